Background: an optimization exercise with open tools, aiming at small area, a short achievable clock period and few clock cycles per item. Do not read the settings as production practice. In this exercise RTL edits were held to simulation tests only and were not proved equivalent to the original. Order is by start time. A run may have started before the one above it ended, and the first run may already hold edits. Not every run is shown, and edits may drop behaviour that the tests do not exercise. Power is estimated from default activity; no workload was simulated.

<file path="run.sh">
#!/bin/bash
# synth_recipe.tcl (not shown) runs the flow's synth.tcl, then flattens the netlist and writes it again
# the make line also repeats each setting of config.mk as NAME=value (left out here)
make -C /OpenROAD-flow-scripts/flow DESIGN_CONFIG=/design/flow/config.mk WORK_HOME=/design/flow/orfs CLKGATE_MAP_FILE= SYNTH_SCRIPT=/design/flow/synth_recipe.tcl finish
</file>
<file path="config.mk">
export PLATFORM = sky130hd
export DESIGN_NAME = diff_drive_odometry
export DESIGN_NICKNAME = diff_drive_odometry
export VERILOG_FILES = /design/flow/design.v
export SDC_FILE = /design/flow/constraint.sdc
export NUM_CORES = 4
export LEC_CHECK = 0
export CAP_MARGIN = 20
export CORE_MARGIN = 2
export CORE_UTILIZATION = 40
export SLEW_MARGIN = 20
</file>
<file path="constraint.sdc">
create_clock -name core_clock -period 13.0 [get_ports {i_clk}]
set_input_delay 2.6000 -clock core_clock [delete_from_list [all_inputs] [get_ports {i_clk}]]
set_output_delay 2.6000 -clock core_clock [all_outputs]
set_load 0.01 [all_outputs]
</file>
<file path="design.v">
`timescale 1ns / 1ps
package ddo_pkg;
    localparam int CORDIC_STEPS_DFLT   = 16;
    localparam int POSITION_WIDTH_DFLT = 32;
    localparam int RATE_W    = 24;
    localparam int DT_W      = 16;
    localparam int CFG_W     = 16;
    localparam int CFG_IDX_W = 8;
    localparam int OUT_W     = 32;
    localparam logic [CFG_IDX_W-1:0] REG_WHEEL_RADIUS = 8'd0;
    localparam logic [CFG_IDX_W-1:0] REG_INV_SEP      = 8'd1;
    localparam logic [CFG_W-1:0] RST_WHEEL_RADIUS = 16'd135;
    localparam logic [CFG_W-1:0] RST_INV_SEP      = 16'd2560;
    localparam int CRD_W   = 34;
    localparam int MUL_A_W = 42;
    localparam int MUL_B_W = 18;
    localparam int MUL_P_W = MUL_A_W + MUL_B_W;
    localparam int ACC_W   = 68;
    localparam int ANG_W   = 33;
    localparam logic signed [CRD_W-1:0] CORDIC_X0 = 34'sd652032874;
    localparam logic [30:0]            RAD_TO_BAM = 31'd683565276;
    localparam logic [MUL_B_W-1:0]     BAM_K_LO   = {2'b00, RAD_TO_BAM[15:0]};
    localparam logic [MUL_B_W-1:0]     BAM_K_HI   = {3'b000, RAD_TO_BAM[30:16]};
    localparam int ATAN_N     = 32;
    localparam int ATAN_IDX_W = 5;
endpackage
`timescale 1ns / 1ps
import ddo_pkg::*;
module diff_drive_odometry #(
    parameter int CORDIC_STEPS   = CORDIC_STEPS_DFLT,
    parameter int POSITION_WIDTH = POSITION_WIDTH_DFLT
) (
    input  logic                        i_clk,
    input  logic                        i_rst_n,
    input  logic                        i_cfg_valid,
    output logic                        o_cfg_ready,
    input  logic [CFG_IDX_W-1:0]        i_cfg_index,
    input  logic [CFG_W-1:0]            i_cfg_data,
    input  logic                        i_in_valid,
    output logic                        o_in_stall,
    input  logic signed [RATE_W-1:0]    i_first_wheel_rate,
    input  logic signed [RATE_W-1:0]    i_second_wheel_rate,
    input  logic [DT_W-1:0]             i_time_step,
    output logic                        o_out_valid,
    input  logic                        i_out_stall,
    output logic signed [OUT_W-1:0]     o_position_x,
    output logic signed [OUT_W-1:0]     o_position_y,
    output logic [OUT_W-1:0]            o_heading,
    output logic signed [OUT_W-1:0]     o_forward_speed,
    output logic signed [OUT_W-1:0]     o_turn_rate
);
    localparam int ITER_N = (CORDIC_STEPS > ATAN_N) ? ATAN_N : CORDIC_STEPS;
    localparam logic [ATAN_IDX_W-1:0] ITER_LAST = ATAN_IDX_W'(ITER_N - 1);
    localparam int STEP_W = 38;
    localparam int SUM_W  = ((POSITION_WIDTH > STEP_W) ? POSITION_WIDTH : STEP_W) + 1;
    localparam int WIDE_W = (POSITION_WIDTH > OUT_W) ? POSITION_WIDTH : OUT_W + 1;
    localparam logic signed [SUM_W-1:0] POS_MAX =
        {{(SUM_W-POSITION_WIDTH+1){1'b0}}, {(POSITION_WIDTH-1){1'b1}}};
    localparam logic signed [SUM_W-1:0] POS_MIN = ~POS_MAX;
    localparam logic signed [WIDE_W-1:0] OUT_MAX =
        {{(WIDE_W-OUT_W+1){1'b0}}, {(OUT_W-1){1'b1}}};
    localparam logic signed [WIDE_W-1:0] OUT_MIN = ~OUT_MAX;
    typedef enum logic [3:0] {
        S_IDLE,
        S_CORDIC,
        S_MUL_SPD,
        S_MUL_RD,
        S_MUL_TRN,
        S_MUL_XL,
        S_MUL_XH,
        S_MUL_XDT,
        S_MUL_YL,
        S_MUL_YH,
        S_MUL_YDT,
        S_MUL_TDT,
        S_MUL_KL,
        S_MUL_KH,
        S_HEAD,
        S_DONE
    } t_state;
    t_state                         r_state;
    logic [CFG_W-1:0]               r_radius;
    logic [CFG_W-1:0]               r_inv_sep;
    logic signed [POSITION_WIDTH-1:0] r_px;
    logic signed [POSITION_WIDTH-1:0] r_py;
    logic [OUT_W-1:0]               r_head;
    logic signed [RATE_W:0]         r_sum;
    logic signed [RATE_W:0]         r_diff;
    logic [DT_W-1:0]                r_dt;
    logic signed [CRD_W-1:0]        r_cx;
    logic signed [CRD_W-1:0]        r_cy;
    logic signed [CRD_W-1:0]        r_cz;
    logic                           r_flip;
    logic [ATAN_IDX_W-1:0]          r_iter;
    logic signed [ACC_W-1:0]        r_acc;
    logic signed [OUT_W-1:0]        r_speed;
    logic signed [OUT_W-1:0]        r_turn;
    logic signed [ANG_W-1:0]        r_ang;
    logic                           r_out_valid;
    logic signed [OUT_W-1:0]        r_out_x;
    logic signed [OUT_W-1:0]        r_out_y;
    logic [OUT_W-1:0]               r_out_head;
    logic signed [OUT_W-1:0]        r_out_speed;
    logic signed [OUT_W-1:0]        r_out_turn;
    logic                           in_acc;
    logic                           out_free;
    logic signed [CRD_W-1:0]        dx;
    logic signed [CRD_W-1:0]        dy;
    logic signed [CRD_W-1:0]        atan_z;
    logic signed [CRD_W-1:0]        n_cx;
    logic signed [CRD_W-1:0]        n_cy;
    logic signed [CRD_W-1:0]        n_cz;
    logic                           fold_flip;
    logic [OUT_W-1:0]               fold_ang;
    logic signed [CRD_W-1:0]        cos_v;
    logic signed [CRD_W-1:0]        sin_v;
    logic signed [CRD_W-1:0]        trig_v;
    logic signed [MUL_A_W-1:0]      mul_a;
    logic signed [MUL_B_W-1:0]      mul_b;
    logic signed [MUL_P_W-1:0]      mul_a_x;
    logic signed [MUL_P_W-1:0]      mul_b_x;
    logic signed [MUL_P_W-1:0]      mul_p;
    logic signed [ACC_W-1:0]        acc_hi;
    logic signed [ACC_W-1:0]        acc_sh9;
    logic signed [ACC_W-1:0]        acc_sh16;
    logic signed [ACC_W-1:0]        acc_sh30;
    logic signed [POSITION_WIDTH-1:0] pos_cur;
    logic signed [SUM_W-1:0]        pos_sum;
    logic signed [POSITION_WIDTH-1:0] n_pos;
    logic signed [WIDE_W-1:0]       px_wide;
    logic signed [WIDE_W-1:0]       py_wide;
    logic signed [OUT_W-1:0]        px_sat;
    logic signed [OUT_W-1:0]        py_sat;
    assign o_cfg_ready = 1'b1;
    assign o_in_stall  = (r_state != S_IDLE);
    assign in_acc      = i_in_valid && (r_state == S_IDLE);
    assign out_free    = !r_out_valid || !i_out_stall;
    assign fold_flip = r_head[31] ^ r_head[30];
    assign fold_ang  = fold_flip ? (r_head + 32'h8000_0000) : r_head;
    assign dx     = r_cy >>> r_iter;
    assign dy     = r_cx >>> r_iter;
    assign atan_z = $signed({2'b00, atan_v});
    logic [31:0]                    atan_v;
    always_comb begin
        unique case (r_iter)
            5'd0: atan_v = 32'h20000000;
            5'd1: atan_v = 32'h12E4051E;
            5'd2: atan_v = 32'h09FB385B;
            5'd3: atan_v = 32'h051111D4;
            5'd4: atan_v = 32'h028B0D43;
            5'd5: atan_v = 32'h0145D7E1;
            5'd6: atan_v = 32'h00A2F61E;
            5'd7: atan_v = 32'h00517C55;
            5'd8: atan_v = 32'h0028BE53;
            5'd9: atan_v = 32'h00145F2F;
            5'd10: atan_v = 32'h000A2F98;
            5'd11: atan_v = 32'h000517CC;
            5'd12: atan_v = 32'h00028BE6;
            5'd13: atan_v = 32'h000145F3;
            5'd14: atan_v = 32'h0000A2FA;
            5'd15: atan_v = 32'h0000517D;
            5'd16: atan_v = 32'h000028BE;
            5'd17: atan_v = 32'h0000145F;
            5'd18: atan_v = 32'h00000A30;
            5'd19: atan_v = 32'h00000518;
            5'd20: atan_v = 32'h0000028C;
            5'd21: atan_v = 32'h00000146;
            5'd22: atan_v = 32'h000000A3;
            5'd23: atan_v = 32'h00000051;
            5'd24: atan_v = 32'h00000029;
            5'd25: atan_v = 32'h00000014;
            5'd26: atan_v = 32'h0000000A;
            5'd27: atan_v = 32'h00000005;
            5'd28: atan_v = 32'h00000003;
            5'd29: atan_v = 32'h00000001;
            5'd30: atan_v = 32'h00000001;
            5'd31: atan_v = 32'h00000000;
            default: atan_v = 32'h00000000;
        endcase
    end
    localparam logic signed [ACC_W-1:0] SAT_HI = {{(ACC_W-OUT_W+1){1'b0}}, {(OUT_W-1){1'b1}}};
    localparam logic signed [ACC_W-1:0] SAT_LO = ~SAT_HI;
    logic signed [OUT_W-1:0]        sat_sh9;
    logic signed [OUT_W-1:0]        sat_sh16;
    always_comb begin
        if (acc_sh9 > SAT_HI) begin
            sat_sh9 = SAT_HI[OUT_W-1:0];
        end else if (acc_sh9 < SAT_LO) begin
            sat_sh9 = SAT_LO[OUT_W-1:0];
        end else begin
            sat_sh9 = acc_sh9[OUT_W-1:0];
        end
        if (acc_sh16 > SAT_HI) begin
            sat_sh16 = SAT_HI[OUT_W-1:0];
        end else if (acc_sh16 < SAT_LO) begin
            sat_sh16 = SAT_LO[OUT_W-1:0];
        end else begin
            sat_sh16 = acc_sh16[OUT_W-1:0];
        end
    end
    always_comb begin
        if (!r_cz[CRD_W-1]) begin
            n_cx = r_cx - dx;
            n_cy = r_cy + dy;
            n_cz = r_cz - atan_z;
        end else begin
            n_cx = r_cx + dx;
            n_cy = r_cy - dy;
            n_cz = r_cz + atan_z;
        end
    end
    assign cos_v  = r_flip ? -r_cx : r_cx;
    assign sin_v  = r_flip ? -r_cy : r_cy;
    assign trig_v = ((r_state == S_MUL_XL) || (r_state == S_MUL_XH)) ? cos_v : sin_v;
    assign acc_sh9  = r_acc >>> 9;
    assign acc_sh16 = r_acc >>> 16;
    assign acc_sh30 = r_acc >>> 30;
    always_comb begin
        mul_a = '0;
        mul_b = '0;
        unique case (r_state)
            S_MUL_SPD: begin
                mul_a = MUL_A_W'(r_sum);
                mul_b = $signed({2'b00, r_radius});
            end
            S_MUL_RD: begin
                mul_a = MUL_A_W'(r_diff);
                mul_b = $signed({2'b00, r_radius});
            end
            S_MUL_TRN: begin
                mul_a = r_acc[MUL_A_W-1:0];
                mul_b = $signed({2'b00, r_inv_sep});
            end
            S_MUL_XL, S_MUL_YL: begin
                mul_a = MUL_A_W'(r_speed);
                mul_b = $signed({2'b00, trig_v[15:0]});
            end
            S_MUL_XH, S_MUL_YH: begin
                mul_a = MUL_A_W'(r_speed);
                mul_b = trig_v[CRD_W-1:16];
            end
            S_MUL_XDT, S_MUL_YDT: begin
                mul_a = acc_sh30[MUL_A_W-1:0];
                mul_b = $signed({2'b00, r_dt});
            end
            S_MUL_TDT: begin
                mul_a = MUL_A_W'(r_turn);
                mul_b = $signed({2'b00, r_dt});
            end
            S_MUL_KL: begin
                mul_a = MUL_A_W'($signed(acc_sh16[ANG_W-1:0]));
                mul_b = $signed(BAM_K_LO);
            end
            S_MUL_KH: begin
                mul_a = MUL_A_W'(r_ang);
                mul_b = $signed(BAM_K_HI);
            end
            default: begin
                mul_a = '0;
                mul_b = '0;
            end
        endcase
    end
    assign mul_a_x = MUL_P_W'(mul_a);
    assign mul_b_x = MUL_P_W'(mul_b);
    assign mul_p   = mul_a_x * mul_b_x;
    assign acc_hi  = r_acc + (ACC_W'(mul_p) <<< 16);
    assign pos_cur = (r_state == S_MUL_YL) ? r_px : r_py;
    assign pos_sum = SUM_W'(pos_cur) + SUM_W'($signed(acc_sh16[STEP_W-1:0]));
    always_comb begin
        if (pos_sum > POS_MAX) begin
            n_pos = POS_MAX[POSITION_WIDTH-1:0];
        end else if (pos_sum < POS_MIN) begin
            n_pos = POS_MIN[POSITION_WIDTH-1:0];
        end else begin
            n_pos = pos_sum[POSITION_WIDTH-1:0];
        end
    end
    assign px_wide = WIDE_W'(r_px);
    assign py_wide = WIDE_W'(r_py);
    always_comb begin
        if (px_wide > OUT_MAX) begin
            px_sat = OUT_MAX[OUT_W-1:0];
        end else if (px_wide < OUT_MIN) begin
            px_sat = OUT_MIN[OUT_W-1:0];
        end else begin
            px_sat = px_wide[OUT_W-1:0];
        end
        if (py_wide > OUT_MAX) begin
            py_sat = OUT_MAX[OUT_W-1:0];
        end else if (py_wide < OUT_MIN) begin
            py_sat = OUT_MIN[OUT_W-1:0];
        end else begin
            py_sat = py_wide[OUT_W-1:0];
        end
    end
    always_ff @(posedge i_clk) begin
        if (!i_rst_n) begin
            r_state     <= S_IDLE;
            r_radius    <= RST_WHEEL_RADIUS;
            r_inv_sep   <= RST_INV_SEP;
            r_px        <= '0;
            r_py        <= '0;
            r_head      <= '0;
            r_out_valid <= 1'b0;
        end else begin
            if (i_cfg_valid) begin
                unique case (i_cfg_index)
                    REG_WHEEL_RADIUS: r_radius  <= i_cfg_data;
                    REG_INV_SEP:      r_inv_sep <= i_cfg_data;
                    default:          ;
                endcase
            end
            if ((r_state == S_DONE) && out_free) begin
                r_out_valid <= 1'b1;
            end else if (r_out_valid && !i_out_stall) begin
                r_out_valid <= 1'b0;
            end
            unique case (r_state)
                S_IDLE: begin
                    if (in_acc) begin
                        r_sum  <= (RATE_W+1)'(i_first_wheel_rate)
                                + (RATE_W+1)'(i_second_wheel_rate);
                        r_diff <= (RATE_W+1)'(i_first_wheel_rate)
                                - (RATE_W+1)'(i_second_wheel_rate);
                        r_dt   <= i_time_step;
                        r_cx   <= CORDIC_X0;
                        r_cy   <= '0;
                        r_cz   <= CRD_W'($signed(fold_ang));
                        r_flip <= fold_flip;
                        r_iter <= '0;
                        r_state <= S_CORDIC;
                    end
                end
                S_CORDIC: begin
                    r_cx   <= n_cx;
                    r_cy   <= n_cy;
                    r_cz   <= n_cz;
                    r_iter <= r_iter + 1'b1;
                    if (r_iter == ITER_LAST) begin
                        r_state <= S_MUL_SPD;
                    end
                end
                S_MUL_SPD: begin
                    r_acc   <= ACC_W'(mul_p);
                    r_state <= S_MUL_RD;
                end
                S_MUL_RD: begin
                    r_speed <= sat_sh9;
                    r_acc   <= ACC_W'(mul_p);
                    r_state <= S_MUL_TRN;
                end
                S_MUL_TRN: begin
                    r_acc   <= ACC_W'(mul_p);
                    r_state <= S_MUL_XL;
                end
                S_MUL_XL: begin
                    r_turn  <= sat_sh16;
                    r_acc   <= ACC_W'(mul_p);
                    r_state <= S_MUL_XH;
                end
                S_MUL_XH: begin
                    r_acc   <= acc_hi;
                    r_state <= S_MUL_XDT;
                end
                S_MUL_XDT: begin
                    r_acc   <= ACC_W'(mul_p);
                    r_state <= S_MUL_YL;
                end
                S_MUL_YL: begin
                    r_px    <= n_pos;
                    r_acc   <= ACC_W'(mul_p);
                    r_state <= S_MUL_YH;
                end
                S_MUL_YH: begin
                    r_acc   <= acc_hi;
                    r_state <= S_MUL_YDT;
                end
                S_MUL_YDT: begin
                    r_acc   <= ACC_W'(mul_p);
                    r_state <= S_MUL_TDT;
                end
                S_MUL_TDT: begin
                    r_py    <= n_pos;
                    r_acc   <= ACC_W'(mul_p);
                    r_state <= S_MUL_KL;
                end
                S_MUL_KL: begin
                    r_ang   <= acc_sh16[ANG_W-1:0];
                    r_acc   <= ACC_W'(mul_p);
                    r_state <= S_MUL_KH;
                end
                S_MUL_KH: begin
                    r_acc   <= acc_hi;
                    r_state <= S_HEAD;
                end
                S_HEAD: begin
                    r_head  <= r_head + r_acc[47:16];
                    r_state <= S_DONE;
                end
                S_DONE: begin
                    if (out_free) begin
                        r_out_x     <= px_sat;
                        r_out_y     <= py_sat;
                        r_out_head  <= r_head;
                        r_out_speed <= r_speed;
                        r_out_turn  <= r_turn;
                        r_state     <= S_IDLE;
                    end
                end
                default: begin
                    r_state <= S_IDLE;
                end
            endcase
        end
    end
    assign o_out_valid     = r_out_valid;
    assign o_position_x    = r_out_x;
    assign o_position_y    = r_out_y;
    assign o_heading       = r_out_head;
    assign o_forward_speed = r_out_speed;
    assign o_turn_rate     = r_out_turn;
endmodule
</file>
==> summary.txt, run 1 <==
status - timing/DRC/antenna clean
Post-synth EDFFs - 498
slowest CP cell - or4_4
relative slew slack - 26.5%
vias per cell - 5.73
core footprint - 179000 um2
mapped cell area - 72100 um2
Peak supply drop - 0.102 mV
Setup TNS - 0 ns
f_max - 79.8 MHz
Power Internal - 5.33 mW
startpoint types - flop
GRT Util Overall - 26.9%
Fill cells - 17200
Total Power - 8.94 mW
Synth Register Bits - 661
Clock Pin Slew Worst Setup and Hold Paths - 0.06 ns
Seq/Total Area, Yosys - 25.3%
pre-CTS setup slack - 0.195 ns
Flop pwr share - 30.0%
1st-pass router iterations - 7
Comb power frac - 44.2%
Post-Syn Instances - 7884
Main synth FF type - edfxtp_1
grt ovf - 0
area leader, netlist - edfxtp_1
synth warn - 1
post-synthesis cell type count - 101
Least-Margin Pin Slew - 1.10 ns
Leak - 34.0 nW
worst skew pair latency - 0.74 ns
area grow syn2layout - 12.2%
Final Non-Filler Cells - 10400
Worst EP arrival - 12.98 ns
area share of the largest cell type after synthesis - 20.7%
total CTS buffers - 81
antenna viol nets, final - 0
critical path capture point type - flop
Iter 0 DRT Violations - 5259
Initial Utilization - 40.3%
Syn Nets - 9122
number of global-route vias before repair - 60100
critical path's most frequent cell - fa_1
fraction of layout cells with a size suffix above 1 - 8.50%
first-pass GRT wire length - 379000 um
Placed Cells - 10300
final worst slack - 0.463 ns
Psw - 3.61 mW
clk root buf - clkbuf_16
IO buf count - 254
DRC errors left - 0
CTS tree - done
multi-input logic area - 48700 um2
via count - 59900
cell row count - 155
largest net degree at the start of global routing - 87
Max Cap Violations - 0
WL/cell - 24.0 um
nets@finish - 9262
Final Hold Viols - 0
chip height - 429 um
Hold WC Path Type - reg -> reg
Clock Power Share - 25.8%
Post-synth ARST share - 0%
Clock Path Buffers - 3
I/O pin total - 256
Tmin final - 12.54 ns
worst path required time - 13.44 ns
Clock Sinks - 661
max reg flops - 68
H-tree depth - 3
Reg area - 18200 um2
Setup violations, final - 0
Final Wtd Congestion - 0.972
most common cell after layout, fill and taps aside - nand2_1
leading post-synthesis cells by cell area - edfxtp_1 21%, fa_1 20%, ha_1 7.4%
total die area - 184000 um2
P per Cell Area - 110 nW/um2
register with the most flip-flops - r_acc
DP HPWL - 195000 um
kind of critical path - reg -> reg
Crit Path Max Fanout - 7
Final Cycle Share - 96.4%
antenna violations before repair - 5
Die Wd - 429 um
slowest stage delay, CP - 0.57 ns
Syn Area/Cell - 9.15 um2
most frequent cells in the layout - 996 x nand2_1, 960 x inv_1, 721 x fa_1
skew final - 0.0998 ns
routed wire length - 251000 um
# hold bufs at CTS - 0
fin. max-slew vios - 0
switching fraction of total power - 40.4%
-- stage by stage --
stage | hold slack [ns] | area (um2) | util (%)
4_1_cts | 0.443 | 80900 | 45.2
6_report | 0.448 | 81000 | 45.3
5_1_grt | 0.460 | 80900 | 45.3
2_1_floorplan | 0.426 | 72100 | -
3_3_place_gp | 0.431 | 78200 | 43.7
3_5_place_dp | 0.433 | 78200 | 43.7
-- cell type report --
class                      count  area share, %
inverter                     968           4.50
tap                         2355           3.64
multi-input combinational   5787           60.2
antenna                        2        0.00618
timing repair buffer         525           5.83
clock inverter                44          0.569
clock buffer                 105           2.74
sequential                   661           22.5
-- metal layers --
metal / up-vias / GRT usage [%] / wire (um)
li1: 27100 / - / -
met1: 30100 / 36.0 / 106000
met2: 2229 / 42.9 / 115000
met3: 438 / 3.99 / 16700
met4: 4 / 12.6 / 13500
met5: - / 0 / 27
-- worst max-delay path: cells and delay by family, from the launching register on --
family                     cells  cell delay, ns
AOI/OAI and AO/OA             13            3.02
xor gates and xnor gates       2            0.52
and+or+nand+nor               16            4.16
DFF                            1            0.43
adders and majority gates      8            3.87
buffers and inverters          3            0.27
-- path summary, 6_finish.rpt --
| path | slack (ns) | cells past startpoint | endpoint | from |
|---|---|---|---|---|
| worst max-delay path | 0.46 | 42 | r_acc[66] | r_cy[10] |
| worst min-delay path | 0.45 | 0 | r_out_x[5] | r_px[5] |
| worst max register to register | 0.46 | 42 | r_acc[66] | r_cy[10] |
| worst min register to register | 0.45 | 0 | r_out_x[5] | r_px[5] |
-- cells in the mapped netlist, drive strengths merged, types with 17 or more instances --
cell type / n
nand2: 996
inv: 967
fa: 721
nor2: 583
edfxtp: 498
a21oi: 458
ha: 424
clkbuf: 379
o21ai: 361
xnor2: 232
xor2: 179
dfxtp: 163
a21o: 135
nand3: 126
nor3: 111
nand2b: 103
nor2b: 97
and2: 94
a22oi: 92
mux4: 90
buf: 89
mux2i: 86
mux2: 70
a31oi: 65
o21a: 54
a211oi: 51
o21bai: 47
o31ai: 47
a221o: 44
and3: 44
nand4: 43
o211ai: 42
or3: 41
a221oi: 35
a21boi: 21
or2: 21
nor4: 20
o41ai: 19
or4: 17
-- power groups by stage --
| stage | Sequential, mW | Combinational [mW] | Clock [mW] |
|---|---|---|---|
| 6_report | 2.69 | 3.95 | 2.30 |
| 3_3_place_gp | 2.71 | 3.81 | 0 |
| 3_5_place_dp | 2.71 | 3.85 | 0 |
| 4_1_cts | 2.68 | 3.89 | 2.35 |
| 5_1_grt | 2.70 | 4.32 | 2.42 |
| 2_1_floorplan | 2.62 | 2.85 | 0 |
-- cell families (layout without fill, tap and decap cells) --
| kind of cell | Yosys count | in the layout | synth area share, % |
|---|---|---|---|
| AOI/OAI and AO/OA | 1641 | 1641 | 14.8 |
| xor gates and xnor gates | 411 | 411 | 4.99 |
| adders and majority gates | 1145 | 1145 | 27.4 |
| buffers and inverters | 1436 | 1642 | 7.66 |
| DFF | 661 | 661 | 25.3 |
| muxes | 246 | 246 | 5.10 |
| other | 1 | 3 | 0.00520 |
| and+or+nand+nor | 2343 | 2343 | 14.8 |
-- timing repair --
action / 4_1_cts / 5_1_grt
endpoints found under the setup margin: 0 / 8
setup buffers: 0 / 1
resized for setup: 0 / 18
Testbench counts, summed over its fixed seeds: cycles 99,208, items 3,200.
==> run 2: changes to the inputs <==
==> design.v (replaced) <==
`timescale 1ns / 1ps
package ddo_pkg;
    localparam int CORDIC_STEPS_DFLT   = 16;
    localparam int POSITION_WIDTH_DFLT = 32;
    localparam int RATE_W    = 24;
    localparam int DT_W      = 16;
    localparam int CFG_W     = 16;
    localparam int CFG_IDX_W = 8;
    localparam int OUT_W     = 32;
    localparam logic [CFG_IDX_W-1:0] REG_WHEEL_RADIUS = 8'd0;
    localparam logic [CFG_IDX_W-1:0] REG_INV_SEP      = 8'd1;
    localparam logic [CFG_W-1:0] RST_WHEEL_RADIUS = 16'd135;
    localparam logic [CFG_W-1:0] RST_INV_SEP      = 16'd2560;
    localparam int CRD_W   = 34;
    localparam int MUL_A_W = 42;
    localparam int MUL_B_W = 18;
    localparam int MUL_P_W = MUL_A_W + MUL_B_W;
    localparam int ACC_W   = 68;
    localparam int ANG_W   = 33;
    localparam logic signed [CRD_W-1:0] CORDIC_X0 = 34'sd652032874;
    localparam logic [30:0]            RAD_TO_BAM = 31'd683565276;
    localparam logic [MUL_B_W-1:0]     BAM_K_LO   = {2'b00, RAD_TO_BAM[15:0]};
    localparam logic [MUL_B_W-1:0]     BAM_K_HI   = {3'b000, RAD_TO_BAM[30:16]};
    localparam int ATAN_N     = 32;
    localparam int ATAN_IDX_W = 5;
endpackage
`timescale 1ns / 1ps
module diff_drive_odometry (
    input  logic               i_clk,
    input  logic               i_rst_n,
    input  logic               i_cfg_valid,
    output logic               o_cfg_ready,
    input  logic [7:0]         i_cfg_index,
    input  logic [15:0]        i_cfg_data,
    input  logic               i_in_valid,
    output logic               o_in_stall,
    input  logic signed [23:0] i_first_wheel_rate,
    input  logic signed [23:0] i_second_wheel_rate,
    input  logic [15:0]        i_time_step,
    output logic               o_out_valid,
    input  logic               i_out_stall,
    output logic signed [31:0] o_position_x,
    output logic signed [31:0] o_position_y,
    output logic [31:0]        o_heading,
    output logic signed [31:0] o_forward_speed,
    output logic signed [31:0] o_turn_rate
);
    logic [15:0] r_radius, r_inv_sep;
    logic [31:0] rs_reg;
    logic [32:0] rs_s;
    logic [8:0] v;
    logic adv, en0;
    logic [31:0] h_reg;
    logic signed [31:0] px_reg, py_reg;
    logic [31:0] o_h, o_spd, o_trn;
    logic signed [24:0] s0_sum, s0_diff; logic [15:0] s0_dt;
    logic signed [24:0] s1_sum; logic signed [31:0] s1_trn; logic [15:0] s1_dt;
    logic signed [24:0] s2_sum; logic signed [31:0] s2_trn, s2_a; logic [15:0] s2_dt;
    logic signed [24:0] p3_sum; logic signed [31:0] p3_trn; logic [31:0] p3_h; logic [15:0] p3_dt; logic p3_f;
    logic signed [24:0] p4_sum; logic signed [31:0] p4_trn; logic [31:0] p4_h; logic [15:0] p4_dt; logic p4_f;
    logic signed [24:0] p5_sum; logic signed [31:0] p5_trn; logic [31:0] p5_h; logic [15:0] p5_dt; logic p5_f;
    logic signed [31:0] q_x, q_y, q_spd, q_trn; logic [31:0] q_h; logic [15:0] q_dt; logic q_f;
    logic signed [31:0] pm_pc, pm_ps, pm_spd, pm_trn; logic [31:0] pm_h; logic [15:0] pm_dt;
    logic [2:0] m2_g0;
    logic m2_o0, m2_t0, m2_n0;
    logic [33:0] m2_r0;
    logic [56:0] m2_u0;
    logic [2:0] m2_g1;
    logic m2_o1, m2_t1, m2_n1;
    logic [33:0] m2_r1;
    logic [56:0] m2_u1;
    logic [2:0] m2_g2;
    logic m2_o2, m2_t2, m2_n2;
    logic [33:0] m2_r2;
    logic [56:0] m2_u2;
    logic [2:0] m2_g3;
    logic m2_o3, m2_t3, m2_n3;
    logic [33:0] m2_r3;
    logic [56:0] m2_u3;
    logic [2:0] m2_g4;
    logic m2_o4, m2_t4, m2_n4;
    logic [33:0] m2_r4;
    logic [56:0] m2_u4;
    logic [2:0] m2_g5;
    logic m2_o5, m2_t5, m2_n5;
    logic [33:0] m2_r5;
    logic [56:0] m2_u5;
    logic [2:0] m2_g6;
    logic m2_o6, m2_t6, m2_n6;
    logic [33:0] m2_r6;
    logic [56:0] m2_u6;
    logic [2:0] m2_g7;
    logic m2_o7, m2_t7, m2_n7;
    logic [33:0] m2_r7;
    logic [56:0] m2_u7;
    logic [2:0] m2_g8;
    logic m2_o8, m2_t8, m2_n8;
    logic [33:0] m2_r8;
    logic [56:0] m2_u8;
    logic [2:0] m2_g9;
    logic m2_o9, m2_t9, m2_n9;
    logic [33:0] m2_r9;
    logic [56:0] m2_u9;
    logic [2:0] m2_g10;
    logic m2_o10, m2_t10, m2_n10;
    logic [33:0] m2_r10;
    logic [56:0] m2_u10;
    logic [2:0] m2_g11;
    logic m2_o11, m2_t11, m2_n11;
    logic [33:0] m2_r11;
    logic [56:0] m2_u11;
    logic [2:0] m2_g12;
    logic m2_o12, m2_t12, m2_n12;
    logic [33:0] m2_r12;
    logic [56:0] m2_u12;
    logic [56:0] m2_neg;
    logic [56:0] m2_acc;
    logic [31:0] m2_trn;
    logic [40:0] m2_trn_w;
    logic [2:0] m3_g0;
    logic m3_o0, m3_t0, m3_n0;
    logic [32:0] m3_r0;
    logic [47:0] m3_u0;
    logic [2:0] m3_g1;
    logic m3_o1, m3_t1, m3_n1;
    logic [32:0] m3_r1;
    logic [47:0] m3_u1;
    logic [2:0] m3_g2;
    logic m3_o2, m3_t2, m3_n2;
    logic [32:0] m3_r2;
    logic [47:0] m3_u2;
    logic [2:0] m3_g3;
    logic m3_o3, m3_t3, m3_n3;
    logic [32:0] m3_r3;
    logic [47:0] m3_u3;
    logic [2:0] m3_g4;
    logic m3_o4, m3_t4, m3_n4;
    logic [32:0] m3_r4;
    logic [47:0] m3_u4;
    logic [2:0] m3_g5;
    logic m3_o5, m3_t5, m3_n5;
    logic [32:0] m3_r5;
    logic [47:0] m3_u5;
    logic [2:0] m3_g6;
    logic m3_o6, m3_t6, m3_n6;
    logic [32:0] m3_r6;
    logic [47:0] m3_u6;
    logic [2:0] m3_g7;
    logic m3_o7, m3_t7, m3_n7;
    logic [32:0] m3_r7;
    logic [47:0] m3_u7;
    logic [2:0] m3_g8;
    logic m3_o8, m3_t8, m3_n8;
    logic [32:0] m3_r8;
    logic [47:0] m3_u8;
    logic [47:0] m3_neg;
    logic [47:0] m3_acc;
    logic [47:0] m4_c2;
    logic [47:0] m4_c5;
    logic [47:0] m4_c8;
    logic [47:0] m4_c13;
    logic [47:0] m4_c15;
    logic [47:0] m4_c17;
    logic [47:0] m4_c22;
    logic [47:0] m4_c24;
    logic [47:0] m4_c27;
    logic [47:0] m4_c29;
    logic [47:0] h_acc;
    logic [31:0] cz0;
    logic cf0;
    logic cd0;
    logic signed [31:0] czs1;
    logic signed [30:0] cz1;
    logic cd1;
    logic signed [30:0] czs2;
    logic signed [29:0] cz2;
    logic cd2;
    logic signed [29:0] czs3;
    logic signed [28:0] cz3;
    logic cd3;
    logic signed [28:0] czs4;
    logic signed [27:0] cz4;
    logic signed [31:0] cx4, cy4;
    logic cd4;
    logic signed [27:0] czs5;
    logic signed [26:0] cz5;
    logic signed [26:0] rz5;
    logic signed [31:0] cx5, cy5;
    logic signed [31:0] rx5, ry5;
    logic cd5;
    logic signed [26:0] czs6;
    logic signed [25:0] cz6;
    logic signed [31:0] cx6, cy6;
    logic cd6;
    logic signed [25:0] czs7;
    logic signed [24:0] cz7;
    logic signed [31:0] cx7, cy7;
    logic cd7;
    logic signed [24:0] czs8;
    logic signed [23:0] cz8;
    logic signed [31:0] cx8, cy8;
    logic cd8;
    logic signed [23:0] czs9;
    logic signed [22:0] cz9;
    logic signed [22:0] rz9;
    logic signed [31:0] cx9, cy9;
    logic signed [31:0] rx9, ry9;
    logic cd9;
    logic signed [22:0] czs10;
    logic signed [21:0] cz10;
    logic signed [31:0] cx10, cy10;
    logic cd10;
    logic signed [21:0] czs11;
    logic signed [20:0] cz11;
    logic signed [31:0] cx11, cy11;
    logic cd11;
    logic signed [20:0] czs12;
    logic signed [19:0] cz12;
    logic signed [31:0] cx12, cy12;
    logic cd12;
    logic signed [19:0] czs13;
    logic signed [18:0] cz13;
    logic signed [18:0] rz13;
    logic signed [31:0] cx13, cy13;
    logic signed [31:0] rx13, ry13;
    logic cd13;
    logic signed [18:0] czs14;
    logic signed [17:0] cz14;
    logic signed [31:0] cx14, cy14;
    logic cd14;
    logic signed [17:0] czs15;
    logic signed [16:0] cz15;
    logic signed [31:0] cx15, cy15;
    logic cd15;
    logic signed [31:0] cx16, cy16;
    logic [2:0] m1_g0;
    logic m1_o0, m1_t0, m1_n0;
    logic [25:0] m1_r0;
    logic [40:0] m1_u0;
    logic [2:0] m1_g1;
    logic m1_o1, m1_t1, m1_n1;
    logic [25:0] m1_r1;
    logic [40:0] m1_u1;
    logic [2:0] m1_g2;
    logic m1_o2, m1_t2, m1_n2;
    logic [25:0] m1_r2;
    logic [40:0] m1_u2;
    logic [2:0] m1_g3;
    logic m1_o3, m1_t3, m1_n3;
    logic [25:0] m1_r3;
    logic [40:0] m1_u3;
    logic [2:0] m1_g4;
    logic m1_o4, m1_t4, m1_n4;
    logic [25:0] m1_r4;
    logic [40:0] m1_u4;
    logic [2:0] m1_g5;
    logic m1_o5, m1_t5, m1_n5;
    logic [25:0] m1_r5;
    logic [40:0] m1_u5;
    logic [2:0] m1_g6;
    logic m1_o6, m1_t6, m1_n6;
    logic [25:0] m1_r6;
    logic [40:0] m1_u6;
    logic [2:0] m1_g7;
    logic m1_o7, m1_t7, m1_n7;
    logic [25:0] m1_r7;
    logic [40:0] m1_u7;
    logic [2:0] m1_g8;
    logic m1_o8, m1_t8, m1_n8;
    logic [25:0] m1_r8;
    logic [40:0] m1_u8;
    logic [40:0] m1_neg;
    logic [40:0] m1_acc;
    logic signed [31:0] m1_spd;
    logic [2:0] m5_g0;
    logic m5_o0, m5_t0, m5_n0;
    logic [32:0] m5_r0;
    logic [61:0] m5_u0;
    logic [2:0] m5_g1;
    logic m5_o1, m5_t1, m5_n1;
    logic [32:0] m5_r1;
    logic [61:0] m5_u1;
    logic [2:0] m5_g2;
    logic m5_o2, m5_t2, m5_n2;
    logic [32:0] m5_r2;
    logic [61:0] m5_u2;
    logic [2:0] m5_g3;
    logic m5_o3, m5_t3, m5_n3;
    logic [32:0] m5_r3;
    logic [61:0] m5_u3;
    logic [2:0] m5_g4;
    logic m5_o4, m5_t4, m5_n4;
    logic [32:0] m5_r4;
    logic [61:0] m5_u4;
    logic [2:0] m5_g5;
    logic m5_o5, m5_t5, m5_n5;
    logic [32:0] m5_r5;
    logic [61:0] m5_u5;
    logic [2:0] m5_g6;
    logic m5_o6, m5_t6, m5_n6;
    logic [32:0] m5_r6;
    logic [61:0] m5_u6;
    logic [2:0] m5_g7;
    logic m5_o7, m5_t7, m5_n7;
    logic [32:0] m5_r7;
    logic [61:0] m5_u7;
    logic [2:0] m5_g8;
    logic m5_o8, m5_t8, m5_n8;
    logic [32:0] m5_r8;
    logic [61:0] m5_u8;
    logic [2:0] m5_g9;
    logic m5_o9, m5_t9, m5_n9;
    logic [32:0] m5_r9;
    logic [61:0] m5_u9;
    logic [2:0] m5_g10;
    logic m5_o10, m5_t10, m5_n10;
    logic [32:0] m5_r10;
    logic [61:0] m5_u10;
    logic [2:0] m5_g11;
    logic m5_o11, m5_t11, m5_n11;
    logic [32:0] m5_r11;
    logic [61:0] m5_u11;
    logic [2:0] m5_g12;
    logic m5_o12, m5_t12, m5_n12;
    logic [32:0] m5_r12;
    logic [61:0] m5_u12;
    logic [2:0] m5_g13;
    logic m5_o13, m5_t13, m5_n13;
    logic [32:0] m5_r13;
    logic [61:0] m5_u13;
    logic [2:0] m5_g14;
    logic m5_o14, m5_t14, m5_n14;
    logic [32:0] m5_r14;
    logic [61:0] m5_u14;
    logic [2:0] m5_g15;
    logic m5_o15, m5_t15, m5_n15;
    logic [32:0] m5_r15;
    logic [61:0] m5_u15;
    logic [61:0] m5_neg;
    logic [61:0] m5_acc;
    logic [2:0] m6_g0;
    logic m6_o0, m6_t0, m6_n0;
    logic [32:0] m6_r0;
    logic [61:0] m6_u0;
    logic [2:0] m6_g1;
    logic m6_o1, m6_t1, m6_n1;
    logic [32:0] m6_r1;
    logic [61:0] m6_u1;
    logic [2:0] m6_g2;
    logic m6_o2, m6_t2, m6_n2;
    logic [32:0] m6_r2;
    logic [61:0] m6_u2;
    logic [2:0] m6_g3;
    logic m6_o3, m6_t3, m6_n3;
    logic [32:0] m6_r3;
    logic [61:0] m6_u3;
    logic [2:0] m6_g4;
    logic m6_o4, m6_t4, m6_n4;
    logic [32:0] m6_r4;
    logic [61:0] m6_u4;
    logic [2:0] m6_g5;
    logic m6_o5, m6_t5, m6_n5;
    logic [32:0] m6_r5;
    logic [61:0] m6_u5;
    logic [2:0] m6_g6;
    logic m6_o6, m6_t6, m6_n6;
    logic [32:0] m6_r6;
    logic [61:0] m6_u6;
    logic [2:0] m6_g7;
    logic m6_o7, m6_t7, m6_n7;
    logic [32:0] m6_r7;
    logic [61:0] m6_u7;
    logic [2:0] m6_g8;
    logic m6_o8, m6_t8, m6_n8;
    logic [32:0] m6_r8;
    logic [61:0] m6_u8;
    logic [2:0] m6_g9;
    logic m6_o9, m6_t9, m6_n9;
    logic [32:0] m6_r9;
    logic [61:0] m6_u9;
    logic [2:0] m6_g10;
    logic m6_o10, m6_t10, m6_n10;
    logic [32:0] m6_r10;
    logic [61:0] m6_u10;
    logic [2:0] m6_g11;
    logic m6_o11, m6_t11, m6_n11;
    logic [32:0] m6_r11;
    logic [61:0] m6_u11;
    logic [2:0] m6_g12;
    logic m6_o12, m6_t12, m6_n12;
    logic [32:0] m6_r12;
    logic [61:0] m6_u12;
    logic [2:0] m6_g13;
    logic m6_o13, m6_t13, m6_n13;
    logic [32:0] m6_r13;
    logic [61:0] m6_u13;
    logic [2:0] m6_g14;
    logic m6_o14, m6_t14, m6_n14;
    logic [32:0] m6_r14;
    logic [61:0] m6_u14;
    logic [2:0] m6_g15;
    logic m6_o15, m6_t15, m6_n15;
    logic [32:0] m6_r15;
    logic [61:0] m6_u15;
    logic [61:0] m6_neg;
    logic [61:0] m6_acc;
    logic [2:0] m7_g0;
    logic m7_o0, m7_t0, m7_n0;
    logic [32:0] m7_r0;
    logic [49:0] m7_u0;
    logic [2:0] m7_g1;
    logic m7_o1, m7_t1, m7_n1;
    logic [32:0] m7_r1;
    logic [49:0] m7_u1;
    logic [2:0] m7_g2;
    logic m7_o2, m7_t2, m7_n2;
    logic [32:0] m7_r2;
    logic [49:0] m7_u2;
    logic [2:0] m7_g3;
    logic m7_o3, m7_t3, m7_n3;
    logic [32:0] m7_r3;
    logic [49:0] m7_u3;
    logic [2:0] m7_g4;
    logic m7_o4, m7_t4, m7_n4;
    logic [32:0] m7_r4;
    logic [49:0] m7_u4;
    logic [2:0] m7_g5;
    logic m7_o5, m7_t5, m7_n5;
    logic [32:0] m7_r5;
    logic [49:0] m7_u5;
    logic [2:0] m7_g6;
    logic m7_o6, m7_t6, m7_n6;
    logic [32:0] m7_r6;
    logic [49:0] m7_u6;
    logic [2:0] m7_g7;
    logic m7_o7, m7_t7, m7_n7;
    logic [32:0] m7_r7;
    logic [49:0] m7_u7;
    logic [2:0] m7_g8;
    logic m7_o8, m7_t8, m7_n8;
    logic [32:0] m7_r8;
    logic [49:0] m7_u8;
    logic [49:0] m7_neg;
    logic [49:0] px_t;
    logic [49:0] px_acc;
    logic [31:0] px_new;
    logic [33:0] px_new_w;
    logic [2:0] m8_g0;
    logic m8_o0, m8_t0, m8_n0;
    logic [32:0] m8_r0;
    logic [49:0] m8_u0;
    logic [2:0] m8_g1;
    logic m8_o1, m8_t1, m8_n1;
    logic [32:0] m8_r1;
    logic [49:0] m8_u1;
    logic [2:0] m8_g2;
    logic m8_o2, m8_t2, m8_n2;
    logic [32:0] m8_r2;
    logic [49:0] m8_u2;
    logic [2:0] m8_g3;
    logic m8_o3, m8_t3, m8_n3;
    logic [32:0] m8_r3;
    logic [49:0] m8_u3;
    logic [2:0] m8_g4;
    logic m8_o4, m8_t4, m8_n4;
    logic [32:0] m8_r4;
    logic [49:0] m8_u4;
    logic [2:0] m8_g5;
    logic m8_o5, m8_t5, m8_n5;
    logic [32:0] m8_r5;
    logic [49:0] m8_u5;
    logic [2:0] m8_g6;
    logic m8_o6, m8_t6, m8_n6;
    logic [32:0] m8_r6;
    logic [49:0] m8_u6;
    logic [2:0] m8_g7;
    logic m8_o7, m8_t7, m8_n7;
    logic [32:0] m8_r7;
    logic [49:0] m8_u7;
    logic [2:0] m8_g8;
    logic m8_o8, m8_t8, m8_n8;
    logic [32:0] m8_r8;
    logic [49:0] m8_u8;
    logic [49:0] m8_neg;
    logic [49:0] py_t;
    logic [49:0] py_acc;
    logic [31:0] py_new;
    logic [33:0] py_new_w;
    assign o_cfg_ready = 1'b1;
    assign adv = !(v[8] && i_out_stall);
    assign en0 = adv || !v[0];
    assign o_in_stall = !en0;
    assign rs_s = {1'b0, rs_reg};
    assign m2_g0 = {s0_diff[1], s0_diff[0], 1'b0};
    assign m2_o0 = m2_g0[1] ^ m2_g0[0];
    assign m2_t0 = (m2_g0[2] ^ m2_g0[1]) & ~(m2_g0[1] ^ m2_g0[0]);
    assign m2_n0 = m2_g0[2];
    assign m2_r0 = (({34{m2_o0}} & {rs_s[32], rs_s}) | ({34{m2_t0}} & {rs_s, 1'b0})) ^ {34{m2_n0}};
    assign m2_u0 = 57'({~m2_r0[33], m2_r0[32:0]}) << 0;
    assign m2_g1 = {s0_diff[3], s0_diff[2], s0_diff[1]};
    assign m2_o1 = m2_g1[1] ^ m2_g1[0];
    assign m2_t1 = (m2_g1[2] ^ m2_g1[1]) & ~(m2_g1[1] ^ m2_g1[0]);
    assign m2_n1 = m2_g1[2];
    assign m2_r1 = (({34{m2_o1}} & {rs_s[32], rs_s}) | ({34{m2_t1}} & {rs_s, 1'b0})) ^ {34{m2_n1}};
    assign m2_u1 = 57'({~m2_r1[33], m2_r1[32:0]}) << 2;
    assign m2_g2 = {s0_diff[5], s0_diff[4], s0_diff[3]};
    assign m2_o2 = m2_g2[1] ^ m2_g2[0];
    assign m2_t2 = (m2_g2[2] ^ m2_g2[1]) & ~(m2_g2[1] ^ m2_g2[0]);
    assign m2_n2 = m2_g2[2];
    assign m2_r2 = (({34{m2_o2}} & {rs_s[32], rs_s}) | ({34{m2_t2}} & {rs_s, 1'b0})) ^ {34{m2_n2}};
    assign m2_u2 = 57'({~m2_r2[33], m2_r2[32:0]}) << 4;
    assign m2_g3 = {s0_diff[7], s0_diff[6], s0_diff[5]};
    assign m2_o3 = m2_g3[1] ^ m2_g3[0];
    assign m2_t3 = (m2_g3[2] ^ m2_g3[1]) & ~(m2_g3[1] ^ m2_g3[0]);
    assign m2_n3 = m2_g3[2];
    assign m2_r3 = (({34{m2_o3}} & {rs_s[32], rs_s}) | ({34{m2_t3}} & {rs_s, 1'b0})) ^ {34{m2_n3}};
    assign m2_u3 = 57'({~m2_r3[33], m2_r3[32:0]}) << 6;
    assign m2_g4 = {s0_diff[9], s0_diff[8], s0_diff[7]};
    assign m2_o4 = m2_g4[1] ^ m2_g4[0];
    assign m2_t4 = (m2_g4[2] ^ m2_g4[1]) & ~(m2_g4[1] ^ m2_g4[0]);
    assign m2_n4 = m2_g4[2];
    assign m2_r4 = (({34{m2_o4}} & {rs_s[32], rs_s}) | ({34{m2_t4}} & {rs_s, 1'b0})) ^ {34{m2_n4}};
    assign m2_u4 = 57'({~m2_r4[33], m2_r4[32:0]}) << 8;
    assign m2_g5 = {s0_diff[11], s0_diff[10], s0_diff[9]};
    assign m2_o5 = m2_g5[1] ^ m2_g5[0];
    assign m2_t5 = (m2_g5[2] ^ m2_g5[1]) & ~(m2_g5[1] ^ m2_g5[0]);
    assign m2_n5 = m2_g5[2];
    assign m2_r5 = (({34{m2_o5}} & {rs_s[32], rs_s}) | ({34{m2_t5}} & {rs_s, 1'b0})) ^ {34{m2_n5}};
    assign m2_u5 = 57'({~m2_r5[33], m2_r5[32:0]}) << 10;
    assign m2_g6 = {s0_diff[13], s0_diff[12], s0_diff[11]};
    assign m2_o6 = m2_g6[1] ^ m2_g6[0];
    assign m2_t6 = (m2_g6[2] ^ m2_g6[1]) & ~(m2_g6[1] ^ m2_g6[0]);
    assign m2_n6 = m2_g6[2];
    assign m2_r6 = (({34{m2_o6}} & {rs_s[32], rs_s}) | ({34{m2_t6}} & {rs_s, 1'b0})) ^ {34{m2_n6}};
    assign m2_u6 = 57'({~m2_r6[33], m2_r6[32:0]}) << 12;
    assign m2_g7 = {s0_diff[15], s0_diff[14], s0_diff[13]};
    assign m2_o7 = m2_g7[1] ^ m2_g7[0];
    assign m2_t7 = (m2_g7[2] ^ m2_g7[1]) & ~(m2_g7[1] ^ m2_g7[0]);
    assign m2_n7 = m2_g7[2];
    assign m2_r7 = (({34{m2_o7}} & {rs_s[32], rs_s}) | ({34{m2_t7}} & {rs_s, 1'b0})) ^ {34{m2_n7}};
    assign m2_u7 = 57'({~m2_r7[33], m2_r7[32:0]}) << 14;
    assign m2_g8 = {s0_diff[17], s0_diff[16], s0_diff[15]};
    assign m2_o8 = m2_g8[1] ^ m2_g8[0];
    assign m2_t8 = (m2_g8[2] ^ m2_g8[1]) & ~(m2_g8[1] ^ m2_g8[0]);
    assign m2_n8 = m2_g8[2];
    assign m2_r8 = (({34{m2_o8}} & {rs_s[32], rs_s}) | ({34{m2_t8}} & {rs_s, 1'b0})) ^ {34{m2_n8}};
    assign m2_u8 = 57'({~m2_r8[33], m2_r8[32:0]}) << 16;
    assign m2_g9 = {s0_diff[19], s0_diff[18], s0_diff[17]};
    assign m2_o9 = m2_g9[1] ^ m2_g9[0];
    assign m2_t9 = (m2_g9[2] ^ m2_g9[1]) & ~(m2_g9[1] ^ m2_g9[0]);
    assign m2_n9 = m2_g9[2];
    assign m2_r9 = (({34{m2_o9}} & {rs_s[32], rs_s}) | ({34{m2_t9}} & {rs_s, 1'b0})) ^ {34{m2_n9}};
    assign m2_u9 = 57'({~m2_r9[33], m2_r9[32:0]}) << 18;
    assign m2_g10 = {s0_diff[21], s0_diff[20], s0_diff[19]};
    assign m2_o10 = m2_g10[1] ^ m2_g10[0];
    assign m2_t10 = (m2_g10[2] ^ m2_g10[1]) & ~(m2_g10[1] ^ m2_g10[0]);
    assign m2_n10 = m2_g10[2];
    assign m2_r10 = (({34{m2_o10}} & {rs_s[32], rs_s}) | ({34{m2_t10}} & {rs_s, 1'b0})) ^ {34{m2_n10}};
    assign m2_u10 = 57'({~m2_r10[33], m2_r10[32:0]}) << 20;
    assign m2_g11 = {s0_diff[23], s0_diff[22], s0_diff[21]};
    assign m2_o11 = m2_g11[1] ^ m2_g11[0];
    assign m2_t11 = (m2_g11[2] ^ m2_g11[1]) & ~(m2_g11[1] ^ m2_g11[0]);
    assign m2_n11 = m2_g11[2];
    assign m2_r11 = (({34{m2_o11}} & {rs_s[32], rs_s}) | ({34{m2_t11}} & {rs_s, 1'b0})) ^ {34{m2_n11}};
    assign m2_u11 = 57'({~m2_r11[33], m2_r11[32:0]}) << 22;
    assign m2_g12 = {s0_diff[24], s0_diff[24], s0_diff[23]};
    assign m2_o12 = m2_g12[1] ^ m2_g12[0];
    assign m2_t12 = (m2_g12[2] ^ m2_g12[1]) & ~(m2_g12[1] ^ m2_g12[0]);
    assign m2_n12 = m2_g12[2];
    assign m2_r12 = (({34{m2_o12}} & {rs_s[32], rs_s}) | ({34{m2_t12}} & {rs_s, 1'b0})) ^ {34{m2_n12}};
    assign m2_u12 = 57'({~m2_r12[33], m2_r12[32:0]}) << 24;
    always_comb begin m2_neg = '0; m2_neg[0] = m2_n0; m2_neg[2] = m2_n1; m2_neg[4] = m2_n2; m2_neg[6] = m2_n3; m2_neg[8] = m2_n4; m2_neg[10] = m2_n5; m2_neg[12] = m2_n6; m2_neg[14] = m2_n7; m2_neg[16] = m2_n8; m2_neg[18] = m2_n9; m2_neg[20] = m2_n10; m2_neg[22] = m2_n11; m2_neg[24] = m2_n12; end
    assign m2_acc = m2_u0 + m2_u1 + m2_u2 + m2_u3 + m2_u4 + m2_u5 + m2_u6 + m2_u7 + m2_u8 + m2_u9 + m2_u10 + m2_u11 + m2_u12 + m2_neg + 57'h155555600000000;
    assign m2_trn_w = m2_acc[56:16];
    assign m2_trn = (&m2_trn_w[40:31] | ~|m2_trn_w[40:31]) ? m2_trn_w[31:0] : (m2_trn_w[40] ? 32'h8000_0000 : 32'h7fff_ffff);
    assign m3_g0 = {s1_dt[1], s1_dt[0], 1'b0};
    assign m3_o0 = m3_g0[1] ^ m3_g0[0];
    assign m3_t0 = (m3_g0[2] ^ m3_g0[1]) & ~(m3_g0[1] ^ m3_g0[0]);
    assign m3_n0 = m3_g0[2];
    assign m3_r0 = (({33{m3_o0}} & {s1_trn[31], s1_trn}) | ({33{m3_t0}} & {s1_trn, 1'b0})) ^ {33{m3_n0}};
    assign m3_u0 = 48'({~m3_r0[32], m3_r0[31:0]}) << 0;
    assign m3_g1 = {s1_dt[3], s1_dt[2], s1_dt[1]};
    assign m3_o1 = m3_g1[1] ^ m3_g1[0];
    assign m3_t1 = (m3_g1[2] ^ m3_g1[1]) & ~(m3_g1[1] ^ m3_g1[0]);
    assign m3_n1 = m3_g1[2];
    assign m3_r1 = (({33{m3_o1}} & {s1_trn[31], s1_trn}) | ({33{m3_t1}} & {s1_trn, 1'b0})) ^ {33{m3_n1}};
    assign m3_u1 = 48'({~m3_r1[32], m3_r1[31:0]}) << 2;
    assign m3_g2 = {s1_dt[5], s1_dt[4], s1_dt[3]};
    assign m3_o2 = m3_g2[1] ^ m3_g2[0];
    assign m3_t2 = (m3_g2[2] ^ m3_g2[1]) & ~(m3_g2[1] ^ m3_g2[0]);
    assign m3_n2 = m3_g2[2];
    assign m3_r2 = (({33{m3_o2}} & {s1_trn[31], s1_trn}) | ({33{m3_t2}} & {s1_trn, 1'b0})) ^ {33{m3_n2}};
    assign m3_u2 = 48'({~m3_r2[32], m3_r2[31:0]}) << 4;
    assign m3_g3 = {s1_dt[7], s1_dt[6], s1_dt[5]};
    assign m3_o3 = m3_g3[1] ^ m3_g3[0];
    assign m3_t3 = (m3_g3[2] ^ m3_g3[1]) & ~(m3_g3[1] ^ m3_g3[0]);
    assign m3_n3 = m3_g3[2];
    assign m3_r3 = (({33{m3_o3}} & {s1_trn[31], s1_trn}) | ({33{m3_t3}} & {s1_trn, 1'b0})) ^ {33{m3_n3}};
    assign m3_u3 = 48'({~m3_r3[32], m3_r3[31:0]}) << 6;
    assign m3_g4 = {s1_dt[9], s1_dt[8], s1_dt[7]};
    assign m3_o4 = m3_g4[1] ^ m3_g4[0];
    assign m3_t4 = (m3_g4[2] ^ m3_g4[1]) & ~(m3_g4[1] ^ m3_g4[0]);
    assign m3_n4 = m3_g4[2];
    assign m3_r4 = (({33{m3_o4}} & {s1_trn[31], s1_trn}) | ({33{m3_t4}} & {s1_trn, 1'b0})) ^ {33{m3_n4}};
    assign m3_u4 = 48'({~m3_r4[32], m3_r4[31:0]}) << 8;
    assign m3_g5 = {s1_dt[11], s1_dt[10], s1_dt[9]};
    assign m3_o5 = m3_g5[1] ^ m3_g5[0];
    assign m3_t5 = (m3_g5[2] ^ m3_g5[1]) & ~(m3_g5[1] ^ m3_g5[0]);
    assign m3_n5 = m3_g5[2];
    assign m3_r5 = (({33{m3_o5}} & {s1_trn[31], s1_trn}) | ({33{m3_t5}} & {s1_trn, 1'b0})) ^ {33{m3_n5}};
    assign m3_u5 = 48'({~m3_r5[32], m3_r5[31:0]}) << 10;
    assign m3_g6 = {s1_dt[13], s1_dt[12], s1_dt[11]};
    assign m3_o6 = m3_g6[1] ^ m3_g6[0];
    assign m3_t6 = (m3_g6[2] ^ m3_g6[1]) & ~(m3_g6[1] ^ m3_g6[0]);
    assign m3_n6 = m3_g6[2];
    assign m3_r6 = (({33{m3_o6}} & {s1_trn[31], s1_trn}) | ({33{m3_t6}} & {s1_trn, 1'b0})) ^ {33{m3_n6}};
    assign m3_u6 = 48'({~m3_r6[32], m3_r6[31:0]}) << 12;
    assign m3_g7 = {s1_dt[15], s1_dt[14], s1_dt[13]};
    assign m3_o7 = m3_g7[1] ^ m3_g7[0];
    assign m3_t7 = (m3_g7[2] ^ m3_g7[1]) & ~(m3_g7[1] ^ m3_g7[0]);
    assign m3_n7 = m3_g7[2];
    assign m3_r7 = (({33{m3_o7}} & {s1_trn[31], s1_trn}) | ({33{m3_t7}} & {s1_trn, 1'b0})) ^ {33{m3_n7}};
    assign m3_u7 = 48'({~m3_r7[32], m3_r7[31:0]}) << 14;
    assign m3_g8 = {1'b0, 1'b0, s1_dt[15]};
    assign m3_o8 = m3_g8[1] ^ m3_g8[0];
    assign m3_t8 = (m3_g8[2] ^ m3_g8[1]) & ~(m3_g8[1] ^ m3_g8[0]);
    assign m3_n8 = m3_g8[2];
    assign m3_r8 = (({33{m3_o8}} & {s1_trn[31], s1_trn}) | ({33{m3_t8}} & {s1_trn, 1'b0})) ^ {33{m3_n8}};
    assign m3_u8 = 48'({~m3_r8[32], m3_r8[31:0]}) << 16;
    always_comb begin m3_neg = '0; m3_neg[0] = m3_n0; m3_neg[2] = m3_n1; m3_neg[4] = m3_n2; m3_neg[6] = m3_n3; m3_neg[8] = m3_n4; m3_neg[10] = m3_n5; m3_neg[12] = m3_n6; m3_neg[14] = m3_n7; m3_neg[16] = m3_n8; end
    assign m3_acc = m3_u0 + m3_u1 + m3_u2 + m3_u3 + m3_u4 + m3_u5 + m3_u6 + m3_u7 + m3_u8 + m3_neg + 48'haaab00000000;
    assign m4_c2 = 48'({s2_a[31], ~s2_a[30:0]}) << 2;
    assign m4_c5 = 48'({s2_a[31], ~s2_a[30:0]}) << 5;
    assign m4_c8 = 48'({~s2_a[31], s2_a[30:0]}) << 8;
    assign m4_c13 = 48'({s2_a[31], ~s2_a[30:0]}) << 13;
    assign m4_c15 = 48'({~s2_a[31], s2_a[30:0]}) << 15;
    assign m4_c17 = 48'({s2_a[31], ~s2_a[30:0]}) << 17;
    assign m4_c22 = 48'({s2_a[31], ~s2_a[30:0]}) << 22;
    assign m4_c24 = 48'({~s2_a[31], s2_a[30:0]}) << 24;
    assign m4_c27 = 48'({~s2_a[31], s2_a[30:0]}) << 27;
    assign m4_c29 = 48'({~s2_a[31], s2_a[30:0]}) << 29;
    assign h_acc = m4_c2 + m4_c5 + m4_c8 + m4_c13 + m4_c15 + m4_c17 + m4_c22 + m4_c24 + m4_c27 + m4_c29 + {h_reg, 16'b0} + 48'haf6e00422024;
    assign cz0 = {h_reg[30], h_reg[30:0]};
    assign cf0 = h_reg[31] ^ h_reg[30];
    assign cd0 = cz0[31];
    assign czs1 = cd0 ? ($signed(cz0) + 32'sd536870912) : ($signed(cz0) - 32'sd536870912);
    assign cz1 = czs1[30:0];
    assign cd1 = cz1[30];
    assign czs2 = cd1 ? ($signed(cz1) + 31'sd316933406) : ($signed(cz1) - 31'sd316933406);
    assign cz2 = czs2[29:0];
    assign cd2 = cz2[29];
    assign czs3 = cd2 ? ($signed(cz2) + 30'sd167458907) : ($signed(cz2) - 30'sd167458907);
    assign cz3 = czs3[28:0];
    assign cd3 = cz3[28];
    assign czs4 = cd3 ? ($signed(cz3) + 29'sd85004756) : ($signed(cz3) - 29'sd85004756);
    assign cz4 = czs4[27:0];
    always_comb begin
        unique case ({cd3, cd2, cd1, cd0})
            4'd0: begin cx4 = 32'hfcf6b75d; cy4 = 32'h3fc2f579; end
            4'd1: begin cx4 = 32'h3fc2f57b; cy4 = 32'h030948a3; end
            4'd2: begin cx4 = 32'h312fff33; cy4 = 32'h28af9a32; end
            4'd3: begin cx4 = 32'h28af9a34; cy4 = 32'hced000cd; end
            4'd4: begin cx4 = 32'h1b538dc6; cy4 = 32'h39b06431; end
            4'd5: begin cx4 = 32'h39b06431; cy4 = 32'he4ac723a; end
            4'd6: begin cx4 = 32'h3e8c0b9f; cy4 = 32'h0cc0977f; end
            4'd7: begin cx4 = 32'h0cc0977f; cy4 = 32'hc173f461; end
            4'd8: begin cx4 = 32'h0cc0977f; cy4 = 32'h3e8c0b9f; end
            4'd9: begin cx4 = 32'h3e8c0b9f; cy4 = 32'hf33f6881; end
            4'd10: begin cx4 = 32'h39b06431; cy4 = 32'h1b538dc6; end
            4'd11: begin cx4 = 32'h1b538dc6; cy4 = 32'hc64f9bcf; end
            4'd12: begin cx4 = 32'h28af9a32; cy4 = 32'h312fff33; end
            4'd13: begin cx4 = 32'h312fff31; cy4 = 32'hd75065ce; end
            4'd14: begin cx4 = 32'h3fc2f579; cy4 = 32'hfcf6b75d; end
            4'd15: begin cx4 = 32'hfcf6b75b; cy4 = 32'hc03d0a87; end
            default: begin cx4 = '0; cy4 = '0; end
        endcase
    end
    assign cd4 = cz4[27];
    assign czs5 = cd4 ? ($signed(cz4) + 28'sd42667331) : ($signed(cz4) - 28'sd42667331);
    assign cz5 = czs5[26:0];
    assign cx5 = cd4 ? (cx4 + (cy4 >>> 4)) : (cx4 - (cy4 >>> 4));
    assign cy5 = cd4 ? (cy4 - (cx4 >>> 4)) : (cy4 + (cx4 >>> 4));
    assign cd5 = rz5[26];
    assign czs6 = cd5 ? ($signed(rz5) + 27'sd21354465) : ($signed(rz5) - 27'sd21354465);
    assign cz6 = czs6[25:0];
    assign cx6 = cd5 ? (rx5 + (ry5 >>> 5)) : (rx5 - (ry5 >>> 5));
    assign cy6 = cd5 ? (ry5 - (rx5 >>> 5)) : (ry5 + (rx5 >>> 5));
    assign cd6 = cz6[25];
    assign czs7 = cd6 ? ($signed(cz6) + 26'sd10679838) : ($signed(cz6) - 26'sd10679838);
    assign cz7 = czs7[24:0];
    assign cx7 = cd6 ? (cx6 + (cy6 >>> 6)) : (cx6 - (cy6 >>> 6));
    assign cy7 = cd6 ? (cy6 - (cx6 >>> 6)) : (cy6 + (cx6 >>> 6));
    assign cd7 = cz7[24];
    assign czs8 = cd7 ? ($signed(cz7) + 25'sd5340245) : ($signed(cz7) - 25'sd5340245);
    assign cz8 = czs8[23:0];
    assign cx8 = cd7 ? (cx7 + (cy7 >>> 7)) : (cx7 - (cy7 >>> 7));
    assign cy8 = cd7 ? (cy7 - (cx7 >>> 7)) : (cy7 + (cx7 >>> 7));
    assign cd8 = cz8[23];
    assign czs9 = cd8 ? ($signed(cz8) + 24'sd2670163) : ($signed(cz8) - 24'sd2670163);
    assign cz9 = czs9[22:0];
    assign cx9 = cd8 ? (cx8 + (cy8 >>> 8)) : (cx8 - (cy8 >>> 8));
    assign cy9 = cd8 ? (cy8 - (cx8 >>> 8)) : (cy8 + (cx8 >>> 8));
    assign cd9 = rz9[22];
    assign czs10 = cd9 ? ($signed(rz9) + 23'sd1335087) : ($signed(rz9) - 23'sd1335087);
    assign cz10 = czs10[21:0];
    assign cx10 = cd9 ? (rx9 + (ry9 >>> 9)) : (rx9 - (ry9 >>> 9));
    assign cy10 = cd9 ? (ry9 - (rx9 >>> 9)) : (ry9 + (rx9 >>> 9));
    assign cd10 = cz10[21];
    assign czs11 = cd10 ? ($signed(cz10) + 22'sd667544) : ($signed(cz10) - 22'sd667544);
    assign cz11 = czs11[20:0];
    assign cx11 = cd10 ? (cx10 + (cy10 >>> 10)) : (cx10 - (cy10 >>> 10));
    assign cy11 = cd10 ? (cy10 - (cx10 >>> 10)) : (cy10 + (cx10 >>> 10));
    assign cd11 = cz11[20];
    assign czs12 = cd11 ? ($signed(cz11) + 21'sd333772) : ($signed(cz11) - 21'sd333772);
    assign cz12 = czs12[19:0];
    assign cx12 = cd11 ? (cx11 + (cy11 >>> 11)) : (cx11 - (cy11 >>> 11));
    assign cy12 = cd11 ? (cy11 - (cx11 >>> 11)) : (cy11 + (cx11 >>> 11));
    assign cd12 = cz12[19];
    assign czs13 = cd12 ? ($signed(cz12) + 20'sd166886) : ($signed(cz12) - 20'sd166886);
    assign cz13 = czs13[18:0];
    assign cx13 = cd12 ? (cx12 + (cy12 >>> 12)) : (cx12 - (cy12 >>> 12));
    assign cy13 = cd12 ? (cy12 - (cx12 >>> 12)) : (cy12 + (cx12 >>> 12));
    assign cd13 = rz13[18];
    assign czs14 = cd13 ? ($signed(rz13) + 19'sd83443) : ($signed(rz13) - 19'sd83443);
    assign cz14 = czs14[17:0];
    assign cx14 = cd13 ? (rx13 + (ry13 >>> 13)) : (rx13 - (ry13 >>> 13));
    assign cy14 = cd13 ? (ry13 - (rx13 >>> 13)) : (ry13 + (rx13 >>> 13));
    assign cd14 = cz14[17];
    assign czs15 = cd14 ? ($signed(cz14) + 18'sd41722) : ($signed(cz14) - 18'sd41722);
    assign cz15 = czs15[16:0];
    assign cx15 = cd14 ? (cx14 + (cy14 >>> 14)) : (cx14 - (cy14 >>> 14));
    assign cy15 = cd14 ? (cy14 - (cx14 >>> 14)) : (cy14 + (cx14 >>> 14));
    assign cd15 = cz15[16];
    assign cx16 = cd15 ? (cx15 + (cy15 >>> 15)) : (cx15 - (cy15 >>> 15));
    assign cy16 = cd15 ? (cy15 - (cx15 >>> 15)) : (cy15 + (cx15 >>> 15));
    assign m1_g0 = {r_radius[1], r_radius[0], 1'b0};
    assign m1_o0 = m1_g0[1] ^ m1_g0[0];
    assign m1_t0 = (m1_g0[2] ^ m1_g0[1]) & ~(m1_g0[1] ^ m1_g0[0]);
    assign m1_n0 = m1_g0[2];
    assign m1_r0 = (({26{m1_o0}} & {p5_sum[24], p5_sum}) | ({26{m1_t0}} & {p5_sum, 1'b0})) ^ {26{m1_n0}};
    assign m1_u0 = 41'({~m1_r0[25], m1_r0[24:0]}) << 0;
    assign m1_g1 = {r_radius[3], r_radius[2], r_radius[1]};
    assign m1_o1 = m1_g1[1] ^ m1_g1[0];
    assign m1_t1 = (m1_g1[2] ^ m1_g1[1]) & ~(m1_g1[1] ^ m1_g1[0]);
    assign m1_n1 = m1_g1[2];
    assign m1_r1 = (({26{m1_o1}} & {p5_sum[24], p5_sum}) | ({26{m1_t1}} & {p5_sum, 1'b0})) ^ {26{m1_n1}};
    assign m1_u1 = 41'({~m1_r1[25], m1_r1[24:0]}) << 2;
    assign m1_g2 = {r_radius[5], r_radius[4], r_radius[3]};
    assign m1_o2 = m1_g2[1] ^ m1_g2[0];
    assign m1_t2 = (m1_g2[2] ^ m1_g2[1]) & ~(m1_g2[1] ^ m1_g2[0]);
    assign m1_n2 = m1_g2[2];
    assign m1_r2 = (({26{m1_o2}} & {p5_sum[24], p5_sum}) | ({26{m1_t2}} & {p5_sum, 1'b0})) ^ {26{m1_n2}};
    assign m1_u2 = 41'({~m1_r2[25], m1_r2[24:0]}) << 4;
    assign m1_g3 = {r_radius[7], r_radius[6], r_radius[5]};
    assign m1_o3 = m1_g3[1] ^ m1_g3[0];
    assign m1_t3 = (m1_g3[2] ^ m1_g3[1]) & ~(m1_g3[1] ^ m1_g3[0]);
    assign m1_n3 = m1_g3[2];
    assign m1_r3 = (({26{m1_o3}} & {p5_sum[24], p5_sum}) | ({26{m1_t3}} & {p5_sum, 1'b0})) ^ {26{m1_n3}};
    assign m1_u3 = 41'({~m1_r3[25], m1_r3[24:0]}) << 6;
    assign m1_g4 = {r_radius[9], r_radius[8], r_radius[7]};
    assign m1_o4 = m1_g4[1] ^ m1_g4[0];
    assign m1_t4 = (m1_g4[2] ^ m1_g4[1]) & ~(m1_g4[1] ^ m1_g4[0]);
    assign m1_n4 = m1_g4[2];
    assign m1_r4 = (({26{m1_o4}} & {p5_sum[24], p5_sum}) | ({26{m1_t4}} & {p5_sum, 1'b0})) ^ {26{m1_n4}};
    assign m1_u4 = 41'({~m1_r4[25], m1_r4[24:0]}) << 8;
    assign m1_g5 = {r_radius[11], r_radius[10], r_radius[9]};
    assign m1_o5 = m1_g5[1] ^ m1_g5[0];
    assign m1_t5 = (m1_g5[2] ^ m1_g5[1]) & ~(m1_g5[1] ^ m1_g5[0]);
    assign m1_n5 = m1_g5[2];
    assign m1_r5 = (({26{m1_o5}} & {p5_sum[24], p5_sum}) | ({26{m1_t5}} & {p5_sum, 1'b0})) ^ {26{m1_n5}};
    assign m1_u5 = 41'({~m1_r5[25], m1_r5[24:0]}) << 10;
    assign m1_g6 = {r_radius[13], r_radius[12], r_radius[11]};
    assign m1_o6 = m1_g6[1] ^ m1_g6[0];
    assign m1_t6 = (m1_g6[2] ^ m1_g6[1]) & ~(m1_g6[1] ^ m1_g6[0]);
    assign m1_n6 = m1_g6[2];
    assign m1_r6 = (({26{m1_o6}} & {p5_sum[24], p5_sum}) | ({26{m1_t6}} & {p5_sum, 1'b0})) ^ {26{m1_n6}};
    assign m1_u6 = 41'({~m1_r6[25], m1_r6[24:0]}) << 12;
    assign m1_g7 = {r_radius[15], r_radius[14], r_radius[13]};
    assign m1_o7 = m1_g7[1] ^ m1_g7[0];
    assign m1_t7 = (m1_g7[2] ^ m1_g7[1]) & ~(m1_g7[1] ^ m1_g7[0]);
    assign m1_n7 = m1_g7[2];
    assign m1_r7 = (({26{m1_o7}} & {p5_sum[24], p5_sum}) | ({26{m1_t7}} & {p5_sum, 1'b0})) ^ {26{m1_n7}};
    assign m1_u7 = 41'({~m1_r7[25], m1_r7[24:0]}) << 14;
    assign m1_g8 = {1'b0, 1'b0, r_radius[15]};
    assign m1_o8 = m1_g8[1] ^ m1_g8[0];
    assign m1_t8 = (m1_g8[2] ^ m1_g8[1]) & ~(m1_g8[1] ^ m1_g8[0]);
    assign m1_n8 = m1_g8[2];
    assign m1_r8 = (({26{m1_o8}} & {p5_sum[24], p5_sum}) | ({26{m1_t8}} & {p5_sum, 1'b0})) ^ {26{m1_n8}};
    assign m1_u8 = 41'({~m1_r8[25], m1_r8[24:0]}) << 16;
    always_comb begin m1_neg = '0; m1_neg[0] = m1_n0; m1_neg[2] = m1_n1; m1_neg[4] = m1_n2; m1_neg[6] = m1_n3; m1_neg[8] = m1_n4; m1_neg[10] = m1_n5; m1_neg[12] = m1_n6; m1_neg[14] = m1_n7; m1_neg[16] = m1_n8; end
    assign m1_acc = m1_u0 + m1_u1 + m1_u2 + m1_u3 + m1_u4 + m1_u5 + m1_u6 + m1_u7 + m1_u8 + m1_neg + 41'h15556000000;
    assign m1_spd = m1_acc[40:9];
    assign m5_g0 = {q_spd[1], q_spd[0], 1'b0};
    assign m5_o0 = m5_g0[1] ^ m5_g0[0];
    assign m5_t0 = (m5_g0[2] ^ m5_g0[1]) & ~(m5_g0[1] ^ m5_g0[0]);
    assign m5_n0 = m5_g0[2] ^ q_f;
    assign m5_r0 = (({33{m5_o0}} & {q_x[31], q_x}) | ({33{m5_t0}} & {q_x, 1'b0})) ^ {33{m5_n0}};
    assign m5_u0 = 62'({~m5_r0[32], m5_r0[31:0]}) << 0;
    assign m5_g1 = {q_spd[3], q_spd[2], q_spd[1]};
    assign m5_o1 = m5_g1[1] ^ m5_g1[0];
    assign m5_t1 = (m5_g1[2] ^ m5_g1[1]) & ~(m5_g1[1] ^ m5_g1[0]);
    assign m5_n1 = m5_g1[2] ^ q_f;
    assign m5_r1 = (({33{m5_o1}} & {q_x[31], q_x}) | ({33{m5_t1}} & {q_x, 1'b0})) ^ {33{m5_n1}};
    assign m5_u1 = 62'({~m5_r1[32], m5_r1[31:0]}) << 2;
    assign m5_g2 = {q_spd[5], q_spd[4], q_spd[3]};
    assign m5_o2 = m5_g2[1] ^ m5_g2[0];
    assign m5_t2 = (m5_g2[2] ^ m5_g2[1]) & ~(m5_g2[1] ^ m5_g2[0]);
    assign m5_n2 = m5_g2[2] ^ q_f;
    assign m5_r2 = (({33{m5_o2}} & {q_x[31], q_x}) | ({33{m5_t2}} & {q_x, 1'b0})) ^ {33{m5_n2}};
    assign m5_u2 = 62'({~m5_r2[32], m5_r2[31:0]}) << 4;
    assign m5_g3 = {q_spd[7], q_spd[6], q_spd[5]};
    assign m5_o3 = m5_g3[1] ^ m5_g3[0];
    assign m5_t3 = (m5_g3[2] ^ m5_g3[1]) & ~(m5_g3[1] ^ m5_g3[0]);
    assign m5_n3 = m5_g3[2] ^ q_f;
    assign m5_r3 = (({33{m5_o3}} & {q_x[31], q_x}) | ({33{m5_t3}} & {q_x, 1'b0})) ^ {33{m5_n3}};
    assign m5_u3 = 62'({~m5_r3[32], m5_r3[31:0]}) << 6;
    assign m5_g4 = {q_spd[9], q_spd[8], q_spd[7]};
    assign m5_o4 = m5_g4[1] ^ m5_g4[0];
    assign m5_t4 = (m5_g4[2] ^ m5_g4[1]) & ~(m5_g4[1] ^ m5_g4[0]);
    assign m5_n4 = m5_g4[2] ^ q_f;
    assign m5_r4 = (({33{m5_o4}} & {q_x[31], q_x}) | ({33{m5_t4}} & {q_x, 1'b0})) ^ {33{m5_n4}};
    assign m5_u4 = 62'({~m5_r4[32], m5_r4[31:0]}) << 8;
    assign m5_g5 = {q_spd[11], q_spd[10], q_spd[9]};
    assign m5_o5 = m5_g5[1] ^ m5_g5[0];
    assign m5_t5 = (m5_g5[2] ^ m5_g5[1]) & ~(m5_g5[1] ^ m5_g5[0]);
    assign m5_n5 = m5_g5[2] ^ q_f;
    assign m5_r5 = (({33{m5_o5}} & {q_x[31], q_x}) | ({33{m5_t5}} & {q_x, 1'b0})) ^ {33{m5_n5}};
    assign m5_u5 = 62'({~m5_r5[32], m5_r5[31:0]}) << 10;
    assign m5_g6 = {q_spd[13], q_spd[12], q_spd[11]};
    assign m5_o6 = m5_g6[1] ^ m5_g6[0];
    assign m5_t6 = (m5_g6[2] ^ m5_g6[1]) & ~(m5_g6[1] ^ m5_g6[0]);
    assign m5_n6 = m5_g6[2] ^ q_f;
    assign m5_r6 = (({33{m5_o6}} & {q_x[31], q_x}) | ({33{m5_t6}} & {q_x, 1'b0})) ^ {33{m5_n6}};
    assign m5_u6 = 62'({~m5_r6[32], m5_r6[31:0]}) << 12;
    assign m5_g7 = {q_spd[15], q_spd[14], q_spd[13]};
    assign m5_o7 = m5_g7[1] ^ m5_g7[0];
    assign m5_t7 = (m5_g7[2] ^ m5_g7[1]) & ~(m5_g7[1] ^ m5_g7[0]);
    assign m5_n7 = m5_g7[2] ^ q_f;
    assign m5_r7 = (({33{m5_o7}} & {q_x[31], q_x}) | ({33{m5_t7}} & {q_x, 1'b0})) ^ {33{m5_n7}};
    assign m5_u7 = 62'({~m5_r7[32], m5_r7[31:0]}) << 14;
    assign m5_g8 = {q_spd[17], q_spd[16], q_spd[15]};
    assign m5_o8 = m5_g8[1] ^ m5_g8[0];
    assign m5_t8 = (m5_g8[2] ^ m5_g8[1]) & ~(m5_g8[1] ^ m5_g8[0]);
    assign m5_n8 = m5_g8[2] ^ q_f;
    assign m5_r8 = (({33{m5_o8}} & {q_x[31], q_x}) | ({33{m5_t8}} & {q_x, 1'b0})) ^ {33{m5_n8}};
    assign m5_u8 = 62'({~m5_r8[32], m5_r8[31:0]}) << 16;
    assign m5_g9 = {q_spd[19], q_spd[18], q_spd[17]};
    assign m5_o9 = m5_g9[1] ^ m5_g9[0];
    assign m5_t9 = (m5_g9[2] ^ m5_g9[1]) & ~(m5_g9[1] ^ m5_g9[0]);
    assign m5_n9 = m5_g9[2] ^ q_f;
    assign m5_r9 = (({33{m5_o9}} & {q_x[31], q_x}) | ({33{m5_t9}} & {q_x, 1'b0})) ^ {33{m5_n9}};
    assign m5_u9 = 62'({~m5_r9[32], m5_r9[31:0]}) << 18;
    assign m5_g10 = {q_spd[21], q_spd[20], q_spd[19]};
    assign m5_o10 = m5_g10[1] ^ m5_g10[0];
    assign m5_t10 = (m5_g10[2] ^ m5_g10[1]) & ~(m5_g10[1] ^ m5_g10[0]);
    assign m5_n10 = m5_g10[2] ^ q_f;
    assign m5_r10 = (({33{m5_o10}} & {q_x[31], q_x}) | ({33{m5_t10}} & {q_x, 1'b0})) ^ {33{m5_n10}};
    assign m5_u10 = 62'({~m5_r10[32], m5_r10[31:0]}) << 20;
    assign m5_g11 = {q_spd[23], q_spd[22], q_spd[21]};
    assign m5_o11 = m5_g11[1] ^ m5_g11[0];
    assign m5_t11 = (m5_g11[2] ^ m5_g11[1]) & ~(m5_g11[1] ^ m5_g11[0]);
    assign m5_n11 = m5_g11[2] ^ q_f;
    assign m5_r11 = (({33{m5_o11}} & {q_x[31], q_x}) | ({33{m5_t11}} & {q_x, 1'b0})) ^ {33{m5_n11}};
    assign m5_u11 = 62'({~m5_r11[32], m5_r11[31:0]}) << 22;
    assign m5_g12 = {q_spd[25], q_spd[24], q_spd[23]};
    assign m5_o12 = m5_g12[1] ^ m5_g12[0];
    assign m5_t12 = (m5_g12[2] ^ m5_g12[1]) & ~(m5_g12[1] ^ m5_g12[0]);
    assign m5_n12 = m5_g12[2] ^ q_f;
    assign m5_r12 = (({33{m5_o12}} & {q_x[31], q_x}) | ({33{m5_t12}} & {q_x, 1'b0})) ^ {33{m5_n12}};
    assign m5_u12 = 62'({~m5_r12[32], m5_r12[31:0]}) << 24;
    assign m5_g13 = {q_spd[27], q_spd[26], q_spd[25]};
    assign m5_o13 = m5_g13[1] ^ m5_g13[0];
    assign m5_t13 = (m5_g13[2] ^ m5_g13[1]) & ~(m5_g13[1] ^ m5_g13[0]);
    assign m5_n13 = m5_g13[2] ^ q_f;
    assign m5_r13 = (({33{m5_o13}} & {q_x[31], q_x}) | ({33{m5_t13}} & {q_x, 1'b0})) ^ {33{m5_n13}};
    assign m5_u13 = 62'({~m5_r13[32], m5_r13[31:0]}) << 26;
    assign m5_g14 = {q_spd[29], q_spd[28], q_spd[27]};
    assign m5_o14 = m5_g14[1] ^ m5_g14[0];
    assign m5_t14 = (m5_g14[2] ^ m5_g14[1]) & ~(m5_g14[1] ^ m5_g14[0]);
    assign m5_n14 = m5_g14[2] ^ q_f;
    assign m5_r14 = (({33{m5_o14}} & {q_x[31], q_x}) | ({33{m5_t14}} & {q_x, 1'b0})) ^ {33{m5_n14}};
    assign m5_u14 = 62'({~m5_r14[32], m5_r14[31:0]}) << 28;
    assign m5_g15 = {q_spd[31], q_spd[30], q_spd[29]};
    assign m5_o15 = m5_g15[1] ^ m5_g15[0];
    assign m5_t15 = (m5_g15[2] ^ m5_g15[1]) & ~(m5_g15[1] ^ m5_g15[0]);
    assign m5_n15 = m5_g15[2] ^ q_f;
    assign m5_r15 = (({33{m5_o15}} & {q_x[31], q_x}) | ({33{m5_t15}} & {q_x, 1'b0})) ^ {33{m5_n15}};
    assign m5_u15 = 62'({~m5_r15[32], m5_r15[31:0]}) << 30;
    always_comb begin m5_neg = '0; m5_neg[0] = m5_n0; m5_neg[2] = m5_n1; m5_neg[4] = m5_n2; m5_neg[6] = m5_n3; m5_neg[8] = m5_n4; m5_neg[10] = m5_n5; m5_neg[12] = m5_n6; m5_neg[14] = m5_n7; m5_neg[16] = m5_n8; m5_neg[18] = m5_n9; m5_neg[20] = m5_n10; m5_neg[22] = m5_n11; m5_neg[24] = m5_n12; m5_neg[26] = m5_n13; m5_neg[28] = m5_n14; m5_neg[30] = m5_n15; end
    assign m5_acc = m5_u0 + m5_u1 + m5_u2 + m5_u3 + m5_u4 + m5_u5 + m5_u6 + m5_u7 + m5_u8 + m5_u9 + m5_u10 + m5_u11 + m5_u12 + m5_u13 + m5_u14 + m5_u15 + m5_neg + 62'h2aaaaaab00000000;
    assign m6_g0 = {q_spd[1], q_spd[0], 1'b0};
    assign m6_o0 = m6_g0[1] ^ m6_g0[0];
    assign m6_t0 = (m6_g0[2] ^ m6_g0[1]) & ~(m6_g0[1] ^ m6_g0[0]);
    assign m6_n0 = m6_g0[2] ^ q_f;
    assign m6_r0 = (({33{m6_o0}} & {q_y[31], q_y}) | ({33{m6_t0}} & {q_y, 1'b0})) ^ {33{m6_n0}};
    assign m6_u0 = 62'({~m6_r0[32], m6_r0[31:0]}) << 0;
    assign m6_g1 = {q_spd[3], q_spd[2], q_spd[1]};
    assign m6_o1 = m6_g1[1] ^ m6_g1[0];
    assign m6_t1 = (m6_g1[2] ^ m6_g1[1]) & ~(m6_g1[1] ^ m6_g1[0]);
    assign m6_n1 = m6_g1[2] ^ q_f;
    assign m6_r1 = (({33{m6_o1}} & {q_y[31], q_y}) | ({33{m6_t1}} & {q_y, 1'b0})) ^ {33{m6_n1}};
    assign m6_u1 = 62'({~m6_r1[32], m6_r1[31:0]}) << 2;
    assign m6_g2 = {q_spd[5], q_spd[4], q_spd[3]};
    assign m6_o2 = m6_g2[1] ^ m6_g2[0];
    assign m6_t2 = (m6_g2[2] ^ m6_g2[1]) & ~(m6_g2[1] ^ m6_g2[0]);
    assign m6_n2 = m6_g2[2] ^ q_f;
    assign m6_r2 = (({33{m6_o2}} & {q_y[31], q_y}) | ({33{m6_t2}} & {q_y, 1'b0})) ^ {33{m6_n2}};
    assign m6_u2 = 62'({~m6_r2[32], m6_r2[31:0]}) << 4;
    assign m6_g3 = {q_spd[7], q_spd[6], q_spd[5]};
    assign m6_o3 = m6_g3[1] ^ m6_g3[0];
    assign m6_t3 = (m6_g3[2] ^ m6_g3[1]) & ~(m6_g3[1] ^ m6_g3[0]);
    assign m6_n3 = m6_g3[2] ^ q_f;
    assign m6_r3 = (({33{m6_o3}} & {q_y[31], q_y}) | ({33{m6_t3}} & {q_y, 1'b0})) ^ {33{m6_n3}};
    assign m6_u3 = 62'({~m6_r3[32], m6_r3[31:0]}) << 6;
    assign m6_g4 = {q_spd[9], q_spd[8], q_spd[7]};
    assign m6_o4 = m6_g4[1] ^ m6_g4[0];
    assign m6_t4 = (m6_g4[2] ^ m6_g4[1]) & ~(m6_g4[1] ^ m6_g4[0]);
    assign m6_n4 = m6_g4[2] ^ q_f;
    assign m6_r4 = (({33{m6_o4}} & {q_y[31], q_y}) | ({33{m6_t4}} & {q_y, 1'b0})) ^ {33{m6_n4}};
    assign m6_u4 = 62'({~m6_r4[32], m6_r4[31:0]}) << 8;
    assign m6_g5 = {q_spd[11], q_spd[10], q_spd[9]};
    assign m6_o5 = m6_g5[1] ^ m6_g5[0];
    assign m6_t5 = (m6_g5[2] ^ m6_g5[1]) & ~(m6_g5[1] ^ m6_g5[0]);
    assign m6_n5 = m6_g5[2] ^ q_f;
    assign m6_r5 = (({33{m6_o5}} & {q_y[31], q_y}) | ({33{m6_t5}} & {q_y, 1'b0})) ^ {33{m6_n5}};
    assign m6_u5 = 62'({~m6_r5[32], m6_r5[31:0]}) << 10;
    assign m6_g6 = {q_spd[13], q_spd[12], q_spd[11]};
    assign m6_o6 = m6_g6[1] ^ m6_g6[0];
    assign m6_t6 = (m6_g6[2] ^ m6_g6[1]) & ~(m6_g6[1] ^ m6_g6[0]);
    assign m6_n6 = m6_g6[2] ^ q_f;
    assign m6_r6 = (({33{m6_o6}} & {q_y[31], q_y}) | ({33{m6_t6}} & {q_y, 1'b0})) ^ {33{m6_n6}};
    assign m6_u6 = 62'({~m6_r6[32], m6_r6[31:0]}) << 12;
    assign m6_g7 = {q_spd[15], q_spd[14], q_spd[13]};
    assign m6_o7 = m6_g7[1] ^ m6_g7[0];
    assign m6_t7 = (m6_g7[2] ^ m6_g7[1]) & ~(m6_g7[1] ^ m6_g7[0]);
    assign m6_n7 = m6_g7[2] ^ q_f;
    assign m6_r7 = (({33{m6_o7}} & {q_y[31], q_y}) | ({33{m6_t7}} & {q_y, 1'b0})) ^ {33{m6_n7}};
    assign m6_u7 = 62'({~m6_r7[32], m6_r7[31:0]}) << 14;
    assign m6_g8 = {q_spd[17], q_spd[16], q_spd[15]};
    assign m6_o8 = m6_g8[1] ^ m6_g8[0];
    assign m6_t8 = (m6_g8[2] ^ m6_g8[1]) & ~(m6_g8[1] ^ m6_g8[0]);
    assign m6_n8 = m6_g8[2] ^ q_f;
    assign m6_r8 = (({33{m6_o8}} & {q_y[31], q_y}) | ({33{m6_t8}} & {q_y, 1'b0})) ^ {33{m6_n8}};
    assign m6_u8 = 62'({~m6_r8[32], m6_r8[31:0]}) << 16;
    assign m6_g9 = {q_spd[19], q_spd[18], q_spd[17]};
    assign m6_o9 = m6_g9[1] ^ m6_g9[0];
    assign m6_t9 = (m6_g9[2] ^ m6_g9[1]) & ~(m6_g9[1] ^ m6_g9[0]);
    assign m6_n9 = m6_g9[2] ^ q_f;
    assign m6_r9 = (({33{m6_o9}} & {q_y[31], q_y}) | ({33{m6_t9}} & {q_y, 1'b0})) ^ {33{m6_n9}};
    assign m6_u9 = 62'({~m6_r9[32], m6_r9[31:0]}) << 18;
    assign m6_g10 = {q_spd[21], q_spd[20], q_spd[19]};
    assign m6_o10 = m6_g10[1] ^ m6_g10[0];
    assign m6_t10 = (m6_g10[2] ^ m6_g10[1]) & ~(m6_g10[1] ^ m6_g10[0]);
    assign m6_n10 = m6_g10[2] ^ q_f;
    assign m6_r10 = (({33{m6_o10}} & {q_y[31], q_y}) | ({33{m6_t10}} & {q_y, 1'b0})) ^ {33{m6_n10}};
    assign m6_u10 = 62'({~m6_r10[32], m6_r10[31:0]}) << 20;
    assign m6_g11 = {q_spd[23], q_spd[22], q_spd[21]};
    assign m6_o11 = m6_g11[1] ^ m6_g11[0];
    assign m6_t11 = (m6_g11[2] ^ m6_g11[1]) & ~(m6_g11[1] ^ m6_g11[0]);
    assign m6_n11 = m6_g11[2] ^ q_f;
    assign m6_r11 = (({33{m6_o11}} & {q_y[31], q_y}) | ({33{m6_t11}} & {q_y, 1'b0})) ^ {33{m6_n11}};
    assign m6_u11 = 62'({~m6_r11[32], m6_r11[31:0]}) << 22;
    assign m6_g12 = {q_spd[25], q_spd[24], q_spd[23]};
    assign m6_o12 = m6_g12[1] ^ m6_g12[0];
    assign m6_t12 = (m6_g12[2] ^ m6_g12[1]) & ~(m6_g12[1] ^ m6_g12[0]);
    assign m6_n12 = m6_g12[2] ^ q_f;
    assign m6_r12 = (({33{m6_o12}} & {q_y[31], q_y}) | ({33{m6_t12}} & {q_y, 1'b0})) ^ {33{m6_n12}};
    assign m6_u12 = 62'({~m6_r12[32], m6_r12[31:0]}) << 24;
    assign m6_g13 = {q_spd[27], q_spd[26], q_spd[25]};
    assign m6_o13 = m6_g13[1] ^ m6_g13[0];
    assign m6_t13 = (m6_g13[2] ^ m6_g13[1]) & ~(m6_g13[1] ^ m6_g13[0]);
    assign m6_n13 = m6_g13[2] ^ q_f;
    assign m6_r13 = (({33{m6_o13}} & {q_y[31], q_y}) | ({33{m6_t13}} & {q_y, 1'b0})) ^ {33{m6_n13}};
    assign m6_u13 = 62'({~m6_r13[32], m6_r13[31:0]}) << 26;
    assign m6_g14 = {q_spd[29], q_spd[28], q_spd[27]};
    assign m6_o14 = m6_g14[1] ^ m6_g14[0];
    assign m6_t14 = (m6_g14[2] ^ m6_g14[1]) & ~(m6_g14[1] ^ m6_g14[0]);
    assign m6_n14 = m6_g14[2] ^ q_f;
    assign m6_r14 = (({33{m6_o14}} & {q_y[31], q_y}) | ({33{m6_t14}} & {q_y, 1'b0})) ^ {33{m6_n14}};
    assign m6_u14 = 62'({~m6_r14[32], m6_r14[31:0]}) << 28;
    assign m6_g15 = {q_spd[31], q_spd[30], q_spd[29]};
    assign m6_o15 = m6_g15[1] ^ m6_g15[0];
    assign m6_t15 = (m6_g15[2] ^ m6_g15[1]) & ~(m6_g15[1] ^ m6_g15[0]);
    assign m6_n15 = m6_g15[2] ^ q_f;
    assign m6_r15 = (({33{m6_o15}} & {q_y[31], q_y}) | ({33{m6_t15}} & {q_y, 1'b0})) ^ {33{m6_n15}};
    assign m6_u15 = 62'({~m6_r15[32], m6_r15[31:0]}) << 30;
    always_comb begin m6_neg = '0; m6_neg[0] = m6_n0; m6_neg[2] = m6_n1; m6_neg[4] = m6_n2; m6_neg[6] = m6_n3; m6_neg[8] = m6_n4; m6_neg[10] = m6_n5; m6_neg[12] = m6_n6; m6_neg[14] = m6_n7; m6_neg[16] = m6_n8; m6_neg[18] = m6_n9; m6_neg[20] = m6_n10; m6_neg[22] = m6_n11; m6_neg[24] = m6_n12; m6_neg[26] = m6_n13; m6_neg[28] = m6_n14; m6_neg[30] = m6_n15; end
    assign m6_acc = m6_u0 + m6_u1 + m6_u2 + m6_u3 + m6_u4 + m6_u5 + m6_u6 + m6_u7 + m6_u8 + m6_u9 + m6_u10 + m6_u11 + m6_u12 + m6_u13 + m6_u14 + m6_u15 + m6_neg + 62'h2aaaaaab00000000;
    assign m7_g0 = {pm_dt[1], pm_dt[0], 1'b0};
    assign m7_o0 = m7_g0[1] ^ m7_g0[0];
    assign m7_t0 = (m7_g0[2] ^ m7_g0[1]) & ~(m7_g0[1] ^ m7_g0[0]);
    assign m7_n0 = m7_g0[2];
    assign m7_r0 = (({33{m7_o0}} & {pm_pc[31], pm_pc}) | ({33{m7_t0}} & {pm_pc, 1'b0})) ^ {33{m7_n0}};
    assign m7_u0 = 50'({~m7_r0[32], m7_r0[31:0]}) << 0;
    assign m7_g1 = {pm_dt[3], pm_dt[2], pm_dt[1]};
    assign m7_o1 = m7_g1[1] ^ m7_g1[0];
    assign m7_t1 = (m7_g1[2] ^ m7_g1[1]) & ~(m7_g1[1] ^ m7_g1[0]);
    assign m7_n1 = m7_g1[2];
    assign m7_r1 = (({33{m7_o1}} & {pm_pc[31], pm_pc}) | ({33{m7_t1}} & {pm_pc, 1'b0})) ^ {33{m7_n1}};
    assign m7_u1 = 50'({~m7_r1[32], m7_r1[31:0]}) << 2;
    assign m7_g2 = {pm_dt[5], pm_dt[4], pm_dt[3]};
    assign m7_o2 = m7_g2[1] ^ m7_g2[0];
    assign m7_t2 = (m7_g2[2] ^ m7_g2[1]) & ~(m7_g2[1] ^ m7_g2[0]);
    assign m7_n2 = m7_g2[2];
    assign m7_r2 = (({33{m7_o2}} & {pm_pc[31], pm_pc}) | ({33{m7_t2}} & {pm_pc, 1'b0})) ^ {33{m7_n2}};
    assign m7_u2 = 50'({~m7_r2[32], m7_r2[31:0]}) << 4;
    assign m7_g3 = {pm_dt[7], pm_dt[6], pm_dt[5]};
    assign m7_o3 = m7_g3[1] ^ m7_g3[0];
    assign m7_t3 = (m7_g3[2] ^ m7_g3[1]) & ~(m7_g3[1] ^ m7_g3[0]);
    assign m7_n3 = m7_g3[2];
    assign m7_r3 = (({33{m7_o3}} & {pm_pc[31], pm_pc}) | ({33{m7_t3}} & {pm_pc, 1'b0})) ^ {33{m7_n3}};
    assign m7_u3 = 50'({~m7_r3[32], m7_r3[31:0]}) << 6;
    assign m7_g4 = {pm_dt[9], pm_dt[8], pm_dt[7]};
    assign m7_o4 = m7_g4[1] ^ m7_g4[0];
    assign m7_t4 = (m7_g4[2] ^ m7_g4[1]) & ~(m7_g4[1] ^ m7_g4[0]);
    assign m7_n4 = m7_g4[2];
    assign m7_r4 = (({33{m7_o4}} & {pm_pc[31], pm_pc}) | ({33{m7_t4}} & {pm_pc, 1'b0})) ^ {33{m7_n4}};
    assign m7_u4 = 50'({~m7_r4[32], m7_r4[31:0]}) << 8;
    assign m7_g5 = {pm_dt[11], pm_dt[10], pm_dt[9]};
    assign m7_o5 = m7_g5[1] ^ m7_g5[0];
    assign m7_t5 = (m7_g5[2] ^ m7_g5[1]) & ~(m7_g5[1] ^ m7_g5[0]);
    assign m7_n5 = m7_g5[2];
    assign m7_r5 = (({33{m7_o5}} & {pm_pc[31], pm_pc}) | ({33{m7_t5}} & {pm_pc, 1'b0})) ^ {33{m7_n5}};
    assign m7_u5 = 50'({~m7_r5[32], m7_r5[31:0]}) << 10;
    assign m7_g6 = {pm_dt[13], pm_dt[12], pm_dt[11]};
    assign m7_o6 = m7_g6[1] ^ m7_g6[0];
    assign m7_t6 = (m7_g6[2] ^ m7_g6[1]) & ~(m7_g6[1] ^ m7_g6[0]);
    assign m7_n6 = m7_g6[2];
    assign m7_r6 = (({33{m7_o6}} & {pm_pc[31], pm_pc}) | ({33{m7_t6}} & {pm_pc, 1'b0})) ^ {33{m7_n6}};
    assign m7_u6 = 50'({~m7_r6[32], m7_r6[31:0]}) << 12;
    assign m7_g7 = {pm_dt[15], pm_dt[14], pm_dt[13]};
    assign m7_o7 = m7_g7[1] ^ m7_g7[0];
    assign m7_t7 = (m7_g7[2] ^ m7_g7[1]) & ~(m7_g7[1] ^ m7_g7[0]);
    assign m7_n7 = m7_g7[2];
    assign m7_r7 = (({33{m7_o7}} & {pm_pc[31], pm_pc}) | ({33{m7_t7}} & {pm_pc, 1'b0})) ^ {33{m7_n7}};
    assign m7_u7 = 50'({~m7_r7[32], m7_r7[31:0]}) << 14;
    assign m7_g8 = {1'b0, 1'b0, pm_dt[15]};
    assign m7_o8 = m7_g8[1] ^ m7_g8[0];
    assign m7_t8 = (m7_g8[2] ^ m7_g8[1]) & ~(m7_g8[1] ^ m7_g8[0]);
    assign m7_n8 = m7_g8[2];
    assign m7_r8 = (({33{m7_o8}} & {pm_pc[31], pm_pc}) | ({33{m7_t8}} & {pm_pc, 1'b0})) ^ {33{m7_n8}};
    assign m7_u8 = 50'({~m7_r8[32], m7_r8[31:0]}) << 16;
    always_comb begin m7_neg = '0; m7_neg[0] = m7_n0; m7_neg[2] = m7_n1; m7_neg[4] = m7_n2; m7_neg[6] = m7_n3; m7_neg[8] = m7_n4; m7_neg[10] = m7_n5; m7_neg[12] = m7_n6; m7_neg[14] = m7_n7; m7_neg[16] = m7_n8; end
    assign px_t = 50'({~px_reg[31], px_reg[30:0]}) << 16;
    assign px_acc = m7_u0 + m7_u1 + m7_u2 + m7_u3 + m7_u4 + m7_u5 + m7_u6 + m7_u7 + m7_u8 + m7_neg + px_t + 50'h22aab00000000;
    assign px_new_w = px_acc[49:16];
    assign px_new = (&px_new_w[33:31] | ~|px_new_w[33:31]) ? px_new_w[31:0] : (px_new_w[33] ? 32'h8000_0000 : 32'h7fff_ffff);
    assign m8_g0 = {pm_dt[1], pm_dt[0], 1'b0};
    assign m8_o0 = m8_g0[1] ^ m8_g0[0];
    assign m8_t0 = (m8_g0[2] ^ m8_g0[1]) & ~(m8_g0[1] ^ m8_g0[0]);
    assign m8_n0 = m8_g0[2];
    assign m8_r0 = (({33{m8_o0}} & {pm_ps[31], pm_ps}) | ({33{m8_t0}} & {pm_ps, 1'b0})) ^ {33{m8_n0}};
    assign m8_u0 = 50'({~m8_r0[32], m8_r0[31:0]}) << 0;
    assign m8_g1 = {pm_dt[3], pm_dt[2], pm_dt[1]};
    assign m8_o1 = m8_g1[1] ^ m8_g1[0];
    assign m8_t1 = (m8_g1[2] ^ m8_g1[1]) & ~(m8_g1[1] ^ m8_g1[0]);
    assign m8_n1 = m8_g1[2];
    assign m8_r1 = (({33{m8_o1}} & {pm_ps[31], pm_ps}) | ({33{m8_t1}} & {pm_ps, 1'b0})) ^ {33{m8_n1}};
    assign m8_u1 = 50'({~m8_r1[32], m8_r1[31:0]}) << 2;
    assign m8_g2 = {pm_dt[5], pm_dt[4], pm_dt[3]};
    assign m8_o2 = m8_g2[1] ^ m8_g2[0];
    assign m8_t2 = (m8_g2[2] ^ m8_g2[1]) & ~(m8_g2[1] ^ m8_g2[0]);
    assign m8_n2 = m8_g2[2];
    assign m8_r2 = (({33{m8_o2}} & {pm_ps[31], pm_ps}) | ({33{m8_t2}} & {pm_ps, 1'b0})) ^ {33{m8_n2}};
    assign m8_u2 = 50'({~m8_r2[32], m8_r2[31:0]}) << 4;
    assign m8_g3 = {pm_dt[7], pm_dt[6], pm_dt[5]};
    assign m8_o3 = m8_g3[1] ^ m8_g3[0];
    assign m8_t3 = (m8_g3[2] ^ m8_g3[1]) & ~(m8_g3[1] ^ m8_g3[0]);
    assign m8_n3 = m8_g3[2];
    assign m8_r3 = (({33{m8_o3}} & {pm_ps[31], pm_ps}) | ({33{m8_t3}} & {pm_ps, 1'b0})) ^ {33{m8_n3}};
    assign m8_u3 = 50'({~m8_r3[32], m8_r3[31:0]}) << 6;
    assign m8_g4 = {pm_dt[9], pm_dt[8], pm_dt[7]};
    assign m8_o4 = m8_g4[1] ^ m8_g4[0];
    assign m8_t4 = (m8_g4[2] ^ m8_g4[1]) & ~(m8_g4[1] ^ m8_g4[0]);
    assign m8_n4 = m8_g4[2];
    assign m8_r4 = (({33{m8_o4}} & {pm_ps[31], pm_ps}) | ({33{m8_t4}} & {pm_ps, 1'b0})) ^ {33{m8_n4}};
    assign m8_u4 = 50'({~m8_r4[32], m8_r4[31:0]}) << 8;
    assign m8_g5 = {pm_dt[11], pm_dt[10], pm_dt[9]};
    assign m8_o5 = m8_g5[1] ^ m8_g5[0];
    assign m8_t5 = (m8_g5[2] ^ m8_g5[1]) & ~(m8_g5[1] ^ m8_g5[0]);
    assign m8_n5 = m8_g5[2];
    assign m8_r5 = (({33{m8_o5}} & {pm_ps[31], pm_ps}) | ({33{m8_t5}} & {pm_ps, 1'b0})) ^ {33{m8_n5}};
    assign m8_u5 = 50'({~m8_r5[32], m8_r5[31:0]}) << 10;
    assign m8_g6 = {pm_dt[13], pm_dt[12], pm_dt[11]};
    assign m8_o6 = m8_g6[1] ^ m8_g6[0];
    assign m8_t6 = (m8_g6[2] ^ m8_g6[1]) & ~(m8_g6[1] ^ m8_g6[0]);
    assign m8_n6 = m8_g6[2];
    assign m8_r6 = (({33{m8_o6}} & {pm_ps[31], pm_ps}) | ({33{m8_t6}} & {pm_ps, 1'b0})) ^ {33{m8_n6}};
    assign m8_u6 = 50'({~m8_r6[32], m8_r6[31:0]}) << 12;
    assign m8_g7 = {pm_dt[15], pm_dt[14], pm_dt[13]};
    assign m8_o7 = m8_g7[1] ^ m8_g7[0];
    assign m8_t7 = (m8_g7[2] ^ m8_g7[1]) & ~(m8_g7[1] ^ m8_g7[0]);
    assign m8_n7 = m8_g7[2];
    assign m8_r7 = (({33{m8_o7}} & {pm_ps[31], pm_ps}) | ({33{m8_t7}} & {pm_ps, 1'b0})) ^ {33{m8_n7}};
    assign m8_u7 = 50'({~m8_r7[32], m8_r7[31:0]}) << 14;
    assign m8_g8 = {1'b0, 1'b0, pm_dt[15]};
    assign m8_o8 = m8_g8[1] ^ m8_g8[0];
    assign m8_t8 = (m8_g8[2] ^ m8_g8[1]) & ~(m8_g8[1] ^ m8_g8[0]);
    assign m8_n8 = m8_g8[2];
    assign m8_r8 = (({33{m8_o8}} & {pm_ps[31], pm_ps}) | ({33{m8_t8}} & {pm_ps, 1'b0})) ^ {33{m8_n8}};
    assign m8_u8 = 50'({~m8_r8[32], m8_r8[31:0]}) << 16;
    always_comb begin m8_neg = '0; m8_neg[0] = m8_n0; m8_neg[2] = m8_n1; m8_neg[4] = m8_n2; m8_neg[6] = m8_n3; m8_neg[8] = m8_n4; m8_neg[10] = m8_n5; m8_neg[12] = m8_n6; m8_neg[14] = m8_n7; m8_neg[16] = m8_n8; end
    assign py_t = 50'({~py_reg[31], py_reg[30:0]}) << 16;
    assign py_acc = m8_u0 + m8_u1 + m8_u2 + m8_u3 + m8_u4 + m8_u5 + m8_u6 + m8_u7 + m8_u8 + m8_neg + py_t + 50'h22aab00000000;
    assign py_new_w = py_acc[49:16];
    assign py_new = (&py_new_w[33:31] | ~|py_new_w[33:31]) ? py_new_w[31:0] : (py_new_w[33] ? 32'h8000_0000 : 32'h7fff_ffff);
    always_ff @(posedge i_clk) begin
        rs_reg <= r_radius * r_inv_sep;
        if (!i_rst_n) begin
            r_radius  <= 16'd135;
            r_inv_sep <= 16'd2560;
            v         <= '0;
            h_reg     <= '0;
            px_reg    <= '0;
            py_reg    <= '0;
        end else begin
            if (i_cfg_valid) begin
                if (i_cfg_index == 8'd0) r_radius  <= i_cfg_data;
                if (i_cfg_index == 8'd1) r_inv_sep <= i_cfg_data;
            end
            if (en0) v[0] <= i_in_valid;
            if (adv) v[8:1] <= v[7:0];
            if (adv && v[2]) h_reg <= h_acc[47:16];
            if (adv && v[7]) begin
                px_reg <= px_new;
                py_reg <= py_new;
            end
        end
    end
    always_ff @(posedge i_clk) begin
        if (en0) begin
            s0_sum  <= 25'(i_first_wheel_rate) + 25'(i_second_wheel_rate);
            s0_diff <= 25'(i_first_wheel_rate) - 25'(i_second_wheel_rate);
            s0_dt   <= i_time_step;
        end
        if (adv) begin
            s1_sum <= s0_sum; s1_trn <= m2_trn; s1_dt <= s0_dt;
            s2_sum <= s1_sum; s2_trn <= s1_trn; s2_dt <= s1_dt; s2_a <= m3_acc[47:16];
            p3_sum <= s2_sum; p3_trn <= s2_trn; p3_dt <= s2_dt; p3_h <= h_acc[47:16]; p3_f <= cf0;
            p4_sum <= p3_sum; p4_trn <= p3_trn; p4_dt <= p3_dt; p4_h <= p3_h; p4_f <= p3_f;
            p5_sum <= p4_sum; p5_trn <= p4_trn; p5_dt <= p4_dt; p5_h <= p4_h; p5_f <= p4_f;
            q_trn <= p5_trn; q_dt <= p5_dt; q_h <= p5_h; q_f <= p5_f;
            q_x <= cx16; q_y <= cy16; q_spd <= m1_spd;
            rx5 <= cx5; ry5 <= cy5; rz5 <= cz5;
            rx9 <= cx9; ry9 <= cy9; rz9 <= cz9;
            rx13 <= cx13; ry13 <= cy13; rz13 <= cz13;
            pm_pc <= m5_acc[61:30]; pm_ps <= m6_acc[61:30]; pm_dt <= q_dt;
            pm_spd <= q_spd; pm_trn <= q_trn; pm_h <= q_h;
            o_h <= pm_h; o_spd <= pm_spd; o_trn <= pm_trn;
        end
    end
    assign o_out_valid     = v[8];
    assign o_position_x    = px_reg;
    assign o_position_y    = py_reg;
    assign o_heading       = o_h;
    assign o_forward_speed = o_spd;
    assign o_turn_rate     = o_trn;
endmodule
==> run 2 against run 1 <==
The layout now fails its checks (setup timing). First-iteration DRC count grew to 4.0 times the previous value. Area after synthesis grew to 3.6 times the previous value. Synthesized cell count rose to 3.9 times the previous value. Non-clock buffer count is 1746 higher. Sequential share of layout area fell by 8.2 points. Count of clock-buffer cells in the layout rose by 109. Cell count increased to 3.8 times the previous value. Core utilization fell by 0.58 points. Register-to-register slack lost 0.55 ns. Setup slack got worse by 0.55 ns. Via count grew to 3.8 times the previous value. Critical path depth is 18 higher. Critical path type unchanged.
==> summary.txt, run 2 <==
Fill cells - 63500 (+270%)
Clock Pin Slew Worst Setup and Hold Paths - 0.06 ns (about the same)
antenna viol nets, final - 0 (unchanged)
CTS tree - done
antenna violations before repair - 30 (+25)
mapped cell area - 261000 um2 (+260%)
core footprint - 650000 um2 (+260%)
WL/cell - 22.0 um (-8.3%)
GRT Util Overall - 25.4% (-1.5 points)
worst skew pair latency - 1.03 ns (+0.29 ns)
total die area - 660000 um2 (+260%)
Die Wd - 812 um (+89%)
skew final - 0.152 ns (+0.0518 ns)
critical path's most frequent cell - a21oi_2
hold slack - 0.303 ns (-0.144 ns)
Tmin final - 13.09 ns (+0.548 ns)
Iter 0 DRT Violations - 21100 (+300%)
Reg area - 41600 um2 (+130%)
synth warn - 1 (unchanged)
routed wire length - 869000 um (+250%)
kind of critical path - reg -> reg
via count - 230000 (+280%)
first-pass GRT wire length - 1330000 um (+250%)
Main synth FF type - edfxtp_1
H-tree depth - 4 (+1)
IO buf count - 254 (unchanged)
leading post-synthesis cells by cell area - fa_1 19%, edfxtp_1 15%, ha_1 12%
area share of the largest cell type after synthesis - 19.0% (-1.8 points)
area leader, netlist - fa_1
GR peak layer - met2
worst path required time - 13.66 ns (+0.22 ns)
clk root buf - clkbuf_16
f_max - 76.4 MHz (-4.2%)
fin. max-slew vios - 0 (unchanged)
1st-pass router iterations - 8 (+1)
Final Wtd Congestion - 0.960 (-1.2%)
Final Cycle Share - 101% (+4.2 points)
Syn Area/Cell - 8.47 um2 (-7.4%)
Initial Utilization - 40.2% (-0.17 points)
fraction of layout cells with a size suffix above 1 - 10.3% (+1.8 points)
relative slew slack - 20.0% (-6.5 points)
Hold Path Stages - 0 (unchanged)
pre-CTS setup slack - -0.994 ns (-1.19 ns)
Clock Path Buffers - 4 (+1)
Post-synth EDFFs - 1271 (+160%)
Worst EP arrival - 13.75 ns (+0.77 ns)
top-count cell post-synth - inv_1
slowest CP cell - or4_4
status - complete, but fails checks
post-synthesis cell type count - 112 (+11%)
total CTS buffers - 181 (+120%)
Setup TNS - -0.0852 ns (-0.0852 ns)
Final Non-Filler Cells - 39500 (+280%)
Least-Margin Pin Slew - 1.20 ns (+0.0975 ns)
Syn Nets - 35900 (+290%)
met2 Use GR - 41.7% (-1.2 points)
Hold WC Path Type - reg -> reg
Clock Sinks - 1440 (+120%)
Post-Syn Instances - 30800 (+290%)
Post-synth ARST share - 0% (unchanged)
most common cell after layout, fill and taps aside - inv_1
Setup violations, final - 1 (+1)
Synth Register Bits - 1440 (+120%)
area grow syn2layout - 11.3%
number of global-route vias before repair - 225000 (+280%)
largest net degree at the start of global routing - 195 (+120%)
critical path capture point type - flop
list of most frequent post-synthesis cells - 2911 x inv_1, 2543 x nor2_1, 2479 x ha_1, 2473 x fa_1, 2357 x a21oi_1
grt met3 use - 3.70% (-0.29 points)
final worst slack - -0.0852 ns (-0.548 ns)
Final Hold Viols - 0 (unchanged)
DRC errors left - 0 (unchanged)
layout check faults - setup timing
cell row count - 296 (+91%)
vias per cell - 5.83 (+1.8%)
Crit Path Max Fanout - 3 (-4)
Worst Reg2Reg Path Length in Cells - 60 (+43%)
multi-input logic area - 203000 um2 (+320%)
RSZ-0062 raised after global routing - yes
# hold bufs at CTS - 0 (unchanged)
Max Cap Violations - 0 (unchanged)
nets@finish - 35800 (+290%)
Placed Cells - 39000 (+280%)
I/O pin total - 256 (unchanged)
met1 Use GR - 33.9% (-2.2 points)
DP HPWL - 642000 um (+230%)
grt ovf - 0 (unchanged)
Seq/Total Area, Yosys - 15.9% (-9.4 points)
chip height - 812 um (+89%)
slowest stage delay, CP - 0.60 ns (+0.03 ns)
most frequent cells in the layout - 2900 x inv_1, 2498 x nor2_1, 2473 x fa_1
startpoint types - flop
## run 2: final cells by class
cell class,count,area share (%)
multi-input combinational,23900,69.8
inverter,2929,3.79
antenna,14,0.0121
clock inverter,115,0.435
sequential,1440,14.3
clock buffer,214,1.64
tap,8642,3.72
timing repair buffer,2271,6.24
## run 2: logic make-up after synthesis
| logic type | Yosys count | share of synthesized area (%) |
|---|---|---|
| flops | 1440 | 15.9 |
| buf+inv | 5505 | 7.92 |
| simple gates | 6544 | 11.3 |
| xor+xnor | 2926 | 9.88 |
| fa+ha+maj | 5290 | 32.1 |
| other cells | 1 | 0.00144 |
| compound gates | 8773 | 21.4 |
| mux | 348 | 1.39 |
## run 2: critical path: cells and delay by family, from the launching register on
kind                       cells  cell delay, ns
and+or+nand+nor               16            4.70
AOI/OAI and AO/OA             26            4.82
DFF                            1            0.40
buffers and inverters          5            0.60
adders and majority gates      4            1.05
xor gates and xnor gates       9            1.26
## run 2: final timing paths
path                  from  endpoint  slack [ns]
hold / removal    p4_dt[2]  p5_dt[2]        0.30
hold reg to reg   p4_dt[2]  p5_dt[2]        0.30
setup / recovery   ry9[18]  ry13[31]       -0.09
setup reg to reg   ry9[18]  ry13[31]       -0.09
## run 2: metal layers
metal	share of wire, %	wire length, um
met1	42	368000
met2	46	400000
met3	7.3	63800
met4	4.3	37500
met5	0.0015	13
## run 2: timing repair
action,4_1_cts,5_1_grt
cloned,0,1
setup buffers,20,107
pin swaps,58,283
gates resized for setup,126,590
endpoints found under the setup margin,32,101
## run 2: through the flow
stage          cell area, um2  util, %
2_1_floorplan          261000        -
3_3_place_gp           280000     43.1
3_5_place_dp           280000     43.1
4_1_cts                287000     44.2
5_1_grt                291000     44.7
6_report               291000     44.7
Testbench counts for the RTL of run 2, summed over its fixed seeds: cycles 3,272, items 3,200.
Power of run 2 is not shown: default switching activity piles up to over one toggle a cycle in this logic, so the estimate is an artifact.
==> run 3: too many edits to list; what changed since run 2 <==
design.v: 1158 -> 1416 lines; modules unchanged: 0
  diff_drive_odometry: edited, 1131 -> 1389 lines, shown in part
==> module diff_drive_odometry, changes in run 3, first 42 of 1987 lines <==
@@ -21,113 +21,91 @@
     logic [15:0] r_radius, r_inv_sep;
     logic [31:0] rs_reg;
     logic [32:0] rs_s;
-    logic [8:0] v;
+    logic [14:1] v;
     logic adv, en0;
     logic [31:0] h_reg;
     logic signed [31:0] px_reg, py_reg;
-    logic [31:0] o_h, o_spd, o_trn;
-    logic signed [24:0] s0_sum, s0_diff; logic [15:0] s0_dt;
-    logic signed [24:0] s1_sum; logic signed [31:0] s1_trn; logic [15:0] s1_dt;
-    logic signed [24:0] s2_sum; logic signed [31:0] s2_trn, s2_a; logic [15:0] s2_dt;
-    logic signed [24:0] p3_sum; logic signed [31:0] p3_trn; logic [31:0] p3_h; logic [15:0] p3_dt; logic p3_f;
-    logic signed [24:0] p4_sum; logic signed [31:0] p4_trn; logic [31:0] p4_h; logic [15:0] p4_dt; logic p4_f;
-    logic signed [24:0] p5_sum; logic signed [31:0] p5_trn; logic [31:0] p5_h; logic [15:0] p5_dt; logic p5_f;
-    logic signed [31:0] q_x, q_y, q_spd, q_trn; logic [31:0] q_h; logic [15:0] q_dt; logic q_f;
-    logic signed [31:0] pm_pc, pm_ps, pm_spd, pm_trn; logic [31:0] pm_h; logic [15:0] pm_dt;
-    logic [2:0] m2_g0;
-    logic m2_o0, m2_t0, m2_n0;
+    logic signed [24:0] in_sum;
+    logic signed [24:0] in_diff;
+    logic [15:0] in_dt;
+    logic signed [24:0] in_diff_q1;
+    logic [2:0] m2_g0; logic m2_o0, m2_t0, m2_n0;
     logic [33:0] m2_r0;
     logic [56:0] m2_u0;
-    logic [2:0] m2_g1;
-    logic m2_o1, m2_t1, m2_n1;
+    logic [2:0] m2_g1; logic m2_o1, m2_t1, m2_n1;
     logic [33:0] m2_r1;
     logic [56:0] m2_u1;
-    logic [2:0] m2_g2;
-    logic m2_o2, m2_t2, m2_n2;
+    logic [2:0] m2_g2; logic m2_o2, m2_t2, m2_n2;
     logic [33:0] m2_r2;
     logic [56:0] m2_u2;
-    logic [2:0] m2_g3;
-    logic m2_o3, m2_t3, m2_n3;
+    logic [2:0] m2_g3; logic m2_o3, m2_t3, m2_n3;
     logic [33:0] m2_r3;
     logic [56:0] m2_u3;
--- a/config.mk
+++ b/config.mk
@@ -8,4 +8,5 @@
 export CAP_MARGIN = 20
 export CORE_MARGIN = 2
 export CORE_UTILIZATION = 40
+export SETUP_SLACK_MARGIN = 3
 export SLEW_MARGIN = 20
==> run 3 against run 2 <==
Now clean on timing, DRC and antenna. Non-clock buffer count is 1404 lower. First-iteration DRC count is 3.8% higher. Critical path depth is 33 lower. Synthesized cell count is 2.6% lower. Hold slack better by 0.080 ns. Clock skew is 0.039 ns lower. Setup slack better by 3.4 ns. Sequential share of layout area is 7.6 points higher. Count of clock-buffer cells in the layout is 118 higher.
==> summary.txt, run 3 <==
1st-pass router iterations - 8 (unchanged)
met2 Use GR - 37.6% (-4.2 points)
worst skew pair latency - 0.99 ns (-0.04 ns)
routed wire length - 842000 um (-3.1%)
number of global-route vias before repair - 218000 (-3.1%)
Setup TNS - 0 ns (+0.0852 ns)
# hold bufs at CTS - 0 (unchanged)
Setup violations, final - 0 (-1)
Final Wtd Congestion - 0.902 (-6.0%)
Hold WC Path Type - reg -> reg
grt met3 use - 3.55% (-0.15 points)
via count - 219000 (-4.9%)
fraction of layout cells with a size suffix above 1 - 4.55% (-5.8 points)
relative slew slack - 17.1% (-2.9 points)
Final Hold Viols - 0 (unchanged)
f_max - 103 MHz (+35%)
Clock Path Buffers - 4 (unchanged)
RSZ-0062 raised after global routing - yes
list of most frequent post-synthesis cells - 3854 x inv_1, 3053 x fa_1, 2255 x ha_1, 2094 x edfxtp_1, 2048 x clkbuf_1
Seq/Total Area, Yosys - 23.4% (+7.5 points)
Post-synth ARST share - 0% (unchanged)
status - timing/DRC/antenna clean
Least-Margin Pin Slew - 1.24 ns (+0.0402 ns)
startpoint types - flop
total CTS buffers - 271 (+50%)
Post-Syn Instances - 30000 (-2.6%)
IO buf count - 254 (unchanged)
skew final - 0.113 ns (-0.0389 ns)
WL/cell - 22.0 um (+0.12%)
H-tree depth - 5 (+1)
Crit Path Max Fanout - 170 (+167)
Main synth FF type - edfxtp_1
I/O pin total - 256 (unchanged)
cell row count - 309 (+4.4%)
Syn Nets - 35400 (-1.2%)
Tmin final - 9.67 ns (-3.42 ns)
post-synthesis cell type count - 99 (-12%)
largest net degree at the start of global routing - 192 (-1.5%)
synth warn - 1 (unchanged)
Clock Sinks - 2268 (+57%)
DRC errors left - 0 (unchanged)
GR peak layer - met2
total die area - 716000 um2 (+8.5%)
area share of the largest cell type after synthesis - 22.2% (+3.2 points)
Initial Utilization - 40.1% (-0.073 points)
GRT Util Overall - 22.9% (-2.6 points)
first-pass GRT wire length - 1300000 um (-2.6%)
nets@finish - 34100 (-4.6%)
Clock Pin Slew Worst Setup and Hold Paths - 0.06 ns (about the same)
leading post-synthesis cells by cell area - edfxtp_1 22%, fa_1 22%, ha_1 10%
Die Wd - 846 um (+4.2%)
worst path required time - 13.78 ns (+0.12 ns)
area grow syn2layout - 7.05%
area leader, netlist - edfxtp_1
DP HPWL - 588000 um (-8.4%)
critical path capture point type - flop
Worst EP arrival - 10.45 ns (-3.30 ns)
Synth Register Bits - 2268 (+57%)
vias per cell - 5.73 (-1.8%)
mapped cell area - 284000 um2 (+8.5%)
antenna violations before repair - 30 (unchanged)
Syn Area/Cell - 9.44 um2 (+11%)
clk root buf - clkbuf_16
Iter 0 DRT Violations - 21900 (+3.8%)
Post-synth EDFFs - 2094 (+65%)
antenna viol nets, final - 0 (unchanged)
kind of critical path - reg -> reg
top-count cell post-synth - inv_1
most frequent cells in the layout - 3849 x inv_1, 3053 x fa_1, 2255 x ha_1
grt ovf - 0 (unchanged)
CTS tree - done
Final Cycle Share - 74.4% (-26 points)
fin. max-slew vios - 0 (unchanged)
met1 Use GR - 30.8% (-3.1 points)
core footprint - 707000 um2 (+8.7%)
most common cell after layout, fill and taps aside - inv_1
chip height - 846 um (+4.2%)
Max Cap Violations - 0 (unchanged)
==> run 3: area by class of cell <==
cell class	count	area, um2
well taps	9330	11700
flip-flops and latches	2268	66400
repair inverters	1	7.51
clock buffers	332	7160
fillers	67800	404000
repair buffers	867	7520
multi-input cells	21400	194000
inverters	3876	14600
clock inverters	155	1780
diodes	5	12.5
==> run 3: layer usage <==
layer | vias up | part of all wire, %
met5 | - | 0.0089
met3 | 1666 | 7.8
li1 | 100000 | -
met1 | 108000 | 42
met2 | 9020 | 47
met4 | 10 | 3.7
==> run 3: stage by stage <==
stage / setup slack (ns) / instances / utilization, % / cell area, um2 / hold WS, ns
after floorplan: 2.61 / 30000 / - / 284000 / 0.400
after global placement: 2.42 / 37700 / 41.6 / 294000 / 0.400
after detailed placement: 2.58 / 37700 / 41.6 / 294000 / 0.405
after CTS: 2.81 / 38200 / 42.9 / 303000 / 0.377
after global routing: 2.79 / 38200 / 42.9 / 304000 / 0.383
final: 3.33 / 38200 / 42.9 / 304000 / 0.384
==> run 3: worst paths after layout <==
check                           cells past startpoint       endpoint     startpoint  slack [ns]
worst max-delay path                               27     py_reg[17]   in_dt_q13[7]        3.33
worst min-delay path                                0  in_sum_q8[17]  in_sum_q7[17]        0.38
worst max register to register                     27     py_reg[17]   in_dt_q13[7]        3.33
worst min register to register                      0  in_sum_q8[17]  in_sum_q7[17]        0.38
==> run 3: critical path, stage by stage (launching register included) <==
cell and delay, ns:
edfxtp_1 0.37, buf_12 0.55, and2_4 0.61, buf_6 0.45, a211oi_1 0.17, o22ai_1 0.23
fa_1 0.49, fa_1 0.50, fa_1 0.50, inv_1 0.05, fa_1 0.43, ha_1 0.29
ha_1 0.29, a21o_1 0.18, a21oi_1 0.27, o21ai_0 0.25, a2111o_1 0.48, o2111ai_1 0.43
a211oi_2 0.19, o211ai_1 0.39, a211oi_1 0.19, or3_1 0.44, a2111oi_0 0.52, a31oi_1 0.08
nand3b_1 0.12, and2_1 0.40, buf_4 0.36, a221oi_1 0.12
==> run 3: timing repair <==
item	in CTS	in global routing
resized for setup	2	52
cloned	0	7
setup endpoints to repair	3	85
pin swaps	0	11
setup buffers	2	18
==> run 3: kinds of logic (layout without fill, tap and decap cells) <==
kind of cell,after synthesis,count (layout),share of synthesized area (%)
xor gates and xnor gates,2683,2684,8.29
muxes,177,177,0.640
DFF,2268,2268,23.4
adders and majority gates,5820,5820,33.3
other,1,6,0.00132
AOI/OAI and AO/OA,7448,7450,17.4
buffers and inverters,6373,5231,8.45
and+or+nand+nor,5269,5271,8.51
Testbench counts for the RTL of run 3, summed over its fixed seeds: cycles 3,312, items 3,200.
Power of run 3 is left out for the same reason.
==> run 4: changes to the inputs <==
--- a/design.v
+++ b/design.v
@@ -48,7 +48,7 @@
     logic [15:0] r_radius, r_inv_sep;
     logic [31:0] rs_reg;
     logic [32:0] rs_s;
-    logic [14:1] v;
+    logic [13:1] v;
     logic adv, en0;
     logic [31:0] h_reg;
     logic signed [31:0] px_reg, py_reg;
@@ -144,8 +144,6 @@
     logic [47:0] m4_c27;
     logic [47:0] m4_c29;
     logic [47:0] m4_acc;
-    logic [31:0] dh;
-    logic [31:0] dh_q4;
     logic [31:0] h_new;
     logic [0:0] cf;
     logic signed [31:0] cz0;
@@ -164,8 +162,8 @@
     logic signed [28:0] cz3_1;
     logic signed [28:0] cz3;
     logic [0:0] cd3;
-    logic signed [28:0] cz3_q5;
-    logic [0:0] cd3_q5;
+    logic signed [28:0] cz3_q4;
+    logic [0:0] cd3_q4;
     logic signed [28:0] cz4;
     logic [0:0] cd4;
     logic signed [28:0] cz5_0;
@@ -180,8 +178,8 @@
     logic signed [25:0] cz6_1;
     logic signed [25:0] cz6;
     logic [0:0] cd6;
-    logic signed [25:0] cz6_q6;
-    logic [0:0] cd6_q6;
+    logic signed [25:0] cz6_q5;
+    logic [0:0] cd6_q5;
     logic signed [25:0] cz7;
     logic [0:0] cd7;
     logic signed [25:0] cz8_0;
@@ -196,8 +194,8 @@
     logic signed [22:0] cz9_1;
     logic signed [22:0] cz9;
     logic [0:0] cd9;
-    logic signed [22:0] cz9_q7;
-    logic [0:0] cd9_q7;
+    logic signed [22:0] cz9_q6;
+    logic [0:0] cd9_q6;
     logic signed [22:0] cz10;
     logic [0:0] cd10;
     logic signed [22:0] cz11_0;
@@ -212,8 +210,8 @@
     logic signed [19:0] cz12_1;
     logic signed [19:0] cz12;
     logic [0:0] cd12;
-    logic signed [19:0] cz12_q8;
-    logic [0:0] cd12_q8;
+    logic signed [19:0] cz12_q7;
+    logic [0:0] cd12_q7;
     logic signed [19:0] cz13;
     logic [0:0] cd13;
     logic signed [19:0] cz14_0;
@@ -229,15 +227,15 @@
     logic signed [16:0] cz15;
     logic [0:0] cd15;
     logic signed [31:0] cx4, cy4;
-    logic signed [31:0] cx4_q5;
-    logic signed [31:0] cy4_q5;
+    logic signed [31:0] cx4_q4;
+    logic signed [31:0] cy4_q4;
     logic signed [31:0] c4_sy;
     logic signed [31:0] c4_sx;
     logic signed [31:0] cx5;
     logic signed [31:0] cy5;
-    logic signed [31:0] cx5_q6;
-    logic signed [31:0] cy5_q6;
-    logic [0:0] cd5_q6;
+    logic signed [31:0] cx5_q5;
+    logic signed [31:0] cy5_q5;
+    logic [0:0] cd5_q5;
     logic signed [31:0] c5_sy0;
     logic signed [31:0] c5_sx0;
     logic signed [31:0] c5_py;
@@ -250,10 +248,10 @@
     logic [6:0] c5_cxs;
     logic signed [31:0] cx7;
     logic signed [31:0] cy7;
-    logic signed [31:0] cx7_q7;
-    logic signed [31:0] cy7_q7;
-    logic [0:0] cd7_q7;
-    logic [0:0] cd8_q7;
+    logic signed [31:0] cx7_q6;
+    logic signed [31:0] cy7_q6;
+    logic [0:0] cd7_q6;
+    logic [0:0] cd8_q6;
     logic signed [31:0] c7_sy0;
     logic signed [31:0] c7_sx0;
     logic signed [31:0] c7_py;
@@ -266,10 +264,10 @@
     logic [8:0] c7_cxs;
     logic signed [31:0] cx9;
     logic signed [31:0] cy9;
-    logic signed [31:0] cx9_q8;
-    logic signed [31:0] cy9_q8;
-    logic [0:0] cd9_q8;
-    logic [0:0] cd10_q8;
+    logic signed [31:0] cx9_q7;
+    logic signed [31:0] cy9_q7;
+    logic [0:0] cd9_q7;
+    logic [0:0] cd10_q7;
     logic signed [31:0] c9_sy0;
     logic signed [31:0] c9_sx0;
     logic signed [31:0] c9_py;
@@ -282,11 +280,11 @@
     logic [10:0] c9_cxs;
     logic signed [31:0] cx11;
     logic signed [31:0] cy11;
-    logic signed [31:0] cx11_q9;
-    logic signed [31:0] cy11_q9;
+    logic signed [31:0] cx11_q8;
+    logic signed [31:0] cy11_q8;
+    logic [0:0] cd11_q7;
     logic [0:0] cd11_q8;
-    logic [0:0] cd11_q9;
-    logic [0:0] cd12_q9;
+    logic [0:0] cd12_q8;
     logic signed [31:0] c11_sy0;
     logic signed [31:0] c11_sx0;
     logic signed [31:0] c11_py;
@@ -299,12 +297,12 @@
     logic [12:0] c11_cxs;
     logic signed [31:0] cx13;
     logic signed [31:0] cy13;
-    logic signed [31:0] cx13_q10;
-    logic signed [31:0] cy13_q10;
+    logic signed [31:0] cx13_q9;
+    logic signed [31:0] cy13_q9;
+    logic [0:0] cd13_q8;
     logic [0:0] cd13_q9;
-    logic [0:0] cd13_q10;
+    logic [0:0] cd14_q8;
     logic [0:0] cd14_q9;
-    logic [0:0] cd14_q10;
     logic signed [31:0] c13_sy0;
     logic signed [31:0] c13_sx0;
     logic signed [31:0] c13_py;
@@ -317,11 +315,11 @@
     logic [14:0] c13_cxs;
     logic signed [31:0] cx15;
     logic signed [31:0] cy15;
-    logic signed [31:0] cx15_q11;
-    logic signed [31:0] cy15_q11;
+    logic signed [31:0] cx15_q10;
+    logic signed [31:0] cy15_q10;
+    logic [0:0] cd15_q8;
     logic [0:0] cd15_q9;
     logic [0:0] cd15_q10;
-    logic [0:0] cd15_q11;
     logic signed [31:0] c15_sy;
     logic signed [31:0] c15_sx;
     logic signed [31:0] cx16;
@@ -336,7 +334,6 @@
     logic signed [24:0] in_sum_q8;
     logic signed [24:0] in_sum_q9;
     logic signed [24:0] in_sum_q10;
-    logic signed [24:0] in_sum_q11;
     logic [2:0] m1_g0; logic m1_o0, m1_t0, m1_n0;
     logic [25:0] m1_r0;
     logic [40:0] m1_u0;
@@ -367,8 +364,9 @@
     logic [40:0] m1_neg;
     logic [40:0] m1_acc;
     logic signed [31:0] spd;
-    logic signed [31:0] cx16_q12;
-    logic signed [31:0] spd_q12;
+    logic signed [31:0] cx16_q11;
+    logic signed [31:0] spd_q11;
+    logic [0:0] cf_q4;
     logic [0:0] cf_q5;
     logic [0:0] cf_q6;
     logic [0:0] cf_q7;
@@ -376,7 +374,6 @@
     logic [0:0] cf_q9;
     logic [0:0] cf_q10;
     logic [0:0] cf_q11;
-    logic [0:0] cf_q12;
     logic [2:0] m5_g0; logic m5_o0, m5_t0, m5_n0;
     logic [32:0] m5_r0;
     logic [61:0] m5_u0;
@@ -428,7 +425,7 @@
     logic [61:0] m5_neg;
     logic [61:0] m5_acc;
     logic signed [31:0] pc;
-    logic signed [31:0] cy16_q12;
+    logic signed [31:0] cy16_q11;
     logic [2:0] m6_g0; logic m6_o0, m6_t0, m6_n0;
     logic [32:0] m6_r0;
     logic [61:0] m6_u0;
@@ -480,7 +477,7 @@
     logic [61:0] m6_neg;
     logic [61:0] m6_acc;
     logic signed [31:0] ps;
-    logic signed [31:0] pc_q13;
+    logic signed [31:0] pc_q12;
     logic [15:0] in_dt_q3;
     logic [15:0] in_dt_q4;
     logic [15:0] in_dt_q5;
@@ -491,7 +488,6 @@
     logic [15:0] in_dt_q10;
     logic [15:0] in_dt_q11;
     logic [15:0] in_dt_q12;
-    logic [15:0] in_dt_q13;
     logic [2:0] m7x_g0; logic m7x_o0, m7x_t0, m7x_n0;
     logic [32:0] m7x_r0;
     logic [49:0] m7x_u0;
@@ -524,7 +520,7 @@
     logic [49:0] px_acc;
     logic [33:0] px_raw;
     logic signed [31:0] px_new;
-    logic signed [31:0] ps_q13;
+    logic signed [31:0] ps_q12;
     logic [2:0] m7y_g0; logic m7y_o0, m7y_t0, m7y_n0;
     logic [32:0] m7y_r0;
     logic [49:0] m7y_u0;
@@ -557,6 +553,7 @@
     logic [49:0] py_acc;
     logic [33:0] py_raw;
     logic signed [31:0] py_new;
+    logic [31:0] h_new_q4;
     logic [31:0] h_new_q5;
     logic [31:0] h_new_q6;
     logic [31:0] h_new_q7;
@@ -566,9 +563,8 @@
     logic [31:0] h_new_q11;
     logic [31:0] h_new_q12;
     logic [31:0] h_new_q13;
-    logic [31:0] h_new_q14;
+    logic signed [31:0] spd_q12;
     logic signed [31:0] spd_q13;
-    logic signed [31:0] spd_q14;
     logic signed [31:0] trn_q3;
     logic signed [31:0] trn_q4;
     logic signed [31:0] trn_q5;
@@ -580,9 +576,8 @@
     logic signed [31:0] trn_q11;
     logic signed [31:0] trn_q12;
     logic signed [31:0] trn_q13;
-    logic signed [31:0] trn_q14;
     assign o_cfg_ready = 1'b1;
-    assign adv = !(v[14] && i_out_stall);
+    assign adv = !(v[13] && i_out_stall);
     assign en0 = adv || !v[1];
     assign o_in_stall = !en0;
     assign rs_s = {1'b0, rs_reg};
@@ -738,9 +733,8 @@
     assign m4_c24 = 48'({~ang_q3[31], ang_q3[30:0]}) << 24;
     assign m4_c27 = 48'({~ang_q3[31], ang_q3[30:0]}) << 27;
     assign m4_c29 = 48'({~ang_q3[31], ang_q3[30:0]}) << 29;
-    assign m4_acc = m4_c2 + m4_c5 + m4_c8 + m4_c13 + m4_c15 + m4_c17 + m4_c22 + m4_c24 + m4_c27 + m4_c29 + 48'haf6e00422024;
-    assign dh = m4_acc[47:16];
-    assign h_new = h_reg + dh_q4;
+    assign m4_acc = m4_c2 + m4_c5 + m4_c8 + m4_c13 + m4_c15 + m4_c17 + m4_c22 + m4_c24 + m4_c27 + m4_c29 + {h_reg, 16'b0} + 48'haf6e00422024;
+    assign h_new = m4_acc[47:16];
     assign cf = h_reg[31] ^ h_reg[30];
     assign cz0 = {h_reg[30], h_reg[30:0]};
     assign cd0 = cz0[31];
@@ -758,58 +752,58 @@
     assign cz3_1 = cd2 ? cz3_11[28:0] : cz3_10[28:0];
     assign cz3 = cd1 ? cz3_1 : cz3_0;
     assign cd3 = cz3[28];
-    assign cz4 = cz3_q5 + (cd3_q5 ? 29'h51111d4 : 29'h1aeeee2c);
+    assign cz4 = cz3_q4 + (cd3_q4 ? 29'h51111d4 : 29'h1aeeee2c);
     assign cd4 = cz4[28];
-    assign cz5_0 = cz3_q5 + (cd3_q5 ? 29'h2860491 : 29'h1863e0e9);
-    assign cz5_1 = cz3_q5 + (cd3_q5 ? 29'h79c1f17 : 29'h1d79fb6f);
+    assign cz5_0 = cz3_q4 + (cd3_q4 ? 29'h2860491 : 29'h1863e0e9);
+    assign cz5_1 = cz3_q4 + (cd3_q4 ? 29'h79c1f17 : 29'h1d79fb6f);
     assign cz5 = cd4 ? cz5_1 : cz5_0;
     assign cd5 = cz5[28];
-    assign cz6_00 = cz3_q5 + (cd3_q5 ? 29'h1402cb0 : 29'h171e0908);
-    assign cz6_01 = cz3_q5 + (cd3_q5 ? 29'h3cbdc72 : 29'h19a9b8ca);
-    assign cz6_10 = cz3_q5 + (cd3_q5 ? 29'h6564736 : 29'h1c34238e);
-    assign cz6_11 = cz3_q5 + (cd3_q5 ? 29'h8e1f6f8 : 29'h1ebfd350);
+    assign cz6_00 = cz3_q4 + (cd3_q4 ? 29'h1402cb0 : 29'h171e0908);
+    assign cz6_01 = cz3_q4 + (cd3_q4 ? 29'h3cbdc72 : 29'h19a9b8ca);
+    assign cz6_10 = cz3_q4 + (cd3_q4 ? 29'h6564736 : 29'h1c34238e);
+    assign cz6_11 = cz3_q4 + (cd3_q4 ? 29'h8e1f6f8 : 29'h1ebfd350);
     assign cz6_0 = cd5 ? cz6_01[25:0] : cz6_00[25:0];
     assign cz6_1 = cd5 ? cz6_11[25:0] : cz6_10[25:0];
     assign cz6 = cd4 ? cz6_1 : cz6_0;
     assign cd6 = cz6[25];
-    assign cz7 = cz6_q6 + (cd6_q6 ? 26'ha2f61e : 26'h35d09e2);
+    assign cz7 = cz6_q5 + (cd6_q5 ? 26'ha2f61e : 26'h35d09e2);
     assign cd7 = cz7[25];
-    assign cz8_0 = cz6_q6 + (cd6_q6 ? 26'h5179c9 : 26'h30b8d8d);
-    assign cz8_1 = cz6_q6 + (cd6_q6 ? 26'hf47273 : 26'h3ae8637);
+    assign cz8_0 = cz6_q5 + (cd6_q5 ? 26'h5179c9 : 26'h30b8d8d);
+    assign cz8_1 = cz6_q5 + (cd6_q5 ? 26'hf47273 : 26'h3ae8637);
     assign cz8 = cd7 ? cz8_1 : cz8_0;
     assign cd8 = cz8[25];
-    assign cz9_00 = cz6_q6 + (cd6_q6 ? 26'h28bb76 : 26'h2e2cf3a);
-    assign cz9_01 = cz6_q6 + (cd6_q6 ? 26'h7a381c : 26'h3344be0);
-    assign cz9_10 = cz6_q6 + (cd6_q6 ? 26'hcbb420 : 26'h385c7e4);
-    assign cz9_11 = cz6_q6 + (cd6_q6 ? 26'h11d30c6 : 26'h3d7448a);
+    assign cz9_00 = cz6_q5 + (cd6_q5 ? 26'h28bb76 : 26'h2e2cf3a);
+    assign cz9_01 = cz6_q5 + (cd6_q5 ? 26'h7a381c : 26'h3344be0);
+    assign cz9_10 = cz6_q5 + (cd6_q5 ? 26'hcbb420 : 26'h385c7e4);
+    assign cz9_11 = cz6_q5 + (cd6_q5 ? 26'h11d30c6 : 26'h3d7448a);
     assign cz9_0 = cd8 ? cz9_01[22:0] : cz9_00[22:0];
     assign cz9_1 = cd8 ? cz9_11[22:0] : cz9_10[22:0];
     assign cz9 = cd7 ? cz9_1 : cz9_0;
     assign cd9 = cz9[22];
-    assign cz10 = cz9_q7 + (cd9_q7 ? 23'h145f2f : 23'h6ba0d1);
+    assign cz10 = cz9_q6 + (cd9_q6 ? 23'h145f2f : 23'h6ba0d1);
     assign cd10 = cz10[22];
-    assign cz11_0 = cz9_q7 + (cd9_q7 ? 23'ha2f97 : 23'h617139);
-    assign cz11_1 = cz9_q7 + (cd9_q7 ? 23'h1e8ec7 : 23'h75d069);
+    assign cz11_0 = cz9_q6 + (cd9_q6 ? 23'ha2f97 : 23'h617139);
+    assign cz11_1 = cz9_q6 + (cd9_q6 ? 23'h1e8ec7 : 23'h75d069);
     assign cz11 = cd10 ? cz11_1 : cz11_0;
     assign cd11 = cz11[22];
-    assign cz12_00 = cz9_q7 + (cd9_q7 ? 23'h517cb : 23'h5c596d);
-    assign cz12_01 = cz9_q7 + (cd9_q7 ? 23'hf4763 : 23'h668905);
-    assign cz12_10 = cz9_q7 + (cd9_q7 ? 23'h1976fb : 23'h70b89d);
-    assign cz12_11 = cz9_q7 + (cd9_q7 ? 23'h23a693 : 23'h7ae835);
+    assign cz12_00 = cz9_q6 + (cd9_q6 ? 23'h517cb : 23'h5c596d);
+    assign cz12_01 = cz9_q6 + (cd9_q6 ? 23'hf4763 : 23'h668905);
+    assign cz12_10 = cz9_q6 + (cd9_q6 ? 23'h1976fb : 23'h70b89d);
+    assign cz12_11 = cz9_q6 + (cd9_q6 ? 23'h23a693 : 23'h7ae835);
     assign cz12_0 = cd11 ? cz12_01[19:0] : cz12_00[19:0];
     assign cz12_1 = cd11 ? cz12_11[19:0] : cz12_10[19:0];
     assign cz12 = cd10 ? cz12_1 : cz12_0;
     assign cd12 = cz12[19];
-    assign cz13 = cz12_q8 + (cd12_q8 ? 20'h28be6 : 20'hd741a);
+    assign cz13 = cz12_q7 + (cd12_q7 ? 20'h28be6 : 20'hd741a);
     assign cd13 = cz13[19];
-    assign cz14_0 = cz12_q8 + (cd12_q8 ? 20'h145f3 : 20'hc2e27);
-    assign cz14_1 = cz12_q8 + (cd12_q8 ? 20'h3d1d9 : 20'heba0d);
+    assign cz14_0 = cz12_q7 + (cd12_q7 ? 20'h145f3 : 20'hc2e27);
+    assign cz14_1 = cz12_q7 + (cd12_q7 ? 20'h3d1d9 : 20'heba0d);
     assign cz14 = cd13 ? cz14_1 : cz14_0;
     assign cd14 = cz14[19];
-    assign cz15_00 = cz12_q8 + (cd12_q8 ? 20'ha2f9 : 20'hb8b2d);
-    assign cz15_01 = cz12_q8 + (cd12_q8 ? 20'h1e8ed : 20'hcd121);
-    assign cz15_10 = cz12_q8 + (cd12_q8 ? 20'h32edf : 20'he1713);
-    assign cz15_11 = cz12_q8 + (cd12_q8 ? 20'h474d3 : 20'hf5d07);
+    assign cz15_00 = cz12_q7 + (cd12_q7 ? 20'ha2f9 : 20'hb8b2d);
+    assign cz15_01 = cz12_q7 + (cd12_q7 ? 20'h1e8ed : 20'hcd121);
+    assign cz15_10 = cz12_q7 + (cd12_q7 ? 20'h32edf : 20'he1713);
+    assign cz15_11 = cz12_q7 + (cd12_q7 ? 20'h474d3 : 20'hf5d07);
     assign cz15_0 = cd14 ? cz15_01[16:0] : cz15_00[16:0];
     assign cz15_1 = cd14 ? cz15_11[16:0] : cz15_10[16:0];
     assign cz15 = cd13 ? cz15_1 : cz15_0;
@@ -835,441 +829,441 @@
             default: begin cx4 = '0; cy4 = '0; end
         endcase
     end
-    assign c4_sy = cy4_q5 >>> 4;
-    assign c4_sx = cx4_q5 >>> 4;
-    assign cx5 = cx4_q5 + (c4_sy ^ {32{~cd4}}) + {31'b0, ~cd4};
-    assign cy5 = cy4_q5 + (c4_sx ^ {32{cd4}}) + {31'b0, cd4};
-    assign c5_sy0 = cy5_q6 >>> 5;
-    assign c5_sx0 = cx5_q6 >>> 5;
-    assign c5_py = cy5_q6 >>> 6;
-    assign c5_px = cx5_q6 >>> 6;
-    assign c5_qx = cx5_q6 >>> 11;
-    assign c5_qy = cy5_q6 >>> 11;
-    assign c5_ty = c5_sx0 ^ {32{cd5_q6}};
-    assign c5_tx = c5_sy0 ^ {32{~cd5_q6}};
-    assign c5_cys = {1'b0, cy5_q6[5:0]} + {1'b0, c5_ty[5:0]} + {6'b0, cd5_q6};
-    assign c5_cxs = {1'b0, cx5_q6[5:0]} + {1'b0, c5_tx[5:0]} + {6'b0, ~cd5_q6};
-    assign cx7 = cx5_q6 + c5_tx + (c5_py ^ {32{~cd6_q6}}) + (c5_qx ^ {32{cd5_q6}} ^ {32{~cd6_q6}}) + {31'b0, ~cd5_q6} + {31'b0, c5_cys[6] ^ ~cd6_q6} + {31'b0, ~cd6_q6};
-    assign cy7 = cy5_q6 + c5_ty + (c5_px ^ {32{cd6_q6}}) + (c5_qy ^ {32{~cd5_q6}} ^ {32{cd6_q6}}) + {31'b0, cd5_q6} + {31'b0, c5_cxs[6] ^ cd6_q6} + {31'b0, cd6_q6};
-    assign c7_sy0 = cy7_q7 >>> 7;
-    assign c7_sx0 = cx7_q7 >>> 7;
-    assign c7_py = cy7_q7 >>> 8;
-    assign c7_px = cx7_q7 >>> 8;
-    assign c7_qx = cx7_q7 >>> 15;
-    assign c7_qy = cy7_q7 >>> 15;
-    assign c7_ty = c7_sx0 ^ {32{cd7_q7}};
-    assign c7_tx = c7_sy0 ^ {32{~cd7_q7}};
-    assign c7_cys = {1'b0, cy7_q7[7:0]} + {1'b0, c7_ty[7:0]} + {8'b0, cd7_q7};
-    assign c7_cxs = {1'b0, cx7_q7[7:0]} + {1'b0, c7_tx[7:0]} + {8'b0, ~cd7_q7};
-    assign cx9 = cx7_q7 + c7_tx + (c7_py ^ {32{~cd8_q7}}) + (c7_qx ^ {32{cd7_q7}} ^ {32{~cd8_q7}}) + {31'b0, ~cd7_q7} + {31'b0, c7_cys[8] ^ ~cd8_q7} + {31'b0, ~cd8_q7};
-    assign cy9 = cy7_q7 + c7_ty + (c7_px ^ {32{cd8_q7}}) + (c7_qy ^ {32{~cd7_q7}} ^ {32{cd8_q7}}) + {31'b0, cd7_q7} + {31'b0, c7_cxs[8] ^ cd8_q7} + {31'b0, cd8_q7};
-    assign c9_sy0 = cy9_q8 >>> 9;
-    assign c9_sx0 = cx9_q8 >>> 9;
-    assign c9_py = cy9_q8 >>> 10;
-    assign c9_px = cx9_q8 >>> 10;
-    assign c9_qx = cx9_q8 >>> 19;
-    assign c9_qy = cy9_q8 >>> 19;
-    assign c9_ty = c9_sx0 ^ {32{cd9_q8}};
-    assign c9_tx = c9_sy0 ^ {32{~cd9_q8}};
-    assign c9_cys = {1'b0, cy9_q8[9:0]} + {1'b0, c9_ty[9:0]} + {10'b0, cd9_q8};
-    assign c9_cxs = {1'b0, cx9_q8[9:0]} + {1'b0, c9_tx[9:0]} + {10'b0, ~cd9_q8};
-    assign cx11 = cx9_q8 + c9_tx + (c9_py ^ {32{~cd10_q8}}) + (c9_qx ^ {32{cd9_q8}} ^ {32{~cd10_q8}}) + {31'b0, ~cd9_q8} + {31'b0, c9_cys[10] ^ ~cd10_q8} + {31'b0, ~cd10_q8};
-    assign cy11 = cy9_q8 + c9_ty + (c9_px ^ {32{cd10_q8}}) + (c9_qy ^ {32{~cd9_q8}} ^ {32{cd10_q8}}) + {31'b0, cd9_q8} + {31'b0, c9_cxs[10] ^ cd10_q8} + {31'b0, cd10_q8};
-    assign c11_sy0 = cy11_q9 >>> 11;
-    assign c11_sx0 = cx11_q9 >>> 11;
-    assign c11_py = cy11_q9 >>> 12;
-    assign c11_px = cx11_q9 >>> 12;
-    assign c11_qx = cx11_q9 >>> 23;
-    assign c11_qy = cy11_q9 >>> 23;
-    assign c11_ty = c11_sx0 ^ {32{cd11_q9}};
-    assign c11_tx = c11_sy0 ^ {32{~cd11_q9}};
-    assign c11_cys = {1'b0, cy11_q9[11:0]} + {1'b0, c11_ty[11:0]} + {12'b0, cd11_q9};
-    assign c11_cxs = {1'b0, cx11_q9[11:0]} + {1'b0, c11_tx[11:0]} + {12'b0, ~cd11_q9};
-    assign cx13 = cx11_q9 + c11_tx + (c11_py ^ {32{~cd12_q9}}) + (c11_qx ^ {32{cd11_q9}} ^ {32{~cd12_q9}}) + {31'b0, ~cd11_q9} + {31'b0, c11_cys[12] ^ ~cd12_q9} + {31'b0, ~cd12_q9};
-    assign cy13 = cy11_q9 + c11_ty + (c11_px ^ {32{cd12_q9}}) + (c11_qy ^ {32{~cd11_q9}} ^ {32{cd12_q9}}) + {31'b0, cd11_q9} + {31'b0, c11_cxs[12] ^ cd12_q9} + {31'b0, cd12_q9};
-    assign c13_sy0 = cy13_q10 >>> 13;
-    assign c13_sx0 = cx13_q10 >>> 13;
-    assign c13_py = cy13_q10 >>> 14;
-    assign c13_px = cx13_q10 >>> 14;
-    assign c13_qx = cx13_q10 >>> 27;
-    assign c13_qy = cy13_q10 >>> 27;
-    assign c13_ty = c13_sx0 ^ {32{cd13_q10}};
-    assign c13_tx = c13_sy0 ^ {32{~cd13_q10}};
-    assign c13_cys = {1'b0, cy13_q10[13:0]} + {1'b0, c13_ty[13:0]} + {14'b0, cd13_q10};
-    assign c13_cxs = {1'b0, cx13_q10[13:0]} + {1'b0, c13_tx[13:0]} + {14'b0, ~cd13_q10};
-    assign cx15 = cx13_q10 + c13_tx + (c13_py ^ {32{~cd14_q10}}) + (c13_qx ^ {32{cd13_q10}} ^ {32{~cd14_q10}}) + {31'b0, ~cd13_q10} + {31'b0, c13_cys[14] ^ ~cd14_q10} + {31'b0, ~cd14_q10};
-    assign cy15 = cy13_q10 + c13_ty + (c13_px ^ {32{cd14_q10}}) + (c13_qy ^ {32{~cd13_q10}} ^ {32{cd14_q10}}) + {31'b0, cd13_q10} + {31'b0, c13_cxs[14] ^ cd14_q10} + {31'b0, cd14_q10};
-    assign c15_sy = cy15_q11 >>> 15;
-    assign c15_sx = cx15_q11 >>> 15;
-    assign cx16 = cx15_q11 + (c15_sy ^ {32{~cd15_q11}}) + {31'b0, ~cd15_q11};
-    assign cy16 = cy15_q11 + (c15_sx ^ {32{cd15_q11}}) + {31'b0, cd15_q11};
+    assign c4_sy = cy4_q4 >>> 4;
+    assign c4_sx = cx4_q4 >>> 4;
+    assign cx5 = cx4_q4 + (c4_sy ^ {32{~cd4}}) + {31'b0, ~cd4};
+    assign cy5 = cy4_q4 + (c4_sx ^ {32{cd4}}) + {31'b0, cd4};
+    assign c5_sy0 = cy5_q5 >>> 5;
+    assign c5_sx0 = cx5_q5 >>> 5;
+    assign c5_py = cy5_q5 >>> 6;
+    assign c5_px = cx5_q5 >>> 6;
+    assign c5_qx = cx5_q5 >>> 11;
+    assign c5_qy = cy5_q5 >>> 11;
+    assign c5_ty = c5_sx0 ^ {32{cd5_q5}};
+    assign c5_tx = c5_sy0 ^ {32{~cd5_q5}};
+    assign c5_cys = {1'b0, cy5_q5[5:0]} + {1'b0, c5_ty[5:0]} + {6'b0, cd5_q5};
+    assign c5_cxs = {1'b0, cx5_q5[5:0]} + {1'b0, c5_tx[5:0]} + {6'b0, ~cd5_q5};
+    assign cx7 = cx5_q5 + c5_tx + (c5_py ^ {32{~cd6_q5}}) + (c5_qx ^ {32{cd5_q5}} ^ {32{~cd6_q5}}) + {31'b0, ~cd5_q5} + {31'b0, c5_cys[6] ^ ~cd6_q5} + {31'b0, ~cd6_q5};
+    assign cy7 = cy5_q5 + c5_ty + (c5_px ^ {32{cd6_q5}}) + (c5_qy ^ {32{~cd5_q5}} ^ {32{cd6_q5}}) + {31'b0, cd5_q5} + {31'b0, c5_cxs[6] ^ cd6_q5} + {31'b0, cd6_q5};
+    assign c7_sy0 = cy7_q6 >>> 7;
+    assign c7_sx0 = cx7_q6 >>> 7;
+    assign c7_py = cy7_q6 >>> 8;
+    assign c7_px = cx7_q6 >>> 8;
+    assign c7_qx = cx7_q6 >>> 15;
+    assign c7_qy = cy7_q6 >>> 15;
+    assign c7_ty = c7_sx0 ^ {32{cd7_q6}};
+    assign c7_tx = c7_sy0 ^ {32{~cd7_q6}};
+    assign c7_cys = {1'b0, cy7_q6[7:0]} + {1'b0, c7_ty[7:0]} + {8'b0, cd7_q6};
+    assign c7_cxs = {1'b0, cx7_q6[7:0]} + {1'b0, c7_tx[7:0]} + {8'b0, ~cd7_q6};
+    assign cx9 = cx7_q6 + c7_tx + (c7_py ^ {32{~cd8_q6}}) + (c7_qx ^ {32{cd7_q6}} ^ {32{~cd8_q6}}) + {31'b0, ~cd7_q6} + {31'b0, c7_cys[8] ^ ~cd8_q6} + {31'b0, ~cd8_q6};
+    assign cy9 = cy7_q6 + c7_ty + (c7_px ^ {32{cd8_q6}}) + (c7_qy ^ {32{~cd7_q6}} ^ {32{cd8_q6}}) + {31'b0, cd7_q6} + {31'b0, c7_cxs[8] ^ cd8_q6} + {31'b0, cd8_q6};
+    assign c9_sy0 = cy9_q7 >>> 9;
+    assign c9_sx0 = cx9_q7 >>> 9;
+    assign c9_py = cy9_q7 >>> 10;
+    assign c9_px = cx9_q7 >>> 10;
+    assign c9_qx = cx9_q7 >>> 19;
+    assign c9_qy = cy9_q7 >>> 19;
+    assign c9_ty = c9_sx0 ^ {32{cd9_q7}};
+    assign c9_tx = c9_sy0 ^ {32{~cd9_q7}};
+    assign c9_cys = {1'b0, cy9_q7[9:0]} + {1'b0, c9_ty[9:0]} + {10'b0, cd9_q7};
+    assign c9_cxs = {1'b0, cx9_q7[9:0]} + {1'b0, c9_tx[9:0]} + {10'b0, ~cd9_q7};
+    assign cx11 = cx9_q7 + c9_tx + (c9_py ^ {32{~cd10_q7}}) + (c9_qx ^ {32{cd9_q7}} ^ {32{~cd10_q7}}) + {31'b0, ~cd9_q7} + {31'b0, c9_cys[10] ^ ~cd10_q7} + {31'b0, ~cd10_q7};
+    assign cy11 = cy9_q7 + c9_ty + (c9_px ^ {32{cd10_q7}}) + (c9_qy ^ {32{~cd9_q7}} ^ {32{cd10_q7}}) + {31'b0, cd9_q7} + {31'b0, c9_cxs[10] ^ cd10_q7} + {31'b0, cd10_q7};
+    assign c11_sy0 = cy11_q8 >>> 11;
+    assign c11_sx0 = cx11_q8 >>> 11;
+    assign c11_py = cy11_q8 >>> 12;
+    assign c11_px = cx11_q8 >>> 12;
+    assign c11_qx = cx11_q8 >>> 23;
+    assign c11_qy = cy11_q8 >>> 23;
+    assign c11_ty = c11_sx0 ^ {32{cd11_q8}};
+    assign c11_tx = c11_sy0 ^ {32{~cd11_q8}};
+    assign c11_cys = {1'b0, cy11_q8[11:0]} + {1'b0, c11_ty[11:0]} + {12'b0, cd11_q8};
+    assign c11_cxs = {1'b0, cx11_q8[11:0]} + {1'b0, c11_tx[11:0]} + {12'b0, ~cd11_q8};
+    assign cx13 = cx11_q8 + c11_tx + (c11_py ^ {32{~cd12_q8}}) + (c11_qx ^ {32{cd11_q8}} ^ {32{~cd12_q8}}) + {31'b0, ~cd11_q8} + {31'b0, c11_cys[12] ^ ~cd12_q8} + {31'b0, ~cd12_q8};
+    assign cy13 = cy11_q8 + c11_ty + (c11_px ^ {32{cd12_q8}}) + (c11_qy ^ {32{~cd11_q8}} ^ {32{cd12_q8}}) + {31'b0, cd11_q8} + {31'b0, c11_cxs[12] ^ cd12_q8} + {31'b0, cd12_q8};
+    assign c13_sy0 = cy13_q9 >>> 13;
+    assign c13_sx0 = cx13_q9 >>> 13;
+    assign c13_py = cy13_q9 >>> 14;
+    assign c13_px = cx13_q9 >>> 14;
+    assign c13_qx = cx13_q9 >>> 27;
+    assign c13_qy = cy13_q9 >>> 27;
+    assign c13_ty = c13_sx0 ^ {32{cd13_q9}};
+    assign c13_tx = c13_sy0 ^ {32{~cd13_q9}};
+    assign c13_cys = {1'b0, cy13_q9[13:0]} + {1'b0, c13_ty[13:0]} + {14'b0, cd13_q9};
+    assign c13_cxs = {1'b0, cx13_q9[13:0]} + {1'b0, c13_tx[13:0]} + {14'b0, ~cd13_q9};
+    assign cx15 = cx13_q9 + c13_tx + (c13_py ^ {32{~cd14_q9}}) + (c13_qx ^ {32{cd13_q9}} ^ {32{~cd14_q9}}) + {31'b0, ~cd13_q9} + {31'b0, c13_cys[14] ^ ~cd14_q9} + {31'b0, ~cd14_q9};
+    assign cy15 = cy13_q9 + c13_ty + (c13_px ^ {32{cd14_q9}}) + (c13_qy ^ {32{~cd13_q9}} ^ {32{cd14_q9}}) + {31'b0, cd13_q9} + {31'b0, c13_cxs[14] ^ cd14_q9} + {31'b0, cd14_q9};
+    assign c15_sy = cy15_q10 >>> 15;
+    assign c15_sx = cx15_q10 >>> 15;
+    assign cx16 = cx15_q10 + (c15_sy ^ {32{~cd15_q10}}) + {31'b0, ~cd15_q10};
+    assign cy16 = cy15_q10 + (c15_sx ^ {32{cd15_q10}}) + {31'b0, cd15_q10};
     assign m1_g0 = {r_radius[1], r_radius[0], 1'b0};
     assign m1_o0 = m1_g0[1] ^ m1_g0[0];
     assign m1_t0 = (m1_g0[2] ^ m1_g0[1]) & ~(m1_g0[1] ^ m1_g0[0]);
     assign m1_n0 = m1_g0[2];
-    assign m1_r0 = (({26{m1_o0}} & {in_sum_q11[24], in_sum_q11}) | ({26{m1_t0}} & {in_sum_q11, 1'b0})) ^ {26{m1_n0}};
+    assign m1_r0 = (({26{m1_o0}} & {in_sum_q10[24], in_sum_q10}) | ({26{m1_t0}} & {in_sum_q10, 1'b0})) ^ {26{m1_n0}};
     assign m1_u0 = 41'({~m1_r0[25], m1_r0[24:0]}) << 0;
     assign m1_g1 = {r_radius[3], r_radius[2], r_radius[1]};
     assign m1_o1 = m1_g1[1] ^ m1_g1[0];
     assign m1_t1 = (m1_g1[2] ^ m1_g1[1]) & ~(m1_g1[1] ^ m1_g1[0]);
     assign m1_n1 = m1_g1[2];
-    assign m1_r1 = (({26{m1_o1}} & {in_sum_q11[24], in_sum_q11}) | ({26{m1_t1}} & {in_sum_q11, 1'b0})) ^ {26{m1_n1}};
+    assign m1_r1 = (({26{m1_o1}} & {in_sum_q10[24], in_sum_q10}) | ({26{m1_t1}} & {in_sum_q10, 1'b0})) ^ {26{m1_n1}};
     assign m1_u1 = 41'({~m1_r1[25], m1_r1[24:0]}) << 2;
     assign m1_g2 = {r_radius[5], r_radius[4], r_radius[3]};
     assign m1_o2 = m1_g2[1] ^ m1_g2[0];
     assign m1_t2 = (m1_g2[2] ^ m1_g2[1]) & ~(m1_g2[1] ^ m1_g2[0]);
     assign m1_n2 = m1_g2[2];
-    assign m1_r2 = (({26{m1_o2}} & {in_sum_q11[24], in_sum_q11}) | ({26{m1_t2}} & {in_sum_q11, 1'b0})) ^ {26{m1_n2}};
+    assign m1_r2 = (({26{m1_o2}} & {in_sum_q10[24], in_sum_q10}) | ({26{m1_t2}} & {in_sum_q10, 1'b0})) ^ {26{m1_n2}};
     assign m1_u2 = 41'({~m1_r2[25], m1_r2[24:0]}) << 4;
     assign m1_g3 = {r_radius[7], r_radius[6], r_radius[5]};
     assign m1_o3 = m1_g3[1] ^ m1_g3[0];
     assign m1_t3 = (m1_g3[2] ^ m1_g3[1]) & ~(m1_g3[1] ^ m1_g3[0]);
     assign m1_n3 = m1_g3[2];
-    assign m1_r3 = (({26{m1_o3}} & {in_sum_q11[24], in_sum_q11}) | ({26{m1_t3}} & {in_sum_q11, 1'b0})) ^ {26{m1_n3}};
+    assign m1_r3 = (({26{m1_o3}} & {in_sum_q10[24], in_sum_q10}) | ({26{m1_t3}} & {in_sum_q10, 1'b0})) ^ {26{m1_n3}};
     assign m1_u3 = 41'({~m1_r3[25], m1_r3[24:0]}) << 6;
     assign m1_g4 = {r_radius[9], r_radius[8], r_radius[7]};
     assign m1_o4 = m1_g4[1] ^ m1_g4[0];
     assign m1_t4 = (m1_g4[2] ^ m1_g4[1]) & ~(m1_g4[1] ^ m1_g4[0]);
     assign m1_n4 = m1_g4[2];
-    assign m1_r4 = (({26{m1_o4}} & {in_sum_q11[24], in_sum_q11}) | ({26{m1_t4}} & {in_sum_q11, 1'b0})) ^ {26{m1_n4}};
+    assign m1_r4 = (({26{m1_o4}} & {in_sum_q10[24], in_sum_q10}) | ({26{m1_t4}} & {in_sum_q10, 1'b0})) ^ {26{m1_n4}};
     assign m1_u4 = 41'({~m1_r4[25], m1_r4[24:0]}) << 8;
     assign m1_g5 = {r_radius[11], r_radius[10], r_radius[9]};
     assign m1_o5 = m1_g5[1] ^ m1_g5[0];
     assign m1_t5 = (m1_g5[2] ^ m1_g5[1]) & ~(m1_g5[1] ^ m1_g5[0]);
     assign m1_n5 = m1_g5[2];
-    assign m1_r5 = (({26{m1_o5}} & {in_sum_q11[24], in_sum_q11}) | ({26{m1_t5}} & {in_sum_q11, 1'b0})) ^ {26{m1_n5}};
+    assign m1_r5 = (({26{m1_o5}} & {in_sum_q10[24], in_sum_q10}) | ({26{m1_t5}} & {in_sum_q10, 1'b0})) ^ {26{m1_n5}};
     assign m1_u5 = 41'({~m1_r5[25], m1_r5[24:0]}) << 10;
     assign m1_g6 = {r_radius[13], r_radius[12], r_radius[11]};
     assign m1_o6 = m1_g6[1] ^ m1_g6[0];
     assign m1_t6 = (m1_g6[2] ^ m1_g6[1]) & ~(m1_g6[1] ^ m1_g6[0]);
     assign m1_n6 = m1_g6[2];
-    assign m1_r6 = (({26{m1_o6}} & {in_sum_q11[24], in_sum_q11}) | ({26{m1_t6}} & {in_sum_q11, 1'b0})) ^ {26{m1_n6}};
+    assign m1_r6 = (({26{m1_o6}} & {in_sum_q10[24], in_sum_q10}) | ({26{m1_t6}} & {in_sum_q10, 1'b0})) ^ {26{m1_n6}};
     assign m1_u6 = 41'({~m1_r6[25], m1_r6[24:0]}) << 12;
     assign m1_g7 = {r_radius[15], r_radius[14], r_radius[13]};
     assign m1_o7 = m1_g7[1] ^ m1_g7[0];
     assign m1_t7 = (m1_g7[2] ^ m1_g7[1]) & ~(m1_g7[1] ^ m1_g7[0]);
     assign m1_n7 = m1_g7[2];
-    assign m1_r7 = (({26{m1_o7}} & {in_sum_q11[24], in_sum_q11}) | ({26{m1_t7}} & {in_sum_q11, 1'b0})) ^ {26{m1_n7}};
+    assign m1_r7 = (({26{m1_o7}} & {in_sum_q10[24], in_sum_q10}) | ({26{m1_t7}} & {in_sum_q10, 1'b0})) ^ {26{m1_n7}};
     assign m1_u7 = 41'({~m1_r7[25], m1_r7[24:0]}) << 14;
     assign m1_g8 = {1'b0, 1'b0, r_radius[15]};
     assign m1_o8 = m1_g8[1] ^ m1_g8[0];
     assign m1_t8 = (m1_g8[2] ^ m1_g8[1]) & ~(m1_g8[1] ^ m1_g8[0]);
     assign m1_n8 = m1_g8[2];
-    assign m1_r8 = (({26{m1_o8}} & {in_sum_q11[24], in_sum_q11}) | ({26{m1_t8}} & {in_sum_q11, 1'b0})) ^ {26{m1_n8}};
+    assign m1_r8 = (({26{m1_o8}} & {in_sum_q10[24], in_sum_q10}) | ({26{m1_t8}} & {in_sum_q10, 1'b0})) ^ {26{m1_n8}};
     assign m1_u8 = 41'({~m1_r8[25], m1_r8[24:0]}) << 16;
     always_comb begin m1_neg = '0; m1_neg[0] = m1_n0; m1_neg[2] = m1_n1; m1_neg[4] = m1_n2; m1_neg[6] = m1_n3; m1_neg[8] = m1_n4; m1_neg[10] = m1_n5; m1_neg[12] = m1_n6; m1_neg[14] = m1_n7; m1_neg[16] = m1_n8; end
     assign m1_acc = m1_u0 + m1_u1 + m1_u2 + m1_u3 + m1_u4 + m1_u5 + m1_u6 + m1_u7 + m1_u8 + m1_neg + 41'h15556000000;
     assign spd = m1_acc[40:9];
-    assign m5_g0 = {spd_q12[1], spd_q12[0], 1'b0};
+    assign m5_g0 = {spd_q11[1], spd_q11[0], 1'b0};
     assign m5_o0 = m5_g0[1] ^ m5_g0[0];
     assign m5_t0 = (m5_g0[2] ^ m5_g0[1]) & ~(m5_g0[1] ^ m5_g0[0]);
-    assign m5_n0 = m5_g0[2] ^ cf_q12;
-    assign m5_r0 = (({33{m5_o0}} & {cx16_q12[31], cx16_q12}) | ({33{m5_t0}} & {cx16_q12, 1'b0})) ^ {33{m5_n0}};
+    assign m5_n0 = m5_g0[2] ^ cf_q11;
+    assign m5_r0 = (({33{m5_o0}} & {cx16_q11[31], cx16_q11}) | ({33{m5_t0}} & {cx16_q11, 1'b0})) ^ {33{m5_n0}};
     assign m5_u0 = 62'({~m5_r0[32], m5_r0[31:0]}) << 0;
-    assign m5_g1 = {spd_q12[3], spd_q12[2], spd_q12[1]};
+    assign m5_g1 = {spd_q11[3], spd_q11[2], spd_q11[1]};
     assign m5_o1 = m5_g1[1] ^ m5_g1[0];
     assign m5_t1 = (m5_g1[2] ^ m5_g1[1]) & ~(m5_g1[1] ^ m5_g1[0]);
-    assign m5_n1 = m5_g1[2] ^ cf_q12;
-    assign m5_r1 = (({33{m5_o1}} & {cx16_q12[31], cx16_q12}) | ({33{m5_t1}} & {cx16_q12, 1'b0})) ^ {33{m5_n1}};
+    assign m5_n1 = m5_g1[2] ^ cf_q11;
+    assign m5_r1 = (({33{m5_o1}} & {cx16_q11[31], cx16_q11}) | ({33{m5_t1}} & {cx16_q11, 1'b0})) ^ {33{m5_n1}};
     assign m5_u1 = 62'({~m5_r1[32], m5_r1[31:0]}) << 2;
-    assign m5_g2 = {spd_q12[5], spd_q12[4], spd_q12[3]};
+    assign m5_g2 = {spd_q11[5], spd_q11[4], spd_q11[3]};
     assign m5_o2 = m5_g2[1] ^ m5_g2[0];
     assign m5_t2 = (m5_g2[2] ^ m5_g2[1]) & ~(m5_g2[1] ^ m5_g2[0]);
-    assign m5_n2 = m5_g2[2] ^ cf_q12;
-    assign m5_r2 = (({33{m5_o2}} & {cx16_q12[31], cx16_q12}) | ({33{m5_t2}} & {cx16_q12, 1'b0})) ^ {33{m5_n2}};
+    assign m5_n2 = m5_g2[2] ^ cf_q11;
+    assign m5_r2 = (({33{m5_o2}} & {cx16_q11[31], cx16_q11}) | ({33{m5_t2}} & {cx16_q11, 1'b0})) ^ {33{m5_n2}};
     assign m5_u2 = 62'({~m5_r2[32], m5_r2[31:0]}) << 4;
-    assign m5_g3 = {spd_q12[7], spd_q12[6], spd_q12[5]};
+    assign m5_g3 = {spd_q11[7], spd_q11[6], spd_q11[5]};
     assign m5_o3 = m5_g3[1] ^ m5_g3[0];
     assign m5_t3 = (m5_g3[2] ^ m5_g3[1]) & ~(m5_g3[1] ^ m5_g3[0]);
-    assign m5_n3 = m5_g3[2] ^ cf_q12;
-    assign m5_r3 = (({33{m5_o3}} & {cx16_q12[31], cx16_q12}) | ({33{m5_t3}} & {cx16_q12, 1'b0})) ^ {33{m5_n3}};
+    assign m5_n3 = m5_g3[2] ^ cf_q11;
+    assign m5_r3 = (({33{m5_o3}} & {cx16_q11[31], cx16_q11}) | ({33{m5_t3}} & {cx16_q11, 1'b0})) ^ {33{m5_n3}};
     assign m5_u3 = 62'({~m5_r3[32], m5_r3[31:0]}) << 6;
-    assign m5_g4 = {spd_q12[9], spd_q12[8], spd_q12[7]};
+    assign m5_g4 = {spd_q11[9], spd_q11[8], spd_q11[7]};
     assign m5_o4 = m5_g4[1] ^ m5_g4[0];
     assign m5_t4 = (m5_g4[2] ^ m5_g4[1]) & ~(m5_g4[1] ^ m5_g4[0]);
-    assign m5_n4 = m5_g4[2] ^ cf_q12;
-    assign m5_r4 = (({33{m5_o4}} & {cx16_q12[31], cx16_q12}) | ({33{m5_t4}} & {cx16_q12, 1'b0})) ^ {33{m5_n4}};
+    assign m5_n4 = m5_g4[2] ^ cf_q11;
+    assign m5_r4 = (({33{m5_o4}} & {cx16_q11[31], cx16_q11}) | ({33{m5_t4}} & {cx16_q11, 1'b0})) ^ {33{m5_n4}};
     assign m5_u4 = 62'({~m5_r4[32], m5_r4[31:0]}) << 8;
-    assign m5_g5 = {spd_q12[11], spd_q12[10], spd_q12[9]};
+    assign m5_g5 = {spd_q11[11], spd_q11[10], spd_q11[9]};
     assign m5_o5 = m5_g5[1] ^ m5_g5[0];
     assign m5_t5 = (m5_g5[2] ^ m5_g5[1]) & ~(m5_g5[1] ^ m5_g5[0]);
-    assign m5_n5 = m5_g5[2] ^ cf_q12;
-    assign m5_r5 = (({33{m5_o5}} & {cx16_q12[31], cx16_q12}) | ({33{m5_t5}} & {cx16_q12, 1'b0})) ^ {33{m5_n5}};
+    assign m5_n5 = m5_g5[2] ^ cf_q11;
+    assign m5_r5 = (({33{m5_o5}} & {cx16_q11[31], cx16_q11}) | ({33{m5_t5}} & {cx16_q11, 1'b0})) ^ {33{m5_n5}};
     assign m5_u5 = 62'({~m5_r5[32], m5_r5[31:0]}) << 10;
-    assign m5_g6 = {spd_q12[13], spd_q12[12], spd_q12[11]};
+    assign m5_g6 = {spd_q11[13], spd_q11[12], spd_q11[11]};
     assign m5_o6 = m5_g6[1] ^ m5_g6[0];
     assign m5_t6 = (m5_g6[2] ^ m5_g6[1]) & ~(m5_g6[1] ^ m5_g6[0]);
-    assign m5_n6 = m5_g6[2] ^ cf_q12;
-    assign m5_r6 = (({33{m5_o6}} & {cx16_q12[31], cx16_q12}) | ({33{m5_t6}} & {cx16_q12, 1'b0})) ^ {33{m5_n6}};
+    assign m5_n6 = m5_g6[2] ^ cf_q11;
+    assign m5_r6 = (({33{m5_o6}} & {cx16_q11[31], cx16_q11}) | ({33{m5_t6}} & {cx16_q11, 1'b0})) ^ {33{m5_n6}};
     assign m5_u6 = 62'({~m5_r6[32], m5_r6[31:0]}) << 12;
-    assign m5_g7 = {spd_q12[15], spd_q12[14], spd_q12[13]};
+    assign m5_g7 = {spd_q11[15], spd_q11[14], spd_q11[13]};
     assign m5_o7 = m5_g7[1] ^ m5_g7[0];
     assign m5_t7 = (m5_g7[2] ^ m5_g7[1]) & ~(m5_g7[1] ^ m5_g7[0]);
-    assign m5_n7 = m5_g7[2] ^ cf_q12;
-    assign m5_r7 = (({33{m5_o7}} & {cx16_q12[31], cx16_q12}) | ({33{m5_t7}} & {cx16_q12, 1'b0})) ^ {33{m5_n7}};
+    assign m5_n7 = m5_g7[2] ^ cf_q11;
+    assign m5_r7 = (({33{m5_o7}} & {cx16_q11[31], cx16_q11}) | ({33{m5_t7}} & {cx16_q11, 1'b0})) ^ {33{m5_n7}};
     assign m5_u7 = 62'({~m5_r7[32], m5_r7[31:0]}) << 14;
-    assign m5_g8 = {spd_q12[17], spd_q12[16], spd_q12[15]};
+    assign m5_g8 = {spd_q11[17], spd_q11[16], spd_q11[15]};
     assign m5_o8 = m5_g8[1] ^ m5_g8[0];
     assign m5_t8 = (m5_g8[2] ^ m5_g8[1]) & ~(m5_g8[1] ^ m5_g8[0]);
-    assign m5_n8 = m5_g8[2] ^ cf_q12;
-    assign m5_r8 = (({33{m5_o8}} & {cx16_q12[31], cx16_q12}) | ({33{m5_t8}} & {cx16_q12, 1'b0})) ^ {33{m5_n8}};
+    assign m5_n8 = m5_g8[2] ^ cf_q11;
+    assign m5_r8 = (({33{m5_o8}} & {cx16_q11[31], cx16_q11}) | ({33{m5_t8}} & {cx16_q11, 1'b0})) ^ {33{m5_n8}};
     assign m5_u8 = 62'({~m5_r8[32], m5_r8[31:0]}) << 16;
-    assign m5_g9 = {spd_q12[19], spd_q12[18], spd_q12[17]};
+    assign m5_g9 = {spd_q11[19], spd_q11[18], spd_q11[17]};
     assign m5_o9 = m5_g9[1] ^ m5_g9[0];
     assign m5_t9 = (m5_g9[2] ^ m5_g9[1]) & ~(m5_g9[1] ^ m5_g9[0]);
-    assign m5_n9 = m5_g9[2] ^ cf_q12;
-    assign m5_r9 = (({33{m5_o9}} & {cx16_q12[31], cx16_q12}) | ({33{m5_t9}} & {cx16_q12, 1'b0})) ^ {33{m5_n9}};
+    assign m5_n9 = m5_g9[2] ^ cf_q11;
+    assign m5_r9 = (({33{m5_o9}} & {cx16_q11[31], cx16_q11}) | ({33{m5_t9}} & {cx16_q11, 1'b0})) ^ {33{m5_n9}};
     assign m5_u9 = 62'({~m5_r9[32], m5_r9[31:0]}) << 18;
-    assign m5_g10 = {spd_q12[21], spd_q12[20], spd_q12[19]};
+    assign m5_g10 = {spd_q11[21], spd_q11[20], spd_q11[19]};
     assign m5_o10 = m5_g10[1] ^ m5_g10[0];
     assign m5_t10 = (m5_g10[2] ^ m5_g10[1]) & ~(m5_g10[1] ^ m5_g10[0]);
-    assign m5_n10 = m5_g10[2] ^ cf_q12;
-    assign m5_r10 = (({33{m5_o10}} & {cx16_q12[31], cx16_q12}) | ({33{m5_t10}} & {cx16_q12, 1'b0})) ^ {33{m5_n10}};
+    assign m5_n10 = m5_g10[2] ^ cf_q11;
+    assign m5_r10 = (({33{m5_o10}} & {cx16_q11[31], cx16_q11}) | ({33{m5_t10}} & {cx16_q11, 1'b0})) ^ {33{m5_n10}};
     assign m5_u10 = 62'({~m5_r10[32], m5_r10[31:0]}) << 20;
-    assign m5_g11 = {spd_q12[23], spd_q12[22], spd_q12[21]};
+    assign m5_g11 = {spd_q11[23], spd_q11[22], spd_q11[21]};
     assign m5_o11 = m5_g11[1] ^ m5_g11[0];
     assign m5_t11 = (m5_g11[2] ^ m5_g11[1]) & ~(m5_g11[1] ^ m5_g11[0]);
-    assign m5_n11 = m5_g11[2] ^ cf_q12;
-    assign m5_r11 = (({33{m5_o11}} & {cx16_q12[31], cx16_q12}) | ({33{m5_t11}} & {cx16_q12, 1'b0})) ^ {33{m5_n11}};
+    assign m5_n11 = m5_g11[2] ^ cf_q11;
+    assign m5_r11 = (({33{m5_o11}} & {cx16_q11[31], cx16_q11}) | ({33{m5_t11}} & {cx16_q11, 1'b0})) ^ {33{m5_n11}};
     assign m5_u11 = 62'({~m5_r11[32], m5_r11[31:0]}) << 22;
-    assign m5_g12 = {spd_q12[25], spd_q12[24], spd_q12[23]};
+    assign m5_g12 = {spd_q11[25], spd_q11[24], spd_q11[23]};
     assign m5_o12 = m5_g12[1] ^ m5_g12[0];
     assign m5_t12 = (m5_g12[2] ^ m5_g12[1]) & ~(m5_g12[1] ^ m5_g12[0]);
-    assign m5_n12 = m5_g12[2] ^ cf_q12;
-    assign m5_r12 = (({33{m5_o12}} & {cx16_q12[31], cx16_q12}) | ({33{m5_t12}} & {cx16_q12, 1'b0})) ^ {33{m5_n12}};
+    assign m5_n12 = m5_g12[2] ^ cf_q11;
+    assign m5_r12 = (({33{m5_o12}} & {cx16_q11[31], cx16_q11}) | ({33{m5_t12}} & {cx16_q11, 1'b0})) ^ {33{m5_n12}};
     assign m5_u12 = 62'({~m5_r12[32], m5_r12[31:0]}) << 24;
-    assign m5_g13 = {spd_q12[27], spd_q12[26], spd_q12[25]};
+    assign m5_g13 = {spd_q11[27], spd_q11[26], spd_q11[25]};
     assign m5_o13 = m5_g13[1] ^ m5_g13[0];
     assign m5_t13 = (m5_g13[2] ^ m5_g13[1]) & ~(m5_g13[1] ^ m5_g13[0]);
-    assign m5_n13 = m5_g13[2] ^ cf_q12;
-    assign m5_r13 = (({33{m5_o13}} & {cx16_q12[31], cx16_q12}) | ({33{m5_t13}} & {cx16_q12, 1'b0})) ^ {33{m5_n13}};
+    assign m5_n13 = m5_g13[2] ^ cf_q11;
+    assign m5_r13 = (({33{m5_o13}} & {cx16_q11[31], cx16_q11}) | ({33{m5_t13}} & {cx16_q11, 1'b0})) ^ {33{m5_n13}};
     assign m5_u13 = 62'({~m5_r13[32], m5_r13[31:0]}) << 26;
-    assign m5_g14 = {spd_q12[29], spd_q12[28], spd_q12[27]};
+    assign m5_g14 = {spd_q11[29], spd_q11[28], spd_q11[27]};
     assign m5_o14 = m5_g14[1] ^ m5_g14[0];
     assign m5_t14 = (m5_g14[2] ^ m5_g14[1]) & ~(m5_g14[1] ^ m5_g14[0]);
-    assign m5_n14 = m5_g14[2] ^ cf_q12;
-    assign m5_r14 = (({33{m5_o14}} & {cx16_q12[31], cx16_q12}) | ({33{m5_t14}} & {cx16_q12, 1'b0})) ^ {33{m5_n14}};
+    assign m5_n14 = m5_g14[2] ^ cf_q11;
+    assign m5_r14 = (({33{m5_o14}} & {cx16_q11[31], cx16_q11}) | ({33{m5_t14}} & {cx16_q11, 1'b0})) ^ {33{m5_n14}};
     assign m5_u14 = 62'({~m5_r14[32], m5_r14[31:0]}) << 28;
-    assign m5_g15 = {spd_q12[31], spd_q12[30], spd_q12[29]};
+    assign m5_g15 = {spd_q11[31], spd_q11[30], spd_q11[29]};
     assign m5_o15 = m5_g15[1] ^ m5_g15[0];
     assign m5_t15 = (m5_g15[2] ^ m5_g15[1]) & ~(m5_g15[1] ^ m5_g15[0]);
-    assign m5_n15 = m5_g15[2] ^ cf_q12;
-    assign m5_r15 = (({33{m5_o15}} & {cx16_q12[31], cx16_q12}) | ({33{m5_t15}} & {cx16_q12, 1'b0})) ^ {33{m5_n15}};
+    assign m5_n15 = m5_g15[2] ^ cf_q11;
+    assign m5_r15 = (({33{m5_o15}} & {cx16_q11[31], cx16_q11}) | ({33{m5_t15}} & {cx16_q11, 1'b0})) ^ {33{m5_n15}};
     assign m5_u15 = 62'({~m5_r15[32], m5_r15[31:0]}) << 30;
     always_comb begin m5_neg = '0; m5_neg[0] = m5_n0; m5_neg[2] = m5_n1; m5_neg[4] = m5_n2; m5_neg[6] = m5_n3; m5_neg[8] = m5_n4; m5_neg[10] = m5_n5; m5_neg[12] = m5_n6; m5_neg[14] = m5_n7; m5_neg[16] = m5_n8; m5_neg[18] = m5_n9; m5_neg[20] = m5_n10; m5_neg[22] = m5_n11; m5_neg[24] = m5_n12; m5_neg[26] = m5_n13; m5_neg[28] = m5_n14; m5_neg[30] = m5_n15; end
     assign m5_acc = m5_u0 + m5_u1 + m5_u2 + m5_u3 + m5_u4 + m5_u5 + m5_u6 + m5_u7 + m5_u8 + m5_u9 + m5_u10 + m5_u11 + m5_u12 + m5_u13 + m5_u14 + m5_u15 + m5_neg + 62'h2aaaaaab00000000;
     assign pc = m5_acc[61:30];
-    assign m6_g0 = {spd_q12[1], spd_q12[0], 1'b0};
+    assign m6_g0 = {spd_q11[1], spd_q11[0], 1'b0};
     assign m6_o0 = m6_g0[1] ^ m6_g0[0];
     assign m6_t0 = (m6_g0[2] ^ m6_g0[1]) & ~(m6_g0[1] ^ m6_g0[0]);
-    assign m6_n0 = m6_g0[2] ^ cf_q12;
-    assign m6_r0 = (({33{m6_o0}} & {cy16_q12[31], cy16_q12}) | ({33{m6_t0}} & {cy16_q12, 1'b0})) ^ {33{m6_n0}};
+    assign m6_n0 = m6_g0[2] ^ cf_q11;
+    assign m6_r0 = (({33{m6_o0}} & {cy16_q11[31], cy16_q11}) | ({33{m6_t0}} & {cy16_q11, 1'b0})) ^ {33{m6_n0}};
     assign m6_u0 = 62'({~m6_r0[32], m6_r0[31:0]}) << 0;
-    assign m6_g1 = {spd_q12[3], spd_q12[2], spd_q12[1]};
+    assign m6_g1 = {spd_q11[3], spd_q11[2], spd_q11[1]};
     assign m6_o1 = m6_g1[1] ^ m6_g1[0];
     assign m6_t1 = (m6_g1[2] ^ m6_g1[1]) & ~(m6_g1[1] ^ m6_g1[0]);
-    assign m6_n1 = m6_g1[2] ^ cf_q12;
-    assign m6_r1 = (({33{m6_o1}} & {cy16_q12[31], cy16_q12}) | ({33{m6_t1}} & {cy16_q12, 1'b0})) ^ {33{m6_n1}};
+    assign m6_n1 = m6_g1[2] ^ cf_q11;
+    assign m6_r1 = (({33{m6_o1}} & {cy16_q11[31], cy16_q11}) | ({33{m6_t1}} & {cy16_q11, 1'b0})) ^ {33{m6_n1}};
     assign m6_u1 = 62'({~m6_r1[32], m6_r1[31:0]}) << 2;
-    assign m6_g2 = {spd_q12[5], spd_q12[4], spd_q12[3]};
+    assign m6_g2 = {spd_q11[5], spd_q11[4], spd_q11[3]};
     assign m6_o2 = m6_g2[1] ^ m6_g2[0];
     assign m6_t2 = (m6_g2[2] ^ m6_g2[1]) & ~(m6_g2[1] ^ m6_g2[0]);
-    assign m6_n2 = m6_g2[2] ^ cf_q12;
-    assign m6_r2 = (({33{m6_o2}} & {cy16_q12[31], cy16_q12}) | ({33{m6_t2}} & {cy16_q12, 1'b0})) ^ {33{m6_n2}};
+    assign m6_n2 = m6_g2[2] ^ cf_q11;
+    assign m6_r2 = (({33{m6_o2}} & {cy16_q11[31], cy16_q11}) | ({33{m6_t2}} & {cy16_q11, 1'b0})) ^ {33{m6_n2}};
     assign m6_u2 = 62'({~m6_r2[32], m6_r2[31:0]}) << 4;
-    assign m6_g3 = {spd_q12[7], spd_q12[6], spd_q12[5]};
+    assign m6_g3 = {spd_q11[7], spd_q11[6], spd_q11[5]};
     assign m6_o3 = m6_g3[1] ^ m6_g3[0];
     assign m6_t3 = (m6_g3[2] ^ m6_g3[1]) & ~(m6_g3[1] ^ m6_g3[0]);
-    assign m6_n3 = m6_g3[2] ^ cf_q12;
-    assign m6_r3 = (({33{m6_o3}} & {cy16_q12[31], cy16_q12}) | ({33{m6_t3}} & {cy16_q12, 1'b0})) ^ {33{m6_n3}};
+    assign m6_n3 = m6_g3[2] ^ cf_q11;
+    assign m6_r3 = (({33{m6_o3}} & {cy16_q11[31], cy16_q11}) | ({33{m6_t3}} & {cy16_q11, 1'b0})) ^ {33{m6_n3}};
     assign m6_u3 = 62'({~m6_r3[32], m6_r3[31:0]}) << 6;
-    assign m6_g4 = {spd_q12[9], spd_q12[8], spd_q12[7]};
+    assign m6_g4 = {spd_q11[9], spd_q11[8], spd_q11[7]};
     assign m6_o4 = m6_g4[1] ^ m6_g4[0];
     assign m6_t4 = (m6_g4[2] ^ m6_g4[1]) & ~(m6_g4[1] ^ m6_g4[0]);
-    assign m6_n4 = m6_g4[2] ^ cf_q12;
-    assign m6_r4 = (({33{m6_o4}} & {cy16_q12[31], cy16_q12}) | ({33{m6_t4}} & {cy16_q12, 1'b0})) ^ {33{m6_n4}};
+    assign m6_n4 = m6_g4[2] ^ cf_q11;
+    assign m6_r4 = (({33{m6_o4}} & {cy16_q11[31], cy16_q11}) | ({33{m6_t4}} & {cy16_q11, 1'b0})) ^ {33{m6_n4}};
     assign m6_u4 = 62'({~m6_r4[32], m6_r4[31:0]}) << 8;
-    assign m6_g5 = {spd_q12[11], spd_q12[10], spd_q12[9]};
+    assign m6_g5 = {spd_q11[11], spd_q11[10], spd_q11[9]};
     assign m6_o5 = m6_g5[1] ^ m6_g5[0];
     assign m6_t5 = (m6_g5[2] ^ m6_g5[1]) & ~(m6_g5[1] ^ m6_g5[0]);
-    assign m6_n5 = m6_g5[2] ^ cf_q12;
-    assign m6_r5 = (({33{m6_o5}} & {cy16_q12[31], cy16_q12}) | ({33{m6_t5}} & {cy16_q12, 1'b0})) ^ {33{m6_n5}};
+    assign m6_n5 = m6_g5[2] ^ cf_q11;
+    assign m6_r5 = (({33{m6_o5}} & {cy16_q11[31], cy16_q11}) | ({33{m6_t5}} & {cy16_q11, 1'b0})) ^ {33{m6_n5}};
     assign m6_u5 = 62'({~m6_r5[32], m6_r5[31:0]}) << 10;
-    assign m6_g6 = {spd_q12[13], spd_q12[12], spd_q12[11]};
+    assign m6_g6 = {spd_q11[13], spd_q11[12], spd_q11[11]};
     assign m6_o6 = m6_g6[1] ^ m6_g6[0];
     assign m6_t6 = (m6_g6[2] ^ m6_g6[1]) & ~(m6_g6[1] ^ m6_g6[0]);
-    assign m6_n6 = m6_g6[2] ^ cf_q12;
-    assign m6_r6 = (({33{m6_o6}} & {cy16_q12[31], cy16_q12}) | ({33{m6_t6}} & {cy16_q12, 1'b0})) ^ {33{m6_n6}};
+    assign m6_n6 = m6_g6[2] ^ cf_q11;
+    assign m6_r6 = (({33{m6_o6}} & {cy16_q11[31], cy16_q11}) | ({33{m6_t6}} & {cy16_q11, 1'b0})) ^ {33{m6_n6}};
     assign m6_u6 = 62'({~m6_r6[32], m6_r6[31:0]}) << 12;
-    assign m6_g7 = {spd_q12[15], spd_q12[14], spd_q12[13]};
+    assign m6_g7 = {spd_q11[15], spd_q11[14], spd_q11[13]};
     assign m6_o7 = m6_g7[1] ^ m6_g7[0];
     assign m6_t7 = (m6_g7[2] ^ m6_g7[1]) & ~(m6_g7[1] ^ m6_g7[0]);
-    assign m6_n7 = m6_g7[2] ^ cf_q12;
-    assign m6_r7 = (({33{m6_o7}} & {cy16_q12[31], cy16_q12}) | ({33{m6_t7}} & {cy16_q12, 1'b0})) ^ {33{m6_n7}};
+    assign m6_n7 = m6_g7[2] ^ cf_q11;
+    assign m6_r7 = (({33{m6_o7}} & {cy16_q11[31], cy16_q11}) | ({33{m6_t7}} & {cy16_q11, 1'b0})) ^ {33{m6_n7}};
     assign m6_u7 = 62'({~m6_r7[32], m6_r7[31:0]}) << 14;
-    assign m6_g8 = {spd_q12[17], spd_q12[16], spd_q12[15]};
+    assign m6_g8 = {spd_q11[17], spd_q11[16], spd_q11[15]};
     assign m6_o8 = m6_g8[1] ^ m6_g8[0];
     assign m6_t8 = (m6_g8[2] ^ m6_g8[1]) & ~(m6_g8[1] ^ m6_g8[0]);
-    assign m6_n8 = m6_g8[2] ^ cf_q12;
-    assign m6_r8 = (({33{m6_o8}} & {cy16_q12[31], cy16_q12}) | ({33{m6_t8}} & {cy16_q12, 1'b0})) ^ {33{m6_n8}};
+    assign m6_n8 = m6_g8[2] ^ cf_q11;
+    assign m6_r8 = (({33{m6_o8}} & {cy16_q11[31], cy16_q11}) | ({33{m6_t8}} & {cy16_q11, 1'b0})) ^ {33{m6_n8}};
     assign m6_u8 = 62'({~m6_r8[32], m6_r8[31:0]}) << 16;
-    assign m6_g9 = {spd_q12[19], spd_q12[18], spd_q12[17]};
+    assign m6_g9 = {spd_q11[19], spd_q11[18], spd_q11[17]};
     assign m6_o9 = m6_g9[1] ^ m6_g9[0];
     assign m6_t9 = (m6_g9[2] ^ m6_g9[1]) & ~(m6_g9[1] ^ m6_g9[0]);
-    assign m6_n9 = m6_g9[2] ^ cf_q12;
-    assign m6_r9 = (({33{m6_o9}} & {cy16_q12[31], cy16_q12}) | ({33{m6_t9}} & {cy16_q12, 1'b0})) ^ {33{m6_n9}};
+    assign m6_n9 = m6_g9[2] ^ cf_q11;
+    assign m6_r9 = (({33{m6_o9}} & {cy16_q11[31], cy16_q11}) | ({33{m6_t9}} & {cy16_q11, 1'b0})) ^ {33{m6_n9}};
     assign m6_u9 = 62'({~m6_r9[32], m6_r9[31:0]}) << 18;
-    assign m6_g10 = {spd_q12[21], spd_q12[20], spd_q12[19]};
+    assign m6_g10 = {spd_q11[21], spd_q11[20], spd_q11[19]};
     assign m6_o10 = m6_g10[1] ^ m6_g10[0];
     assign m6_t10 = (m6_g10[2] ^ m6_g10[1]) & ~(m6_g10[1] ^ m6_g10[0]);
-    assign m6_n10 = m6_g10[2] ^ cf_q12;
-    assign m6_r10 = (({33{m6_o10}} & {cy16_q12[31], cy16_q12}) | ({33{m6_t10}} & {cy16_q12, 1'b0})) ^ {33{m6_n10}};
+    assign m6_n10 = m6_g10[2] ^ cf_q11;
+    assign m6_r10 = (({33{m6_o10}} & {cy16_q11[31], cy16_q11}) | ({33{m6_t10}} & {cy16_q11, 1'b0})) ^ {33{m6_n10}};
     assign m6_u10 = 62'({~m6_r10[32], m6_r10[31:0]}) << 20;
-    assign m6_g11 = {spd_q12[23], spd_q12[22], spd_q12[21]};
+    assign m6_g11 = {spd_q11[23], spd_q11[22], spd_q11[21]};
     assign m6_o11 = m6_g11[1] ^ m6_g11[0];
     assign m6_t11 = (m6_g11[2] ^ m6_g11[1]) & ~(m6_g11[1] ^ m6_g11[0]);
-    assign m6_n11 = m6_g11[2] ^ cf_q12;
-    assign m6_r11 = (({33{m6_o11}} & {cy16_q12[31], cy16_q12}) | ({33{m6_t11}} & {cy16_q12, 1'b0})) ^ {33{m6_n11}};
+    assign m6_n11 = m6_g11[2] ^ cf_q11;
+    assign m6_r11 = (({33{m6_o11}} & {cy16_q11[31], cy16_q11}) | ({33{m6_t11}} & {cy16_q11, 1'b0})) ^ {33{m6_n11}};
     assign m6_u11 = 62'({~m6_r11[32], m6_r11[31:0]}) << 22;
-    assign m6_g12 = {spd_q12[25], spd_q12[24], spd_q12[23]};
+    assign m6_g12 = {spd_q11[25], spd_q11[24], spd_q11[23]};
     assign m6_o12 = m6_g12[1] ^ m6_g12[0];
     assign m6_t12 = (m6_g12[2] ^ m6_g12[1]) & ~(m6_g12[1] ^ m6_g12[0]);
-    assign m6_n12 = m6_g12[2] ^ cf_q12;
-    assign m6_r12 = (({33{m6_o12}} & {cy16_q12[31], cy16_q12}) | ({33{m6_t12}} & {cy16_q12, 1'b0})) ^ {33{m6_n12}};
+    assign m6_n12 = m6_g12[2] ^ cf_q11;
+    assign m6_r12 = (({33{m6_o12}} & {cy16_q11[31], cy16_q11}) | ({33{m6_t12}} & {cy16_q11, 1'b0})) ^ {33{m6_n12}};
     assign m6_u12 = 62'({~m6_r12[32], m6_r12[31:0]}) << 24;
-    assign m6_g13 = {spd_q12[27], spd_q12[26], spd_q12[25]};
+    assign m6_g13 = {spd_q11[27], spd_q11[26], spd_q11[25]};
     assign m6_o13 = m6_g13[1] ^ m6_g13[0];
     assign m6_t13 = (m6_g13[2] ^ m6_g13[1]) & ~(m6_g13[1] ^ m6_g13[0]);
-    assign m6_n13 = m6_g13[2] ^ cf_q12;
-    assign m6_r13 = (({33{m6_o13}} & {cy16_q12[31], cy16_q12}) | ({33{m6_t13}} & {cy16_q12, 1'b0})) ^ {33{m6_n13}};
+    assign m6_n13 = m6_g13[2] ^ cf_q11;
+    assign m6_r13 = (({33{m6_o13}} & {cy16_q11[31], cy16_q11}) | ({33{m6_t13}} & {cy16_q11, 1'b0})) ^ {33{m6_n13}};
     assign m6_u13 = 62'({~m6_r13[32], m6_r13[31:0]}) << 26;
-    assign m6_g14 = {spd_q12[29], spd_q12[28], spd_q12[27]};
+    assign m6_g14 = {spd_q11[29], spd_q11[28], spd_q11[27]};
     assign m6_o14 = m6_g14[1] ^ m6_g14[0];
     assign m6_t14 = (m6_g14[2] ^ m6_g14[1]) & ~(m6_g14[1] ^ m6_g14[0]);
-    assign m6_n14 = m6_g14[2] ^ cf_q12;
-    assign m6_r14 = (({33{m6_o14}} & {cy16_q12[31], cy16_q12}) | ({33{m6_t14}} & {cy16_q12, 1'b0})) ^ {33{m6_n14}};
+    assign m6_n14 = m6_g14[2] ^ cf_q11;
+    assign m6_r14 = (({33{m6_o14}} & {cy16_q11[31], cy16_q11}) | ({33{m6_t14}} & {cy16_q11, 1'b0})) ^ {33{m6_n14}};
     assign m6_u14 = 62'({~m6_r14[32], m6_r14[31:0]}) << 28;
-    assign m6_g15 = {spd_q12[31], spd_q12[30], spd_q12[29]};
+    assign m6_g15 = {spd_q11[31], spd_q11[30], spd_q11[29]};
     assign m6_o15 = m6_g15[1] ^ m6_g15[0];
     assign m6_t15 = (m6_g15[2] ^ m6_g15[1]) & ~(m6_g15[1] ^ m6_g15[0]);
-    assign m6_n15 = m6_g15[2] ^ cf_q12;
-    assign m6_r15 = (({33{m6_o15}} & {cy16_q12[31], cy16_q12}) | ({33{m6_t15}} & {cy16_q12, 1'b0})) ^ {33{m6_n15}};
+    assign m6_n15 = m6_g15[2] ^ cf_q11;
+    assign m6_r15 = (({33{m6_o15}} & {cy16_q11[31], cy16_q11}) | ({33{m6_t15}} & {cy16_q11, 1'b0})) ^ {33{m6_n15}};
     assign m6_u15 = 62'({~m6_r15[32], m6_r15[31:0]}) << 30;
     always_comb begin m6_neg = '0; m6_neg[0] = m6_n0; m6_neg[2] = m6_n1; m6_neg[4] = m6_n2; m6_neg[6] = m6_n3; m6_neg[8] = m6_n4; m6_neg[10] = m6_n5; m6_neg[12] = m6_n6; m6_neg[14] = m6_n7; m6_neg[16] = m6_n8; m6_neg[18] = m6_n9; m6_neg[20] = m6_n10; m6_neg[22] = m6_n11; m6_neg[24] = m6_n12; m6_neg[26] = m6_n13; m6_neg[28] = m6_n14; m6_neg[30] = m6_n15; end
     assign m6_acc = m6_u0 + m6_u1 + m6_u2 + m6_u3 + m6_u4 + m6_u5 + m6_u6 + m6_u7 + m6_u8 + m6_u9 + m6_u10 + m6_u11 + m6_u12 + m6_u13 + m6_u14 + m6_u15 + m6_neg + 62'h2aaaaaab00000000;
     assign ps = m6_acc[61:30];
-    assign m7x_g0 = {in_dt_q13[1], in_dt_q13[0], 1'b0};
+    assign m7x_g0 = {in_dt_q12[1], in_dt_q12[0], 1'b0};
     assign m7x_o0 = m7x_g0[1] ^ m7x_g0[0];
     assign m7x_t0 = (m7x_g0[2] ^ m7x_g0[1]) & ~(m7x_g0[1] ^ m7x_g0[0]);
     assign m7x_n0 = m7x_g0[2];
-    assign m7x_r0 = (({33{m7x_o0}} & {pc_q13[31], pc_q13}) | ({33{m7x_t0}} & {pc_q13, 1'b0})) ^ {33{m7x_n0}};
+    assign m7x_r0 = (({33{m7x_o0}} & {pc_q12[31], pc_q12}) | ({33{m7x_t0}} & {pc_q12, 1'b0})) ^ {33{m7x_n0}};
     assign m7x_u0 = 50'({~m7x_r0[32], m7x_r0[31:0]}) << 0;
-    assign m7x_g1 = {in_dt_q13[3], in_dt_q13[2], in_dt_q13[1]};
+    assign m7x_g1 = {in_dt_q12[3], in_dt_q12[2], in_dt_q12[1]};
     assign m7x_o1 = m7x_g1[1] ^ m7x_g1[0];
     assign m7x_t1 = (m7x_g1[2] ^ m7x_g1[1]) & ~(m7x_g1[1] ^ m7x_g1[0]);
     assign m7x_n1 = m7x_g1[2];
-    assign m7x_r1 = (({33{m7x_o1}} & {pc_q13[31], pc_q13}) | ({33{m7x_t1}} & {pc_q13, 1'b0})) ^ {33{m7x_n1}};
+    assign m7x_r1 = (({33{m7x_o1}} & {pc_q12[31], pc_q12}) | ({33{m7x_t1}} & {pc_q12, 1'b0})) ^ {33{m7x_n1}};
     assign m7x_u1 = 50'({~m7x_r1[32], m7x_r1[31:0]}) << 2;
-    assign m7x_g2 = {in_dt_q13[5], in_dt_q13[4], in_dt_q13[3]};
+    assign m7x_g2 = {in_dt_q12[5], in_dt_q12[4], in_dt_q12[3]};
     assign m7x_o2 = m7x_g2[1] ^ m7x_g2[0];
     assign m7x_t2 = (m7x_g2[2] ^ m7x_g2[1]) & ~(m7x_g2[1] ^ m7x_g2[0]);
     assign m7x_n2 = m7x_g2[2];
-    assign m7x_r2 = (({33{m7x_o2}} & {pc_q13[31], pc_q13}) | ({33{m7x_t2}} & {pc_q13, 1'b0})) ^ {33{m7x_n2}};
+    assign m7x_r2 = (({33{m7x_o2}} & {pc_q12[31], pc_q12}) | ({33{m7x_t2}} & {pc_q12, 1'b0})) ^ {33{m7x_n2}};
     assign m7x_u2 = 50'({~m7x_r2[32], m7x_r2[31:0]}) << 4;
-    assign m7x_g3 = {in_dt_q13[7], in_dt_q13[6], in_dt_q13[5]};
+    assign m7x_g3 = {in_dt_q12[7], in_dt_q12[6], in_dt_q12[5]};
     assign m7x_o3 = m7x_g3[1] ^ m7x_g3[0];
     assign m7x_t3 = (m7x_g3[2] ^ m7x_g3[1]) & ~(m7x_g3[1] ^ m7x_g3[0]);
     assign m7x_n3 = m7x_g3[2];
-    assign m7x_r3 = (({33{m7x_o3}} & {pc_q13[31], pc_q13}) | ({33{m7x_t3}} & {pc_q13, 1'b0})) ^ {33{m7x_n3}};
+    assign m7x_r3 = (({33{m7x_o3}} & {pc_q12[31], pc_q12}) | ({33{m7x_t3}} & {pc_q12, 1'b0})) ^ {33{m7x_n3}};
     assign m7x_u3 = 50'({~m7x_r3[32], m7x_r3[31:0]}) << 6;
-    assign m7x_g4 = {in_dt_q13[9], in_dt_q13[8], in_dt_q13[7]};
+    assign m7x_g4 = {in_dt_q12[9], in_dt_q12[8], in_dt_q12[7]};
     assign m7x_o4 = m7x_g4[1] ^ m7x_g4[0];
     assign m7x_t4 = (m7x_g4[2] ^ m7x_g4[1]) & ~(m7x_g4[1] ^ m7x_g4[0]);
     assign m7x_n4 = m7x_g4[2];
-    assign m7x_r4 = (({33{m7x_o4}} & {pc_q13[31], pc_q13}) | ({33{m7x_t4}} & {pc_q13, 1'b0})) ^ {33{m7x_n4}};
+    assign m7x_r4 = (({33{m7x_o4}} & {pc_q12[31], pc_q12}) | ({33{m7x_t4}} & {pc_q12, 1'b0})) ^ {33{m7x_n4}};
     assign m7x_u4 = 50'({~m7x_r4[32], m7x_r4[31:0]}) << 8;
-    assign m7x_g5 = {in_dt_q13[11], in_dt_q13[10], in_dt_q13[9]};
+    assign m7x_g5 = {in_dt_q12[11], in_dt_q12[10], in_dt_q12[9]};
     assign m7x_o5 = m7x_g5[1] ^ m7x_g5[0];
     assign m7x_t5 = (m7x_g5[2] ^ m7x_g5[1]) & ~(m7x_g5[1] ^ m7x_g5[0]);
     assign m7x_n5 = m7x_g5[2];
-    assign m7x_r5 = (({33{m7x_o5}} & {pc_q13[31], pc_q13}) | ({33{m7x_t5}} & {pc_q13, 1'b0})) ^ {33{m7x_n5}};
+    assign m7x_r5 = (({33{m7x_o5}} & {pc_q12[31], pc_q12}) | ({33{m7x_t5}} & {pc_q12, 1'b0})) ^ {33{m7x_n5}};
     assign m7x_u5 = 50'({~m7x_r5[32], m7x_r5[31:0]}) << 10;
-    assign m7x_g6 = {in_dt_q13[13], in_dt_q13[12], in_dt_q13[11]};
+    assign m7x_g6 = {in_dt_q12[13], in_dt_q12[12], in_dt_q12[11]};
     assign m7x_o6 = m7x_g6[1] ^ m7x_g6[0];
     assign m7x_t6 = (m7x_g6[2] ^ m7x_g6[1]) & ~(m7x_g6[1] ^ m7x_g6[0]);
     assign m7x_n6 = m7x_g6[2];
-    assign m7x_r6 = (({33{m7x_o6}} & {pc_q13[31], pc_q13}) | ({33{m7x_t6}} & {pc_q13, 1'b0})) ^ {33{m7x_n6}};
+    assign m7x_r6 = (({33{m7x_o6}} & {pc_q12[31], pc_q12}) | ({33{m7x_t6}} & {pc_q12, 1'b0})) ^ {33{m7x_n6}};
     assign m7x_u6 = 50'({~m7x_r6[32], m7x_r6[31:0]}) << 12;
-    assign m7x_g7 = {in_dt_q13[15], in_dt_q13[14], in_dt_q13[13]};
+    assign m7x_g7 = {in_dt_q12[15], in_dt_q12[14], in_dt_q12[13]};
     assign m7x_o7 = m7x_g7[1] ^ m7x_g7[0];
     assign m7x_t7 = (m7x_g7[2] ^ m7x_g7[1]) & ~(m7x_g7[1] ^ m7x_g7[0]);
     assign m7x_n7 = m7x_g7[2];
-    assign m7x_r7 = (({33{m7x_o7}} & {pc_q13[31], pc_q13}) | ({33{m7x_t7}} & {pc_q13, 1'b0})) ^ {33{m7x_n7}};
+    assign m7x_r7 = (({33{m7x_o7}} & {pc_q12[31], pc_q12}) | ({33{m7x_t7}} & {pc_q12, 1'b0})) ^ {33{m7x_n7}};
     assign m7x_u7 = 50'({~m7x_r7[32], m7x_r7[31:0]}) << 14;
-    assign m7x_g8 = {1'b0, 1'b0, in_dt_q13[15]};
+    assign m7x_g8 = {1'b0, 1'b0, in_dt_q12[15]};
     assign m7x_o8 = m7x_g8[1] ^ m7x_g8[0];
     assign m7x_t8 = (m7x_g8[2] ^ m7x_g8[1]) & ~(m7x_g8[1] ^ m7x_g8[0]);
     assign m7x_n8 = m7x_g8[2];
-    assign m7x_r8 = (({33{m7x_o8}} & {pc_q13[31], pc_q13}) | ({33{m7x_t8}} & {pc_q13, 1'b0})) ^ {33{m7x_n8}};
+    assign m7x_r8 = (({33{m7x_o8}} & {pc_q12[31], pc_q12}) | ({33{m7x_t8}} & {pc_q12, 1'b0})) ^ {33{m7x_n8}};
     assign m7x_u8 = 50'({~m7x_r8[32], m7x_r8[31:0]}) << 16;
     always_comb begin m7x_neg = '0; m7x_neg[0] = m7x_n0; m7x_neg[2] = m7x_n1; m7x_neg[4] = m7x_n2; m7x_neg[6] = m7x_n3; m7x_neg[8] = m7x_n4; m7x_neg[10] = m7x_n5; m7x_neg[12] = m7x_n6; m7x_neg[14] = m7x_n7; m7x_neg[16] = m7x_n8; end
     assign px_t = 50'({~px_reg[31], px_reg[30:0]}) << 16;
     assign px_acc = m7x_u0 + m7x_u1 + m7x_u2 + m7x_u3 + m7x_u4 + m7x_u5 + m7x_u6 + m7x_u7 + m7x_u8 + m7x_neg + px_t + 50'h22aab00000000;
     assign px_raw = px_acc[49:16];
     assign px_new = (&px_raw[33:31] | ~|px_raw[33:31]) ? px_raw[31:0] : (px_raw[33] ? 32'h8000_0000 : 32'h7fff_ffff);
-    assign m7y_g0 = {in_dt_q13[1], in_dt_q13[0], 1'b0};
+    assign m7y_g0 = {in_dt_q12[1], in_dt_q12[0], 1'b0};
     assign m7y_o0 = m7y_g0[1] ^ m7y_g0[0];
     assign m7y_t0 = (m7y_g0[2] ^ m7y_g0[1]) & ~(m7y_g0[1] ^ m7y_g0[0]);
     assign m7y_n0 = m7y_g0[2];
-    assign m7y_r0 = (({33{m7y_o0}} & {ps_q13[31], ps_q13}) | ({33{m7y_t0}} & {ps_q13, 1'b0})) ^ {33{m7y_n0}};
+    assign m7y_r0 = (({33{m7y_o0}} & {ps_q12[31], ps_q12}) | ({33{m7y_t0}} & {ps_q12, 1'b0})) ^ {33{m7y_n0}};
     assign m7y_u0 = 50'({~m7y_r0[32], m7y_r0[31:0]}) << 0;
-    assign m7y_g1 = {in_dt_q13[3], in_dt_q13[2], in_dt_q13[1]};
+    assign m7y_g1 = {in_dt_q12[3], in_dt_q12[2], in_dt_q12[1]};
     assign m7y_o1 = m7y_g1[1] ^ m7y_g1[0];
     assign m7y_t1 = (m7y_g1[2] ^ m7y_g1[1]) & ~(m7y_g1[1] ^ m7y_g1[0]);
     assign m7y_n1 = m7y_g1[2];
-    assign m7y_r1 = (({33{m7y_o1}} & {ps_q13[31], ps_q13}) | ({33{m7y_t1}} & {ps_q13, 1'b0})) ^ {33{m7y_n1}};
+    assign m7y_r1 = (({33{m7y_o1}} & {ps_q12[31], ps_q12}) | ({33{m7y_t1}} & {ps_q12, 1'b0})) ^ {33{m7y_n1}};
     assign m7y_u1 = 50'({~m7y_r1[32], m7y_r1[31:0]}) << 2;
-    assign m7y_g2 = {in_dt_q13[5], in_dt_q13[4], in_dt_q13[3]};
+    assign m7y_g2 = {in_dt_q12[5], in_dt_q12[4], in_dt_q12[3]};
     assign m7y_o2 = m7y_g2[1] ^ m7y_g2[0];
     assign m7y_t2 = (m7y_g2[2] ^ m7y_g2[1]) & ~(m7y_g2[1] ^ m7y_g2[0]);
     assign m7y_n2 = m7y_g2[2];
-    assign m7y_r2 = (({33{m7y_o2}} & {ps_q13[31], ps_q13}) | ({33{m7y_t2}} & {ps_q13, 1'b0})) ^ {33{m7y_n2}};
+    assign m7y_r2 = (({33{m7y_o2}} & {ps_q12[31], ps_q12}) | ({33{m7y_t2}} & {ps_q12, 1'b0})) ^ {33{m7y_n2}};
     assign m7y_u2 = 50'({~m7y_r2[32], m7y_r2[31:0]}) << 4;
-    assign m7y_g3 = {in_dt_q13[7], in_dt_q13[6], in_dt_q13[5]};
+    assign m7y_g3 = {in_dt_q12[7], in_dt_q12[6], in_dt_q12[5]};
     assign m7y_o3 = m7y_g3[1] ^ m7y_g3[0];
     assign m7y_t3 = (m7y_g3[2] ^ m7y_g3[1]) & ~(m7y_g3[1] ^ m7y_g3[0]);
     assign m7y_n3 = m7y_g3[2];
-    assign m7y_r3 = (({33{m7y_o3}} & {ps_q13[31], ps_q13}) | ({33{m7y_t3}} & {ps_q13, 1'b0})) ^ {33{m7y_n3}};
+    assign m7y_r3 = (({33{m7y_o3}} & {ps_q12[31], ps_q12}) | ({33{m7y_t3}} & {ps_q12, 1'b0})) ^ {33{m7y_n3}};
     assign m7y_u3 = 50'({~m7y_r3[32], m7y_r3[31:0]}) << 6;
-    assign m7y_g4 = {in_dt_q13[9], in_dt_q13[8], in_dt_q13[7]};
+    assign m7y_g4 = {in_dt_q12[9], in_dt_q12[8], in_dt_q12[7]};
     assign m7y_o4 = m7y_g4[1] ^ m7y_g4[0];
     assign m7y_t4 = (m7y_g4[2] ^ m7y_g4[1]) & ~(m7y_g4[1] ^ m7y_g4[0]);
     assign m7y_n4 = m7y_g4[2];
-    assign m7y_r4 = (({33{m7y_o4}} & {ps_q13[31], ps_q13}) | ({33{m7y_t4}} & {ps_q13, 1'b0})) ^ {33{m7y_n4}};
+    assign m7y_r4 = (({33{m7y_o4}} & {ps_q12[31], ps_q12}) | ({33{m7y_t4}} & {ps_q12, 1'b0})) ^ {33{m7y_n4}};
     assign m7y_u4 = 50'({~m7y_r4[32], m7y_r4[31:0]}) << 8;
-    assign m7y_g5 = {in_dt_q13[11], in_dt_q13[10], in_dt_q13[9]};
+    assign m7y_g5 = {in_dt_q12[11], in_dt_q12[10], in_dt_q12[9]};
     assign m7y_o5 = m7y_g5[1] ^ m7y_g5[0];
     assign m7y_t5 = (m7y_g5[2] ^ m7y_g5[1]) & ~(m7y_g5[1] ^ m7y_g5[0]);
     assign m7y_n5 = m7y_g5[2];
-    assign m7y_r5 = (({33{m7y_o5}} & {ps_q13[31], ps_q13}) | ({33{m7y_t5}} & {ps_q13, 1'b0})) ^ {33{m7y_n5}};
+    assign m7y_r5 = (({33{m7y_o5}} & {ps_q12[31], ps_q12}) | ({33{m7y_t5}} & {ps_q12, 1'b0})) ^ {33{m7y_n5}};
     assign m7y_u5 = 50'({~m7y_r5[32], m7y_r5[31:0]}) << 10;
-    assign m7y_g6 = {in_dt_q13[13], in_dt_q13[12], in_dt_q13[11]};
+    assign m7y_g6 = {in_dt_q12[13], in_dt_q12[12], in_dt_q12[11]};
     assign m7y_o6 = m7y_g6[1] ^ m7y_g6[0];
     assign m7y_t6 = (m7y_g6[2] ^ m7y_g6[1]) & ~(m7y_g6[1] ^ m7y_g6[0]);
     assign m7y_n6 = m7y_g6[2];
-    assign m7y_r6 = (({33{m7y_o6}} & {ps_q13[31], ps_q13}) | ({33{m7y_t6}} & {ps_q13, 1'b0})) ^ {33{m7y_n6}};
+    assign m7y_r6 = (({33{m7y_o6}} & {ps_q12[31], ps_q12}) | ({33{m7y_t6}} & {ps_q12, 1'b0})) ^ {33{m7y_n6}};
     assign m7y_u6 = 50'({~m7y_r6[32], m7y_r6[31:0]}) << 12;
-    assign m7y_g7 = {in_dt_q13[15], in_dt_q13[14], in_dt_q13[13]};
+    assign m7y_g7 = {in_dt_q12[15], in_dt_q12[14], in_dt_q12[13]};
     assign m7y_o7 = m7y_g7[1] ^ m7y_g7[0];
     assign m7y_t7 = (m7y_g7[2] ^ m7y_g7[1]) & ~(m7y_g7[1] ^ m7y_g7[0]);
     assign m7y_n7 = m7y_g7[2];
-    assign m7y_r7 = (({33{m7y_o7}} & {ps_q13[31], ps_q13}) | ({33{m7y_t7}} & {ps_q13, 1'b0})) ^ {33{m7y_n7}};
+    assign m7y_r7 = (({33{m7y_o7}} & {ps_q12[31], ps_q12}) | ({33{m7y_t7}} & {ps_q12, 1'b0})) ^ {33{m7y_n7}};
     assign m7y_u7 = 50'({~m7y_r7[32], m7y_r7[31:0]}) << 14;
-    assign m7y_g8 = {1'b0, 1'b0, in_dt_q13[15]};
+    assign m7y_g8 = {1'b0, 1'b0, in_dt_q12[15]};
     assign m7y_o8 = m7y_g8[1] ^ m7y_g8[0];
     assign m7y_t8 = (m7y_g8[2] ^ m7y_g8[1]) & ~(m7y_g8[1] ^ m7y_g8[0]);
     assign m7y_n8 = m7y_g8[2];
-    assign m7y_r8 = (({33{m7y_o8}} & {ps_q13[31], ps_q13}) | ({33{m7y_t8}} & {ps_q13, 1'b0})) ^ {33{m7y_n8}};
+    assign m7y_r8 = (({33{m7y_o8}} & {ps_q12[31], ps_q12}) | ({33{m7y_t8}} & {ps_q12, 1'b0})) ^ {33{m7y_n8}};
     assign m7y_u8 = 50'({~m7y_r8[32], m7y_r8[31:0]}) << 16;
     always_comb begin m7y_neg = '0; m7y_neg[0] = m7y_n0; m7y_neg[2] = m7y_n1; m7y_neg[4] = m7y_n2; m7y_neg[6] = m7y_n3; m7y_neg[8] = m7y_n4; m7y_neg[10] = m7y_n5; m7y_neg[12] = m7y_n6; m7y_neg[14] = m7y_n7; m7y_neg[16] = m7y_n8; end
     assign py_t = 50'({~py_reg[31], py_reg[30:0]}) << 16;
@@ -1291,9 +1285,9 @@
                 if (i_cfg_index == 8'd1) r_inv_sep <= i_cfg_data;
             end
             if (en0) v[1] <= i_in_valid;
-            if (adv) v[14:2] <= v[13:1];
-            if (adv && v[4]) h_reg <= h_new;
-            if (adv && v[13]) begin
+            if (adv) v[13:2] <= v[12:1];
+            if (adv && v[3]) h_reg <= h_new;
+            if (adv && v[12]) begin
                 px_reg <= px_new;
                 py_reg <= py_new;
             end
@@ -1313,104 +1307,100 @@
             in_sum_q3 <= in_sum_q2;
             in_dt_q3 <= in_dt_q2;
             trn_q3 <= trn_q2;
-            dh_q4 <= dh;
+            cz3_q4 <= cz3;
+            cd3_q4 <= cd3;
+            cx4_q4 <= cx4;
+            cy4_q4 <= cy4;
             in_sum_q4 <= in_sum_q3;
+            cf_q4 <= cf;
             in_dt_q4 <= in_dt_q3;
+            h_new_q4 <= h_new;
             trn_q4 <= trn_q3;
-            cz3_q5 <= cz3;
-            cd3_q5 <= cd3;
-            cx4_q5 <= cx4;
-            cy4_q5 <= cy4;
+            cz6_q5 <= cz6;
+            cd6_q5 <= cd6;
+            cx5_q5 <= cx5;
+            cy5_q5 <= cy5;
+            cd5_q5 <= cd5;
             in_sum_q5 <= in_sum_q4;
-            cf_q5 <= cf;
+            cf_q5 <= cf_q4;
             in_dt_q5 <= in_dt_q4;
-            h_new_q5 <= h_new;
+            h_new_q5 <= h_new_q4;
             trn_q5 <= trn_q4;
-            cz6_q6 <= cz6;
-            cd6_q6 <= cd6;
-            cx5_q6 <= cx5;
-            cy5_q6 <= cy5;
-            cd5_q6 <= cd5;
+            cz9_q6 <= cz9;
+            cd9_q6 <= cd9;
+            cx7_q6 <= cx7;
+            cy7_q6 <= cy7;
+            cd7_q6 <= cd7;
+            cd8_q6 <= cd8;
             in_sum_q6 <= in_sum_q5;
             cf_q6 <= cf_q5;
             in_dt_q6 <= in_dt_q5;
             h_new_q6 <= h_new_q5;
             trn_q6 <= trn_q5;
-            cz9_q7 <= cz9;
-            cd9_q7 <= cd9;
-            cx7_q7 <= cx7;
-            cy7_q7 <= cy7;
-            cd7_q7 <= cd7;
-            cd8_q7 <= cd8;
+            cz12_q7 <= cz12;
+            cd12_q7 <= cd12;
+            cx9_q7 <= cx9;
+            cy9_q7 <= cy9;
+            cd9_q7 <= cd9_q6;
+            cd10_q7 <= cd10;
+            cd11_q7 <= cd11;
             in_sum_q7 <= in_sum_q6;
             cf_q7 <= cf_q6;
             in_dt_q7 <= in_dt_q6;
             h_new_q7 <= h_new_q6;
             trn_q7 <= trn_q6;
-            cz12_q8 <= cz12;
-            cd12_q8 <= cd12;
-            cx9_q8 <= cx9;
-            cy9_q8 <= cy9;
-            cd9_q8 <= cd9_q7;
-            cd10_q8 <= cd10;
-            cd11_q8 <= cd11;
+            cx11_q8 <= cx11;
+            cy11_q8 <= cy11;
+            cd11_q8 <= cd11_q7;
+            cd12_q8 <= cd12_q7;
+            cd13_q8 <= cd13;
+            cd14_q8 <= cd14;
+            cd15_q8 <= cd15;
             in_sum_q8 <= in_sum_q7;
             cf_q8 <= cf_q7;
             in_dt_q8 <= in_dt_q7;
             h_new_q8 <= h_new_q7;
             trn_q8 <= trn_q7;
-            cx11_q9 <= cx11;
-            cy11_q9 <= cy11;
-            cd11_q9 <= cd11_q8;
-            cd12_q9 <= cd12_q8;
-            cd13_q9 <= cd13;
-            cd14_q9 <= cd14;
-            cd15_q9 <= cd15;
+            cx13_q9 <= cx13;
+            cy13_q9 <= cy13;
+            cd13_q9 <= cd13_q8;
+            cd14_q9 <= cd14_q8;
+            cd15_q9 <= cd15_q8;
             in_sum_q9 <= in_sum_q8;
             cf_q9 <= cf_q8;
             in_dt_q9 <= in_dt_q8;
             h_new_q9 <= h_new_q8;
             trn_q9 <= trn_q8;
-            cx13_q10 <= cx13;
-            cy13_q10 <= cy13;
-            cd13_q10 <= cd13_q9;
-            cd14_q10 <= cd14_q9;
+            cx15_q10 <= cx15;
+            cy15_q10 <= cy15;
             cd15_q10 <= cd15_q9;
             in_sum_q10 <= in_sum_q9;
             cf_q10 <= cf_q9;
             in_dt_q10 <= in_dt_q9;
             h_new_q10 <= h_new_q9;
             trn_q10 <= trn_q9;
-            cx15_q11 <= cx15;
-            cy15_q11 <= cy15;
-            cd15_q11 <= cd15_q10;
-            in_sum_q11 <= in_sum_q10;
+            cx16_q11 <= cx16;
+            spd_q11 <= spd;
             cf_q11 <= cf_q10;
+            cy16_q11 <= cy16;
             in_dt_q11 <= in_dt_q10;
             h_new_q11 <= h_new_q10;
             trn_q11 <= trn_q10;
-            cx16_q12 <= cx16;
-            spd_q12 <= spd;
-            cf_q12 <= cf_q11;
-            cy16_q12 <= cy16;
+            pc_q12 <= pc;
             in_dt_q12 <= in_dt_q11;
+            ps_q12 <= ps;
             h_new_q12 <= h_new_q11;
+            spd_q12 <= spd_q11;
             trn_q12 <= trn_q11;
-            pc_q13 <= pc;
-            in_dt_q13 <= in_dt_q12;
-            ps_q13 <= ps;
             h_new_q13 <= h_new_q12;
             spd_q13 <= spd_q12;
             trn_q13 <= trn_q12;
-            h_new_q14 <= h_new_q13;
-            spd_q14 <= spd_q13;
-            trn_q14 <= trn_q13;
         end
     end
-    assign o_out_valid     = v[14];
+    assign o_out_valid     = v[13];
     assign o_position_x    = px_reg;
     assign o_position_y    = py_reg;
-    assign o_heading       = h_new_q14;
-    assign o_forward_speed = spd_q14;
-    assign o_turn_rate     = trn_q14;
+    assign o_heading       = h_new_q13;
+    assign o_forward_speed = spd_q13;
+    assign o_turn_rate     = trn_q13;
 endmodule
--- a/config.mk
+++ b/config.mk
@@ -5,8 +5,9 @@
 export SDC_FILE = /design/flow/constraint.sdc
 export NUM_CORES = 4
 export LEC_CHECK = 0
+export ABC_AREA = 1
 export CAP_MARGIN = 20
 export CORE_MARGIN = 2
 export CORE_UTILIZATION = 40
-export SETUP_SLACK_MARGIN = 3
+export SETUP_SLACK_MARGIN = 5
 export SLEW_MARGIN = 20
==> run 4 against run 3 <==
Wire length grew 7.4%. Largest cell class unchanged. Setup slack improved by 1.8 ns. Clock skew is 0.027 ns higher. Count of clock-buffer cells in the layout shrank 27. Critical path depth is 6 lower. Area after synthesis decreased by 6.5%. Global-route usage is 3.6 points higher. Design area fell by 5.2%. Register-to-register slack improved by 1.8 ns.
==> summary.txt, run 4 <==
Critical R2R Capture - pc_q12[3]
Compound-Gate Fraction of Synth Area - 11.9% (-5.5 points)
Syn Nets - 34100 (-3.7%)
via count - 207000 (-5.7%)
CP startpoint - spd_q11[15]
startpoint types - flop
chip height - 818 um (-3.3%)
grt ovf - 0 (unchanged)
vias per cell - 5.54 (-3.4%)
H-tree depth - 5 (unchanged)
largest net degree at the start of global routing - 185 (-3.6%)
kind of critical path - reg -> reg
synth warn - 1 (unchanged)
nets@finish - 33800 (-0.83%)
skew final - 0.140 ns (+0.0270 ns)
Iter 0 DRT Violations - 19000 (-13%)
GRT Util Overall - 26.5% (+3.6 points)
Final Wtd Congestion - 0.978 (+8.4%)
list of most frequent post-synthesis cells - 5485 x inv_1, 3391 x xor2_1, 3082 x fa_1, 2983 x nand2_1, 2258 x o22ai_1
DRC errors left - 0 (unchanged)
flop-to-flop setup slack - 5.09 ns (+1.76 ns)
Syn Area/Cell - 9.22 um2 (-2.3%)
Placed Cells - 36800 (-2.5%)
I/O pin total - 256 (unchanged)
slowest CP cell - edfxtp_1
fin area - 288000 um2 (-5.2%)
# hold bufs at CTS - 0 (unchanged)
status - timing/DRC/antenna clean
main combinational cell family by area after synthesis - adder cells
total CTS buffers - 264 (-2.6%)
Simple-Gate Fraction of Synth Area - 7.69% (-0.82 points)
fraction of layout cells with a size suffix above 1 - 3.99% (-0.56 points)
Tmin final - 7.91 ns (-1.76 ns)
worst reg2reg startpoint - spd_q11[15]
core footprint - 659000 um2 (-6.8%)
critical path capture point type - flop
DP HPWL - 692000 um (+18%)
WL/cell - 24.2 um (+10%)
CTS tree - done
clk root buf - clkbuf_16
Initial Utilization - 40.2% (+0.11 points)
fin. max-slew vios - 0 (unchanged)
first-pass GRT wire length - 1350000 um (+4.1%)
Worst EP arrival - 8.52 ns (-1.93 ns)
Placed Area - 277000 um2 (-5.8%)
Final Hold Viols - 0 (unchanged)
top-count cell post-synth - inv_1
Clock Sinks - 2162 (-4.7%)
total die area - 669000 um2 (-6.5%)
area share of the largest cell type after synthesis - 23.3% (+1.1 points)
Seq/Total Area, Yosys - 23.8% (+0.44 points)
IO buf count - 254 (unchanged)
Least-Margin Pin Slew - 1.26 ns (+0.0151 ns)
Post-synth ARST share - 0% (unchanged)
Adder-Cell Fraction of Synth Area - 33.7% (+0.42 points)
Die Wd - 818 um (-3.3%)
number of global-route vias before repair - 213000 (-2.7%)
Main synth FF type - edfxtp_1
most frequent cells in the layout - 5445 x inv_1, 3376 x xor2_1, 3082 x fa_1
Final Non-Filler Cells - 37300 (-2.3%)
Setup TNS - 0 ns (unchanged)
routed wire length - 905000 um (+7.4%)
Post-synth EDFFs - 1989 (-5.0%)
Post-Syn Instances - 28800 (-4.3%)
area leader, netlist - fa_1
cell row count - 298 (-3.6%)
f_max - 126 MHz (+22%)
CP cell instances - xnor2_2 > buf_6 > inv_2 > buf_6 > xor2_1 > fa_1 > inv_1 > fa_1 > fa_1 > fa_1 > inv_1 > fa_1 > ha_1 > ha_1 > nand2_1 > nor2_1 > nand2_1 > o21ai_0 > a21oi_1 > o21ai_0 > xor2_1
worst path required time - 13.61 ns (-0.17 ns)
Critical Path Sink - pc_q12[3]
most common cell after layout, fill and taps aside - inv_1
post-synthesis cell type count - 65 (-34%)
Clock Path Buffers - 4 (unchanged)
antenna viol nets, final - 0 (unchanged)
mapped cell area - 265000 um2 (-6.5%)
slowest stage delay, CP - 0.77 ns (+0.16 ns)
Worst Reg2Reg Path Length in Cells - 21 (-22%)
mux cell area share after synthesis - 0.00425% (-0.64 points)
Clock Pin Slew Worst Setup and Hold Paths - 0.06 ns (about the same)
antenna violations before repair - 22 (-27%)
Max Cap Violations - 0 (unchanged)
relative slew slack - 15.7% (-1.4 points)
worst skew pair latency - 1.06 ns (+0.07 ns)
1st-pass router iterations - 7 (-1)
RSZ-0062 raised after global routing - yes
leading post-synthesis cells by cell area - fa_1 23%, edfxtp_1 23%, xor2_1 11%
Crit Path Max Fanout - 41 (-76%)
Synth Register Bits - 2162 (-4.7%)
Final Cycle Share - 60.8% (-14 points)
critical path's most frequent cell - fa_1
Setup violations, final - 0 (unchanged)
hold slack - 0.348 ns (-0.0360 ns)
Hold WC Path Type - reg -> reg
area grow syn2layout - 8.53%
xor/xnor cell area share of the yosys netlist - 13.0% (+4.7 points)
## run 4: worst max-delay path: cells and delay by family (launching register included)
| kind | cells | cell delay (ns) |
|---|---|---|
| XOR/XNOR | 3 | 1.22 |
| AO/OA/AOI/OAI | 3 | 0.69 |
| flip-flops | 1 | 0.77 |
| adder cells (fa/ha/maj) | 7 | 3.21 |
| AND/OR/NAND/NOR | 3 | 0.42 |
| buffers and inverters | 5 | 1.13 |
## run 4: per-layer routing
layer	part of all wire [%]	up-vias	GRT usage [%]
met3	7.9	2167	4.76
met1	41	102000	34.5
met2	45	9129	42.6
met5	0.0083	-	0
met4	5.7	10	12.9
li1	-	93000	-
## run 4: cell families after synthesis
kind of cell	Yosys count
xor gates and xnor gates	3930
AOI/OAI and AO/OA	5422
adders and majority gates	5296
and+or+nand+nor	5073
buffers and inverters	6869
DFF	2162
other	1
muxes	1
## run 4: area by class of cell
type | count | area, um2
Inverter | 5533 | 20800
Antenna cell | 18 | 45.0
Timing Repair inverter | 2 | 15.0
Multi-Input combinational cell | 19700 | 177000
Sequential cell | 2162 | 63200
Tap cell | 8700 | 10900
Clock inverter | 167 | 2020
Fill cell | 63900 | 372000
Timing Repair Buffer | 720 | 6600
Clock buffer | 305 | 6870
## run 4: per-stage QoR
stage	setup slack, ns	utilization, %
5_1_grt	4.93	43.6
3_3_place_gp	3.84	42.0
2_1_floorplan	5.07	-
4_1_cts	5.00	43.4
6_report	5.09	43.6
3_5_place_dp	3.92	42.0
## run 4: what timing repair did
item	CTS	global route
pin swaps	8	8
endpoints found under the setup margin	164	167
gates resized for setup	56	172
setup buffers	23	52
gates cloned	11	5
## run 4: worst min-delay path by stage
stage / startpoint / end / slack [ns] / cells past startpoint
after floorplan: cd11_q7 / cd11_q8 / 0.40 / 0
after CTS: h_new_q7[12] / h_new_q8[12] / 0.35 / 0
after global placement: in_sum_q2[16] / in_sum_q3[16] / 0.40 / 0
final: h_new_q7[12] / h_new_q8[12] / 0.35 / 0
after global routing: h_new_q7[12] / h_new_q8[12] / 0.35 / 0
after detailed placement: h_new_q9[0] / h_new_q10[0] / 0.40 / 0
Testbench counts for the RTL of run 4, summed over its fixed seeds: cycles 3,304, items 3,200.
Power of run 4 is left out for the same reason.
--- run 5: outline of the changes from run 4 ---
design.v: 1406 -> 2223 lines; modules unchanged: 0
  diff_drive_odometry: edited, 1379 -> 2196 lines, shown in part
==> module diff_drive_odometry, changes in run 5, first 63 of 2843 lines <==
@@ -28,44 +28,134 @@
     logic signed [24:0] in_sum;
     logic signed [24:0] in_diff;
     logic [15:0] in_dt;
-    logic signed [24:0] in_diff_q1;
-    logic [2:0] m2_g0; logic m2_o0, m2_t0, m2_n0;
+    logic [2:0] m2_g0;
+    logic [0:0] m2_eo0;
+    logic [0:0] m2_et0;
+    logic [0:0] m2_en0;
+    logic [0:0] m2_eo0_q1;
+    logic [0:0] m2_et0_q1;
+    logic [0:0] m2_en0_q1;
+    logic [0:0] m2_n0;
     logic [33:0] m2_r0;
     logic [56:0] m2_u0;
-    logic [2:0] m2_g1; logic m2_o1, m2_t1, m2_n1;
+    logic [2:0] m2_g1;
+    logic [0:0] m2_eo1;
+    logic [0:0] m2_et1;
+    logic [0:0] m2_en1;
+    logic [0:0] m2_eo1_q1;
+    logic [0:0] m2_et1_q1;
+    logic [0:0] m2_en1_q1;
+    logic [0:0] m2_n1;
     logic [33:0] m2_r1;
     logic [56:0] m2_u1;
-    logic [2:0] m2_g2; logic m2_o2, m2_t2, m2_n2;
+    logic [2:0] m2_g2;
+    logic [0:0] m2_eo2;
+    logic [0:0] m2_et2;
+    logic [0:0] m2_en2;
+    logic [0:0] m2_eo2_q1;
+    logic [0:0] m2_et2_q1;
+    logic [0:0] m2_en2_q1;
+    logic [0:0] m2_n2;
     logic [33:0] m2_r2;
     logic [56:0] m2_u2;
-    logic [2:0] m2_g3; logic m2_o3, m2_t3, m2_n3;
+    logic [2:0] m2_g3;
+    logic [0:0] m2_eo3;
+    logic [0:0] m2_et3;
+    logic [0:0] m2_en3;
+    logic [0:0] m2_eo3_q1;
+    logic [0:0] m2_et3_q1;
+    logic [0:0] m2_en3_q1;
+    logic [0:0] m2_n3;
     logic [33:0] m2_r3;
     logic [56:0] m2_u3;
-    logic [2:0] m2_g4; logic m2_o4, m2_t4, m2_n4;
+    logic [2:0] m2_g4;
+    logic [0:0] m2_eo4;
+    logic [0:0] m2_et4;
+    logic [0:0] m2_en4;
+    logic [0:0] m2_eo4_q1;
+    logic [0:0] m2_et4_q1;
+    logic [0:0] m2_en4_q1;
+    logic [0:0] m2_n4;
     logic [33:0] m2_r4;
     logic [56:0] m2_u4;
-    logic [2:0] m2_g5; logic m2_o5, m2_t5, m2_n5;
+    logic [2:0] m2_g5;
+    logic [0:0] m2_eo5;
==> run 5 against run 4 <==
Count of clock-buffer cells in the layout rose by 14. Non-clock buffer count fell by 11. Critical path depth rose by 5. Core utilization decreased by 0.24 points. Design area is 1.9% higher. Cell count increased by 1.3%. Wire length fell by 1.7%.
==> summary.txt, run 5 <==
status - timing/DRC/antenna clean
Synth Register Bits - 2267 (+4.9%)
GRT Util Overall - 25.4% (-1.1 points)
worst skew pair latency - 1.01 ns (-0.05 ns)
final worst slack - 5.15 ns (+0.0615 ns)
startpoint types - flop
via count - 208000 (+0.40%)
worst path required time - 13.73 ns (+0.12 ns)
Fill cells - 65200 (+2.0%)
area leader, netlist - fa_1
Critical R2R Capture - trn_q2[0]
routed wire length - 889000 um (-1.7%)
WL/cell - 23.5 um (-3.0%)
most frequent cells in the layout - 5694 x inv_1, 3444 x xor2_1, 3201 x fa_1
most common cell after layout, fill and taps aside - inv_1
I/O pin total - 256 (unchanged)
worst reg2reg startpoint - rs_reg[16]
Final Hold Viols - 0 (unchanged)
largest net degree at the start of global routing - 198 (+7.0%)
slowest CP cell - dfxtp_1
clk root buf - clkbuf_16
Max Cap Violations - 0 (unchanged)
Syn Nets - 34300 (+0.57%)
fin. max-slew vios - 0 (unchanged)
kind of critical path - reg -> reg
hold slack - 0.395 ns (+0.0471 ns)
antenna violations before repair - 28 (+27%)
critical path capture point type - flop
cell row count - 302 (+1.3%)
Die Wd - 827 um (+1.1%)
DP HPWL - 675000 um (-2.4%)
Clock Sinks - 2267 (+4.9%)
IO buf count - 254 (unchanged)
Seq/Total Area, Yosys - 24.5% (+0.66 points)
chip height - 827 um (+1.1%)
leading post-synthesis cells by cell area - fa_1 24%, edfxtp_1 23%, xor2_1 11%
Worst Reg2Reg Path Length in Cells - 26 (+24%)
antenna viol nets, final - 0 (unchanged)
Setup violations, final - 0 (unchanged)
1st-pass router iterations - 8 (+1)
vias per cell - 5.49 (-0.90%)
synth warn - 1 (unchanged)
Syn Area/Cell - 9.37 um2 (+1.7%)
CTS tree - done
flop-to-flop setup slack - 5.15 ns (+0.06 ns)
Clock Path Buffers - 4 (unchanged)
top-count cell post-synth - inv_1
list of most frequent post-synthesis cells - 5742 x inv_1, 3456 x xor2_1, 3201 x fa_1, 2701 x nand2_1, 2302 x o22ai_1
mapped cell area - 271000 um2 (+2.2%)
Main synth FF type - edfxtp_1
area share of the largest cell type after synthesis - 23.7% (+0.39 points)
Setup TNS - 0 ns (unchanged)
Worst EP arrival - 8.58 ns (+0.06 ns)
total CTS buffers - 274 (+3.8%)
Final Wtd Congestion - 0.970 (-0.86%)
Initial Utilization - 40.1% (-0.11 points)
f_max - 127 MHz (+0.78%)
number of global-route vias before repair - 213000 (+0.12%)
Tmin final - 7.85 ns (-0.0615 ns)
Least-Margin Pin Slew - 1.22 ns (-0.0403 ns)
post-synthesis cell type count - 81 (+25%)
RSZ-0062 raised after global routing - yes
CP startpoint - rs_reg[16]
fraction of layout cells with a size suffix above 1 - 4.19% (+0.20 points)
core footprint - 675000 um2 (+2.4%)
first-pass GRT wire length - 1330000 um (-1.6%)
area grow syn2layout - 8.23%
Final Cycle Share - 60.4% (-0.47 points)
grt ovf - 0 (unchanged)
Hold WC Path Type - reg -> reg
Worst Hold Path EP - trn_q7[28]
nets@finish - 34000 (+0.69%)
pre-CTS setup slack - 4.48 ns (+0.555 ns)
Iter 0 DRT Violations - 19600 (+3.2%)
skew final - 0.0774 ns (-0.0623 ns)
Post-synth ARST share - 0% (unchanged)
DRC errors left - 0 (unchanged)
total die area - 683000 um2 (+2.1%)
Post-Syn Instances - 28900 (+0.48%)
hold path start - trn_q6[28]
Clock Pin Slew Worst Setup and Hold Paths - 0.06 ns (about the same)
Hold Path Stages - 0 (unchanged)
H-tree depth - 5 (unchanged)
slowest stage delay, CP - 0.72 ns (-0.05 ns)
Crit Path Max Fanout - 32 (-22%)
# hold bufs at CTS - 0 (unchanged)
Post-synth EDFFs - 2094 (+5.3%)
relative slew slack - 18.8% (+3.1 points)
run 5: cell count changes after synthesis, moves of 65 or more:
cell,before,now
fa_1,3082,3201
nor2_1,1270,1189
xor2_1,3391,3456
nand2_1,2983,2701
inv_1,5485,5742
xnor2_1,534,607
a21oi_1,1526,1413
edfxtp_1,1989,2094
run 5: through the flow:
stage                     utilization, %  instance area (um2)  instances
after floorplan                        -               271000      28900
after global placement              41.8               282000      37200
after detailed placement            41.8               283000      37200
after CTS                           43.2               292000      37700
after global routing                43.4               293000      37800
final                               43.4               293000      37800
run 5: what timing repair did:
item | CTS | global route
setup endpoints to repair | 103 | 103
setup buffers | 9 | 72
pin swaps | 0 | 3
cloned | 0 | 25
resized for setup | 9 | 94
run 5: logic make-up (layout without fill, tap and decap cells):
family | Yosys count | after routing | synth area share, %
buffers and inverters | 7156 | 7075 | 10.0
adders and majority gates | 5355 | 5355 | 33.6
AOI/OAI and AO/OA | 5318 | 5319 | 11.5
and+or+nand+nor | 4705 | 4709 | 7.08
xor gates and xnor gates | 4077 | 4077 | 13.2
DFF | 2267 | 2267 | 24.5
muxes | 12 | 12 | 0.0499
other | 1 | 50 | 0.00139
run 5: how the worst max path moves through the flow:
stage / end
2_1_floorplan: ang_q3[0]
3_3_place_gp: ps_q12[21]
3_5_place_dp: ps_q12[29]
4_1_cts: trn_q2[10]
5_1_grt: trn_q2[10]
6_report: trn_q2[0]
run 5: cell type report:
| class | instances | area (um2) | share of cell area, % |
|---|---|---|---|
| multi-input cells | 19500 | 178000 | 60.7 |
| flip-flops and latches | 2267 | 66400 | 22.6 |
| inverters | 5848 | 22100 | 7.55 |
| well taps | 8968 | 11200 | 3.83 |
| clock buffers | 319 | 7080 | 2.42 |
| repair buffers | 709 | 6240 | 2.13 |
| clock inverters | 179 | 1970 | 0.672 |
| repair inverters | 20 | 143 | 0.0487 |
| diodes | 49 | 123 | 0.0418 |
run 5: layer usage:
metal  track usage (%)  share of wire (%)  vias up
met5                 0              0.010        -
met4              14.3                6.8       16
met3              4.89                8.3     2468
met2              40.1                 45     9343
met1              32.7                 40   103000
li1                  -                  -    93100
run 5: worst max-delay path: cells and delay by family, from the launching register on:
| kind | cells | cell delay (ns) |
|---|---|---|
| AOI/OAI and AO/OA | 3 | 0.92 |
| xor gates and xnor gates | 1 | 0.23 |
| adders and majority gates | 7 | 3.18 |
| buffers and inverters | 1 | 0.61 |
| DFF | 1 | 0.72 |
| and+or+nand+nor | 14 | 1.91 |
Testbench counts for the RTL of run 5, summed over its fixed seeds: cycles 3,304, items 3,200.
Power of run 5 is left out for the same reason.
==> run 6: changes to the inputs <==
==> design.v: back to that of run 4 <==
--- a/config.mk
+++ b/config.mk
@@ -8,6 +8,6 @@
 export ABC_AREA = 1
 export CAP_MARGIN = 20
 export CORE_MARGIN = 2
-export CORE_UTILIZATION = 40
+export CORE_UTILIZATION = 50
 export SETUP_SLACK_MARGIN = 5
 export SLEW_MARGIN = 20
==> run 6 against run 5 <==
Count of clock-buffer cells in the layout shrank 13. Flip-flop and latch count shrank 105. Still clean. Die area shrank 22%.
==> summary.txt, run 6 <==
status - timing/DRC/antenna clean
fin. max-slew vios - 0 (unchanged)
leading post-synthesis cells by cell area - fa_1 23%, edfxtp_1 23%, xor2_1 11%
Tmin final - 7.93 ns (+0.0819 ns)
fraction of layout cells with a size suffix above 1 - 3.92% (-0.28 points)
Iter 0 DRT Violations - 19400 (-1.2%)
kind of critical path - reg -> reg
Hold WC Path Type - reg -> reg
worst reg2reg startpoint - spd_q11[7]
Syn Area/Cell - 9.22 um2 (-1.6%)
Final Wtd Congestion - 0.966 (-0.34%)
total die area - 536000 um2 (-22%)
Initial Utilization - 50.1% (+10 points)
f_max - 126 MHz (-1.0%)
total CTS buffers - 263 (-4.0%)
I/O pin total - 256 (unchanged)
grt ovf - 0 (unchanged)
Max Cap Violations - 0 (unchanged)
list of most frequent post-synthesis cells - 5485 x inv_1, 3391 x xor2_1, 3082 x fa_1, 2983 x nand2_1, 2258 x o22ai_1
Seq/Total Area, Yosys - 23.8% (-0.66 points)
Die Wd - 732 um (-11%)
flop-to-flop setup slack - 5.07 ns (-0.08 ns)
Worst Reg2Reg Path Length in Cells - 21 (-19%)
Syn Nets - 34100 (-0.57%)
nets@finish - 33800 (-0.68%)
relative slew slack - 20.7% (+1.9 points)
area share of the largest cell type after synthesis - 23.3% (-0.39 points)
Crit Path Max Fanout - 48 (+50%)
worst path required time - 13.66 ns (-0.07 ns)
most common cell after layout, fill and taps aside - inv_1
Clock Path Buffers - 4 (unchanged)
Setup TNS - 0 ns (unchanged)
Final Hold Viols - 0 (unchanged)
post-synthesis cell type count - 65 (-20%)
Post-synth ARST share - 0% (unchanged)
DP HPWL - 670000 um (-0.86%)
Synth Register Bits - 2162 (-4.6%)
CP startpoint - spd_q11[7]
Setup violations, final - 0 (unchanged)
chip height - 732 um (-11%)
GRT Util Overall - 32.2% (+6.9 points)
critical path capture point type - flop
Critical R2R Capture - pc_q12[26]
most frequent cells in the layout - 5455 x inv_1, 3377 x xor2_1, 3082 x fa_1
top-count cell post-synth - inv_1
Worst EP arrival - 8.59 ns (about the same)
antenna viol nets, final - 0 (unchanged)
IO buf count - 254 (unchanged)
largest net degree at the start of global routing - 165 (-17%)
Hold Path Stages - 0 (unchanged)
Least-Margin Pin Slew - 1.18 ns (-0.0303 ns)
area grow syn2layout - 7.64%
Post-synth EDFFs - 1989 (-5.0%)
1st-pass router iterations - 9 (+1)
via count - 206000 (-0.56%)
routed wire length - 880000 um (-0.99%)
skew final - 0.0792 ns (+0.00181 ns)
startpoint types - flop
Fill cells - 48600 (-25%)
hold path start - h_new_q8[23]
Clock Sinks - 2162 (-4.6%)
mapped cell area - 265000 um2 (-2.1%)
Final Cycle Share - 61.0% (+0.63 points)
Worst Hold Path EP - h_new_q9[23]
Main synth FF type - edfxtp_1
DRC errors left - 0 (unchanged)
first-pass GRT wire length - 1320000 um (-0.86%)
H-tree depth - 5 (unchanged)
RSZ-0062 raised after global routing - yes
core footprint - 528000 um2 (-22%)
pre-CTS setup slack - 4.17 ns (-0.307 ns)
CTS tree - done
final worst slack - 5.07 ns (-0.0819 ns)
vias per cell - 5.79 (+5.5%)
Clock Pin Slew Worst Setup and Hold Paths - 0.06 ns (about the same)
WL/cell - 24.7 um (+5.1%)
area leader, netlist - fa_1
Post-Syn Instances - 28800 (-0.47%)
synth warn - 1 (unchanged)
worst skew pair latency - 0.97 ns (-0.04 ns)
antenna violations before repair - 50 (+79%)
number of global-route vias before repair - 210000 (-1.5%)
clk root buf - clkbuf_16
cell row count - 267 (-12%)
[run 6: changes by cell type after synthesis, sizes merged, moves of 73 or more]
cell    change
a21oi     +109
nor2       +76
xnor2      -73
xor2       -74
nand2     +236
edfxtp    -105
inv       -309
fa        -119
[run 6: logic make-up (layout without fill, tap and decap cells)]
logic type,Yosys count,count (layout),synth area share [%]
DFF,2162,2162,23.8
other,1,36,0.00141
AOI/OAI and AO/OA,5422,5425,11.9
muxes,1,1,0.00425
buffers and inverters,6869,6733,9.80
xor gates and xnor gates,3930,3930,13.0
adders and majority gates,5296,5296,33.7
and+or+nand+nor,5073,5077,7.69
[run 6: cell type report]
cell class,count,area (um2),area share [%]
Timing Repair Buffer,727,6810,2.39
Clock buffer,306,6820,2.39
Clock inverter,165,1690,0.594
Multi-Input combinational cell,19700,177000,62.1
Inverter,5533,20800,7.30
Antenna cell,35,87.6,0.0307
Sequential cell,2162,63200,22.2
Tap cell,6994,8750,3.07
Timing Repair inverter,2,15.0,0.00526
[run 6: metal layers]
layer / global-route usage (%) / part of all wire, % / up-vias
met2: 51.0 / 45 / 9498
met3: 6.24 / 8.6 / 2195
li1: - / - / 93000
met5: 0 / 0.017 / -
met1: 42.7 / 41 / 102000
met4: 15.5 / 5.8 / 22
[run 6: worst max path at each step]
| stage | cells after the start | end |
|---|---|---|
| 6_report | 21 | pc_q12[26] |
| 5_1_grt | 36 | cz6_q5[20] |
| 4_1_cts | 33 | trn_q2[1] |
| 3_5_place_dp | 30 | trn_q2[29] |
| 3_3_place_gp | 28 | trn_q2[28] |
| 2_1_floorplan | 2 | ang_q3[0] |
[run 6: what timing repair did]
item                       CTS  global route
hold buffers                 0             0
setup endpoints to repair  172           177
resized for setup           69           171
cloned                       8             4
setup buffers               31            56
pin swaps                    7             6
[run 6: per-stage QoR]
step           instance area [um2]  util [%]  hold WS (ns)  std cells
4_1_cts                     284000      53.7         0.382      35600
3_5_place_dp                275000      52.0         0.405      35000
3_3_place_gp                275000      52.0         0.400      35000
2_1_floorplan               265000         -         0.400      28800
6_report                    285000      54.0         0.393      35700
5_1_grt                     285000      54.0         0.384      35600
[run 6: worst max-delay path, stage by stage (launching register included)]
cell and delay (ns):
edfxtp_1 0.66, nor2_1 0.34, inv_1 0.12, nand2_4 0.31
buf_6 0.47, o22ai_1 0.20, xor2_1 0.24, fa_1 0.47
fa_1 0.51, fa_1 0.56, fa_1 0.45, fa_1 0.49
inv_1 0.05, fa_1 0.53, ha_1 0.42, a21oi_1 0.32
o21ai_1 0.24, a21oi_1 0.47, o21ai_0 0.21, a21oi_1 0.18
nand2_1 0.13, xor2_1 0.17
Testbench counts for the RTL of run 6, summed over its fixed seeds: cycles 3,304, items 3,200.
Power of run 6 is left out for the same reason.
==> run 7: changes to the inputs <==
--- a/config.mk
+++ b/config.mk
@@ -8,6 +8,7 @@
 export ABC_AREA = 1
 export CAP_MARGIN = 20
 export CORE_MARGIN = 2
-export CORE_UTILIZATION = 50
+export CORE_UTILIZATION = 45
+export CTS_BUF_LIST = sky130_fd_sc_hd__clkbuf_8
 export SETUP_SLACK_MARGIN = 5
 export SLEW_MARGIN = 20
==> run 7 against run 6 <==
Area after synthesis is the same. Maximum frequency grew 0.66%. Design area is essentially flat. Critical path depth grew 1.
==> summary.txt, run 7 <==
status - timing/DRC/antenna clean
most common cell after layout, fill and taps aside - inv_1
# hold bufs at CTS - 0 (unchanged)
Setup violations, final - 0 (unchanged)
IO buf count - 254 (unchanged)
vias per cell - 5.64 (-2.6%)
via count - 206000 (+0.027%)
critical path capture point type - flop
CTS tree - done
grt ovf - 0 (unchanged)
leading post-synthesis cells by cell area - fa_1 23%, edfxtp_1 23%, xor2_1 11%
area grow syn2layout - 7.57% (about the same)
Final Non-Filler Cells - 36600 (+2.7%)
antenna viol nets, final - 0 (unchanged)
fraction of layout cells with a size suffix above 1 - 4.23% (+0.31 points)
Post-synth EDFFs - 1989 (unchanged)
Post-Syn Instances - 28800 (unchanged)
nets@finish - 33900 (+0.30%)
Syn Nets - 34100 (unchanged)
Initial Utilization - 45.2% (-4.9 points)
number of global-route vias before repair - 210000 (+0.41%)
largest net degree at the start of global routing - 176 (+6.7%)
Max Cap Violations - 0 (unchanged)
chip height - 771 um (+5.4%)
Critical R2R Capture - pc_q12[13]
Final Wtd Congestion - 0.962 (-0.42%)
H-tree depth - 5 (unchanged)
most frequent cells in the layout - 5579 x inv_1, 3380 x xor2_1, 3082 x fa_1
GR peak layer - met2
Post-synth ARST share - 0% (unchanged)
Placed Cells - 35800 (+2.2%)
hold path start - trn_q3[15]
flop-to-flop setup slack - 5.12 ns (+0.05 ns)
clk root buf - clkbuf_8
DP HPWL - 656000 um (-2.0%)
synth warn - 1 (unchanged)
top-count cell post-synth - inv_1
Final Cycle Share - 60.6% (-0.40 points)
Main synth FF type - edfxtp_1
met2 Use GR - 45.0% (-5.9 points)
Final Hold Viols - 0 (unchanged)
Setup TNS - 0 ns (unchanged)
Tmin final - 7.88 ns (-0.0519 ns)
post-synthesis cell type count - 65 (unchanged)
Worst Reg2Reg Path Length in Cells - 22 (+4.8%)
worst reg2reg startpoint - spd_q11[22]
list of most frequent post-synthesis cells - 5485 x inv_1, 3391 x xor2_1, 3082 x fa_1, 2983 x nand2_1, 2258 x o22ai_1
core footprint - 586000 um2 (+11%)
Clock Pin Slew Worst Setup and Hold Paths - 0.06 ns (about the same)
Clock Path Buffers - 4 (unchanged)
Crit Path Max Fanout - 44 (-8.3%)
kind of critical path - reg -> reg
Hold WC Path Type - reg -> reg
GRT Util Overall - 28.6% (-3.6 points)
worst path required time - 13.87 ns (+0.21 ns)
skew final - 0.163 ns (+0.0835 ns)
routed wire length - 866000 um (-1.6%)
total CTS buffers - 385 (+46%)
Syn Area/Cell - 9.22 um2 (unchanged)
Worst EP arrival - 8.75 ns (+0.16 ns)
first-pass GRT wire length - 1310000 um (-1.1%)
1st-pass router iterations - 9 (unchanged)
f_max - 127 MHz (+0.66%)
total die area - 595000 um2 (+11%)
RSZ-0062 raised after global routing - yes
Hold Path Stages - 0 (unchanged)
I/O pin total - 256 (unchanged)
antenna violations before repair - 37 (-26%)
area share of the largest cell type after synthesis - 23.3% (unchanged)
Iter 0 DRT Violations - 18100 (-6.4%)
worst skew pair latency - 1.26 ns (+0.29 ns)
WL/cell - 23.7 um (-4.2%)
mapped cell area - 265000 um2 (unchanged)
relative slew slack - 20.7% (-0.038 points)
grt met3 use - 5.70% (-0.54 points)
Clock Sinks - 2162 (unchanged)
startpoint types - flop
Die Wd - 771 um (+5.4%)
met1 Use GR - 37.7% (-5.0 points)
Synth Register Bits - 2162 (unchanged)
fin. max-slew vios - 0 (unchanged)
Seq/Total Area, Yosys - 23.8% (unchanged)
Least-Margin Pin Slew - 1.19 ns (+0.00375 ns)
Worst Hold Path EP - trn_q4[15]
DRC errors left - 0 (unchanged)
hold slack - 0.322 ns (-0.0704 ns)
area leader, netlist - fa_1
cell row count - 281 (+5.2%)
run 7: changes by cell type in the layout (fill, tap and decap cells not counted), sizes merged, moves of 7 or more:
cell,change
inv,+112
clkbuf,+93
diode,-23
clkinv,+22
buf,-16
clkinvlp,-9
bufinv,+7
run 7: critical path, stage by stage, from the launching register on:
cell and delay (ns):
edfxtp_1 0.55, nor2_1 0.28, inv_1 0.12, nand2_4 0.37, buf_6 0.46, o22ai_1 0.16
xor2_1 0.20, fa_1 0.57, inv_1 0.06, fa_1 0.48, fa_1 0.54, fa_1 0.51
inv_1 0.06, fa_1 0.53, fa_1 0.43, ha_1 0.38, nand2_1 0.14, nor2_1 0.42
nand2_1 0.16, nor2_1 0.20, nand4_1 0.11, nand2_1 0.31, xor2_1 0.40
run 7: per-stage QoR:
stage                     util (%)  cell area [um2]  worst slack [ns]
after floorplan                  -           265000              5.07
after global routing          48.6           285000              4.98
final                         48.6           285000              5.12
after detailed placement      47.1           276000              3.96
after CTS                     48.5           284000              5.00
after global placement        47.1           276000              3.94
run 7: layout make-up:
| type | count | area (um2) |
|---|---|---|
| Clock inverter | 296 | 2210 |
| Timing Repair inverter | 3 | 20.0 |
| Fill cell | 55500 | 301000 |
| Clock buffer | 403 | 5550 |
| Inverter | 5533 | 20800 |
| Antenna cell | 12 | 30.0 |
| Multi-Input combinational cell | 19700 | 177000 |
| Sequential cell | 2162 | 63200 |
| Timing Repair Buffer | 706 | 6550 |
| Tap cell | 7782 | 9740 |
run 7: how the worst max path moves through the flow:
stage | from | endpoint | slack (ns) | depth (start not counted)
2_1_floorplan | i_out_stall | ang_q3[0] | 5.07 | 2
3_3_place_gp | in_diff_q1[17] | trn_q2[0] | 3.94 | 28
3_5_place_dp | in_diff_q1[9] | trn_q2[6] | 3.96 | 26
4_1_cts | in_diff_q1[21] | trn_q2[18] | 5.00 | 32
5_1_grt | cd6_q5 | cz9_q6[19] | 4.98 | 39
6_report | spd_q11[22] | pc_q12[13] | 5.12 | 22
run 7: cell families after synthesis:
group	after synthesis	share of synthesized area [%]
flops	2162	23.8
compound gates	5422	11.9
fa+ha+maj	5296	33.7
xor+xnor	3930	13.0
mux	1	0.00425
other cells	1	0.00141
simple gates	5073	7.69
buf+inv	6869	9.80
run 7: routing by layer:
layer / vias to the layer above / part of all wire [%]
met5: - / 0.017
met4: 16 / 5.8
met3: 2275 / 8.4
met2: 9471 / 45
met1: 102000 / 41
li1: 93200 / -
run 7: repair_timing:
| action | in CTS | in global routing |
|---|---|---|
| cloned | 10 | 1 |
| resized for setup | 47 | 150 |
| endpoints found under the setup margin | 147 | 158 |
| pin swaps | 11 | 3 |
| setup buffers | 37 | 35 |
Power of run 7 is left out for the same reason.

[separate check: timing with driven ports]
How much do the figures lean on ideal ports? The routed layouts below were timed once more, with nothing changed but the port constraints. Step 1 sets driving cells, clkbuf_16 on the clock port and buf_2 on the other inputs (assumed; they add their load-dependent delay and slew). Step 2 adds t to the input delays and takes it off the output delays; t is the mean of the earliest and latest rising clock arrival at the registers after step 1. Input paths then give back, and output paths get back, about the clock's delay inside the block. Slacks: ideal ports / drivers / drivers and shift; pairs: ideal ports / drivers.
| run | shift t [ns] | setup WS [ns] | worst setup path after step 2 |
|---|---|---|---|
| run 1 | 0.789 | 0.463 / 0.463 / 0.463 | register to register |
| run 2 | 1.083 | -0.085 / -0.085 / -0.085 | register to register |
| run 3 | 1.092 | 3.334 / 3.334 / 3.334 | register to register |
| run 4 | 1.116 | 5.090 / 5.090 / 5.090 | register to register |
| run 5 | 1.103 | 5.151 / 5.151 / 5.151 | register to register |
| run 6 | 1.079 | 5.069 / 5.069 / 5.069 | register to register |
| run 7 | 1.302 | 5.121 / 5.121 / 4.941 | input to register |
For run 7, which loses most, drivers alone change the setup slack by 0.000 ns; drivers and shift together by -0.180 ns.
